From an optimization exercise on the open Yosys and OpenROAD flow, aimed at small area, a short achievable clock period and few clock cycles; shortcuts taken in it are not production practice.
At most, simulation tests tie the RTL to the original design; equivalence was not proved.
The runs stand in the order in which they began. Some may have run side by side, so a run need not build on the results above it, and the first need not be the original design.
Some runs may be left out. An edit can pass the tests and still lose a function that they never use.
Function not checked in runs 2 to 4, 12, 13, 15 and 16: the RTL went through the layout flow alone.

### design/flow/run.sh
#!/bin/bash
# synth_recipe.tcl (not shown) runs the flow's synth.tcl, then flattens the netlist and writes it again
# the make line also repeats each setting of config.mk as NAME=value (left out here)
make -C /OpenROAD-flow-scripts/flow DESIGN_CONFIG=/design/flow/config.mk WORK_HOME=/design/flow/orfs CLKGATE_MAP_FILE= SYNTH_SCRIPT=/design/flow/synth_recipe.tcl finish
### design/flow/config.mk
export PLATFORM = sky130hd
export DESIGN_NAME = expression_lexer_core
export DESIGN_NICKNAME = expression_lexer_core
export VERILOG_FILES = /design/flow/design.v
export SDC_FILE = /design/flow/constraint.sdc
export NUM_CORES = 4
export LEC_CHECK = 0
export CAP_MARGIN = 20
export CORE_MARGIN = 2
export CORE_UTILIZATION = 40
export SLEW_MARGIN = 20
### design/flow/constraint.sdc
create_clock -name core_clock -period 7.0 [get_ports {clk}]
set_input_delay 1.4000 -clock core_clock [delete_from_list [all_inputs] [get_ports {clk}]]
set_output_delay 1.4000 -clock core_clock [all_outputs]
set_load 0.01 [all_outputs]
### design/flow/design.v
`default_nettype none
package elx_pkg;
  typedef enum logic [1:0] {
    RUN_NONE  = 2'd0,
    RUN_NUM   = 2'd1,
    RUN_LOWER = 2'd2,
    RUN_UPPER = 2'd3
  } run_mode_t;
  typedef enum logic [3:0] {
    TK_LPAREN   = 4'd0,
    TK_RPAREN   = 4'd1,
    TK_MUL      = 4'd2,
    TK_DIV      = 4'd3,
    TK_ADD      = 4'd4,
    TK_SUB      = 4'd5,
    TK_MOD      = 4'd6,
    TK_ASSIGN   = 4'd7,
    TK_NUMBER   = 4'd8,
    TK_PRINT    = 4'd9,
    TK_READ     = 4'd10,
    TK_VARIABLE = 4'd11,
    TK_FUNCTION = 4'd12,
    TK_ERROR    = 4'd13
  } token_kind_t;
  localparam int VALUE_W = 31;
  localparam int NAME_W  = 64;
  localparam int LEN_W   = 4;
  localparam int LINE_W  = 16;
  localparam logic [7:0] CH_0      = 8'h30;
  localparam logic [7:0] CH_9      = 8'h39;
  localparam logic [7:0] CH_LA     = 8'h61;
  localparam logic [7:0] CH_LZ     = 8'h7A;
  localparam logic [7:0] CH_UA     = 8'h41;
  localparam logic [7:0] CH_UZ     = 8'h5A;
  localparam logic [7:0] CH_SPACE  = 8'h20;
  localparam logic [7:0] CH_NL     = 8'h0A;
  localparam logic [7:0] CH_LPAREN = 8'h28;
  localparam logic [7:0] CH_RPAREN = 8'h29;
  localparam logic [7:0] CH_STAR   = 8'h2A;
  localparam logic [7:0] CH_SLASH  = 8'h2F;
  localparam logic [7:0] CH_PLUS   = 8'h2B;
  localparam logic [7:0] CH_MINUS  = 8'h2D;
  localparam logic [7:0] CH_PCT    = 8'h25;
  localparam logic [7:0] CH_EQ     = 8'h3D;
  localparam logic [NAME_W-1:0] KW_PRINT     = 64'h0000_0074_6E69_7270;
  localparam logic [NAME_W-1:0] KW_READ      = 64'h0000_0000_6461_6572;
  localparam logic [LEN_W-1:0]  KW_PRINT_LEN = 4'd5;
  localparam logic [LEN_W-1:0]  KW_READ_LEN  = 4'd4;
  localparam logic [VALUE_W-1:0] VALUE_MAX = '1;
  localparam logic [3:0]         RADIX     = 4'd10;
  localparam int Q_DEPTH = 4;
  localparam int Q_PTR_W = 2;
  localparam int Q_CNT_W = 3;
  typedef struct packed {
    token_kind_t         kind;
    logic [VALUE_W-1:0]  value;
    logic [NAME_W-1:0]   name;
    logic [LEN_W-1:0]    len;
    logic                trunc;
    logic                ovf;
    logic [LINE_W-1:0]   line;
    logic                last;
  } token_t;
  typedef struct packed {
    logic   push0;
    logic   push1;
    token_t tok0;
    token_t tok1;
  } push_t;
  typedef struct packed {
    logic room2;
    logic not_empty;
  } queue_stat_t;
endpackage
`default_nettype wire
`default_nettype none
module elx_front #(
  parameter int MAX_NAME_CHARS = 8,
  parameter int LINE_BITS      = 16
) (
  input  logic                clk,
  input  logic                rst_n,
  input  logic                in_valid,
  output logic                in_stall,
  input  logic [7:0]          in_char_code,
  input  logic                in_end_of_source,
  input  elx_pkg::queue_stat_t q_stat,
  output elx_pkg::push_t      push
);
  localparam int NB = 8 * MAX_NAME_CHARS;
  localparam int LW = (LINE_BITS < elx_pkg::LINE_W) ? LINE_BITS : elx_pkg::LINE_W;
  elx_pkg::run_mode_t          mode_r, mode_nxt;
  logic [elx_pkg::VALUE_W-1:0] acc_r, acc_nxt;
  logic                        ovf_r, ovf_nxt;
  logic [NB-1:0]               buf_r, buf_nxt;
  logic [elx_pkg::LEN_W-1:0]   cnt_r, cnt_nxt;
  logic                        trunc_r, trunc_nxt;
  logic [LW-1:0]               line_r, line_nxt;
  elx_pkg::run_mode_t          mid_mode;
  logic [elx_pkg::VALUE_W-1:0] mid_acc;
  logic                        mid_ovf;
  logic [NB-1:0]               mid_buf;
  logic [elx_pkg::LEN_W-1:0]   mid_cnt;
  logic                        mid_trunc;
  logic                        accept;
  elx_pkg::run_mode_t          cls;
  logic                        cont;
  logic                        is_space;
  logic                        is_nl;
  logic [3:0]                  digit;
  logic [elx_pkg::VALUE_W-1:0] acc_base;
  logic [elx_pkg::VALUE_W+3:0] acc_sum;
  logic [elx_pkg::VALUE_W-1:0] acc_upd;
  logic                        ovf_upd;
  logic [NB-1:0]               buf_upd;
  logic [elx_pkg::LEN_W-1:0]   cnt_upd;
  logic                        trunc_upd;
  logic                        flush_a;
  logic                        sym_hit;
  logic                        eos_hit;
  elx_pkg::token_kind_t        sym_kind;
  elx_pkg::token_t             old_tok;
  elx_pkg::token_t             new_tok;
  elx_pkg::token_t             sym_tok;
  assign accept   = in_valid & q_stat.room2;
  assign in_stall = ~q_stat.room2;
  always_comb begin
    if (in_char_code >= elx_pkg::CH_0 && in_char_code <= elx_pkg::CH_9) begin
      cls = elx_pkg::RUN_NUM;
    end else if (in_char_code >= elx_pkg::CH_LA && in_char_code <= elx_pkg::CH_LZ) begin
      cls = elx_pkg::RUN_LOWER;
    end else if (in_char_code >= elx_pkg::CH_UA && in_char_code <= elx_pkg::CH_UZ) begin
      cls = elx_pkg::RUN_UPPER;
    end else begin
      cls = elx_pkg::RUN_NONE;
    end
  end
  assign cont     = (cls != elx_pkg::RUN_NONE) && (cls == mode_r);
  assign is_space = (in_char_code == elx_pkg::CH_SPACE);
  assign is_nl    = (in_char_code == elx_pkg::CH_NL);
  assign digit    = 4'(in_char_code - elx_pkg::CH_0);
  assign acc_base = cont ? acc_r : '0;
  assign acc_sum  = {1'b0, acc_base, 3'b000} + {3'b000, acc_base, 1'b0}
                  + {31'd0, digit};
  always_comb begin
    if (acc_sum > (elx_pkg::VALUE_W + 4)'(elx_pkg::VALUE_MAX)) begin
      acc_upd = elx_pkg::VALUE_MAX;
      ovf_upd = 1'b1;
    end else begin
      acc_upd = acc_sum[elx_pkg::VALUE_W-1:0];
      ovf_upd = cont & ovf_r;
    end
  end
  always_comb begin
    buf_upd   = cont ? buf_r : '0;
    cnt_upd   = cont ? cnt_r : '0;
    trunc_upd = cont & trunc_r;
    if (cnt_upd < elx_pkg::LEN_W'(MAX_NAME_CHARS)) begin
      for (int i = 0; i < MAX_NAME_CHARS; i++) begin
        if (cnt_upd == elx_pkg::LEN_W'(i)) begin
          buf_upd[8*i +: 8] = in_char_code;
        end
      end
      cnt_upd = cnt_upd + 1'b1;
    end else begin
      trunc_upd = 1'b1;
    end
  end
  always_comb begin
    mid_mode  = cls;
    mid_acc   = '0;
    mid_ovf   = 1'b0;
    mid_buf   = '0;
    mid_cnt   = '0;
    mid_trunc = 1'b0;
    if (cls == elx_pkg::RUN_NUM) begin
      mid_acc = acc_upd;
      mid_ovf = ovf_upd;
    end else if (cls != elx_pkg::RUN_NONE) begin
      mid_buf   = buf_upd;
      mid_cnt   = cnt_upd;
      mid_trunc = trunc_upd;
    end
  end
  always_comb begin
    mode_nxt  = mode_r;
    acc_nxt   = acc_r;
    ovf_nxt   = ovf_r;
    buf_nxt   = buf_r;
    cnt_nxt   = cnt_r;
    trunc_nxt = trunc_r;
    line_nxt  = line_r;
    if (accept) begin
      if (in_end_of_source) begin
        mode_nxt  = elx_pkg::RUN_NONE;
        acc_nxt   = '0;
        ovf_nxt   = 1'b0;
        buf_nxt   = '0;
        cnt_nxt   = '0;
        trunc_nxt = 1'b0;
      end else begin
        mode_nxt  = mid_mode;
        acc_nxt   = mid_acc;
        ovf_nxt   = mid_ovf;
        buf_nxt   = mid_buf;
        cnt_nxt   = mid_cnt;
        trunc_nxt = mid_trunc;
      end
      if (is_nl && line_r != {LW{1'b1}}) begin
        line_nxt = line_r + 1'b1;
      end
    end
  end
  always_ff @(posedge clk) begin
    if (!rst_n) begin
      mode_r  <= elx_pkg::RUN_NONE;
      acc_r   <= '0;
      ovf_r   <= 1'b0;
      buf_r   <= '0;
      cnt_r   <= '0;
      trunc_r <= 1'b0;
      line_r  <= LW'(1);
    end else begin
      mode_r  <= mode_nxt;
      acc_r   <= acc_nxt;
      ovf_r   <= ovf_nxt;
      buf_r   <= buf_nxt;
      cnt_r   <= cnt_nxt;
      trunc_r <= trunc_nxt;
      line_r  <= line_nxt;
    end
  end
  function automatic elx_pkg::token_t run_token(
    input elx_pkg::run_mode_t          m,
    input logic [elx_pkg::VALUE_W-1:0] a,
    input logic                        o,
    input logic [NB-1:0]               b,
    input logic [elx_pkg::LEN_W-1:0]   n,
    input logic                        t,
    input logic [LW-1:0]               ln
  );
    elx_pkg::token_t tk;
    tk      = '0;
    tk.line = elx_pkg::LINE_W'(ln);
    unique case (m)
      elx_pkg::RUN_NUM: begin
        tk.kind  = elx_pkg::TK_NUMBER;
        tk.value = a;
        tk.ovf   = o;
      end
      elx_pkg::RUN_LOWER: begin
        if (!t && n == elx_pkg::KW_PRINT_LEN
            && elx_pkg::NAME_W'(b) == elx_pkg::KW_PRINT) begin
          tk.kind = elx_pkg::TK_PRINT;
        end else if (!t && n == elx_pkg::KW_READ_LEN
                     && elx_pkg::NAME_W'(b) == elx_pkg::KW_READ) begin
          tk.kind = elx_pkg::TK_READ;
        end else begin
          tk.kind  = elx_pkg::TK_VARIABLE;
          tk.name  = elx_pkg::NAME_W'(b);
          tk.len   = n;
          tk.trunc = t;
        end
      end
      elx_pkg::RUN_UPPER: begin
        tk.kind  = elx_pkg::TK_FUNCTION;
        tk.name  = elx_pkg::NAME_W'(b);
        tk.len   = n;
        tk.trunc = t;
      end
      default: tk.kind = elx_pkg::TK_ERROR;
    endcase
    run_token = tk;
  endfunction
  always_comb begin
    unique case (in_char_code)
      elx_pkg::CH_LPAREN: sym_kind = elx_pkg::TK_LPAREN;
      elx_pkg::CH_RPAREN: sym_kind = elx_pkg::TK_RPAREN;
      elx_pkg::CH_STAR:   sym_kind = elx_pkg::TK_MUL;
      elx_pkg::CH_SLASH:  sym_kind = elx_pkg::TK_DIV;
      elx_pkg::CH_PLUS:   sym_kind = elx_pkg::TK_ADD;
      elx_pkg::CH_MINUS:  sym_kind = elx_pkg::TK_SUB;
      elx_pkg::CH_PCT:    sym_kind = elx_pkg::TK_MOD;
      elx_pkg::CH_EQ:     sym_kind = elx_pkg::TK_ASSIGN;
      default:            sym_kind = elx_pkg::TK_ERROR;
    endcase
  end
  assign flush_a = ~cont && (mode_r != elx_pkg::RUN_NONE);
  assign sym_hit = (cls == elx_pkg::RUN_NONE) && ~is_space && ~is_nl;
  assign eos_hit = in_end_of_source && (mid_mode != elx_pkg::RUN_NONE);
  always_comb begin
    old_tok      = run_token(mode_r, acc_r, ovf_r, buf_r, cnt_r, trunc_r, line_r);
    new_tok      = run_token(mid_mode, mid_acc, mid_ovf, mid_buf, mid_cnt, mid_trunc,
                             line_r);
    sym_tok      = '0;
    sym_tok.kind = sym_kind;
    sym_tok.line = elx_pkg::LINE_W'(line_r);
    push.push0 = accept & (flush_a | sym_hit | eos_hit);
    push.push1 = accept & flush_a & (sym_hit | eos_hit);
    if (flush_a) begin
      push.tok0 = old_tok;
    end else if (sym_hit) begin
      push.tok0 = sym_tok;
    end else begin
      push.tok0 = new_tok;
    end
    push.tok0.last = ~(flush_a & (sym_hit | eos_hit));
    push.tok1      = sym_hit ? sym_tok : new_tok;
    push.tok1.last = 1'b1;
  end
endmodule
`default_nettype wire
`default_nettype none
module elx_queue (
  input  logic                 clk,
  input  logic                 rst_n,
  input  elx_pkg::push_t       push,
  input  logic                 pop,
  output elx_pkg::token_t      head,
  output elx_pkg::queue_stat_t q_stat
);
  localparam int TOK_W = 4 + elx_pkg::VALUE_W + elx_pkg::NAME_W + elx_pkg::LEN_W + 2
                         + elx_pkg::LINE_W + 1;
  logic [TOK_W-1:0]              mem_r [0:elx_pkg::Q_DEPTH-1];
  logic [elx_pkg::Q_PTR_W-1:0]   wr_ptr_r, wr_ptr_nxt;
  logic [elx_pkg::Q_PTR_W-1:0]   rd_ptr_r, rd_ptr_nxt;
  logic [elx_pkg::Q_CNT_W-1:0]   cnt_r, cnt_nxt;
  logic [elx_pkg::Q_PTR_W-1:0]   wr_ptr_p1;
  assign wr_ptr_p1 = wr_ptr_r + 1'b1;
  always_comb begin
    wr_ptr_nxt = wr_ptr_r + elx_pkg::Q_PTR_W'(push.push0)
               + elx_pkg::Q_PTR_W'(push.push1);
    rd_ptr_nxt = rd_ptr_r + elx_pkg::Q_PTR_W'(pop);
    cnt_nxt    = cnt_r + elx_pkg::Q_CNT_W'(push.push0)
               + elx_pkg::Q_CNT_W'(push.push1) - elx_pkg::Q_CNT_W'(pop);
  end
  always_ff @(posedge clk) begin
    if (!rst_n) begin
      wr_ptr_r <= '0;
      rd_ptr_r <= '0;
      cnt_r    <= '0;
    end else begin
      wr_ptr_r <= wr_ptr_nxt;
      rd_ptr_r <= rd_ptr_nxt;
      cnt_r    <= cnt_nxt;
    end
  end
  always_ff @(posedge clk) begin
    if (push.push0) begin
      mem_r[wr_ptr_r] <= push.tok0;
    end
    if (push.push1) begin
      mem_r[wr_ptr_p1] <= push.tok1;
    end
  end
  assign head             = mem_r[rd_ptr_r];
  assign q_stat.not_empty = (cnt_r != '0);
  assign q_stat.room2     = (cnt_r <= elx_pkg::Q_CNT_W'(elx_pkg::Q_DEPTH - 2));
endmodule
`default_nettype wire
`default_nettype none
module elx_back (
  input  logic                 clk,
  input  logic                 rst_n,
  input  elx_pkg::token_t      head,
  input  elx_pkg::queue_stat_t q_stat,
  output logic                 pop,
  output logic                 out_valid,
  input  logic                 out_stall,
  output logic [3:0]           out_token_kind,
  output logic [30:0]          out_number_value,
  output logic [63:0]          out_name_chars,
  output logic [3:0]           out_name_length,
  output logic                 out_name_truncated,
  output logic                 out_number_overflow,
  output logic [15:0]          out_line_number,
  output logic                 out_last_of_run
);
  logic            valid_r, valid_nxt;
  elx_pkg::token_t tok_r;
  assign pop       = q_stat.not_empty & (~valid_r | ~out_stall);
  assign valid_nxt = pop | (valid_r & out_stall);
  always_ff @(posedge clk) begin
    if (!rst_n) begin
      valid_r <= 1'b0;
    end else begin
      valid_r <= valid_nxt;
    end
  end
  always_ff @(posedge clk) begin
    if (pop) begin
      tok_r <= head;
    end
  end
  assign out_valid           = valid_r;
  assign out_token_kind      = tok_r.kind;
  assign out_number_value    = tok_r.value;
  assign out_name_chars      = tok_r.name;
  assign out_name_length     = tok_r.len;
  assign out_name_truncated  = tok_r.trunc;
  assign out_number_overflow = tok_r.ovf;
  assign out_line_number     = tok_r.line;
  assign out_last_of_run     = tok_r.last;
endmodule
`default_nettype wire
`default_nettype none
module expression_lexer_core #(
  parameter int MAX_NAME_CHARS = 8,
  parameter int LINE_BITS      = 16
) (
  input  logic        clk,
  input  logic        rst_n,
  input  logic        in_valid,
  output logic        in_stall,
  input  logic [7:0]  in_char_code,
  input  logic        in_end_of_source,
  output logic        out_valid,
  input  logic        out_stall,
  output logic [3:0]  out_token_kind,
  output logic [30:0] out_number_value,
  output logic [63:0] out_name_chars,
  output logic [3:0]  out_name_length,
  output logic        out_name_truncated,
  output logic        out_number_overflow,
  output logic [15:0] out_line_number,
  output logic        out_last_of_run
);
  elx_pkg::push_t       push;
  elx_pkg::queue_stat_t q_stat;
  elx_pkg::token_t      head;
  logic                 pop;
  elx_front #(
    .MAX_NAME_CHARS (MAX_NAME_CHARS),
    .LINE_BITS      (LINE_BITS)
  ) u_front (
    .clk              (clk),
    .rst_n            (rst_n),
    .in_valid         (in_valid),
    .in_stall         (in_stall),
    .in_char_code     (in_char_code),
    .in_end_of_source (in_end_of_source),
    .q_stat           (q_stat),
    .push             (push)
  );
  elx_queue u_queue (
    .clk    (clk),
    .rst_n  (rst_n),
    .push   (push),
    .pop    (pop),
    .head   (head),
    .q_stat (q_stat)
  );
  elx_back u_back (
    .clk                 (clk),
    .rst_n               (rst_n),
    .head                (head),
    .q_stat              (q_stat),
    .pop                 (pop),
    .out_valid           (out_valid),
    .out_stall           (out_stall),
    .out_token_kind      (out_token_kind),
    .out_number_value    (out_number_value),
    .out_name_chars      (out_name_chars),
    .out_name_length     (out_name_length),
    .out_name_truncated  (out_name_truncated),
    .out_number_overflow (out_number_overflow),
    .out_line_number     (out_line_number),
    .out_last_of_run     (out_last_of_run)
  );
endmodule
`default_nettype wire
==> metrics.cfg, run 1 <==
[drt]
drt-total-wl_um=106800
drcViolationCount=0
wire_per_inst_um=25.56
dr.first_iter.drc_count=2447
dr.pass1.iters=6
num_vias=25430
ant_nets=0
via_per_inst=6.083

[place]
dp_slack_ps=-294.8
dp.cells=4031
gp_congestion=0.9405
dpl.hpwl_um=66480
io_buffers=136

[cts]
cts-root-buf=clkbuf_16
clkSinkCount=737
h-tree-depth=3
cts_tree=built
cts_setup_buffers=0
cts_made_buffers=79
clkTransAtPathRegs_ps=60
insertion_delay_ps=640
ctsHoldBuffers=0
post_cts_resized=0
clockBufferDepth=3

[global_route]
grt_start_max_net_pins=96
track_usage=0.2344
grt_pass1_wl_um=161600
grt_pass1_vias=25960
antenna_found_initial=8
overflow=0

[logic_synthesis]
ys_types=92
netlist_instances=2819
synthesis.area_um2=35280
yosysSeqAreaShare=0.5902
synth_comb_area_leader=compound AO/OA/AOI/OAI gates
synth_nets=2912
yosys_warnings=3
yosys.area_share.simple=0.1234
synth_area_leader_cell=edfxtp_1
yosys-top-cells-area=edfxtp_1 (52%), mux4_2 (7.8%), dfxtp_1 (7.4%)
avgSynthCellArea_um2=12.51
synth_fa_ha_area_frac=0.02951
async_reset_ff_frac=0
synth_edf_count=606
netlist.area_leader.share=0.5159
synth_xor_xnor_area_share=0.01092
synth_compound_area_frac=0.1343
synth-seq-cells=737
ys.flop_type=edfxtp_1
synth_mux_area_frac=0.08147

[worst_setup_path]
r2r-start=u_front.mode_r[1]$_SDFFE_PN0P_
r2r-end=u_queue.mem_r[0][61]$_DFFE_PP_
crit_buf_inv=7
crit_path_end=u_queue.mem_r[0][61]$_DFFE_PP_
worstSetupStartpoint=in_char_code[1]
crit_family=simple AND/OR/NAND/NOR gates
crit_top_cell=buf_4
arrival_ps=6950
critPathSlowestCell=clkdlybuf4s50_1
crit_fanout=6
end_kind=register
reg2reg_depth=21
cp.depth=25
cp-start-kind=input pin
critical_path_class=input pin to register
required_ps=7350
critPathMaxStageDelay_ps=480
r2r_setup_slack_ps=1730

[cells_and_area]
final_net_count=3051
syn_to_final_growth_pct=16.49
drive_gt1_frac=0.1508
final_cells=4180

[timing]
slew_violations=0
tightest_slew_ps=988.2
min_period_ps=6606
slew_headroom=0.3351
finalHoldViolations=0
fmax_mhz=151.4
rsz0062_at_grt=false
fin_skew_ps=27.24
setup_ws_ps=393.6
setup_viol=0
fin_crit_sh=0.9438

[outcome]
status=timing/DRC/antenna clean

[die]
io_pins=137
start_util=0.4054
die_area_um2=90580
die_y_um=301.0
core-area_um2=87020
num_rows=108
fp.dieW_um=301.0

[worst_hold_path]
hold_path_class=register to register

[job]
drv_cap=0

==> metal layers <==
layer,global-route usage,vias up,part of all wire
met4,0.07226,8,0.024
met1,0.3186,12840,0.42
met5,0,-,0.00047
met3,0.04473,171,0.081
met2,0.3808,1107,0.48
li1,-,11300,-
==> cell usage in the layout (no fill, tap or decap), drive strengths merged, types with 11 or more instances in the layout <==
cell,instances
nor3,35
mux4,122
clkdlybuf4s50,135
nand2,221
nand2b,12
a22oi,67
a21o,15
xnor2,29
and3,21
xor2,15
nand3,36
nor2,243
dfxtp,131
o21ai,84
and2,124
nor4,20
clkinv,30
o22ai,221
a21oi,68
ha,76
buf,144
o32ai,63
nand4,24
a32o,13
or3,11
a31oi,23
a22o,17
a32oi,34
inv,47
nor2b,74
edfxtp,606
clkbuf,106
==> through the flow <==
step / area [um^2] / setup TNS [ps] / util / hold WS (ps)
finish: 41090 / 0 / 0.4722 / 472.3
global placement: 38600 / -5727 / 0.4436 / 444.0
floorplan: 35380 / -24.92 / - / 431.6
detailed placement: 38600 / -15310 / 0.4436 / 456.4
global route: 41090 / 0 / 0.4722 / 492.3
CTS: 41070 / 0 / 0.4719 / 469.6
==> final cells by class <==
class | count | area (um^2)
fillers | 7758 | 45930
clock inverters | 40 | 315.3
multi-input cells | 1817 | 13570
repair buffers | 279 | 2613
diodes | 2 | 5.005
clock buffers | 106 | 2151
inverters | 44 | 167.7
well taps | 1155 | 1445
flip-flops and latches | 737 | 20830
==> how the worst min path moves through the flow <==
stage | start | to | cells after the start
global placement | u_queue.mem_r[1][0]$_SDFFE_PP1P_ | u_queue.mem_r[1][0]$_SDFFE_PP1P_ | 1
global route | u_queue.mem_r[1][0]$_SDFFE_PP1P_ | u_queue.mem_r[1][0]$_SDFFE_PP1P_ | 1
detailed placement | u_queue.mem_r[1][0]$_SDFFE_PP1P_ | u_queue.mem_r[1][0]$_SDFFE_PP1P_ | 1
CTS | u_queue.mem_r[1][0]$_SDFFE_PP1P_ | u_queue.mem_r[1][0]$_SDFFE_PP1P_ | 1
finish | u_queue.mem_r[1][0]$_SDFFE_PP1P_ | u_queue.mem_r[1][0]$_SDFFE_PP1P_ | 1
floorplan | u_queue.mem_r[1][0]$_SDFFE_PP1P_ | u_queue.mem_r[1][0]$_SDFFE_PP1P_ | 1
==> sequential cells by signal, indices dropped and copies added, names as in the netlist <==
signal / cells
u_queue.rd_ptr_r: 2
u_queue.mem_r: 488
u_back.tok_r: 122
u_front.buf_r: 64
u_queue.wr_ptr_r: 2
u_front.acc_r: 31
u_front.cnt_r: 4
u_front.trunc_r: 1
u_back.valid_r: 1
u_front.mode_r: 2
u_queue.cnt_r: 3
u_front.ovf_r: 1
u_front.line_r: 16
==> Yosys cell counts, drive strengths merged (11+ instances only) <==
library cell / instances
a21o: 15
a21oi: 68
a22o: 17
a22oi: 67
a31oi: 23
a32o: 13
a32oi: 34
and2: 124
and3: 21
buf: 49
clkbuf: 172
dfxtp: 131
edfxtp: 606
ha: 76
inv: 44
mux4: 122
nand2: 221
nand2b: 12
nand3: 36
nand4: 24
nor2: 243
nor2b: 74
nor3: 35
nor4: 20
o21ai: 84
o22ai: 221
o32ai: 63
or3: 11
xnor2: 29
xor2: 15
==> kinds of logic (layout without fill, tap and decap cells) <==
| kind of cell | Yosys count | count (layout) |
|---|---|---|
| multiplexers | 134 | 134 |
| flip-flops | 737 | 737 |
| AND/OR/NAND/NOR | 873 | 873 |
| XOR/XNOR | 44 | 44 |
| other | 0 | 2 |
| AO/OA/AOI/OAI | 685 | 685 |
| buffers and inverters | 265 | 469 |
| adder cells (fa/ha/maj) | 81 | 81 |
==> worst reg2reg max path, delay by kind of cell (launching register included) <==
family / cells / cell delay [ps]
buffers and inverters: 6 / 1050
AO/OA/AOI/OAI: 7 / 1310
adder cells (fa/ha/maj): 1 / 320
AND/OR/NAND/NOR: 7 / 1810
flip-flops: 1 / 500
Testbench counts, summed over its fixed seeds: cycles 24,069.
Power of run 1 is not shown: the default activity estimate is doubtful for this run.
==> run 2: changes to the inputs <==
==> design/flow/design.v (replaced) <==
`default_nettype none
package elx_pkg;
  localparam logic [1:0] RUN_NONE  = 2'd0;
  localparam logic [1:0] RUN_NUM   = 2'd1;
  localparam logic [1:0] RUN_LOWER = 2'd2;
  localparam logic [1:0] RUN_UPPER = 2'd3;
  localparam logic [3:0] TK_LPAREN   = 4'd0;
  localparam logic [3:0] TK_RPAREN   = 4'd1;
  localparam logic [3:0] TK_MUL      = 4'd2;
  localparam logic [3:0] TK_DIV      = 4'd3;
  localparam logic [3:0] TK_ADD      = 4'd4;
  localparam logic [3:0] TK_SUB      = 4'd5;
  localparam logic [3:0] TK_MOD      = 4'd6;
  localparam logic [3:0] TK_ASSIGN   = 4'd7;
  localparam logic [3:0] TK_NUMBER   = 4'd8;
  localparam logic [3:0] TK_PRINT    = 4'd9;
  localparam logic [3:0] TK_READ     = 4'd10;
  localparam logic [3:0] TK_VARIABLE = 4'd11;
  localparam logic [3:0] TK_FUNCTION = 4'd12;
  localparam logic [3:0] TK_ERROR    = 4'd13;
  localparam logic [7:0] CH_SPACE  = 8'h20;
  localparam logic [7:0] CH_NL     = 8'h0A;
  localparam logic [7:0] CH_LPAREN = 8'h28;
  localparam logic [7:0] CH_RPAREN = 8'h29;
  localparam logic [7:0] CH_STAR   = 8'h2A;
  localparam logic [7:0] CH_SLASH  = 8'h2F;
  localparam logic [7:0] CH_PLUS   = 8'h2B;
  localparam logic [7:0] CH_MINUS  = 8'h2D;
  localparam logic [7:0] CH_PCT    = 8'h25;
  localparam logic [7:0] CH_EQ     = 8'h3D;
  localparam logic [39:0] KW_PRINT = 40'h74_6E69_7270;
  localparam logic [31:0] KW_READ  = 32'h6461_6572;
  localparam logic [30:0] VALUE_MAX = '1;
  localparam logic [30:0] SAT_EDGE  = 31'd214748364;
endpackage
`default_nettype wire
`default_nettype none
module expression_lexer_core #(
  parameter int MAX_NAME_CHARS = 8,
  parameter int LINE_BITS      = 16
) (
  input  logic        clk,
  input  logic        rst_n,
  input  logic        in_valid,
  output logic        in_stall,
  input  logic [7:0]  in_char_code,
  input  logic        in_end_of_source,
  output logic        out_valid,
  input  logic        out_stall,
  output logic [3:0]  out_token_kind,
  output logic [30:0] out_number_value,
  output logic [63:0] out_name_chars,
  output logic [3:0]  out_name_length,
  output logic        out_name_truncated,
  output logic        out_number_overflow,
  output logic [15:0] out_line_number,
  output logic        out_last_of_run
);
  localparam logic [1:0] RUN_NONE  = elx_pkg::RUN_NONE;
  localparam logic [1:0] RUN_NUM   = elx_pkg::RUN_NUM;
  localparam logic [1:0] RUN_LOWER = elx_pkg::RUN_LOWER;
  localparam logic [1:0] RUN_UPPER = elx_pkg::RUN_UPPER;
  function automatic logic [1:0] byte_class(input logic [7:0] c);
    if (c >= 8'h30 && c <= 8'h39)      byte_class = RUN_NUM;
    else if (c >= 8'h61 && c <= 8'h7A) byte_class = RUN_LOWER;
    else if (c >= 8'h41 && c <= 8'h5A) byte_class = RUN_UPPER;
    else                               byte_class = RUN_NONE;
  endfunction
  function automatic logic [3:0] sym_kind(input logic [7:0] c);
    case (c)
      elx_pkg::CH_LPAREN: sym_kind = elx_pkg::TK_LPAREN;
      elx_pkg::CH_RPAREN: sym_kind = elx_pkg::TK_RPAREN;
      elx_pkg::CH_STAR:   sym_kind = elx_pkg::TK_MUL;
      elx_pkg::CH_SLASH:  sym_kind = elx_pkg::TK_DIV;
      elx_pkg::CH_PLUS:   sym_kind = elx_pkg::TK_ADD;
      elx_pkg::CH_MINUS:  sym_kind = elx_pkg::TK_SUB;
      elx_pkg::CH_PCT:    sym_kind = elx_pkg::TK_MOD;
      elx_pkg::CH_EQ:     sym_kind = elx_pkg::TK_ASSIGN;
      default:            sym_kind = elx_pkg::TK_ERROR;
    endcase
  endfunction
  logic       ib_v0_r, ib_v1_r;
  logic [8:0] ib_d0_r, ib_d1_r;       
  logic       accept;
  logic       pop;
  assign in_stall = ib_v1_r;
  assign accept   = in_valid & ~ib_v1_r;
  always_ff @(posedge clk) begin
    if (!rst_n) begin
      ib_v0_r <= 1'b0;
      ib_v1_r <= 1'b0;
    end else if (pop) begin
      ib_v0_r <= ib_v1_r | accept;
      ib_v1_r <= ib_v1_r & accept;
    end else begin
      ib_v0_r <= ib_v0_r | accept;
      ib_v1_r <= ib_v1_r | (ib_v0_r & accept);
    end
  end
  always_ff @(posedge clk) begin
    if (pop) begin
      ib_d0_r <= ib_v1_r ? ib_d1_r : {in_end_of_source, in_char_code};
    end else if (!ib_v0_r) begin
      ib_d0_r <= {in_end_of_source, in_char_code};
    end
    if ((pop ? ib_v1_r : ib_v0_r) && accept) begin
      ib_d1_r <= {in_end_of_source, in_char_code};
    end
  end
  logic [1:0]  mode_r;       
  logic        fin_r;        
  logic [30:0] vb_r;         
  logic        ovf_r;        
  logic [63:0] nb_r;         
  logic [3:0]  len_r;        
  logic        trunc_r;      
  logic [15:0] line_r;       
  logic        pend_r;       
  logic        sl_v_r;       
  logic [3:0]  sl_k_r;
  logic        o_v_r;        
  logic [3:0]  o_kind_r;
  logic        o_last_r;
  logic        o_num_r;      
  logic [7:0]  o_lane_r;     
  logic [7:0] b;
  logic       eos;
  logic [1:0] cls;
  logic       cont, flush_a, sym, newrun, same_regs;
  logic       o_free, split, close, wait_sl, bs, sel_r;
  assign b         = ib_d0_r[7:0];
  assign eos       = ib_d0_r[8];
  assign cls       = byte_class(b);
  assign cont      = (cls != RUN_NONE) && (cls == mode_r);
  assign flush_a   = ~cont && (mode_r != RUN_NONE);
  assign sym       = (cls == RUN_NONE) && (b != elx_pkg::CH_SPACE) && (b != elx_pkg::CH_NL);
  assign newrun    = (cls != RUN_NONE) && ~cont;
  assign same_regs = cls[1] & mode_r[1];
  assign o_free  = ~o_v_r | ~out_stall;
  assign split   = ib_v0_r & flush_a & newrun & (eos | same_regs);
  assign close   = fin_r | split;
  assign wait_sl = sl_v_r & newrun & eos;
  assign bs      = o_free & ib_v0_r & ~close & ~wait_sl;
  assign pop     = bs;
  assign sel_r   = fin_r | (ib_v0_r & flush_a);
  logic        sat;
  logic [30:0] acc10;
  assign sat   = (vb_r > elx_pkg::SAT_EDGE) || (vb_r == elx_pkg::SAT_EDGE && b[3:0] > 4'd7);
  assign acc10 = {vb_r[27:0], 3'b000} + {vb_r[29:0], 1'b0} + {27'd0, b[3:0]};
  always_ff @(posedge clk) begin
    if (bs) begin
      if (newrun) begin
        if (cls == RUN_NUM) begin
          vb_r  <= {27'd0, b[3:0]};
          ovf_r <= 1'b0;
        end else begin
          nb_r[7:0] <= b;
          len_r     <= 4'd1;
          trunc_r   <= 1'b0;
        end
      end else if (cont) begin
        if (mode_r == RUN_NUM) begin
          vb_r  <= sat ? elx_pkg::VALUE_MAX : acc10;
          ovf_r <= ovf_r | sat;
        end else if (len_r[3]) begin
          trunc_r <= 1'b1;
        end else begin
          for (int i = 1; i < 8; i++) begin
            if (len_r[2:0] == 3'(i)) nb_r[8*i +: 8] <= b;
          end
          len_r <= len_r + 4'd1;
        end
      end
    end
  end
  always_ff @(posedge clk) begin
    if (!rst_n) begin
      mode_r <= RUN_NONE;
      fin_r  <= 1'b0;
    end else if (o_free) begin
      if (close) begin
        mode_r <= RUN_NONE;
        fin_r  <= 1'b0;
      end else if (bs) begin
        if (cont) begin
          fin_r <= eos;
        end else begin
          mode_r <= eos ? RUN_NONE : cls;
        end
      end
    end
  end
  logic       kw_print, kw_read, r_name;
  logic [3:0] r_kind;
  logic [7:0] r_lane;
  assign kw_print = (len_r == 4'd5) && (nb_r[39:0] == elx_pkg::KW_PRINT) && !trunc_r;
  assign kw_read  = (len_r == 4'd4) && (nb_r[31:0] == elx_pkg::KW_READ) && !trunc_r;
  assign r_name   = mode_r[1] && !(mode_r == RUN_LOWER && (kw_print || kw_read));
  always_comb begin
    case (mode_r)
      RUN_NUM:   r_kind = elx_pkg::TK_NUMBER;
      RUN_UPPER: r_kind = elx_pkg::TK_FUNCTION;
      default:   r_kind = kw_print ? elx_pkg::TK_PRINT
                        : kw_read  ? elx_pkg::TK_READ : elx_pkg::TK_VARIABLE;
    endcase
    for (int i = 0; i < 8; i++) r_lane[i] = r_name && (len_r > 4'(i));
  end
  logic [3:0] b_kind;
  always_comb begin
    case (cls)
      RUN_NUM:   b_kind = elx_pkg::TK_NUMBER;
      RUN_LOWER: b_kind = elx_pkg::TK_VARIABLE;
      RUN_UPPER: b_kind = elx_pkg::TK_FUNCTION;
      default:   b_kind = sym_kind(b);
    endcase
  end
  always_ff @(posedge clk) begin
    if (!rst_n) begin
      o_v_r  <= 1'b0;
      sl_v_r <= 1'b0;
      line_r <= 16'd1;
      pend_r <= 1'b0;
    end else if (o_free) begin
      o_v_r  <= close | sl_v_r | (bs & (flush_a | sym | (newrun & eos)));
      sl_v_r <= bs & sym & (sl_v_r | flush_a);
      if (line_r != 16'hFFFF) line_r <= line_r + 16'(pend_r);
      pend_r <= bs & (b == elx_pkg::CH_NL);
    end
  end
  always_ff @(posedge clk) begin
    if (o_free) begin
      sl_k_r <= sym_kind(b);
      if (sel_r) begin
        o_kind_r <= r_kind;
        o_last_r <= fin_r | ~(sym | (newrun & eos));
        o_num_r  <= (mode_r == RUN_NUM);
        o_lane_r <= r_lane;
      end else if (sl_v_r) begin
        o_kind_r <= sl_k_r;
        o_last_r <= 1'b1;
        o_num_r  <= 1'b0;
        o_lane_r <= 8'd0;
      end else begin
        o_kind_r <= b_kind;
        o_last_r <= 1'b1;
        o_num_r  <= (cls == RUN_NUM);
        o_lane_r <= {7'd0, cls[1]};
      end
    end
  end
  always_comb begin
    for (int i = 0; i < 8; i++) out_name_chars[8*i +: 8] = nb_r[8*i +: 8] & {8{o_lane_r[i]}};
  end
  assign out_valid           = o_v_r;
  assign out_token_kind      = o_kind_r;
  assign out_number_value    = vb_r & {31{o_num_r}};
  assign out_name_length     = len_r & {4{o_lane_r[0]}};
  assign out_name_truncated  = trunc_r & o_lane_r[0];
  assign out_number_overflow = ovf_r & o_num_r;
  assign out_line_number     = line_r;
  assign out_last_of_run     = o_last_r;
endmodule
`default_nettype wire
==> run 2 against run 1 <==
  * First-iteration DRC count is 78% lower
  * Maximum frequency is 43% higher
  * Design area fell by 72%
  * Sequential share of layout area down 10 points
  * Non-clock buffer count fell by 139
  * Register-to-register slack gained 640 ps
  * Die area fell by 73%
  * Core utilization is 3.4 points higher
  * Clock skew decreased by 17 ps
  * Critical path type is now register to register
  * Critical endpoint is now nb_r[52]$_DFFE_PP_
  * Largest cell class unchanged
==> metrics.cfg, run 2 <==
[timing]
slew_headroom=0.3786  ; +0.04353
fin_crit_sh=0.6615  ; -0.2822
setup-tns-final_ps=0  ; unchanged
whs_ps=544.4  ; +72.09 ps
tightest_slew_ps=932.0  ; -56.18 ps
setup_viol=0  ; unchanged
slew_violations=0  ; unchanged
min_period_ps=4631  ; -1976 ps
rsz0062_at_grt=false
fmax_mhz=215.9  ; +43%
fin_skew_ps=9.780  ; -17.46 ps
finalHoldViolations=0  ; unchanged

[global_route]
antenna_found_initial=0  ; -8
grt_pass1_wl_um=36490  ; -77%
track_usage=0.1944  ; -0.04001
grt_start_max_net_pins=37  ; -61%
grt_pass1_vias=6590  ; -75%
overflow=0  ; unchanged

[worst_setup_path]
end_kind=register
arrival_ps=4730  ; -2220 ps
critPathMaxStageDelay_ps=710  ; +230 ps
cp-start-kind=register
reg2reg_depth=10  ; -52%
r2r-start=ib_d0_r[1]$_DFFE_PP_
r2r-end=nb_r[52]$_DFFE_PP_
crit_buf_inv=0  ; -7
critPathSlowestCell=edfxtp_1
crit_fanout=20  ; +14
crit_family=simple AND/OR/NAND/NOR gates
r2r_setup_slack_ps=2370  ; +640 ps
cp_cell_sequence=a21oi_1 > o221ai_4 > nor2_1 > ha_1 > mux2_2 > nand3_1 > a21oi_1 > nor3_1 > and3_1 > and3_1
critical_path_class=register to register
cp.depth=10  ; -60%
required_ps=7100  ; -250 ps

[logic_synthesis]
yosysSeqAreaShare=0.4999  ; -0.09029
synth_nets=930  ; -68%
synthesis.area_um2=9190  ; -74%
avgSynthCellArea_um2=10.81  ; -14%
synth_area_leader_cell=edfxtp_1
netlist.area_leader.share=0.4477  ; -0.06822
ys_top_cells_by_count=edfxtp_1 (137), and2_1 (109), a21oi_1 (69), nor2_1 (66), ha_1 (65)
synth_most_common_cell=edfxtp_1
synth_edf_count=137  ; -77%
yosys_warnings=1  ; -2
async_reset_ff_frac=0  ; unchanged
yosys-top-cells-area=edfxtp_1 (45%), ha_1 (8.8%), and2_1 (7.4%)
netlist_instances=850  ; -70%
ys.flop_type=edfxtp_1
synth-seq-cells=161  ; -78%
ys_types=69  ; -25%

[drt]
wl_met3_um=1153  ; -87%
wl_met2_um=10410  ; -80%
wire_per_inst_um=18.10  ; -29%
num_vias=6962  ; -73%
routed.top_layer=met4
dr.first_iter.drc_count=529  ; -78%
ant_nets=0  ; unchanged
via_per_inst=5.435  ; -11%
drcViolationCount=0  ; unchanged
drt-total-wl_um=23190  ; -78%
drt-met1-wl_um=11250  ; -75%
dr.pass1.iters=5  ; -1

[place]
gp_congestion=0.9103  ; -3.2%
dpl.hpwl_um=16650  ; -75%
dp.cells=1248  ; -69%
io_buffers=136  ; unchanged

[cts]
clkSinkCount=161  ; -78%
insertion_delay_ps=440  ; -200 ps
cts_setup_buffers=0  ; unchanged
post_cts_resized=0  ; unchanged
clockBufferDepth=2  ; -1
cts-root-buf=clkbuf_16
cts_made_buffers=17  ; -78%
clkTransAtPathRegs_ps=70  ; about the same
ctsHoldBuffers=0  ; unchanged
h-tree-depth=4  ; +1
cts_tree=built

[cells_and_area]
final_util=0.5061  ; +0.03389
layout_common_cells=edfxtp_1 (137), clkdlybuf4s50_1 (136), and2_1 (109), a21oi_1 (69)
top_regs=nb_r (64), vb_r (31), line_r (16)
final_net_count=1062  ; -65%
largest_reg_flops=64  ; -87%
final_common_cell=edfxtp_1
top_register=nb_r
drive_gt1_frac=0.06432  ; -0.08652
final_cells=1281  ; -69%
fill_cells=2075  ; -73%
syn_to_final_growth_pct=24.30

[die]
num_rows=55  ; -49%
fp.dieW_um=155.6  ; -48%
io_pins=137  ; unchanged
die_area_um2=24200  ; -73%
die_y_um=155.6  ; -48%
start_util=0.4072  ; +0.001799
core-area_um2=22570  ; -74%

[worst_hold_path]
whs_path_depth=2  ; +1
hold_path_class=register to register
hp-start=sl_k_r[3]$_DFFE_PN_
min_to=o_kind_r[3]$_SDFFCE_PN1N_

[job]
drv_cap=0  ; unchanged

[outcome]
status=timing/DRC/antenna clean

run 2: cell count changes in the layout (fill, tap and decap cells not counted), sizes merged, moves of 64 or more:
cell / before / now
clkbuf: 106 / 17
nor2b: 74 / 4
mux4: 122 / 0
o22ai: 221 / 2
a22oi: 67 / 3
buf: 144 / 4
nand2: 221 / 51
dfxtp: 131 / 24
edfxtp: 606 / 137
nor2: 243 / 66
run 2: metrics by stage:
stage	worst slack (ps)	instance area (um^2)
finish	2369	11420
global placement	2554	10820
floorplan	2328	9190
global route	2032	11420
detailed placement	2402	10820
CTS	2389	11420
run 2: worst max-delay path by stage:
| stage | endpoint | start |
|---|---|---|
| 5_1_grt | nb_r[17]$_DFFE_PP_ | ib_d0_r[1]$_DFFE_PP_ |
| 4_1_cts | nb_r[54]$_DFFE_PP_ | ib_d0_r[1]$_DFFE_PP_ |
| 3_5_place_dp | nb_r[50]$_DFFE_PP_ | out_stall |
| 2_1_floorplan | ovf_r$_SDFFCE_PP0P_ | ib_d0_r[1]$_DFFE_PP_ |
| 3_3_place_gp | nb_r[47]$_DFFE_PP_ | ib_d0_r[1]$_DFFE_PP_ |
| 6_report | nb_r[52]$_DFFE_PP_ | ib_d0_r[1]$_DFFE_PP_ |
run 2: worst register-to-register path, delay by kind of cell (launching register included):
family | cells | cell delay (ps)
AND/OR/NAND/NOR | 5 | 2050
AO/OA/AOI/OAI | 3 | 740
flip-flops | 1 | 710
adder cells (fa/ha/maj) | 1 | 490
multiplexers | 1 | 320
run 2: logic make-up after synthesis:
family,share of synthesized area
adder cells (fa/ha/maj),0.09285
AO/OA/AOI/OAI,0.1259
buffers and inverters,0.02383
XOR/XNOR,0.03907
AND/OR/NAND/NOR,0.1971
flip-flops,0.4999
multiplexers,0.02124
run 2: layer usage:
| layer | global-route usage | vias to the layer above |
|---|---|---|
| li1 | - | 3423 |
| met1 | 0.2844 | 3309 |
| met2 | 0.2935 | 204 |
| met4 | 0.05636 | 0 |
| met3 | 0.03806 | 26 |
| met5 | 0 | - |
run 2: area by class of cell:
class / instances / area, um^2 / area share
Sequential cell: 161 / 4594 / 0.4022
Multi-Input combinational cell: 640 / 4388 / 0.3841
Timing Repair Buffer: 140 / 1391 / 0.1218
Clock buffer: 17 / 425.4 / 0.03724
Tap cell: 285 / 356.6 / 0.03122
Clock inverter: 15 / 170.2 / 0.01490
Inverter: 22 / 95.09 / 0.008324
Antenna cell: 1 / 2.502 / 0.0002191
Power of run 2 is not shown: the default activity estimate is doubtful for this run.
==> run 3: changes to the inputs <==
--- a/design/flow/config.mk
+++ b/design/flow/config.mk
@@ -7,2 +7,3 @@
 export LEC_CHECK = 0
+export ABC_CLOCK_PERIOD_IN_PS = 2500
 export CAP_MARGIN = 20
@@ -10,2 +11,3 @@
 export CORE_UTILIZATION = 40
+export SETUP_SLACK_MARGIN = 4.2
 export SLEW_MARGIN = 20
==> run 3 against run 2 <==
  * Still clean on timing, DRC and antenna
  * Hold slack got worse by 2.9 ps
  * Register-to-register slack better by 1400 ps
  * Wire length grew 17%
  * Synthesized cell count unchanged
  * Largest cell class is now multi-input combinational cells
==> metrics.cfg, run 3 <==
[logic_synthesis]
yosys-top-cells-area=edfxtp_1 (45%), ha_1 (8.8%), and2_1 (7.4%)
synth_area_leader_cell=edfxtp_1
yosysSeqAreaShare=0.4999  ; unchanged
netlist.area_leader.share=0.4477  ; unchanged
synth_most_common_cell=edfxtp_1
synthesis.area_um2=9190  ; unchanged
ys.flop_type=edfxtp_1
synth-seq-cells=161  ; unchanged
ys_types=69  ; unchanged
synth_nets=930  ; unchanged
synth_edf_count=137  ; unchanged
yosys_warnings=1  ; unchanged
avgSynthCellArea_um2=10.81  ; unchanged
async_reset_ff_frac=0  ; unchanged
netlist_instances=850  ; unchanged
ys_top_cells_by_count=edfxtp_1 (137), and2_1 (109), a21oi_1 (69), nor2_1 (66), ha_1 (65)

[timing]
tightest_slew_ps=837.2  ; -94.84 ps
min_period_ps=3238  ; -1393 ps
slew_violations=0  ; unchanged
setup-tns-final_ps=0  ; unchanged
finalHoldViolations=0  ; unchanged
fin_skew_ps=12.82  ; +3.041 ps
slew_headroom=0.4413  ; +0.06261
rsz0062_at_grt=true
fmax_mhz=308.8  ; +43%
setup_ws_ps=3762  ; +1393 ps
setup_viol=0  ; unchanged
fin_crit_sh=0.4626  ; -0.1990

[drt]
dr.pass1.iters=7  ; +2
dr.first_iter.drc_count=569  ; +7.6%
num_vias=7817  ; +12%
wire_per_inst_um=19.32  ; +6.7%
ant_nets=0  ; unchanged
via_per_inst=5.548  ; +2.1%
drcViolationCount=0  ; unchanged
drt-total-wl_um=27220  ; +17%

[global_route]
track_usage=0.2156  ; +0.02122
grt_pass1_vias=7289  ; +11%
grt_start_max_net_pins=37  ; unchanged
overflow=0  ; unchanged
grt_pass1_wl_um=40390  ; +11%
antenna_found_initial=0  ; unchanged

[die]
core-area_um2=22570  ; unchanged
num_rows=55  ; unchanged
die_y_um=155.6  ; unchanged
fp.dieW_um=155.6  ; unchanged
die_area_um2=24200  ; unchanged
io_pins=137  ; unchanged
start_util=0.4072  ; unchanged

[worst_setup_path]
arrival_ps=3370  ; -1360 ps
r2r-end=nb_r[9]$_DFFE_PP_
critical_path_class=register to register
critPathMaxStageDelay_ps=490  ; -220 ps
end_kind=register
cp_cell_sequence=or3_4 > o221ai_4 > nor2_4 > ha_4 > mux2_4 > nand3_4 > a21oi_4 > nor3_4 > buf_4 > and3_4 > and3_4
cp-start-kind=register
r2r_setup_slack_ps=3760  ; +1390 ps
r2r-start=ib_d0_r[0]$_DFFE_PP_
critPathSlowestCell=edfxtp_1
required_ps=7130  ; +30 ps
crit_fanout=8  ; -60%
reg2reg_depth=11  ; +1
crit_top_cell=and3_4

[worst_hold_path]
min_to=line_r[5]$_SDFFE_PN0P_
whs_path_depth=2  ; unchanged
hold_path_class=register to register
hp-start=line_r[5]$_SDFFE_PN0P_

[cells_and_area]
antenna_cells=0  ; -1
final_net_count=1191  ; +12%
top_register=nb_r
syn_to_final_growth_pct=47.50
fill_cells=1835  ; -12%
final_common_cell=edfxtp_1
layout_common_cells=edfxtp_1 (137), buf_6 (84), buf_4 (80), a21oi_1 (60), nor2_1 (60)
top_regs=nb_r (64), vb_r (31), line_r (16)
drive_gt1_frac=0.3692  ; +0.3049
final_cells=1409  ; +10%
largest_reg_flops=64  ; unchanged

[outcome]
status=timing/DRC/antenna clean

[cts]
cts_tree=built
insertion_delay_ps=430  ; about the same
cts_made_buffers=17  ; unchanged
h-tree-depth=4  ; unchanged
ctsHoldBuffers=0  ; unchanged
clockBufferDepth=2  ; unchanged
clkTransAtPathRegs_ps=70  ; about the same
clkSinkCount=161  ; unchanged
cts-root-buf=clkbuf_16

[place]
dp.cells=1247  ; -0.080%
io_buffers=136  ; unchanged
dpl.hpwl_um=16690  ; +0.25%
dp_slack_ps=2840  ; +438.3 ps
gp_congestion=0.8821  ; -3.1%

[job]
drv_cap=0  ; unchanged

## run 3: cell counts after synthesis
Identical to the previous run, type by type.
## run 3: layout make-up
| type | instances | area, um^2 | share of cell area |
|---|---|---|---|
| timing repair buffer | 265 | 2532 | 0.1868 |
| sequential | 161 | 4607 | 0.3399 |
| tap | 285 | 356.6 | 0.02631 |
| multi-input combinational | 644 | 5358 | 0.3952 |
| clock inverter | 14 | 177.7 | 0.01311 |
| inverter | 22 | 95.09 | 0.007015 |
| clock buffer | 18 | 429.2 | 0.03166 |
## run 3: what timing repair did
item                       CTS  global route
pin swaps                   49            86
gates resized for setup    302           279
setup buffers               84            39
gates cloned                 6             1
setup endpoints to repair  306           280
## run 3: how the worst max path moves through the flow
| stage | startpoint | endpoint | slack [ps] | cells after the start |
|---|---|---|---|---|
| after global routing | ib_d0_r[3]$_DFFE_PP_ | vb_r[14]$_SDFFCE_PP0P_ | 3690 | 10 |
| after CTS | ib_d0_r[3]$_DFFE_PP_ | nb_r[54]$_DFFE_PP_ | 3810 | 12 |
| after detailed placement | ib_d0_r[1]$_DFFE_PP_ | vb_r[9]$_SDFFCE_PP0P_ | 2840 | 10 |
| final | ib_d0_r[0]$_DFFE_PP_ | nb_r[9]$_DFFE_PP_ | 3760 | 11 |
| after floorplan | ib_d0_r[2]$_DFFE_PP_ | ovf_r$_SDFFCE_PP0P_ | 3550 | 13 |
| after global placement | ib_d0_r[1]$_DFFE_PP_ | vb_r[7]$_SDFFCE_PP0P_ | 2970 | 10 |
## run 3: metrics by stage
step	hold slack (ps)	cell area, um^2	utilization
after floorplan	507.9	9479	-
after global placement	515.5	11060	0.4900
after detailed placement	525.0	11060	0.4900
after CTS	545.1	12680	0.5618
after global routing	563.8	13560	0.6006
final	541.5	13560	0.6006
## run 3: logic make-up (layout without fill, tap and decap cells)
family	count (synthesis)	after routing	share of synthesized area
AND/OR/NAND/NOR	333	337	0.1971
buffers and inverters	49	319	0.02383
flip-flops	161	161	0.4999
AO/OA/AOI/OAI	181	181	0.1259
adder cells (fa/ha/maj)	67	67	0.09285
XOR/XNOR	41	41	0.03907
multiplexers	18	18	0.02124
## run 3: metal layers
layer  GRT usage  up-vias  routed length (um)
li1            -     3673                   -
met2      0.3603      280               13210
met3     0.04139       55                1361
met5           0        -                   0
met4     0.06073        0                 797
met1      0.2872     3809               11850
## run 3: critical path: cells and delay by family (launching register included)
family,cells,cell delay (ps)
flops,1,490
compound gates,2,310
buf+inv,1,170
fa+ha+maj,1,290
mux,1,280
simple gates,6,1400
Power of run 3 is not shown: the default activity estimate is doubtful for this run.
==> run 4: changes to the inputs <==
--- a/design/flow/config.mk
+++ b/design/flow/config.mk
@@ -11,3 +11,2 @@
 export CORE_UTILIZATION = 40
-export SETUP_SLACK_MARGIN = 4.2
 export SLEW_MARGIN = 20
==> run 4 against run 3 <==
  * Maximum frequency down 30%
  * Count of clock-buffer cells in the layout decreased by 1
  * Register-to-register slack got worse by 1400 ps
  * Critical path depth decreased by 1
  * Via count decreased by 11%
  * Synthesized area unchanged
  * Non-clock buffer count decreased by 125
  * Sequential share of layout area rose by 6.2 points
  * Core utilization shrank 9.4 points
  * Flip-flop and latch count stayed put
  * Synthesized cell count stayed put
==> metrics.cfg, run 4 <==
[outcome]
status=timing/DRC/antenna clean

[logic_synthesis]
synth_area_leader_cell=edfxtp_1
synth_nets=930  ; unchanged
synth_most_common_cell=edfxtp_1
netlist.area_leader.share=0.4477  ; unchanged
async_reset_ff_frac=0  ; unchanged
ys.flop_type=edfxtp_1
netlist_instances=850  ; unchanged
avgSynthCellArea_um2=10.81  ; unchanged
synth_edf_count=137  ; unchanged
yosys_warnings=1  ; unchanged
yosys-top-cells-area=edfxtp_1 (45%), ha_1 (8.8%), and2_1 (7.4%)
yosysSeqAreaShare=0.4999  ; unchanged
synthesis.area_um2=9190  ; unchanged
ys_types=69  ; unchanged
ys_top_cells_by_count=edfxtp_1 (137), and2_1 (109), a21oi_1 (69), nor2_1 (66), ha_1 (65)
synth-seq-cells=161  ; unchanged

[worst_setup_path]
cp-start-kind=register
required_ps=7100  ; -30 ps
worstSetupStartpoint=ib_d0_r[1]$_DFFE_PP_
crit_fanout=20  ; +12
arrival_ps=4730  ; +1360 ps
r2r-start=ib_d0_r[1]$_DFFE_PP_
end_kind=register
critical_path_class=register to register

[die]
die_y_um=155.6  ; unchanged
io_pins=137  ; unchanged
die_area_um2=24200  ; unchanged
num_rows=55  ; unchanged
start_util=0.4072  ; unchanged
core-area_um2=22570  ; unchanged
fp.dieW_um=155.6  ; unchanged

[timing]
setup_ws_ps=2369  ; -1393 ps
setup_viol=0  ; unchanged
finalHoldViolations=0  ; unchanged
fin_skew_ps=9.780  ; -3.041 ps
whs_ps=544.4  ; +2.878 ps
fmax_mhz=215.9  ; -30%
slew_violations=0  ; unchanged
slew_headroom=0.3786  ; -0.06261
min_period_ps=4631  ; +1393 ps
setup-tns-final_ps=0  ; unchanged
fin_crit_sh=0.6615  ; +0.1990
rsz0062_at_grt=false
tightest_slew_ps=932.0  ; +94.84 ps

[cells_and_area]
syn_to_final_growth_pct=24.30
largest_reg_flops=64  ; unchanged
final_net_count=1062  ; -11%
top_register=nb_r
layout_common_cells=edfxtp_1 (137), clkdlybuf4s50_1 (136), and2_1 (109), a21oi_1 (69)
final_common_cell=edfxtp_1
top_regs=nb_r (64), vb_r (31), line_r (16)
drive_gt1_frac=0.06432  ; -0.3049

[cts]
post_cts_resized=0  ; -100%
clkSinkCount=161  ; unchanged
cts_setup_buffers=0  ; -100%
ctsHoldBuffers=0  ; unchanged
h-tree-depth=4  ; unchanged
cts_made_buffers=17  ; unchanged
clockBufferDepth=2  ; unchanged
cts-root-buf=clkbuf_16
insertion_delay_ps=440  ; about the same
clkTransAtPathRegs_ps=70  ; about the same
cts_tree=built

[worst_hold_path]
hp-start=sl_k_r[3]$_DFFE_PN_
hold_path_class=register to register

[drt]
drt-total-wl_um=23190  ; -15%
dr.first_iter.drc_count=529  ; -7.0%
via_per_inst=5.435  ; -2.0%
num_vias=6962  ; -11%
wire_per_inst_um=18.10  ; -6.3%
ant_nets=0  ; unchanged
dr.pass1.iters=5  ; -2
drcViolationCount=0  ; unchanged

[place]
io_buffers=136  ; unchanged
dpl.hpwl_um=16650  ; -0.25%
dp_slack_ps=2402  ; -438.3 ps
gp_congestion=0.9103  ; +3.2%

[job]
drv_cap=0  ; unchanged

[global_route]
grt_pass1_wl_um=36490  ; -9.7%
grt_pass1_vias=6590  ; -9.6%
antenna_found_initial=0  ; unchanged
grt_start_max_net_pins=37  ; unchanged
overflow=0  ; unchanged
track_usage=0.1944  ; -0.02122

-- run 4: worst paths after layout --
check	to	slack [ps]	cells past startpoint
max reg2reg	nb_r[52]$_DFFE_PP_	2370	10
min reg2reg	o_kind_r[3]$_SDFFCE_PN1N_	540	2
max	nb_r[52]$_DFFE_PP_	2370	10
min	o_kind_r[3]$_SDFFCE_PN1N_	540	2
-- run 4: worst max-delay path: stages, from the launching register on --
cell and delay, ps:
edfxtp_1 710, a21oi_1 400, o221ai_4 170, nor2_1 600, ha_1 490, mux2_2 320, nand3_1 80, a21oi_1 160
nor3_1 500, and3_1 440, and3_1 420
-- run 4: per-layer routing --
metal	global-route usage	routed length [um]	vias up
li1	-	-	3423
met1	0.2844	11250	3309
met2	0.2935	10410	204
met3	0.03806	1153	26
met4	0.05636	378	0
met5	0	0	-
-- run 4: cell families (layout without fill, tap and decap cells) --
| kind of cell | Yosys count | count (layout) | share of synthesized area |
|---|---|---|---|
| fa+ha+maj | 67 | 67 | 0.09285 |
| mux | 18 | 18 | 0.02124 |
| compound gates | 181 | 181 | 0.1259 |
| buf+inv | 49 | 194 | 0.02383 |
| xor+xnor | 41 | 41 | 0.03907 |
| other cells | 0 | 1 | 0 |
| simple gates | 333 | 333 | 0.1971 |
| flops | 161 | 161 | 0.4999 |
-- run 4: area by class of cell --
class | instances | area, um^2
clock buffers | 17 | 425.4
inverters | 22 | 95.09
flip-flops and latches | 161 | 4594
repair buffers | 140 | 1391
fillers | 2075 | 11150
clock inverters | 15 | 170.2
multi-input cells | 640 | 4388
diodes | 1 | 2.502
well taps | 285 | 356.6
-- run 4: per-stage QoR --
step / cell area, um^2 / util / instances
2_1_floorplan: 9190 / - / 850
3_3_place_gp: 10820 / 0.4795 / 1248
3_5_place_dp: 10820 / 0.4795 / 1248
4_1_cts: 11420 / 0.5059 / 1280
5_1_grt: 11420 / 0.5060 / 1280
6_report: 11420 / 0.5061 / 1281
Power of run 4 is not shown: the default activity estimate is doubtful for this run.
==> run 5: changes to the inputs <==
--- a/design/flow/design.v
+++ b/design/flow/design.v
@@ -81,8 +81,14 @@
   endfunction
-  logic       ib_v0_r, ib_v1_r;
-  logic [8:0] ib_d0_r, ib_d1_r;       
-  logic       accept;
-  logic       pop;
+  localparam int IBW = 13;
+  logic           ib_v0_r, ib_v1_r;
+  logic [IBW-1:0] ib_d0_r, ib_d1_r;
+  logic [IBW-1:0] in_word;
+  logic [1:0]     in_cls;
+  logic           accept;
+  logic           pop;
   assign in_stall = ib_v1_r;
   assign accept   = in_valid & ~ib_v1_r;
+  assign in_cls   = byte_class(in_char_code);
+  assign in_word  = {in_char_code == elx_pkg::CH_NL, in_cls == RUN_UPPER, in_cls == RUN_LOWER,
+                     in_cls == RUN_NUM, in_end_of_source, in_char_code};
   always_ff @(posedge clk) begin
@@ -101,8 +107,8 @@
     if (pop) begin
-      ib_d0_r <= ib_v1_r ? ib_d1_r : {in_end_of_source, in_char_code};
+      ib_d0_r <= ib_v1_r ? ib_d1_r : in_word;
     end else if (!ib_v0_r) begin
-      ib_d0_r <= {in_end_of_source, in_char_code};
+      ib_d0_r <= in_word;
     end
     if ((pop ? ib_v1_r : ib_v0_r) && accept) begin
-      ib_d1_r <= {in_end_of_source, in_char_code};
+      ib_d1_r <= in_word;
     end
@@ -130,10 +136,17 @@
   logic       o_free, split, close, wait_sl, bs, sel_r;
+  logic       is_num, is_low, is_up, is_nl, is_run;
   assign b         = ib_d0_r[7:0];
   assign eos       = ib_d0_r[8];
-  assign cls       = byte_class(b);
-  assign cont      = (cls != RUN_NONE) && (cls == mode_r);
+  assign is_num    = ib_d0_r[9];
+  assign is_low    = ib_d0_r[10];
+  assign is_up     = ib_d0_r[11];
+  assign is_nl     = ib_d0_r[12];
+  assign is_run    = is_num | is_low | is_up;
+  assign cls       = {is_low | is_up, is_num | is_up};
+  assign cont      = (is_num & (mode_r == RUN_NUM)) | (is_low & (mode_r == RUN_LOWER))
+                   | (is_up & (mode_r == RUN_UPPER));
   assign flush_a   = ~cont && (mode_r != RUN_NONE);
-  assign sym       = (cls == RUN_NONE) && (b != elx_pkg::CH_SPACE) && (b != elx_pkg::CH_NL);
-  assign newrun    = (cls != RUN_NONE) && ~cont;
-  assign same_regs = cls[1] & mode_r[1];
+  assign sym       = ~is_run && (b != elx_pkg::CH_SPACE) && ~is_nl;
+  assign newrun    = is_run && ~cont;
+  assign same_regs = (is_low | is_up) & mode_r[1];
   assign o_free  = ~o_v_r | ~out_stall;
@@ -167,5 +180,2 @@
         end else begin
-          for (int i = 1; i < 8; i++) begin
-            if (len_r[2:0] == 3'(i)) nb_r[8*i +: 8] <= b;
-          end
           len_r <= len_r + 4'd1;
@@ -173,2 +183,7 @@
       end
+    end
+  end
+  always_ff @(posedge clk) begin
+    for (int i = 1; i < 8; i++) begin
+      if (len_r == 4'(i)) nb_r[8*i +: 8] <= b;
     end
@@ -226,3 +241,3 @@
       if (line_r != 16'hFFFF) line_r <= line_r + 16'(pend_r);
-      pend_r <= bs & (b == elx_pkg::CH_NL);
+      pend_r <= bs & is_nl;
     end
--- a/design/flow/config.mk
+++ b/design/flow/config.mk
@@ -7,3 +7,2 @@
 export LEC_CHECK = 0
-export ABC_CLOCK_PERIOD_IN_PS = 2500
 export CAP_MARGIN = 20
@@ -11,2 +10,3 @@
 export CORE_UTILIZATION = 40
+export SETUP_SLACK_MARGIN = 4.6
 export SLEW_MARGIN = 20
==> run 5 against run 4 <==
  * Clock skew grew 1.3 ps
  * Flip-flop and latch count is 8 higher
  * First-iteration DRC count grew 11%
  * Largest cell class is now multi-input combinational cells
  * Core utilization up 8.5 points
  * Via count increased by 13%
  * Count of clock-buffer cells in the layout is 1 higher
  * Critical path type unchanged
==> metrics.cfg, run 5 <==
[cells_and_area]
largest_reg_flops=64  ; unchanged
multiInputGateArea_um2=5464  ; +25%
syn_to_final_growth_pct=44.74
top_regs=nb_r (64), vb_r (31), line_r (16)
top_register=nb_r
fill_cells=1971  ; -5.0%
antenna_cells=0  ; -1
final_net_count=1203  ; +13%
layout_common_cells=edfxtp_1 (145), buf_6 (132), and2_4 (96), buf_4 (70), ha_1 (55)
final_common_cell=edfxtp_1
drive_gt1_frac=0.4464  ; +0.3821
regArea_um2=4875  ; +6.1%

[timing]
finalHoldViolations=0  ; unchanged
tightest_slew_ps=877.4  ; -54.65 ps
setup-tns-final_ps=0  ; unchanged
fin_crit_sh=0.4426  ; -0.2190
fin_skew_ps=11.10  ; +1.325 ps
slew_headroom=0.4089  ; +0.03025
fmax_mhz=322.8  ; +49%
slew_violations=0  ; unchanged
min_period_ps=3098  ; -1533 ps
setup_viol=0  ; unchanged
rsz0062_at_grt=true

[die]
io_pins=137  ; unchanged
fp.dieW_um=159.0  ; +2.2%
core-area_um2=23540  ; +4.3%
start_util=0.4084  ; +0.001225
die_area_um2=25290  ; +4.5%
die_y_um=159.0  ; +2.2%
num_rows=56  ; +1.8%

[cts]
clkTransAtPathRegs_ps=70  ; about the same
ctsHoldBuffers=0  ; unchanged
insertion_delay_ps=430  ; about the same
cts-root-buf=clkbuf_16
clkSinkCount=169  ; +5.0%
cts_tree=built
cts_made_buffers=17  ; unchanged
h-tree-depth=4  ; unchanged
clockBufferDepth=2  ; unchanged

[global_route]
track_usage=0.2123  ; +0.01785
grt_pass1_vias=7615  ; +16%
antenna_found_initial=0  ; unchanged
overflow=0  ; unchanged
grt_start_max_net_pins=43  ; +16%
grt_pass1_wl_um=42580  ; +17%

[logic_synthesis]
synth_edf_count=145  ; +5.8%
netlist_instances=874  ; +2.8%
synth_xor_xnor_area_share=0.03462  ; -0.004457
avgSynthCellArea_um2=11.00  ; +1.7%
synth_compound_area_frac=0.1186  ; -0.007378
ys_top_cells_by_count=edfxtp_1 (145), and2_1 (122), ha_1 (63), a21oi_1 (61), nor2_1 (51)
synth_comb_area_leader=simple AND/OR/NAND/NOR gates
async_reset_ff_frac=0  ; unchanged
synth_fa_ha_area_frac=0.08719  ; -0.005658
synth_area_leader_cell=edfxtp_1
yosysSeqAreaShare=0.5029  ; +0.002931
yosys.area_share.simple=0.2072  ; +0.01004
yosys-top-cells-area=edfxtp_1 (45%), ha_1 (8.2%), and2_1 (7.9%)
ys_types=72  ; +4.3%
ys.flop_type=edfxtp_1
synth-seq-cells=169  ; +5.0%
synth_nets=952  ; +2.4%
yosys_warnings=1  ; unchanged
synthesis.area_um2=9614  ; +4.6%
synth_most_common_cell=edfxtp_1
netlist.area_leader.share=0.4529  ; +0.005238
synth_mux_area_frac=0.02564  ; +0.004399

[job]
drv_cap=0  ; unchanged

[drt]
wire_per_inst_um=18.84  ; +4.1%
via_per_inst=5.423  ; -0.22%
drcViolationCount=0  ; unchanged
ant_nets=0  ; unchanged
dr.first_iter.drc_count=589  ; +11%
dr.pass1.iters=5  ; unchanged
num_vias=7901  ; +13%
drt-total-wl_um=27450  ; +18%

[worst_setup_path]
arrival_ps=3250  ; -1480 ps
crit_fanout=3  ; -85%
reg2reg_depth=10  ; unchanged
critical_path_class=register to register
end_kind=register
cp-start-kind=register
required_ps=7150  ; +50 ps

[place]
dpl.hpwl_um=16660  ; about the same
gp_congestion=0.8865  ; -2.6%
io_buffers=136  ; unchanged

[worst_hold_path]
hold_path_class=register to register
whs_path_depth=2  ; unchanged

[outcome]
status=timing/DRC/antenna clean

[run 5: metrics by stage]
step	setup WS [ps]	utilization	std cells	hold WS [ps]	area, um^2
2_1_floorplan	3964	-	874	475.1	9807
3_3_place_gp	3289	0.4853	1299	497.2	11430
5_1_grt	3807	0.5911	1457	552.8	13920
3_5_place_dp	3233	0.4853	1299	509.2	11430
4_1_cts	3987	0.5482	1428	506.5	12910
6_report	3902	0.5911	1457	489.9	13920
[run 5: routing by layer]
metal  up-vias  part of all wire  global-route usage
li1       3769                 -                   -
met1      3864              0.45              0.2842
met2       231              0.48              0.3447
met3        37             0.051             0.04454
met4         0             0.022             0.06983
met5         -                 0                   0
[run 5: cell families (layout without fill, tap and decap cells)]
kind of cell / count (synthesis) / in the layout
AOI/OAI and AO/OA: 177 / 179
xor gates and xnor gates: 38 / 38
adders and majority gates: 66 / 66
buffers and inverters: 54 / 313
DFF: 169 / 169
muxes: 19 / 19
and+or+nand+nor: 351 / 354
[run 5: area by class of cell]
type / instances / share of cell area
multi-input cells: 656 / 0.3926
flip-flops and latches: 169 / 0.3503
repair buffers: 257 / 0.1787
clock buffers: 18 / 0.03084
well taps: 319 / 0.02868
clock inverters: 14 / 0.01169
inverters: 23 / 0.006833
repair inverters: 1 / 0.0003596
[run 5: worst paths after layout]
path / start / slack [ps] / to
worst max-delay path: ib_d0_r[3]$_DFFE_PP_ / 3900 / vb_r[28]$_SDFFCE_PN0P_
worst min-delay path: line_r[4]$_SDFFE_PN0P_ / 490 / line_r[4]$_SDFFE_PN0P_
worst max register to register: ib_d0_r[3]$_DFFE_PP_ / 3900 / vb_r[28]$_SDFFCE_PN0P_
worst min register to register: line_r[4]$_SDFFE_PN0P_ / 490 / line_r[4]$_SDFFE_PN0P_
[run 5: worst max-delay path, cell delays in order (launching register included)]
cell and delay (ps):
edfxtp_1 500, fa_1 510, fa_2 380, a211oi_2 250
o21ai_2 110, a2111oi_4 310, buf_6 180, nor4b_4 60
o31ai_2 250, xor2_1 170, a21oi_1 90
[run 5: repair_timing]
item,4_1_cts,5_1_grt
setup buffers,89,28
resized for setup,638,221
setup endpoints to repair,289,205
pin swaps,85,54
cloned,8,1
Testbench counts for the RTL of run 5, summed over its fixed seeds: cycles 24,069.
Power of run 5 is not shown: the default activity estimate is doubtful for this run.
==> run 6: changes to the inputs <==
--- a/design/flow/config.mk
+++ b/design/flow/config.mk
@@ -10,3 +10,3 @@
 export CORE_UTILIZATION = 40
-export SETUP_SLACK_MARGIN = 4.6
+export SETUP_SLACK_MARGIN = 4.2
 export SLEW_MARGIN = 20
==> run 6 against run 5 <==
  * Core utilization fell by 4.4 points
  * Synthesized area did not move
  * Still clean
  * Flip-flop and latch count did not move
  * Synthesized cell count did not move
  * Global-route usage fell by 1.2 points
  * Cell count fell by 3.8%
  * Register-to-register slack got worse by 30 ps
  * Hold slack improved by 29 ps
  * Count of clock-buffer cells in the layout rose by 1
  * Design area fell by 7.4%
==> metrics.cfg, run 6 <==
[outcome]
status=timing/DRC/antenna clean

[cts]
ctsHoldBuffers=0  ; unchanged
insertion_delay_ps=430  ; about the same
cts_made_buffers=17  ; unchanged
cts-root-buf=clkbuf_16
clkTransAtPathRegs_ps=70  ; about the same
h-tree-depth=4  ; unchanged
clkSinkCount=169  ; unchanged
cts_tree=built
clockBufferDepth=2  ; unchanged

[logic_synthesis]
yosysSeqAreaShare=0.5029  ; unchanged
synth_edf_count=145  ; unchanged
synth_compound_area_frac=0.1186  ; unchanged
synthesis.area_um2=9614  ; unchanged
ys_types=72  ; unchanged
async_reset_ff_frac=0  ; unchanged
synth_fa_ha_area_frac=0.08719  ; unchanged
synth_most_common_cell=edfxtp_1
synth_nets=952  ; unchanged
synth_area_leader_cell=edfxtp_1
synth-seq-cells=169  ; unchanged
synth_comb_area_leader=simple AND/OR/NAND/NOR gates
yosys_warnings=1  ; unchanged
ys_top_cells_by_count=edfxtp_1 (145), and2_1 (122), ha_1 (63), a21oi_1 (61), nor2_1 (51)
avgSynthCellArea_um2=11.00  ; unchanged
netlist_instances=874  ; unchanged
netlist.area_leader.share=0.4529  ; unchanged
synth_mux_area_frac=0.02564  ; unchanged
yosys-top-cells-area=edfxtp_1 (45%), ha_1 (8.2%), and2_1 (7.9%)
synth_xor_xnor_area_share=0.03462  ; unchanged
yosys.area_share.simple=0.2072  ; unchanged
ys.flop_type=edfxtp_1

[worst_setup_path]
crit_family=compound AO/OA/AOI/OAI gates
required_ps=7160  ; about the same
r2r-end=vb_r[28]$_SDFFCE_PN0P_
reg2reg_depth=10  ; unchanged
arrival_ps=3290  ; +40 ps
end_kind=register
critPathSlowestCell=fa_1
cp_cell_sequence=fa_1 > fa_2 > a211oi_2 > o21ai_2 > a2111oi_4 > buf_4 > nor4b_2 > o31ai_1 > xor2_1 > a21oi_1
cp-start-kind=register
critical_path_class=register to register
crit_fanout=4  ; +1
r2r-start=vb_r[0]$_DFFE_PP_
r2r_setup_slack_ps=3870  ; -30 ps
critPathMaxStageDelay_ps=520  ; about the same
crit_buf_inv=1  ; unchanged

[timing]
slew_headroom=0.4258  ; +0.01692
slew_violations=0  ; unchanged
setup_viol=0  ; unchanged
fin_crit_sh=0.4474  ; +0.004853
finalHoldViolations=0  ; unchanged
fin_skew_ps=12.21  ; +1.104 ps
fmax_mhz=319.3  ; -1.1%
tightest_slew_ps=852.3  ; -25.11 ps
whs_ps=519.1  ; +29.19 ps
setup-tns-final_ps=0  ; unchanged
min_period_ps=3132  ; +33.97 ps
rsz0062_at_grt=true

[place]
io_buffers=136  ; unchanged
postPlaceCellArea_um2=11360  ; -0.59%
gp_congestion=0.8383  ; -5.4%
dpl.hpwl_um=16210  ; -2.7%
dp.cells=1299  ; unchanged

[global_route]
grt_pass1_vias=7176  ; -5.8%
grt_pass1_wl_um=40080  ; -5.9%
track_usage=0.2002  ; -0.01207
antenna_found_initial=0  ; unchanged
overflow=0  ; unchanged
grt_start_max_net_pins=43  ; unchanged

[worst_hold_path]
min_to=line_r[13]$_SDFFE_PN0P_
hold_path_class=register to register
hp-start=line_r[13]$_SDFFE_PN0P_
whs_path_depth=2  ; unchanged

[cells_and_area]
drive_gt1_frac=0.2659  ; -0.1805
largest_reg_flops=64  ; unchanged
layout_common_cells=edfxtp_1 (145), and2_1 (99), ha_1 (57), a21oi_1 (53)
post-route-cell-area_um2=12880  ; -7.4%
fill_cells=2081  ; +5.6%
top_regs=nb_r (64), vb_r (31), line_r (16)
final_net_count=1148  ; -4.6%
multiInputGateArea_um2=5157  ; -5.6%
antenna_cells=0  ; unchanged
top_register=nb_r
final_cells=1402  ; -3.8%
final_common_cell=edfxtp_1
syn_to_final_growth_pct=34.01
regArea_um2=4847  ; -0.56%

[die]
die_area_um2=25290  ; unchanged
core-area_um2=23540  ; unchanged
start_util=0.4084  ; unchanged
die_y_um=159.0  ; unchanged
num_rows=56  ; unchanged
io_pins=137  ; unchanged
fp.dieW_um=159.0  ; unchanged

[drt]
dr.pass1.iters=5  ; unchanged
drcViolationCount=0  ; unchanged
num_vias=7506  ; -5.0%
via_per_inst=5.354  ; -1.3%
ant_nets=0  ; unchanged
wire_per_inst_um=18.42  ; -2.2%
drt-total-wl_um=25820  ; -5.9%
dr.first_iter.drc_count=532  ; -9.7%

[job]
drv_cap=0  ; unchanged

-- run 6: cell counts after synthesis --
No cell type changed its count.
-- run 6: tightest hold or removal path: cells and delay by family (launching register included) --
kind / cells / cell delay (ps)
AOI/OAI and AO/OA: 2 / 140
DFF: 1 / 330
-- run 6: layout make-up --
class                           instances  area share
Clock buffer                           19     0.03438
Multi-Input combinational cell        654      0.4003
Clock inverter                         13     0.01165
Tap cell                              319     0.03098
Timing Repair Buffer                  204      0.1387
Sequential cell                       169      0.3762
Timing Repair inverter                  1   0.0003885
Inverter                               23    0.007381
-- run 6: logic make-up (layout without fill, tap and decap cells) --
logic type               count (synthesis)  count (layout)
flip-flops                             169             169
AND/OR/NAND/NOR                        351             352
buffers and inverters                   54             260
multiplexers                            19              19
adder cells (fa/ha/maj)                 66              66
XOR/XNOR                                38              38
AO/OA/AOI/OAI                          177             179
-- run 6: repair_timing --
action                                  in CTS  in global routing
gates resized for setup                    225                178
endpoints found under the hold margin        0                  0
pin swaps                                   51                 56
setup buffers                               47                 20
endpoints found under the setup margin     231                182
gates cloned                                 4                  0
-- run 6: how the worst max path moves through the flow --
stage                    startpoint                endpoint  slack, ps  depth (start not counted)
2_1_floorplan  ib_d0_r[3]$_DFFE_PP_  vb_r[28]$_SDFFCE_PN0P_       3960                          9
3_3_place_gp   ib_d0_r[3]$_DFFE_PP_  vb_r[28]$_SDFFCE_PN0P_       3300                          9
3_5_place_dp   ib_d0_r[3]$_DFFE_PP_  vb_r[28]$_SDFFCE_PN0P_       3230                          9
4_1_cts           o_num_r$_DFFE_PN_    out_number_value[18]       3900                          3
5_1_grt           vb_r[0]$_DFFE_PP_  vb_r[22]$_SDFFCE_PN0P_       3750                         11
6_report          vb_r[0]$_DFFE_PP_  vb_r[28]$_SDFFCE_PN0P_       3870                         10
-- run 6: routing by layer --
| layer | share of wire | vias to the layer above | global-route usage |
|---|---|---|---|
| li1 | - | 3639 | - |
| met1 | 0.46 | 3614 | 0.2724 |
| met2 | 0.46 | 218 | 0.3206 |
| met3 | 0.052 | 35 | 0.03881 |
| met4 | 0.023 | 0 | 0.06983 |
| met5 | 0 | - | 0 |
-- run 6: per-stage QoR --
stage                       util  worst slack (ps)
after CTS                 0.5350              3895
after global placement    0.4825              3304
after global routing      0.5472              3751
after detailed placement  0.4825              3228
after floorplan                -              3962
final                     0.5472              3868
Power of run 6 is not shown: the default activity estimate is doubtful for this run.
==> run 7: changes to the inputs <==
==> design/flow/flow/run.sh (new file) <==
#!/bin/bash
# Standard synthesis unchanged, then the standard layout with every port
# buffered by a buf_2 (instead of the delay buffer buffer_ports picks).
set -euo pipefail
bash standard.sh synth > synth.log 2>&1
bash standard.sh "BUFFER_PORTS_ARGS=-buffer_cell sky130_fd_sc_hd__buf_2" finish > layout.log 2>&1
==> design/flow/standard.sh (new file) <==
#!/bin/bash
# synth_recipe.tcl (not shown) runs the flow's synth.tcl, then flattens the netlist and writes it again
# the make line also repeats each setting of config.mk as NAME=value (left out here)
make -C /OpenROAD-flow-scripts/flow DESIGN_CONFIG=/design/flow/config.mk WORK_HOME=/design/flow/orfs CLKGATE_MAP_FILE= SYNTH_SCRIPT=/design/flow/synth_recipe.tcl "${@:-finish}"
removed: design/flow/run.sh
==> run 7 against run 6 <==
  * Still clean
  * Design area is 6.6% lower
  * Count of clock-buffer cells in the layout shrank 2
  * Worst setup slack lost 76 ps
  * Die area unchanged
  * Maximum frequency down 2.4%
  * Hold slack got worse by 2.5 ps
  * Synthesized cell count unchanged
  * Clock skew grew 0.54 ps
  * Wire length down 3.5%
  * Core utilization is 3.6 points lower
  * Cell count shrank 1.9%
  * Non-clock buffer count fell by 26
  * Critical endpoint is now vb_r[30]$_SDFFCE_PN0P_
  * Highest routed layer unchanged
==> metrics.cfg, run 7 <==
[outcome]
status=timing/DRC/antenna clean

[job]
drv_cap=0  ; unchanged

[cells_and_area]
final_common_cell=edfxtp_1
fill_cells=2127  ; +2.2%
final_net_count=1122  ; -2.3%
syn_to_final_growth_pct=25.18
top_register=nb_r
top_regs=nb_r (64), vb_r (31), line_r (16)
layout_common_cells=edfxtp_1 (145), buf_2 (134), and2_1 (118), ha_1 (53), a21oi_1 (52)
regArea_um2=4840  ; -0.15%
multiInputGateArea_um2=5072  ; -1.6%
antenna_cells=0  ; unchanged
drive_gt1_frac=0.2980  ; +0.03209
largest_reg_flops=64  ; unchanged

[die]
start_util=0.4084  ; unchanged
die_area_um2=25290  ; unchanged
fp.dieW_um=159.0  ; unchanged
io_pins=137  ; unchanged
die_y_um=159.0  ; unchanged
num_rows=56  ; unchanged
core-area_um2=23540  ; unchanged

[global_route]
overflow=0  ; unchanged
grt_pass1_wl_um=38270  ; -4.5%
grt_start_max_net_pins=43  ; unchanged
grt_pass1_vias=6834  ; -4.8%
track_usage=0.1898  ; -0.01040
antenna_found_initial=0  ; unchanged

[cts]
cts_tree=built
insertion_delay_ps=440  ; about the same
cts_made_buffers=17  ; unchanged
clkTransAtPathRegs_ps=70  ; about the same
ctsHoldBuffers=0  ; unchanged
cts-root-buf=clkbuf_16
h-tree-depth=4  ; unchanged
clkSinkCount=169  ; unchanged
clockBufferDepth=2  ; unchanged

[timing]
tightest_slew_ps=877.0  ; +24.76 ps
slew_headroom=0.4091  ; -0.01668
fin_skew_ps=12.75  ; +0.5445 ps
rsz0062_at_grt=true
finalHoldViolations=0  ; unchanged
slew_violations=0  ; unchanged
setup_viol=0  ; unchanged
min_period_ps=3208  ; +75.55 ps
fmax_mhz=311.8  ; -2.4%
fin_crit_sh=0.4582  ; +0.01079
setup-tns-final_ps=0  ; unchanged

[logic_synthesis]
synth_most_common_cell=edfxtp_1
yosys.area_share.simple=0.2072  ; unchanged
synth_nets=952  ; unchanged
synthesis.area_um2=9614  ; unchanged
ys.flop_type=edfxtp_1
synth_fa_ha_area_frac=0.08719  ; unchanged
yosys_warnings=1  ; unchanged
netlist_instances=874  ; unchanged
synth-seq-cells=169  ; unchanged
ys_top_cells_by_count=edfxtp_1 (145), and2_1 (122), ha_1 (63), a21oi_1 (61), nor2_1 (51)
synth_edf_count=145  ; unchanged
ys_types=72  ; unchanged
netlist.area_leader.share=0.4529  ; unchanged
synth_area_leader_cell=edfxtp_1
async_reset_ff_frac=0  ; unchanged
yosysSeqAreaShare=0.5029  ; unchanged
yosys-top-cells-area=edfxtp_1 (45%), ha_1 (8.2%), and2_1 (7.9%)
synth_xor_xnor_area_share=0.03462  ; unchanged
avgSynthCellArea_um2=11.00  ; unchanged
synth_compound_area_frac=0.1186  ; unchanged
synth_mux_area_frac=0.02564  ; unchanged
synth_comb_area_leader=simple AND/OR/NAND/NOR gates

[drt]
drcViolationCount=0  ; unchanged
dr.first_iter.drc_count=467  ; -12%
ant_nets=0  ; unchanged
routed.top_layer=met4
num_vias=7435  ; -0.95%
via_per_inst=5.403  ; +0.93%
dr.pass1.iters=5  ; unchanged
wl_met2_um=11730  ; -2.2%
drt-met1-wl_um=11470  ; -3.6%
drt-total-wl_um=24920  ; -3.5%
wire_per_inst_um=18.11  ; -1.7%
wl_met3_um=1205  ; -10%

[worst_hold_path]
whs_path_depth=2  ; unchanged
hold_path_class=register to register
min_to=line_r[15]$_SDFFE_PN0P_
hp-start=line_r[15]$_SDFFE_PN0P_

[worst_setup_path]
r2r-end=vb_r[30]$_SDFFCE_PN0P_
crit_fanout=3  ; -1
end_kind=register
r2r-start=vb_r[0]$_DFFE_PP_
critical_path_class=register to register
reg2reg_depth=10  ; unchanged
r2r_setup_slack_ps=3790  ; -80 ps
cp-start-kind=register
arrival_ps=3390  ; +100 ps
required_ps=7180  ; +20 ps

[place]
dpl.hpwl_um=16000  ; -1.3%
io_buffers=136  ; unchanged
gp_congestion=0.8786  ; +4.8%

==> run 7: how the worst max path moves through the flow <==
stage                         start                      to  slack, ps  depth (start not counted)
3_3_place_gp   ib_d0_r[3]$_DFFE_PP_  vb_r[28]$_SDFFCE_PN0P_       3330                          9
6_report          vb_r[0]$_DFFE_PP_  vb_r[30]$_SDFFCE_PN0P_       3790                         10
4_1_cts        ib_d0_r[3]$_DFFE_PP_  vb_r[30]$_SDFFCE_PN0P_       3860                         10
2_1_floorplan  ib_d0_r[3]$_DFFE_PP_  vb_r[28]$_SDFFCE_PN0P_       3960                          9
3_5_place_dp   ib_d0_r[3]$_DFFE_PP_  vb_r[30]$_SDFFCE_PN0P_       3260                          9
5_1_grt           vb_r[0]$_DFFE_PP_  vb_r[30]$_SDFFCE_PN0P_       3660                         10
==> run 7: critical path: stages, from the launching register on <==
cell and delay, ps:
edfxtp_1 470, fa_2 530, fa_2 400, a211oi_4 250, o21ai_2 120, a2111oi_4 450
buf_4 210, nor3_2 50, nor4_2 220, o211a_1 200, nor3_1 60
==> run 7: kinds of logic (layout without fill, tap and decap cells) <==
group,Yosys count,after routing
AND/OR/NAND/NOR,351,352
adder cells (fa/ha/maj),66,66
buffers and inverters,54,234
flip-flops,169,169
AO/OA/AOI/OAI,177,179
XOR/XNOR,38,38
multiplexers,19,19
==> run 7: cell type report <==
cell class	instances	area share
Clock buffer	17	0.03535
Clock inverter	15	0.01268
Inverter	23	0.007901
Multi-Input combinational cell	654	0.4215
Sequential cell	169	0.4021
Tap cell	319	0.03316
Timing Repair Buffer	178	0.08691
Timing Repair inverter	1	0.0004158
==> run 7: per-stage QoR <==
step | worst slack (ps) | hold slack [ps] | area, um^2 | std cells | utilization
6_report | 3792 | 516.6 | 12040 | 1376 | 0.5112
3_5_place_dp | 3259 | 505.6 | 10680 | 1299 | 0.4536
4_1_cts | 3860 | 520.8 | 11560 | 1352 | 0.4910
2_1_floorplan | 3962 | 475.1 | 9737 | 874 | -
5_1_grt | 3661 | 550.9 | 12040 | 1376 | 0.5112
3_3_place_gp | 3332 | 487.0 | 10680 | 1299 | 0.4536
==> run 7: routing by layer <==
metal | GRT usage | vias to the layer above
li1 | - | 3577
met1 | 0.2625 | 3599
met2 | 0.3053 | 224
met3 | 0.03621 | 35
met4 | 0.05331 | 0
met5 | 0 | -
==> run 7: repair_timing <==
| action | 4_1_cts | 5_1_grt |
|---|---|---|
| cloned | 4 | 0 |
| pin swaps | 24 | 28 |
| endpoints found under the setup margin | 137 | 56 |
| resized for setup | 34 | 61 |
| setup buffers | 17 | 24 |
Power of run 7 is not shown: the default activity estimate is doubtful for this run.
==> run 8: changes to the inputs <==
--- a/design/flow/config.mk
+++ b/design/flow/config.mk
@@ -7,2 +7,3 @@
 export LEC_CHECK = 0
+export ABC_AREA = 1
 export CAP_MARGIN = 20
==> run 8 against run 7 <==
  * Still clean on timing, DRC and antenna
  * Count of clock-buffer cells in the layout unchanged
  * Design area increased by 3.1%
  * Worst setup slack improved by 430 ps
  * Clock skew decreased by 2.2 ps
  * Hold slack got worse by 40 ps
  * Cell count increased by 34%
  * Critical endpoint is now out_number_value[5]
  * Highest routed layer unchanged
==> metrics.cfg, run 8 <==
[logic_synthesis]
async_reset_ff_frac=0  ; unchanged
synthesis.area_um2=10500  ; +9.2%
netlist_instances=1334  ; +53%
synth_most_common_cell=nand2_1
ys.flop_type=edfxtp_1
yosys_warnings=1  ; unchanged
avgSynthCellArea_um2=7.867  ; -28%
synth_nets=1412  ; +48%
synth_fa_ha_area_frac=0.07892  ; -0.008272
ys_top_cells_by_count=nand2_1 (418), inv_1 (229), edfxtp_1 (145), nor2_1 (117), nand3_1 (68)
synth_mux_area_frac=0  ; -0.02564
synth-seq-cells=169  ; unchanged
ys_types=39  ; -46%
netlist.area_leader.share=0.4149  ; -0.03801
synth_comb_area_leader=simple AND/OR/NAND/NOR gates
yosysSeqAreaShare=0.4607  ; -0.04221
synth_compound_area_frac=0.06330  ; -0.05525
synth_xor_xnor_area_share=0.02170  ; -0.01292
synth_area_leader_cell=edfxtp_1
yosys.area_share.simple=0.2794  ; +0.07226
yosys-top-cells-area=edfxtp_1 (41%), nand2_1 (15%), inv_1 (8.2%)
synth_edf_count=145  ; unchanged

[cells_and_area]
final_net_count=1567  ; +40%
drive_gt1_frac=0.1598  ; -0.1382
layout_common_cells=nand2_1 (413), inv_1 (228), edfxtp_1 (145), buf_2 (136), nor2_1 (113)
antenna_cells=0  ; unchanged
largest_reg_flops=64  ; unchanged
top_register=nb_r
top_regs=nb_r (64), vb_r (31), line_r (16)
final_common_cell=nand2_1
syn_to_final_growth_pct=18.23

[drt]
wire_per_inst_um=15.14  ; -16%
dr.first_iter.drc_count=659  ; +41%
num_vias=9153  ; +23%
drt-total-wl_um=27820  ; +12%
ant_nets=0  ; unchanged
dr.pass1.iters=8  ; +3
via_per_inst=4.983  ; -7.8%
drcViolationCount=0  ; unchanged

[outcome]
status=timing/DRC/antenna clean

[global_route]
grt_use_met3=0.04051  ; +0.004307
grt_use_met2=0.3105  ; +0.005146
grt_pass1_wl_um=44590  ; +17%
grt_start_max_net_pins=32  ; -26%
top_usage_layer=met2
track_usage=0.2027  ; +0.01292
antenna_found_initial=0  ; unchanged
grt_use_met1=0.2887  ; +0.02617
grt_pass1_vias=8450  ; +24%
overflow=0  ; unchanged

[timing]
min_period_ps=2775  ; -432.2 ps
setup-tns-final_ps=0  ; unchanged
setup_viol=0  ; unchanged
fin_skew_ps=10.57  ; -2.179 ps
finalHoldViolations=0  ; unchanged
whs_ps=476.8  ; -39.80 ps
tightest_slew_ps=701.7  ; -175.4 ps
fmax_mhz=360.3  ; +16%
slew_violations=0  ; unchanged
slew_headroom=0.5305  ; +0.1214
fin_crit_sh=0.3965  ; -0.06174
rsz0062_at_grt=true

[worst_setup_path]
end_kind=output port
cp-start-kind=register
critPathSlowestCell=edfxtp_1
crit_family=flip-flops
required_ps=5600  ; -1580 ps
crit_buf_inv=3  ; +2
critical_path_class=register to output port
cp_cell_sequence=buf_12 > nand2_1 > inv_1 > buf_2
critPathMaxStageDelay_ps=470  ; -60 ps
arrival_ps=1380  ; -2010 ps
crit_fanout=16  ; +13

[place]
io_buffers=136  ; unchanged
dpl.hpwl_um=20650  ; +29%
gp_congestion=0.8912  ; +1.4%

[die]
num_rows=59  ; +5.4%
die_area_um2=27550  ; +8.9%
io_pins=137  ; unchanged
fp.dieW_um=166.0  ; +4.4%
core-area_um2=25910  ; +10%
start_util=0.4050  ; -0.003335
die_y_um=166.0  ; +4.4%

[job]
drv_cap=0  ; unchanged

[worst_hold_path]
hold_path_class=register to register

[cts]
clkSinkCount=169  ; unchanged
clkTransAtPathRegs_ps=70  ; about the same
ctsHoldBuffers=0  ; unchanged
clockBufferDepth=2  ; unchanged
h-tree-depth=4  ; unchanged
cts-root-buf=clkbuf_16
cts_tree=built
cts_made_buffers=17  ; unchanged
insertion_delay_ps=430  ; about the same

==> run 8: cell types whose count changed after synthesis, moves of 11 or more <==
| cell | change |
|---|---|
| nand4_1 | +24 |
| nand3_1 | +43 |
| nor2_1 | +66 |
| inv_1 | +207 |
| nand2_1 | +370 |
| and2_1 | -122 |
| nor2b_1 | -11 |
==> run 8: final cells by class <==
cell class | instances | area [um^2]
Tap cell | 335 | 419.2
Inverter | 235 | 882.1
Sequential cell | 169 | 4835
Timing Repair Buffer | 161 | 917.1
Multi-Input combinational cell | 905 | 4742
Fill cell | 2509 | 13500
Clock buffer | 17 | 425.4
Clock inverter | 15 | 187.7
==> run 8: per-layer routing <==
layer  vias up  wire length [um]
li1       4615                 -
met1      4200             13110
met2       296             12170
met3        42              1760
met4         0               774
met5         -                 0
==> run 8: final timing paths <==
check | cells past startpoint | slack (ps) | startpoint | endpoint
worst min register to register | 2 | 480 | pend_r$_SDFFE_PN0N_ | pend_r$_SDFFE_PN0N_
worst max register to register | 14 | 4340 | vb_r[0]$_DFFE_PP_ | vb_r[27]$_SDFFCE_PN0P_
worst min-delay path | 2 | 480 | pend_r$_SDFFE_PN0N_ | pend_r$_SDFFE_PN0N_
worst max-delay path | 4 | 4220 | o_num_r$_DFFE_PN_ | out_number_value[5]
==> run 8: kinds of logic (layout without fill, tap and decap cells) <==
group           after synthesis  count (layout)
simple gates                692             693
buf+inv                     261             428
flops                       169             169
compound gates              121             121
fa+ha+maj                    65              65
xor+xnor                     26              26
==> run 8: repair_timing <==
item,in CTS,in global routing
gates cloned,1,0
setup endpoints to repair,106,69
resized for setup,3,10
setup buffers,8,16
pin swaps,2,6
==> run 8: through the flow <==
step | worst slack (ps) | util | instances | cell area (um^2)
after CTS | 4202 | 0.4717 | 1821 | 12220
after global placement | 3580 | 0.4443 | 1780 | 11510
after floorplan | 4041 | - | 1334 | 10530
after global routing | 4149 | 0.4789 | 1837 | 12410
final | 4225 | 0.4789 | 1837 | 12410
after detailed placement | 3530 | 0.4443 | 1780 | 11510
==> run 8: tightest hold or removal path: cells and delay by family (launching register included) <==
family | cells | cell delay [ps]
AO/OA/AOI/OAI | 1 | 50
flip-flops | 1 | 320
AND/OR/NAND/NOR | 1 | 60
Power of run 8 is not shown: the default activity estimate is doubtful for this run.
==> run 9: changes to the inputs <==
--- a/design/flow/config.mk
+++ b/design/flow/config.mk
@@ -7,3 +7,2 @@
 export LEC_CHECK = 0
-export ABC_AREA = 1
 export CAP_MARGIN = 20
@@ -11,3 +10,3 @@
 export CORE_UTILIZATION = 40
-export SETUP_SLACK_MARGIN = 4.2
+export SETUP_SLACK_MARGIN = 3.6
 export SLEW_MARGIN = 20
==> run 9 against run 8 <==
  * Hold slack better by 35 ps
  * Wire length fell by 18%
  * Flip-flop and latch count unchanged
  * Critical path type is now register to register
  * Critical endpoint is now vb_r[28]$_SDFFCE_PN0P_
  * Highest routed layer unchanged
==> metrics.cfg, run 9 <==
[timing]
tightest_slew_ps=935.1  ; +233.5 ps
slew_headroom=0.3766  ; -0.1539
finalHoldViolations=0  ; unchanged
fin_skew_ps=12.99  ; +2.415 ps
fin_crit_sh=0.4637  ; +0.06725
setup-tns-final_ps=0  ; unchanged
setup_viol=0  ; unchanged
fmax_mhz=308.1  ; -15%
whs_ps=511.6  ; +34.74 ps
slew_violations=0  ; unchanged
rsz0062_at_grt=true
min_period_ps=3246  ; +470.7 ps

[worst_setup_path]
r2r-start=vb_r[0]$_DFFE_PP_
required_ps=7160  ; +1560 ps
crit_fanout=4  ; -12
end_kind=register
worstSetupStartpoint=vb_r[0]$_DFFE_PP_
arrival_ps=3410  ; +2030 ps
critical_path_class=register to register
cp-start-kind=register

[die]
die_area_um2=25290  ; -8.2%
fp.dieW_um=159.0  ; -4.2%
num_rows=56  ; -5.1%
core-area_um2=23540  ; -9.1%
io_pins=137  ; unchanged
die_y_um=159.0  ; -4.2%
start_util=0.4084  ; +0.003335

[cells_and_area]
final_common_cell=edfxtp_1
largest_reg_flops=64  ; unchanged
top_regs=nb_r (64), vb_r (31), line_r (16)
multiInputGateArea_um2=4591  ; -3.2%
final_cells=1338  ; -27%
drive_gt1_frac=0.2071  ; +0.04728
fill_cells=2243  ; -11%
regArea_um2=4835  ; unchanged
syn_to_final_growth_pct=17.14
final_net_count=1084  ; -31%
antenna_cells=0  ; unchanged
top_register=nb_r
layout_common_cells=edfxtp_1 (145), buf_2 (136), and2_1 (122), ha_1 (63), a21oi_1 (60)

[logic_synthesis]
synth_nets=952  ; -33%
ys_types=72  ; +85%
yosys_warnings=1  ; unchanged
synth_edf_count=145  ; unchanged
yosysSeqAreaShare=0.5029  ; +0.04221
yosys-top-cells-area=edfxtp_1 (45%), ha_1 (8.2%), and2_1 (7.9%)
synth_most_common_cell=edfxtp_1
synth_area_leader_cell=edfxtp_1
ys_top_cells_by_count=edfxtp_1 (145), and2_1 (122), ha_1 (63), a21oi_1 (61), nor2_1 (51)
synth-seq-cells=169  ; unchanged
async_reset_ff_frac=0  ; unchanged
synthesis.area_um2=9614  ; -8.4%
avgSynthCellArea_um2=11.00  ; +40%
ys.flop_type=edfxtp_1
netlist.area_leader.share=0.4529  ; +0.03801
netlist_instances=874  ; -34%

[global_route]
grt_start_max_net_pins=42  ; +31%
overflow=0  ; unchanged
antenna_found_initial=0  ; unchanged
track_usage=0.1836  ; -0.01908
grt_pass1_vias=6823  ; -19%
grt_pass1_wl_um=37300  ; -16%

[drt]
ant_nets=0  ; unchanged
wire_per_inst_um=17.11  ; +13%
dr.first_iter.drc_count=497  ; -25%
num_vias=7126  ; -22%
drcViolationCount=0  ; unchanged
via_per_inst=5.326  ; +6.9%
dr.pass1.iters=5  ; -3
drt-total-wl_um=22890  ; -18%

[cts]
cts_made_buffers=17  ; unchanged
clkTransAtPathRegs_ps=80  ; about the same
cts-root-buf=clkbuf_16
ctsHoldBuffers=0  ; unchanged
insertion_delay_ps=430  ; about the same
cts_tree=built
clockBufferDepth=2  ; unchanged
clkSinkCount=169  ; unchanged
h-tree-depth=4  ; unchanged

[outcome]
status=timing/DRC/antenna clean

[job]
drv_cap=0  ; unchanged

[worst_hold_path]
hold_path_class=register to register
hp-start=line_r[13]$_SDFFE_PN0P_

[place]
dp.cells=1300  ; -27%
dpl.hpwl_um=16170  ; -22%
gp_congestion=0.8446  ; -5.2%
io_buffers=136  ; unchanged

## run 9: changes by cell type after synthesis, moves of 24 or more
cell | before | now
inv_1 | 229 | 22
nand2_1 | 418 | 48
nand4_1 | 33 | 9
and2_1 | 0 | 122
nor2_1 | 117 | 51
nand3_1 | 68 | 25
## run 9: routing by layer
metal	up-vias	global-route usage	part of all wire
li1	3504	-	-
met4	0	0.05702	0.0098
met2	173	0.2816	0.45
met1	3433	0.2649	0.49
met3	16	0.03308	0.046
met5	-	0	0
## run 9: cell families (layout without fill, tap and decap cells)
logic type,Yosys count,in the layout,synth area share
buffers and inverters,54,199,0.02395
AOI/OAI and AO/OA,177,177,0.1186
and+or+nand+nor,351,351,0.2072
muxes,19,19,0.02564
DFF,169,169,0.5029
adders and majority gates,66,66,0.08719
xor gates and xnor gates,38,38,0.03462
## run 9: per-stage QoR
stage | setup slack, ps | util | cell area, um^2
floorplan | 3645 | - | 9617
global placement | 3148 | 0.4494 | 10580
detailed placement | 3098 | 0.4494 | 10580
CTS | 3611 | 0.4768 | 11230
global route | 3546 | 0.4784 | 11260
finish | 3754 | 0.4784 | 11260
## run 9: final timing paths
path	slack, ps	end	cells past startpoint
max reg2reg	3750	vb_r[28]$_SDFFCE_PN0P_	10
max	3750	vb_r[28]$_SDFFCE_PN0P_	10
min	510	line_r[13]$_SDFFE_PN0P_	2
min reg2reg	510	line_r[13]$_SDFFE_PN0P_	2
## run 9: final cells by class
type	instances	share of cell area
multi-input cells	651	0.4076
clock inverters	15	0.01566
well taps	319	0.03544
flip-flops and latches	169	0.4293
clock buffers	17	0.03777
repair buffers	144	0.06577
inverters	23	0.008443
## run 9: timing repair
item,CTS,global route
setup buffers,4,2
endpoints found under the setup margin,27,9
gates resized for setup,3,5
pin swaps,1,3
## run 9: critical path: stages (launching register included)
cell and delay, ps:
edfxtp_1 470, fa_1 560, fa_2 440, a211oi_2 260, o21ai_1 140, a2111oi_2 310, buf_4 180, nor4b_1 60
o31ai_1 300, xor2_1 180, a21oi_1 80
Power of run 9 is not shown: the default activity estimate is doubtful for this run.
==> run 10: changes to the inputs <==
--- a/design/flow/design.v
+++ b/design/flow/design.v
@@ -117,7 +117,5 @@
   logic        fin_r;        
-  logic [30:0] vb_r;         
-  logic        ovf_r;        
-  logic [63:0] nb_r;         
+  logic [63:0] x_r;          
   logic [3:0]  len_r;        
-  logic        trunc_r;      
+  logic        flag_r;       
   logic [15:0] line_r;       
@@ -134,3 +132,3 @@
   logic [1:0] cls;
-  logic       cont, flush_a, sym, newrun, same_regs;
+  logic       cont, flush_a, sym, newrun;
   logic       o_free, split, close, wait_sl, bs, sel_r;
@@ -150,5 +148,4 @@
   assign newrun    = is_run && ~cont;
-  assign same_regs = (is_low | is_up) & mode_r[1];
   assign o_free  = ~o_v_r | ~out_stall;
-  assign split   = ib_v0_r & flush_a & newrun & (eos | same_regs);
+  assign split   = ib_v0_r & flush_a & newrun;
   assign close   = fin_r | split;
@@ -160,14 +157,18 @@
   logic [30:0] acc10;
-  assign sat   = (vb_r > elx_pkg::SAT_EDGE) || (vb_r == elx_pkg::SAT_EDGE && b[3:0] > 4'd7);
-  assign acc10 = {vb_r[27:0], 3'b000} + {vb_r[29:0], 1'b0} + {27'd0, b[3:0]};
-  always_ff @(posedge clk) begin
+  assign sat   = (x_r[30:0] > elx_pkg::SAT_EDGE)
+              || (x_r[30:0] == elx_pkg::SAT_EDGE && b[3:0] > 4'd7);
+  assign acc10 = {x_r[27:0], 3'b000} + {x_r[29:0], 1'b0} + {27'd0, b[3:0]};
+  always_ff @(posedge clk) begin
+    for (int i = 1; i < 8; i++) begin
+      if (len_r == 4'(i)) x_r[8*i +: 8] <= b;
+    end
     if (bs) begin
       if (newrun) begin
-        if (cls == RUN_NUM) begin
-          vb_r  <= {27'd0, b[3:0]};
-          ovf_r <= 1'b0;
+        flag_r <= 1'b0;
+        if (is_num) begin
+          x_r[30:0] <= {27'd0, b[3:0]};
+          len_r     <= 4'd0;
         end else begin
-          nb_r[7:0] <= b;
-          len_r     <= 4'd1;
-          trunc_r   <= 1'b0;
+          x_r[7:0] <= b;
+          len_r    <= 4'd1;
         end
@@ -175,6 +176,6 @@
         if (mode_r == RUN_NUM) begin
-          vb_r  <= sat ? elx_pkg::VALUE_MAX : acc10;
-          ovf_r <= ovf_r | sat;
+          x_r[30:0] <= sat ? elx_pkg::VALUE_MAX : acc10;
+          flag_r    <= flag_r | sat;
         end else if (len_r[3]) begin
-          trunc_r <= 1'b1;
+          flag_r <= 1'b1;
         end else begin
@@ -183,7 +184,2 @@
       end
-    end
-  end
-  always_ff @(posedge clk) begin
-    for (int i = 1; i < 8; i++) begin
-      if (len_r == 4'(i)) nb_r[8*i +: 8] <= b;
     end
@@ -210,4 +206,4 @@
   logic [7:0] r_lane;
-  assign kw_print = (len_r == 4'd5) && (nb_r[39:0] == elx_pkg::KW_PRINT) && !trunc_r;
-  assign kw_read  = (len_r == 4'd4) && (nb_r[31:0] == elx_pkg::KW_READ) && !trunc_r;
+  assign kw_print = (len_r == 4'd5) && (x_r[39:0] == elx_pkg::KW_PRINT) && !flag_r;
+  assign kw_read  = (len_r == 4'd4) && (x_r[31:0] == elx_pkg::KW_READ) && !flag_r;
   assign r_name   = mode_r[1] && !(mode_r == RUN_LOWER && (kw_print || kw_read));
@@ -266,3 +262,3 @@
   always_comb begin
-    for (int i = 0; i < 8; i++) out_name_chars[8*i +: 8] = nb_r[8*i +: 8] & {8{o_lane_r[i]}};
+    for (int i = 0; i < 8; i++) out_name_chars[8*i +: 8] = x_r[8*i +: 8] & {8{o_lane_r[i]}};
   end
@@ -270,6 +266,6 @@
   assign out_token_kind      = o_kind_r;
-  assign out_number_value    = vb_r & {31{o_num_r}};
+  assign out_number_value    = x_r[30:0] & {31{o_num_r}};
   assign out_name_length     = len_r & {4{o_lane_r[0]}};
-  assign out_name_truncated  = trunc_r & o_lane_r[0];
-  assign out_number_overflow = ovf_r & o_num_r;
+  assign out_name_truncated  = flag_r & o_lane_r[0];
+  assign out_number_overflow = flag_r & o_num_r;
   assign out_line_number     = line_r;
--- a/design/flow/config.mk
+++ b/design/flow/config.mk
@@ -7,2 +7,3 @@
 export LEC_CHECK = 0
+export ABC_AREA = 1
 export CAP_MARGIN = 20
@@ -10,3 +11,3 @@
 export CORE_UTILIZATION = 40
-export SETUP_SLACK_MARGIN = 3.6
+export SETUP_SLACK_MARGIN = 3.9
 export SLEW_MARGIN = 20
==> run 10 against run 9 <==
  * Count of clock-buffer cells in the layout unchanged
  * Register-to-register slack better by 280 ps
  * Worst setup slack better by 280 ps
  * First-iteration DRC count up 26%
  * Core utilization down 0.98 points
  * Hold slack worse by 32 ps
  * Highest routed layer unchanged
==> metrics.cfg, run 10 <==
[die]
num_rows=58  ; +3.6%
fp.dieW_um=163.1  ; +2.6%
die_y_um=163.1  ; +2.6%
io_pins=137  ; unchanged
die_area_um2=26600  ; +5.2%
start_util=0.4044  ; -0.003928
core-area_um2=25040  ; +6.3%

[cells_and_area]
final_net_count=1732  ; +60%
top_register=x_r
top_regs=x_r (64), line_r (16)
largest_reg_flops=64  ; unchanged
syn_to_final_growth_pct=15.85
antenna_cells=0  ; unchanged
layout_common_cells=nand2_1 (540), inv_1 (285), nor2_1 (154), buf_2 (136), edfxtp_1 (90)
final_common_cell=nand2_1
drive_gt1_frac=0.1152  ; -0.09189

[drt]
ant_nets=0  ; unchanged
wire_per_inst_um=15.08  ; -12%
via_per_inst=4.929  ; -7.5%
dr.first_iter.drc_count=628  ; +26%
dr.pass1.iters=7  ; +2
drcViolationCount=0  ; unchanged
drt-total-wl_um=30110  ; +32%
num_vias=9843  ; +38%

[timing]
whs_ps=479.5  ; -32.04 ps
setup_viol=0  ; unchanged
min_period_ps=2963  ; -282.7 ps
slew_headroom=0.4412  ; +0.06460
setup-tns-final_ps=0  ; unchanged
setup_ws_ps=4037  ; +282.7 ps
fmax_mhz=337.5  ; +9.5%
finalHoldViolations=0  ; unchanged
tightest_slew_ps=835.1  ; -99.99 ps
slew_violations=0  ; unchanged
fin_crit_sh=0.4233  ; -0.04038
fin_skew_ps=11.79  ; -1.200 ps
rsz0062_at_grt=false

[logic_synthesis]
async_reset_ff_frac=0  ; unchanged
synth_nets=1599  ; +68%
netlist.area_leader.share=0.2669  ; -0.1860
synth-seq-cells=137  ; -19%
ys_top_cells_by_count=nand2_1 (540), inv_1 (285), nor2_1 (156), edfxtp_1 (90), nand3_1 (86)
yosysSeqAreaShare=0.3598  ; -0.1430
avgSynthCellArea_um2=6.657  ; -39%
yosys_warnings=1  ; unchanged
ys_types=41  ; -43%
synthesis.area_um2=10130  ; +5.3%
synth_most_common_cell=nand2_1
ys.flop_type=edfxtp_1
yosys-top-cells-area=edfxtp_1 (27%), nand2_1 (20%), inv_1 (11%)
netlist_instances=1521  ; +74%
synth_edf_count=90  ; -38%
synth_area_leader_cell=edfxtp_1

[place]
dpl.hpwl_um=23260  ; +44%
io_buffers=136  ; unchanged
gp_congestion=0.9083  ; +7.5%
dp_slack_ps=3401  ; +302.5 ps

[cts]
h-tree-depth=4  ; unchanged
cts_made_buffers=17  ; unchanged
cts_tree=built
cts-root-buf=clkbuf_16
clockBufferDepth=2  ; unchanged
clkSinkCount=137  ; -19%
clkTransAtPathRegs_ps=60  ; -20 ps
insertion_delay_ps=430  ; about the same

[worst_setup_path]
end_kind=register
required_ps=7150  ; about the same
r2r-end=x_r[7]$_DFFE_PP_
cp-start-kind=register
cp_cell_sequence=inv_1 > fa_1 > inv_1 > ha_1 > nand3_1 > nand3_1 > nand2_1 > nand2_1 > o21ai_0 > o211ai_1
arrival_ps=3110  ; -300 ps
r2r_setup_slack_ps=4040  ; +280 ps
reg2reg_depth=10  ; unchanged
critPathMaxStageDelay_ps=610  ; +50 ps
critical_path_class=register to register
crit_fanout=5  ; +1
r2r-start=x_r[0]$_DFFE_PP_
critPathSlowestCell=fa_1

[global_route]
grt_pass1_vias=8905  ; +31%
antenna_found_initial=0  ; unchanged
track_usage=0.2271  ; +0.04350
overflow=0  ; unchanged
grt_pass1_wl_um=47160  ; +26%
grt_start_max_net_pins=28  ; -33%

[worst_hold_path]
min_to=pend_r$_SDFFE_PN0N_
hp-start=pend_r$_SDFFE_PN0N_
whs_path_depth=2  ; unchanged
hold_path_class=register to register

[job]
drv_cap=0  ; unchanged

[outcome]
status=timing/DRC/antenna clean

## run 10: cell types whose count changed after synthesis, sizes merged, moves of 9 or more
cell / before / now
nand3: 25 / 87
nor2: 52 / 159
a31oi: 12 / 3
inv: 23 / 288
nor2b: 12 / 0
and3: 13 / 1
mux2: 15 / 0
nand2: 49 / 547
edfxtp: 145 / 90
and2: 122 / 4
dfxtp: 24 / 47
nand4: 9 / 25
## run 10: area by class of cell
| cell class | instances | area, um^2 |
|---|---|---|
| well taps | 330 | 412.9 |
| inverters | 290 | 1089 |
| flip-flops and latches | 137 | 3643 |
| multi-input cells | 1066 | 5276 |
| clock buffers | 17 | 425.4 |
| repair buffers | 142 | 725.7 |
| fillers | 2596 | 13310 |
| clock inverters | 15 | 158.9 |
## run 10: logic make-up (layout without fill, tap and decap cells)
logic type                 Yosys count  in the layout  share of synthesized area
DFF                                137            137                     0.3598
xor gates and xnor gates            25             25                    0.02162
and+or+nand+nor                    855            855                     0.3496
adders and majority gates           65             65                    0.08180
buffers and inverters              318            464                     0.1206
AOI/OAI and AO/OA                  121            121                    0.06660
## run 10: metrics by stage
step / cell area (um^2) / utilization / std cells
CTS: 11720 / 0.4683 / 1997
finish: 11730 / 0.4686 / 1997
global placement: 11120 / 0.4441 / 1963
detailed placement: 11120 / 0.4441 / 1963
floorplan: 10130 / - / 1521
global route: 11730 / 0.4686 / 1997
## run 10: worst max-delay path by stage
stage                          from                   end  slack, ps  cells past startpoint
4_1_cts                   out_stall      x_r[1]$_DFFE_PP_       3930                      6
2_1_floorplan             out_stall  ib_d1_r[0]$_DFFE_PP_       3930                      6
6_report           x_r[0]$_DFFE_PP_      x_r[7]$_DFFE_PP_       4040                     10
3_5_place_dp              out_stall  ib_d1_r[2]$_DFFE_PP_       3400                      7
5_1_grt        ib_d0_r[2]$_DFFE_PP_       x_r[16]$_DFF_P_       3910                     15
3_3_place_gp              out_stall  ib_d1_r[1]$_DFFE_PP_       3440                      7
## run 10: critical path, delay by kind of cell (launching register included)
family,cells,cell delay [ps]
AOI/OAI and AO/OA,2,490
adders and majority gates,2,910
buffers and inverters,2,220
DFF,1,520
and+or+nand+nor,4,530
## run 10: what timing repair did
| action | CTS | global route |
|---|---|---|
| gates cloned | 0 | 0 |
| gates resized for setup | 1 | 2 |
| setup buffers | 2 | 0 |
| hold buffers | 0 | 0 |
| endpoints found under the setup margin | 48 | 22 |
## run 10: layer usage
metal	vias to the layer above	wire (um)	GRT usage
met5	-	0	0
met4	0	491	0.05310
met3	36	1817	0.03606
met2	327	13780	0.3735
met1	4446	14030	0.3138
li1	5034	-	-
Testbench counts for the RTL of run 10, summed over its fixed seeds: cycles 24,069.
Power of run 10 is not shown: the default activity estimate is doubtful for this run.
==> run 11: changes to the inputs <==
--- a/design/flow/config.mk
+++ b/design/flow/config.mk
@@ -10,4 +10,4 @@
 export CORE_MARGIN = 2
-export CORE_UTILIZATION = 40
-export SETUP_SLACK_MARGIN = 3.9
+export CORE_UTILIZATION = 65
+export SETUP_SLACK_MARGIN = 4.2
 export SLEW_MARGIN = 20
==> run 11 against run 10 <==
  * Critical endpoint is now out_number_value[13]
  * First-iteration DRC count is 66% higher
  * Largest cell class unchanged
  * Via count is 5.0% higher
  * Worst setup slack gained 200 ps
  * Critical path depth fell by 6
  * Synthesized cell count is the same
==> metrics.cfg, run 11 <==
[outcome]
status=timing/DRC/antenna clean

[timing]
fin_skew_ps=12.57  ; +0.7815 ps
slew_violations=0  ; unchanged
whs_ps=481.4  ; +1.823 ps
min_period_ps=2762  ; -201.8 ps
fin_crit_sh=0.3945  ; -0.02883
tightest_slew_ps=700.0  ; -135.1 ps
slew_headroom=0.5316  ; +0.09043
finalHoldViolations=0  ; unchanged
rsz0062_at_grt=true
fmax_mhz=362.1  ; +7.3%
setup_viol=0  ; unchanged
setup-tns-final_ps=0  ; unchanged

[logic_synthesis]
ys_types=41  ; unchanged
synth_area_leader_cell=edfxtp_1
ys.flop_type=edfxtp_1
ys_top_cells_by_count=nand2_1 (540), inv_1 (285), nor2_1 (156), edfxtp_1 (90), nand3_1 (86)
synth-seq-cells=137  ; unchanged
yosys_warnings=1  ; unchanged
yosys-top-cells-area=edfxtp_1 (27%), nand2_1 (20%), inv_1 (11%)
netlist_instances=1521  ; unchanged
synth_edf_count=90  ; unchanged
synth_most_common_cell=nand2_1
avgSynthCellArea_um2=6.657  ; unchanged
synthesis.area_um2=10130  ; unchanged
async_reset_ff_frac=0  ; unchanged
synth_nets=1599  ; unchanged
yosysSeqAreaShare=0.3598  ; unchanged
netlist.area_leader.share=0.2669  ; unchanged

[cells_and_area]
final_common_cell=nand2_1
largest_reg_flops=64  ; unchanged
syn_to_final_growth_pct=16.11
antenna_cells=0  ; unchanged
top_regs=x_r (64), line_r (16)
top_register=x_r
fill_cells=1192  ; -54%
layout_common_cells=nand2_1 (538), inv_1 (280), nor2_1 (152), buf_2 (136), edfxtp_1 (90)
final_net_count=1752  ; +1.2%
final_cells=1875  ; -6.1%
drive_gt1_frac=0.1393  ; +0.02412

[cts]
cts-root-buf=clkbuf_16
cts_made_buffers=17  ; unchanged
clkTransAtPathRegs_ps=70  ; about the same
cts_tree=built
clockBufferDepth=2  ; unchanged
insertion_delay_ps=420  ; about the same
h-tree-depth=4  ; unchanged
clkSinkCount=137  ; unchanged

[worst_hold_path]
hold_path_class=register to register
min_to=line_r[15]$_SDFFE_PN0P_
whs_path_depth=2  ; unchanged
hp-start=line_r[15]$_SDFFE_PN0P_

[global_route]
grt_pass1_wl_um=44680  ; -5.3%
grt_pass1_vias=9232  ; +3.7%
overflow=0  ; unchanged
grt_start_max_net_pins=28  ; unchanged
track_usage=0.3452  ; +0.1180
antenna_found_initial=0  ; unchanged

[worst_setup_path]
cp-start-kind=register
arrival_ps=1360  ; -1750 ps
r2r_setup_slack_ps=4380  ; +340 ps
crit_fanout=16  ; +11
critPathSlowestCell=edfxtp_1
r2r-start=mode_r[0]$_SDFFE_PN0P_
required_ps=5600  ; -1550 ps
critPathMaxStageDelay_ps=480  ; -130 ps
r2r-end=x_r[23]$_DFF_P_
cp_cell_sequence=buf_12 > nand2_1 > inv_1 > buf_2
critical_path_class=register to output port
end_kind=output port
reg2reg_depth=7  ; -3

[drt]
dr.first_iter.drc_count=1045  ; +66%
wl_met3_um=2558  ; +41%
drt-total-wl_um=29080  ; -3.4%
ant_nets=0  ; unchanged
drt-met1-wl_um=11600  ; -17%
wire_per_inst_um=15.51  ; +2.8%
via_per_inst=5.512  ; +12%
dr.pass1.iters=6  ; -1
drcViolationCount=0  ; unchanged
wl_met2_um=13580  ; -1.4%
num_vias=10340  ; +5.0%
routed.top_layer=met4

[job]
drv_cap=0  ; unchanged

[die]
io_pins=137  ; unchanged
die_area_um2=16590  ; -38%
core-area_um2=15200  ; -39%
fp.dieW_um=128.8  ; -21%
die_y_um=128.8  ; -21%
start_util=0.6661  ; +0.2616
num_rows=45  ; -22%

[place]
dpl.hpwl_um=21000  ; -9.7%
gp_congestion=0.9671  ; +6.5%
dp.cells=1818  ; -7.4%
io_buffers=136  ; unchanged

[run 11: cell counts after synthesis]
Identical to the previous run, type by type.
[run 11: final cells by class]
class / count / area (um^2) / area share
well taps: 188 / 235.2 / 0.02001
clock inverters: 14 / 115.1 / 0.009790
inverters: 290 / 1092 / 0.09290
flip-flops and latches: 137 / 3655 / 0.3108
multi-input cells: 1067 / 5343 / 0.4544
repair buffers: 161 / 888.4 / 0.07556
clock buffers: 18 / 429.2 / 0.03650
[run 11: logic make-up (layout without fill, tap and decap cells)]
logic type	Yosys count	count (layout)	synth area share
flops	137	137	0.3598
compound gates	121	122	0.06660
xor+xnor	25	25	0.02162
simple gates	855	855	0.3496
fa+ha+maj	65	65	0.08180
buf+inv	318	483	0.1206
[run 11: layer usage]
layer,global-route usage,vias up
met5,0,-
met1,0.4409,4600
met2,0.5795,552
li1,-,5074
met3,0.05239,109
met4,0.1605,0
[run 11: repair_timing]
item	in CTS	in global routing
endpoints found under the setup margin	73	57
setup buffers	6	18
gates cloned	0	1
hold buffers	0	0
resized for setup	2	23
[run 11: stage by stage]
step,setup slack [ps],cell area (um^2),util
6_report,4238,11760,0.7734
5_1_grt,4197,11760,0.7734
4_1_cts,4223,11560,0.7607
3_5_place_dp,3493,10940,0.7198
3_3_place_gp,3555,10940,0.7198
2_1_floorplan,4307,10150,-
[run 11: critical path, delay by kind of cell, from the launching register on]
kind / cells / cell delay [ps]
buffers and inverters: 3 / 370
AND/OR/NAND/NOR: 1 / 80
flip-flops: 1 / 480
[run 11: how the worst max path moves through the flow]
| stage | startpoint | cells past startpoint | to | slack (ps) |
|---|---|---|---|---|
| 3_5_place_dp | out_stall | 8 | line_r[2]$_SDFFE_PN0P_ | 3490 |
| 3_3_place_gp | out_stall | 8 | line_r[2]$_SDFFE_PN0P_ | 3550 |
| 6_report | o_num_r$_DFFE_PN_ | 4 | out_number_value[13] | 4240 |
| 5_1_grt | o_num_r$_DFFE_PN_ | 4 | out_number_value[29] | 4200 |
| 4_1_cts | out_stall | 8 | line_r[2]$_SDFFE_PN0P_ | 4220 |
| 2_1_floorplan | out_stall | 6 | ib_d1_r[0]$_DFFE_PP_ | 4310 |
Power of run 11 is not shown: the default activity estimate is doubtful for this run.
==> run 12: changes to the inputs <==
--- a/design/flow/design.v
+++ b/design/flow/design.v
@@ -111,3 +111,3 @@
     end
-    if ((pop ? ib_v1_r : ib_v0_r) && accept) begin
+    if (!ib_v1_r) begin
       ib_d1_r <= in_word;
--- a/design/flow/config.mk
+++ b/design/flow/config.mk
@@ -10,3 +10,3 @@
 export CORE_MARGIN = 2
-export CORE_UTILIZATION = 65
+export CORE_UTILIZATION = 40
 export SETUP_SLACK_MARGIN = 4.2
==> run 12 against run 11 <==
  * Flip-flop and latch count did not move
  * Via count fell by 1.6%
  * Core utilization fell by 29 points
  * Clock skew barely moved
  * Non-clock buffer count rose by 6
  * Sequential share of layout area fell by 1.7 points
  * Critical path depth did not move
  * Worst setup slack improved by 5.9 ps
  * Critical endpoint is now out_name_chars[1]
==> metrics.cfg, run 12 <==
[die]
start_util=0.4039  ; -0.2622
core-area_um2=24960  ; +64%
die_y_um=162.8  ; +26%
die_area_um2=26490  ; +60%
fp.dieW_um=162.8  ; +26%
io_pins=137  ; unchanged
num_rows=58  ; +29%

[job]
drv_cap=0  ; unchanged

[timing]
rsz0062_at_grt=true
min_period_ps=2756  ; -5.900 ps
fin_crit_sh=0.3937  ; -0.0008429
tightest_slew_ps=697.3  ; -2.677 ps
fin_skew_ps=12.29  ; -0.2797 ps
setup_ws_ps=4244  ; +5.900 ps
fmax_mhz=362.9  ; +0.21%
slew_violations=0  ; unchanged
slew_headroom=0.5326  ; +0.0009750
setup-tns-final_ps=0  ; unchanged
setup_viol=0  ; unchanged
finalHoldViolations=0  ; unchanged

[place]
dp.cells=1948  ; +7.2%
io_buffers=136  ; unchanged
postPlaceCellArea_um2=11020  ; +0.70%
dpl.hpwl_um=23810  ; +13%
dp_slack_ps=3219  ; -274.1 ps
gp_congestion=0.9152  ; -5.4%

[logic_synthesis]
yosys_warnings=1  ; unchanged
ys_types=44  ; +7.3%
synthesis.area_um2=10080  ; -0.43%
yosysSeqAreaShare=0.3485  ; -0.01134
yosys-top-cells-area=edfxtp_1 (23%), nand2_1 (19%), dfxtp_1 (12%)
ys.flop_type=edfxtp_1
netlist.area_leader.share=0.2293  ; -0.03756
netlist_instances=1512  ; -0.59%
async_reset_ff_frac=0  ; unchanged
ys_top_cells_by_count=nand2_1 (511), inv_1 (266), nor2_1 (146), nand3_1 (79), edfxtp_1 (77)
synth_edf_count=77  ; -14%
avgSynthCellArea_um2=6.668  ; +0.16%
synth_area_leader_cell=edfxtp_1
synth-seq-cells=137  ; unchanged
synth_most_common_cell=nand2_1
synth_nets=1590  ; -0.56%

[drt]
drt-total-wl_um=31740  ; +9.2%
dr.pass1.iters=5  ; -1
drcViolationCount=0  ; unchanged
num_vias=10170  ; -1.6%
ant_nets=0  ; unchanged
wire_per_inst_um=15.79  ; +1.8%
dr.first_iter.drc_count=853  ; -18%
via_per_inst=5.059  ; -8.2%

[worst_setup_path]
cp-start-kind=register
end_kind=output port
crit_fanout=4  ; -12
arrival_ps=1360  ; about the same
required_ps=5600  ; about the same
reg2reg_depth=14  ; +7
critical_path_class=register to output port

[worst_hold_path]
hold_path_class=register to register
whs_path_depth=2  ; unchanged

[outcome]
status=timing/DRC/antenna clean

[cts]
clockBufferDepth=2  ; unchanged
clkTransAtPathRegs_ps=70  ; about the same
insertion_delay_ps=430  ; about the same
clkSinkCount=137  ; unchanged
h-tree-depth=4  ; unchanged
cts-root-buf=clkbuf_16
cts_made_buffers=17  ; unchanged
cts_tree=built

[global_route]
track_usage=0.2369  ; -0.1082
grt_start_max_net_pins=31  ; +11%
grt_pass1_wl_um=48600  ; +8.8%
antenna_found_initial=0  ; unchanged
overflow=0  ; unchanged
grt_pass1_vias=9036  ; -2.1%

[cells_and_area]
final_common_cell=nand2_1
post-route-cell-area_um2=12000  ; +2.0%
final_cells=2010  ; +7.2%
final_net_count=1745  ; -0.40%
drive_gt1_frac=0.1601  ; +0.02082
layout_common_cells=nand2_1 (506), inv_1 (262), nor2_1 (144), buf_2 (136), edfxtp_1 (77)
top_register=x_r
antenna_cells=0  ; unchanged
top_regs=x_r (64), line_r (16)
largest_reg_flops=64  ; unchanged
syn_to_final_growth_pct=19.00

-- run 12: changes by cell type after synthesis, sizes merged, moves of 5 or more --
cell	previous run	this run
a21oi	54	47
dfxtp	47	60
edfxtp	90	77
inv	288	272
nand2	547	527
nand3	87	81
nand4	25	31
o21ai	39	68
o21bai	5	11
xor2	13	8
-- run 12: path summary, 6_finish.rpt --
kind	slack [ps]	end	from
worst max-delay path	4240	out_name_chars[1]	x_r[1]$_DFFE_PP_
worst min-delay path	470	ib_d1_r[11]$_DFF_P_	ib_d1_r[11]$_DFF_P_
worst max register to register	4270	x_r[29]$_DFF_P_	ib_d0_r[3]$_DFFE_PP_
worst min register to register	470	ib_d1_r[11]$_DFF_P_	ib_d1_r[11]$_DFF_P_
-- run 12: what timing repair did --
action                     CTS  global route
setup buffers               13            16
pin swaps                    1             5
resized for setup           11            30
hold buffers                 0             0
cloned                       1             0
setup endpoints to repair  103            62
-- run 12: cell families after synthesis --
| kind of cell | share of synthesized area |
|---|---|
| flops | 0.3485 |
| simple gates | 0.3481 |
| buf+inv | 0.1194 |
| xor+xnor | 0.01824 |
| compound gates | 0.08365 |
| fa+ha+maj | 0.08215 |
-- run 12: worst max-delay path: stages (launching register included) --
cell and delay, ps:
edfxtp_1 480, buf_4 180, nand2_1 80, inv_1 50, buf_2 140
-- run 12: cell type report --
cell class / instances / area (um^2)
Clock inverter: 15 / 185.2
Timing Repair Buffer: 167 / 944.7
Sequential cell: 137 / 3526
Inverter: 274 / 1035
Clock buffer: 17 / 425.4
Fill cell: 2557 / 12970
Tap cell: 330 / 412.9
Multi-Input combinational cell: 1070 / 5469
-- run 12: per-stage QoR --
| stage | utilization | hold WS (ps) |
|---|---|---|
| floorplan | - | 425.4 |
| global placement | 0.4414 | 441.2 |
| detailed placement | 0.4414 | 453.0 |
| CTS | 0.4719 | 469.4 |
| global route | 0.4806 | 501.1 |
| finish | 0.4806 | 468.0 |
-- run 12: routing by layer --
layer / global-route usage / vias up / share of wire
met5: 0 / - / 0
met4: 0.06677 / 0 / 0.021
met2: 0.3835 / 348 / 0.46
met1: 0.3249 / 4698 / 0.45
met3: 0.04176 / 35 / 0.062
li1: - / 5088 / -
Power of run 12 is not shown: the default activity estimate is doubtful for this run.
==> run 13: changes to the inputs <==
--- a/design/flow/design.v
+++ b/design/flow/design.v
@@ -81,3 +81,3 @@
   endfunction
-  localparam int IBW = 13;
+  localparam int IBW = 9;
   logic           ib_v0_r, ib_v1_r;
@@ -85,3 +85,2 @@
   logic [IBW-1:0] in_word;
-  logic [1:0]     in_cls;
   logic           accept;
@@ -90,5 +89,3 @@
   assign accept   = in_valid & ~ib_v1_r;
-  assign in_cls   = byte_class(in_char_code);
-  assign in_word  = {in_char_code == elx_pkg::CH_NL, in_cls == RUN_UPPER, in_cls == RUN_LOWER,
-                     in_cls == RUN_NUM, in_end_of_source, in_char_code};
+  assign in_word  = {in_end_of_source, in_char_code};
   always_ff @(posedge clk) begin
@@ -137,6 +134,6 @@
   assign eos       = ib_d0_r[8];
-  assign is_num    = ib_d0_r[9];
-  assign is_low    = ib_d0_r[10];
-  assign is_up     = ib_d0_r[11];
-  assign is_nl     = ib_d0_r[12];
+  assign is_num    = byte_class(b) == RUN_NUM;
+  assign is_low    = byte_class(b) == RUN_LOWER;
+  assign is_up     = byte_class(b) == RUN_UPPER;
+  assign is_nl     = b == elx_pkg::CH_NL;
   assign is_run    = is_num | is_low | is_up;
==> run 13 against run 12 <==
  * Clock skew shrank 1.4 ps
  * Global-route usage grew 1.3 points
  * Design area shrank 3.3%
  * Largest cell class unchanged
==> metrics.cfg, run 13 <==
[outcome]
status=timing/DRC/antenna clean

[global_route]
grt_start_max_net_pins=26  ; -16%
track_usage=0.2503  ; +0.01336
grt_pass1_vias=8680  ; -3.9%
antenna_found_initial=0  ; unchanged
overflow=0  ; unchanged
grt_pass1_wl_um=47400  ; -2.5%

[cells_and_area]
final_cells=1826  ; -9.2%
regArea_um2=3332  ; -5.5%
multiInputGateArea_um2=5202  ; -4.9%
drive_gt1_frac=0.2135  ; +0.05336
antenna_cells=0  ; unchanged
final_net_count=1578  ; -9.6%
layout_common_cells=nand2_1 (350), inv_1 (217), buf_2 (127), nor2_1 (93), o21ai_0 (84)
largest_reg_flops=64  ; unchanged
syn_to_final_growth_pct=24.30
final_common_cell=nand2_1
top_register=x_r
top_regs=x_r (64), line_r (16)
fill_cells=2314  ; -9.5%

[timing]
whs_ps=468.9  ; +0.9500 ps
fin_crit_sh=0.4047  ; +0.01102
setup-tns-final_ps=0  ; unchanged
rsz0062_at_grt=true
setup_viol=0  ; unchanged
slew_headroom=0.5389  ; +0.006328
fin_skew_ps=10.84  ; -1.449 ps
slew_violations=0  ; unchanged
tightest_slew_ps=689.1  ; -8.237 ps
min_period_ps=2833  ; +77.17 ps
finalHoldViolations=0  ; unchanged
fmax_mhz=353.0  ; -2.7%

[logic_synthesis]
synth_edf_count=73  ; -5.2%
yosys-top-cells-area=edfxtp_1 (23%), nand2_1 (15%), dfxtp_1 (12%)
yosysSeqAreaShare=0.3549  ; +0.006439
netlist.area_leader.share=0.2348  ; +0.005484
async_reset_ff_frac=0  ; unchanged
avgSynthCellArea_um2=7.040  ; +5.6%
synth_area_leader_cell=edfxtp_1
synth_nets=1404  ; -12%
ys_top_cells_by_count=nand2_1 (370), inv_1 (223), nor2_1 (97), o21ai_0 (87), nand3_1 (83)
yosys_warnings=1  ; unchanged
synthesis.area_um2=9335  ; -7.4%
netlist_instances=1326  ; -12%
ys_types=44  ; unchanged
synth_most_common_cell=nand2_1
ys.flop_type=edfxtp_1
synth-seq-cells=129  ; -5.8%

[drt]
dr.first_iter.drc_count=1022  ; +20%
num_vias=9565  ; -5.9%
via_per_inst=5.238  ; +3.5%
drcViolationCount=0  ; unchanged
ant_nets=0  ; unchanged
dr.pass1.iters=7  ; +2
wire_per_inst_um=16.88  ; +6.9%
drt-total-wl_um=30830  ; -2.9%

[worst_setup_path]
cp_cell_sequence=buf_12 > buf_12 > nand2_1 > inv_1 > buf_2
critPathSlowestCell=edfxtp_1
crit_buf_inv=4  ; +1
critical_path_class=register to output port
crit_top_cell=buf_12
critPathMaxStageDelay_ps=430  ; -50 ps
required_ps=5600  ; about the same
crit_family=buffers and inverters
crit_fanout=7  ; +3
arrival_ps=1430  ; +70 ps
end_kind=output port
cp-start-kind=register

[cts]
cts_tree=built
h-tree-depth=4  ; unchanged
ctsHoldBuffers=0  ; unchanged
cts_made_buffers=17  ; unchanged
insertion_delay_ps=420  ; about the same
cts-root-buf=clkbuf_16
clkSinkCount=129  ; -5.8%
clockBufferDepth=2  ; unchanged
clkTransAtPathRegs_ps=60  ; about the same

[place]
io_buffers=136  ; unchanged
dpl.hpwl_um=22160  ; -7.0%
gp_congestion=0.9531  ; +4.1%
dp.cells=1749  ; -10%

[die]
num_rows=55  ; -5.2%
die_y_um=156.8  ; -3.7%
fp.dieW_um=156.8  ; -3.7%
start_util=0.4098  ; +0.005963
die_area_um2=24580  ; -7.2%
io_pins=137  ; unchanged
core-area_um2=22780  ; -8.8%

[job]
drv_cap=0  ; unchanged

[worst_hold_path]
hold_path_class=register to register

## run 13: cell count changes after synthesis, moves of 7 or more
cell	previous run	this run
a21oi_1	46	60
o21ai_1	8	1
o21ai_2	0	7
o21bai_1	11	2
inv_1	266	223
o21ai_0	60	87
nand2_1	511	370
nor3_1	20	29
nor2_1	146	97
nand2_2	14	7
nand4_1	30	39
## run 13: cells by family (layout without fill, tap and decap cells)
family                     after synthesis  after routing  share of synthesized area
DFF                                    129            129                     0.3549
and+or+nand+nor                        668            670                     0.3205
buffers and inverters                  259            444                     0.1075
AOI/OAI and AO/OA                      185            185                     0.1096
xor gates and xnor gates                20             20                    0.01876
adders and majority gates               65             65                    0.08873
## run 13: final cells by class
type | instances | share of cell area
clock buffer | 20 | 0.04033
sequential | 129 | 0.2871
multi-input combinational | 940 | 0.4484
clock inverter | 12 | 0.01542
inverter | 230 | 0.07440
timing repair buffer | 182 | 0.1006
tap | 313 | 0.03375
## run 13: layer usage
layer / track usage / routed length [um]
met5: 0 / 0
met4: 0.06116 / 558
met3: 0.04237 / 2238
met2: 0.3985 / 13990
met1: 0.3535 / 14040
## run 13: timing repair
item,CTS,global route
setup buffers,26,15
endpoints found under the setup margin,90,88
gates cloned,2,2
gates resized for setup,7,72
pin swaps,3,9
## run 13: per-stage QoR
step | setup slack, ps | cell area, um^2 | utilization
after detailed placement | 3653 | 10310 | 0.4525
final | 4167 | 11600 | 0.5094
after global placement | 3710 | 10290 | 0.4519
after global routing | 4149 | 11600 | 0.5094
after floorplan | 4241 | 9345 | -
after CTS | 4190 | 11200 | 0.4917
## run 13: worst reg2reg max path, stage by stage, from the launching register on
cell,delay (ps)
edfxtp_1,500
buf_4,190
inv_1,250
nand2_1,90
nand3_1,130
nand4_1,110
nand2_2,140
inv_1,60
nand4_1,60
nand2_1,170
nand2_2,150
nand2_2,180
nor2_4,310
## run 13: path summary, 6_finish.rpt
kind                            slack [ps]  cells after the start                  end            startpoint
worst max-delay path                  4170                      5  out_number_overflow     o_num_r$_DFFE_PN_
worst min-delay path                   470                      2   ib_d1_r[1]$_DFF_P_    ib_d1_r[1]$_DFF_P_
worst max register to register        4340                     12     x_r[3]$_DFFE_PP_  ib_d0_r[2]$_DFFE_PP_
worst min register to register         470                      2   ib_d1_r[1]$_DFF_P_    ib_d1_r[1]$_DFF_P_
Power of run 13 is not shown: the default activity estimate is doubtful for this run.
==> run 14: changes to the inputs <==
--- a/design/flow/design.v
+++ b/design/flow/design.v
@@ -81,3 +81,3 @@
   endfunction
-  localparam int IBW = 9;
+  localparam int IBW = 13;
   logic           ib_v0_r, ib_v1_r;
@@ -85,2 +85,3 @@
   logic [IBW-1:0] in_word;
+  logic [1:0]     in_cls;
   logic           accept;
@@ -89,3 +90,5 @@
   assign accept   = in_valid & ~ib_v1_r;
-  assign in_word  = {in_end_of_source, in_char_code};
+  assign in_cls   = byte_class(in_char_code);
+  assign in_word  = {in_char_code == elx_pkg::CH_NL, in_cls == RUN_UPPER, in_cls == RUN_LOWER,
+                     in_cls == RUN_NUM, in_end_of_source, in_char_code};
   always_ff @(posedge clk) begin
@@ -108,3 +111,3 @@
     end
-    if (!ib_v1_r) begin
+    if ((pop ? ib_v1_r : ib_v0_r) && accept) begin
       ib_d1_r <= in_word;
@@ -134,6 +137,6 @@
   assign eos       = ib_d0_r[8];
-  assign is_num    = byte_class(b) == RUN_NUM;
-  assign is_low    = byte_class(b) == RUN_LOWER;
-  assign is_up     = byte_class(b) == RUN_UPPER;
-  assign is_nl     = b == elx_pkg::CH_NL;
+  assign is_num    = ib_d0_r[9];
+  assign is_low    = ib_d0_r[10];
+  assign is_up     = ib_d0_r[11];
+  assign is_nl     = ib_d0_r[12];
   assign is_run    = is_num | is_low | is_up;
==> run 14 against run 13 <==
  * Still clean
  * Via count is 4.2% higher
  * Wire length is 1.9% lower
  * Sequential share of layout area rose by 2.0 points
  * Register-to-register slack about the same
  * Worst setup slack improved by 130 ps
  * Core utilization fell by 3.4 points
  * Clock skew up 0.86 ps
  * Design area grew 2.5%
  * Count of clock-buffer cells in the layout shrank 2
  * Synthesized cell count increased by 15%
  * Cell count is 10% higher
==> metrics.cfg, run 14 <==
[outcome]
status=timing/DRC/antenna clean

[worst_setup_path]
arrival_ps=1300  ; -130 ps
crit_fanout=8  ; +1
critPathSlowestCell=edfxtp_1
required_ps=5600  ; about the same
end_kind=output port
critical_path_class=register to output port
cp-start-kind=register
cp_cell_sequence=buf_12 > nand2_1 > inv_1 > buf_2
critPathMaxStageDelay_ps=430  ; about the same

[drt]
drt-total-wl_um=30240  ; -1.9%
ant_nets=0  ; unchanged
via_per_inst=4.946  ; -5.6%
dr.pass1.iters=5  ; -2
wire_per_inst_um=15.02  ; -11%
drt-met1-wl_um=13880  ; -1.2%
dr.first_iter.drc_count=724  ; -29%
drcViolationCount=0  ; unchanged
wl_met2_um=13780  ; -1.5%
num_vias=9962  ; +4.2%
wl_met3_um=1873  ; -16%
routed.top_layer=met4

[cells_and_area]
syn_to_final_growth_pct=17.43
antenna_cells=0  ; unchanged
largest_reg_flops=64  ; unchanged
top_regs=x_r (64), line_r (16)
top_register=x_r
layout_common_cells=nand2_1 (538), inv_1 (282), nor2_1 (153), buf_2 (136), edfxtp_1 (90)
drive_gt1_frac=0.1336  ; -0.07987
final_net_count=1751  ; +11%
final_common_cell=nand2_1

[logic_synthesis]
ys_top_cells_by_count=nand2_1 (540), inv_1 (285), nor2_1 (156), edfxtp_1 (90), nand3_1 (86)
yosysSeqAreaShare=0.3598  ; +0.004905
avgSynthCellArea_um2=6.657  ; -5.4%
synthesis.area_um2=10130  ; +8.5%
netlist_instances=1521  ; +15%
async_reset_ff_frac=0  ; unchanged
synth-seq-cells=137  ; +6.2%
ys.flop_type=edfxtp_1
synth_edf_count=90  ; +23%
netlist.area_leader.share=0.2669  ; +0.03208
yosys-top-cells-area=edfxtp_1 (27%), nand2_1 (20%), inv_1 (11%)
synth_area_leader_cell=edfxtp_1
synth_most_common_cell=nand2_1
synth_nets=1599  ; +14%
yosys_warnings=1  ; unchanged
ys_types=41  ; -6.8%

[timing]
setup_viol=0  ; unchanged
whs_ps=472.3  ; +3.353 ps
rsz0062_at_grt=true
slew_headroom=0.5330  ; -0.005913
finalHoldViolations=0  ; unchanged
tightest_slew_ps=697.9  ; +8.836 ps
min_period_ps=2701  ; -131.8 ps
slew_violations=0  ; unchanged
setup-tns-final_ps=0  ; unchanged
fin_crit_sh=0.3859  ; -0.01883
fin_skew_ps=11.70  ; +0.8585 ps
fmax_mhz=370.2  ; +4.9%

[die]
io_pins=137  ; unchanged
start_util=0.4044  ; -0.005385
die_area_um2=26600  ; +8.3%
num_rows=58  ; +5.5%
core-area_um2=25040  ; +9.9%
die_y_um=163.1  ; +4.0%
fp.dieW_um=163.1  ; +4.0%

[cts]
ctsHoldBuffers=0  ; unchanged
insertion_delay_ps=420  ; about the same
clockBufferDepth=2  ; unchanged
clkTransAtPathRegs_ps=60  ; about the same
clkSinkCount=137  ; +6.2%
cts_made_buffers=17  ; unchanged
h-tree-depth=4  ; unchanged
cts-root-buf=clkbuf_16
cts_tree=built

[global_route]
track_usage=0.2263  ; -0.02398
antenna_found_initial=0  ; unchanged
overflow=0  ; unchanged
grt_pass1_vias=9013  ; +3.8%
grt_start_max_net_pins=28  ; +7.7%
grt_pass1_wl_um=46860  ; -1.2%

[place]
io_buffers=136  ; unchanged
dpl.hpwl_um=23280  ; +5.1%
gp_congestion=0.9061  ; -4.9%

[job]
drv_cap=0  ; unchanged

[worst_hold_path]
hold_path_class=register to register

[run 14: area by class of cell]
class,count,area (um^2)
inverters,290,1095
clock inverters,12,103.9
repair buffers,161,884.6
flip-flops and latches,137,3655
clock buffers,18,429.2
well taps,330,412.9
multi-input cells,1066,5311
fillers,2609,13150
[run 14: through the flow]
step / worst slack [ps] / instances / cell area (um^2) / util
after floorplan: 4307 / 1521 / 10150 / -
after global placement: 3482 / 1962 / 11130 / 0.4446
after detailed placement: 3382 / 1962 / 11130 / 0.4446
after CTS: 4169 / 2001 / 11760 / 0.4696
after global routing: 4168 / 2014 / 11890 / 0.4750
final: 4299 / 2014 / 11890 / 0.4750
[run 14: worst paths after layout]
path	from	to	slack, ps	cells after the start
hold reg to reg	pend_r$_SDFFE_PN0N_	pend_r$_SDFFE_PN0N_	470	2
setup / recovery	o_lane_r[0]$_DFFE_PN_	out_name_chars[6]	4300	4
hold / removal	pend_r$_SDFFE_PN0N_	pend_r$_SDFFE_PN0N_	470	2
setup reg to reg	ib_d0_r[3]$_DFFE_PP_	x_r[25]$_DFF_P_	4330	14
[run 14: worst max-delay path: cells and delay by family (launching register included)]
| kind | cells | cell delay, ps |
|---|---|---|
| flops | 1 | 430 |
| buf+inv | 3 | 380 |
| simple gates | 1 | 70 |
[run 14: what timing repair did]
item                       in CTS  in global routing
resized for setup               2                 18
setup buffers                   9                 13
pin swaps                       0                  0
setup endpoints to repair      86                 65
gates cloned                    0                  0
[run 14: layer usage]
layer | track usage | vias to the layer above
met4 | 0.06919 | 0
met2 | 0.3667 | 308
met3 | 0.03911 | 46
met5 | 0 | -
met1 | 0.3087 | 4531
li1 | - | 5077
[run 14: cells by family (layout without fill, tap and decap cells)]
group           count (synthesis)  in the layout  share of synthesized area
compound gates                121            121                    0.06660
flops                         137            137                     0.3598
simple gates                  855            855                     0.3496
xor+xnor                       25             25                    0.02162
fa+ha+maj                      65             65                    0.08180
buf+inv                       318            481                     0.1206
Testbench counts for the RTL of run 14, summed over its fixed seeds: cycles 24,069.
Power of run 14 is not shown: the default activity estimate is doubtful for this run.
==> run 15: changes to the inputs <==
--- a/design/flow/design.v
+++ b/design/flow/design.v
@@ -81,3 +81,3 @@
   endfunction
-  localparam int IBW = 13;
+  localparam int IBW = 9;
   logic           ib_v0_r, ib_v1_r;
@@ -85,3 +85,2 @@
   logic [IBW-1:0] in_word;
-  logic [1:0]     in_cls;
   logic           accept;
@@ -90,5 +89,3 @@
   assign accept   = in_valid & ~ib_v1_r;
-  assign in_cls   = byte_class(in_char_code);
-  assign in_word  = {in_char_code == elx_pkg::CH_NL, in_cls == RUN_UPPER, in_cls == RUN_LOWER,
-                     in_cls == RUN_NUM, in_end_of_source, in_char_code};
+  assign in_word  = {in_end_of_source, in_char_code};
   always_ff @(posedge clk) begin
@@ -111,3 +108,3 @@
     end
-    if ((pop ? ib_v1_r : ib_v0_r) && accept) begin
+    if (!ib_v1_r) begin
       ib_d1_r <= in_word;
@@ -137,6 +134,6 @@
   assign eos       = ib_d0_r[8];
-  assign is_num    = ib_d0_r[9];
-  assign is_low    = ib_d0_r[10];
-  assign is_up     = ib_d0_r[11];
-  assign is_nl     = ib_d0_r[12];
+  assign is_num    = byte_class(b) == RUN_NUM;
+  assign is_low    = byte_class(b) == RUN_LOWER;
+  assign is_up     = byte_class(b) == RUN_UPPER;
+  assign is_nl     = b == elx_pkg::CH_NL;
   assign is_run    = is_num | is_low | is_up;
--- a/design/flow/config.mk
+++ b/design/flow/config.mk
@@ -11,3 +11,4 @@
 export CORE_UTILIZATION = 40
-export SETUP_SLACK_MARGIN = 4.2
+export CTS_BUF_LIST = sky130_fd_sc_hd__clkbuf_8
+export SETUP_SLACK_MARGIN = 4.35
 export SLEW_MARGIN = 20
==> run 15 against run 14 <==
  * Die area shrank 7.6%
  * Core utilization grew 6.3 points
  * Register-to-register slack gained 20 ps
  * Critical path type unchanged
  * Maximum frequency shrank 4.7%
  * Wire length grew 6.2%
  * First-iteration DRC count grew 44%
  * Largest cell class unchanged
  * Flip-flop and latch count shrank 8
==> metrics.cfg, run 15 <==
[outcome]
status=timing/DRC/antenna clean

[die]
start_util=0.4098  ; +0.005385
fp.dieW_um=156.8  ; -3.9%
core-area_um2=22780  ; -9.0%
die_y_um=156.8  ; -3.9%
die_area_um2=24580  ; -7.6%
num_rows=55  ; -5.2%
io_pins=137  ; unchanged

[logic_synthesis]
ys_top_cells_by_count=nand2_1 (370), inv_1 (223), nor2_1 (97), o21ai_0 (87), nand3_1 (83)
yosys_warnings=1  ; unchanged
synth_most_common_cell=nand2_1
yosysSeqAreaShare=0.3549  ; -0.004905
ys_types=44  ; +7.3%
netlist.area_leader.share=0.2348  ; -0.03208
avgSynthCellArea_um2=7.040  ; +5.7%
synth_area_leader_cell=edfxtp_1
synth-seq-cells=129  ; -5.8%
ys.flop_type=edfxtp_1
synthesis.area_um2=9335  ; -7.8%
netlist_instances=1326  ; -13%
synth_nets=1404  ; -12%
synth_edf_count=73  ; -19%
async_reset_ff_frac=0  ; unchanged
yosys-top-cells-area=edfxtp_1 (23%), nand2_1 (15%), dfxtp_1 (12%)

[worst_setup_path]
end_kind=output port
arrival_ps=1430  ; +130 ps
required_ps=5600  ; about the same
cp-start-kind=register
reg2reg_depth=13  ; -1
crit_fanout=7  ; -1
crit_path_end=out_number_value[13]
r2r-end=x_r[17]$_DFF_P_
critical_path_class=register to output port
worstSetupStartpoint=o_num_r$_DFFE_PN_
r2r-start=x_r[0]$_DFFE_PP_
r2r_setup_slack_ps=4350  ; +20 ps

[place]
gp_congestion=0.9579  ; +5.7%
dpl.hpwl_um=22460  ; -3.5%
io_buffers=136  ; unchanged

[timing]
fin_crit_sh=0.4047  ; +0.01883
fin_skew_ps=11.78  ; +0.07560 ps
setup_viol=0  ; unchanged
slew_violations=0  ; unchanged
fmax_mhz=353.0  ; -4.7%
setup-tns-final_ps=0  ; unchanged
finalHoldViolations=0  ; unchanged
min_period_ps=2833  ; +131.8 ps
rsz0062_at_grt=true
tightest_slew_ps=685.4  ; -12.47 ps
slew_headroom=0.5413  ; +0.008342

[job]
drv_cap=0  ; unchanged

[drt]
ant_nets=0  ; unchanged
num_vias=9844  ; -1.2%
via_per_inst=5.298  ; +7.1%
drcViolationCount=0  ; unchanged
dr.first_iter.drc_count=1041  ; +44%
drt-total-wl_um=32110  ; +6.2%
dr.pass1.iters=8  ; +3
wire_per_inst_um=17.28  ; +15%

[worst_hold_path]
hold_path_class=register to register

[cells_and_area]
multiInputGateArea_um2=5544  ; +4.4%
regArea_um2=3369  ; -7.8%
layout_common_cells=nand2_1 (326), inv_1 (190), buf_2 (104), nor2_1 (89), o21ai_0 (81)
final_net_count=1610  ; -8.1%
drive_gt1_frac=0.2841  ; +0.1505
syn_to_final_growth_pct=31.34
top_regs=x_r (64), line_r (16)
fill_cells=2165  ; -17%
antenna_cells=0  ; unchanged
final_common_cell=nand2_1
top_register=x_r
largest_reg_flops=64  ; unchanged

[cts]
ctsHoldBuffers=0  ; unchanged
cts_made_buffers=17  ; unchanged
clkSinkCount=129  ; -5.8%
clockBufferDepth=2  ; unchanged
h-tree-depth=4  ; unchanged
cts_tree=built
clkTransAtPathRegs_ps=70  ; about the same
insertion_delay_ps=460  ; +40 ps
cts-root-buf=clkbuf_8

[global_route]
antenna_found_initial=0  ; unchanged
overflow=0  ; unchanged
grt_pass1_wl_um=47850  ; +2.1%
grt_start_max_net_pins=26  ; -7.1%
track_usage=0.2537  ; +0.02741
grt_pass1_vias=8858  ; -1.7%

run 15: cell types whose count changed after synthesis, moves of 9 or more:
cell,change
o21ai_0,+56
inv_1,-62
nand2_1,-170
edfxtp_1,-17
nor3_1,+12
nand4_1,+15
nor2_1,-59
dfxtp_1,+9
run 15: final cells by class:
type	count	share of cell area
flip-flops and latches	129	0.2748
multi-input cells	940	0.4522
repair buffers	214	0.1338
well taps	313	0.03194
clock buffers	19	0.02133
clock inverters	13	0.01490
inverters	230	0.07103
run 15: kinds of logic after synthesis:
kind of cell | count (synthesis) | share of synthesized area
simple gates | 668 | 0.3205
buf+inv | 259 | 0.1075
compound gates | 185 | 0.1096
flops | 129 | 0.3549
fa+ha+maj | 65 | 0.08873
xor+xnor | 20 | 0.01876
run 15: routing by layer:
metal	vias up	GRT usage	wire [um]
met3	58	0.05816	2717
met4	0	0.08956	861
met1	4512	0.3510	14040
met5	-	0	0
li1	4772	-	-
met2	502	0.3878	14490
run 15: repair_timing:
| action | in CTS | in global routing |
|---|---|---|
| cloned | 3 | 3 |
| setup endpoints to repair | 180 | 163 |
| setup buffers | 46 | 25 |
| pin swaps | 35 | 30 |
| gates resized for setup | 54 | 184 |
run 15: worst min-delay path by stage:
| stage | from | endpoint | slack (ps) | cells after the start |
|---|---|---|---|---|
| after floorplan | ib_d1_r[7]$_DFF_P_ | ib_d1_r[7]$_DFF_P_ | 430 | 2 |
| after global placement | ib_d1_r[3]$_DFF_P_ | ib_d1_r[3]$_DFF_P_ | 450 | 2 |
| after detailed placement | ib_d1_r[3]$_DFF_P_ | ib_d1_r[3]$_DFF_P_ | 460 | 2 |
| after CTS | ib_d1_r[7]$_DFF_P_ | ib_d1_r[7]$_DFF_P_ | 480 | 2 |
| after global routing | ib_d1_r[2]$_DFF_P_ | ib_d1_r[2]$_DFF_P_ | 490 | 2 |
| final | ib_d1_r[7]$_DFF_P_ | ib_d1_r[7]$_DFF_P_ | 480 | 2 |
run 15: through the flow:
stage                     cell area, um^2  setup WS, ps    util  instances  hold WS (ps)
after floorplan                      9356          4372       -       1326         433.7
after global placement              10300          3823  0.4523       1748         448.1
after detailed placement            10320          3792  0.4530       1749         457.8
after CTS                           11320          4181  0.4970       1830         476.4
after global routing                12260          4110  0.5383       1858         493.9
final                               12260          4167  0.5383       1858         475.5
run 15: worst max-delay path, cell delays in order, from the launching register on:
cell,delay [ps]
edfxtp_1,420
buf_12,180
clkbuf_16,170
nand2_4,60
inv_2,30
buf_6,110
Power of run 15 is not shown: the default activity estimate is doubtful for this run.
==> run 16: changes to the inputs <==
--- a/design/flow/config.mk
+++ b/design/flow/config.mk
@@ -12,3 +12,3 @@
 export CTS_BUF_LIST = sky130_fd_sc_hd__clkbuf_8
-export SETUP_SLACK_MARGIN = 4.35
+export SETUP_SLACK_MARGIN = 4.2
 export SLEW_MARGIN = 20
==> run 16 against run 15 <==
  * Hold slack lost 3.2 ps
  * Still clean
  * Count of clock-buffer cells in the layout shrank 1
  * Design area shrank 4.6%
  * Register-to-register slack lost 20 ps
  * First-iteration DRC count shrank 17%
  * Wire length shrank 4.0%
  * Highest routed layer unchanged
  * Global-route usage shrank 0.63 points
  * Synthesized cell count is the same
  * Cell count shrank 1.3%
  * Synthesized area is the same
  * Via count shrank 2.2%
  * Non-clock buffer count shrank 25
==> metrics.cfg, run 16 <==
[worst_hold_path]
whs_path_depth=2  ; unchanged
hp-start=ib_d1_r[1]$_DFF_P_
min_to=ib_d1_r[1]$_DFF_P_
hold_path_class=register to register

[cts]
insertion_delay_ps=450  ; about the same
clkTransAtPathRegs_ps=80  ; about the same
cts_made_buffers=17  ; unchanged
cts-root-buf=clkbuf_8
clkSinkCount=129  ; unchanged
clockBufferDepth=2  ; unchanged
ctsHoldBuffers=0  ; unchanged
h-tree-depth=4  ; unchanged
cts_tree=built

[logic_synthesis]
async_reset_ff_frac=0  ; unchanged
yosys-top-cells-area=edfxtp_1 (23%), nand2_1 (15%), dfxtp_1 (12%)
synth_area_leader_cell=edfxtp_1
avgSynthCellArea_um2=7.040  ; unchanged
synthesis.area_um2=9335  ; unchanged
netlist_instances=1326  ; unchanged
yosysSeqAreaShare=0.3549  ; unchanged
synth_most_common_cell=nand2_1
synth-seq-cells=129  ; unchanged
synth_edf_count=73  ; unchanged
synth_nets=1404  ; unchanged
yosys_warnings=1  ; unchanged
ys.flop_type=edfxtp_1
netlist.area_leader.share=0.2348  ; unchanged
ys_top_cells_by_count=nand2_1 (370), inv_1 (223), nor2_1 (97), o21ai_0 (87), nand3_1 (83)
ys_types=44  ; unchanged

[worst_setup_path]
crit_family=buffers and inverters
reg2reg_depth=13  ; unchanged
cp-start-kind=register
cp_cell_sequence=buf_12 > clkbuf_16 > nand2_1 > inv_1 > buf_2
critical_path_class=register to output port
crit_fanout=6  ; -1
arrival_ps=1450  ; +20 ps
required_ps=5600  ; about the same
end_kind=output port
r2r_setup_slack_ps=4330  ; -20 ps
critPathSlowestCell=edfxtp_1
r2r-end=x_r[15]$_DFF_P_
critPathMaxStageDelay_ps=410  ; about the same
crit_buf_inv=4  ; unchanged
r2r-start=ib_d0_r[3]$_DFFE_PP_

[die]
die_y_um=156.8  ; unchanged
fp.dieW_um=156.8  ; unchanged
io_pins=137  ; unchanged
die_area_um2=24580  ; unchanged
num_rows=55  ; unchanged
core-area_um2=22780  ; unchanged
start_util=0.4098  ; unchanged

[cells_and_area]
final_util=0.5137  ; -0.02461
fill_cells=2298  ; +6.1%
top_regs=x_r (64), line_r (16)
final_net_count=1585  ; -1.6%
antenna_cells=0  ; unchanged
drive_gt1_frac=0.2342  ; -0.04993
final_common_cell=nand2_1
layout_common_cells=nand2_1 (338), inv_1 (204), buf_2 (117), nor2_1 (93), o21ai_0 (84)
largest_reg_flops=64  ; unchanged
syn_to_final_growth_pct=25.33
top_register=x_r

[timing]
fmax_mhz=350.7  ; -0.65%
setup_viol=0  ; unchanged
rsz0062_at_grt=true
setup-tns-final_ps=0  ; unchanged
fin_skew_ps=13.64  ; +1.868 ps
fin_crit_sh=0.4073  ; +0.002646
whs_ps=472.2  ; -3.223 ps
min_period_ps=2851  ; +18.52 ps
slew_violations=0  ; unchanged
finalHoldViolations=0  ; unchanged
slew_headroom=0.5559  ; +0.01452
tightest_slew_ps=663.7  ; -21.70 ps

[place]
io_buffers=136  ; unchanged
gp_congestion=0.9531  ; -0.50%
dpl.hpwl_um=22160  ; -1.3%

[drt]
dr.pass1.iters=6  ; -2
drt-total-wl_um=30840  ; -4.0%
num_vias=9628  ; -2.2%
wire_per_inst_um=16.82  ; -2.7%
ant_nets=0  ; unchanged
dr.first_iter.drc_count=867  ; -17%
drcViolationCount=0  ; unchanged
via_per_inst=5.253  ; -0.86%

[global_route]
grt_pass1_wl_um=47110  ; -1.5%
overflow=0  ; unchanged
antenna_found_initial=0  ; unchanged
track_usage=0.2474  ; -0.006271
grt_pass1_vias=8687  ; -1.9%
grt_start_max_net_pins=26  ; unchanged

[outcome]
status=timing/DRC/antenna clean

[job]
drv_cap=0  ; unchanged

[run 16: worst max path at each step]
| stage | startpoint | end | slack (ps) | cells after the start |
|---|---|---|---|---|
| floorplan | out_stall | len_r[0]$_DFFE_PP_ | 4240 | 7 |
| global placement | out_stall | len_r[0]$_DFFE_PP_ | 3710 | 8 |
| detailed placement | out_stall | len_r[0]$_DFFE_PP_ | 3650 | 8 |
| CTS | o_num_r$_DFFE_PN_ | out_number_value[7] | 4130 | 5 |
| global route | o_num_r$_DFFE_PN_ | out_number_value[8] | 4080 | 5 |
| finish | o_num_r$_DFFE_PN_ | out_number_value[10] | 4150 | 5 |
[run 16: repair_timing]
item	CTS	global route
pin swaps	1	10
gates cloned	4	2
setup buffers	29	17
endpoints found under the setup margin	103	109
gates resized for setup	20	113
[run 16: cell type report]
cell class / count / area, um^2 / share of cell area
clock buffer: 18 / 247.7 / 0.02117
clock inverter: 14 / 212.7 / 0.01818
inverter: 230 / 865.8 / 0.07400
multi-input combinational: 940 / 5296 / 0.4527
sequential: 129 / 3333 / 0.2849
tap: 313 / 391.6 / 0.03347
timing repair buffer: 189 / 1353 / 0.1156
[run 16: per-stage QoR]
stage	setup WS, ps	cells	area [um^2]
5_1_grt	4078	1833	11700
3_3_place_gp	3710	1748	10290
6_report	4149	1833	11700
4_1_cts	4128	1814	11150
2_1_floorplan	4241	1326	9345
3_5_place_dp	3653	1749	10310
[run 16: cell families after synthesis]
group / share of synthesized area
AO/OA/AOI/OAI: 0.1096
adder cells (fa/ha/maj): 0.08873
AND/OR/NAND/NOR: 0.3205
buffers and inverters: 0.1075
flip-flops: 0.3549
XOR/XNOR: 0.01876
[run 16: per-layer routing]
| metal | part of all wire | global-route usage |
|---|---|---|
| met1 | 0.45 | 0.3514 |
| met2 | 0.46 | 0.3985 |
| met3 | 0.074 | 0.03655 |
| met4 | 0.016 | 0.05461 |
| met5 | 0 | 0 |
[run 16: worst reg2reg max path, delay by kind of cell, from the launching register on]
family	cells	cell delay [ps]
buffers and inverters	2	270
AOI/OAI and AO/OA	1	190
DFF	1	360
xor gates and xnor gates	1	250
adders and majority gates	2	860
and+or+nand+nor	7	630
Power of run 16 is not shown: the default activity estimate is doubtful for this run.
==> run 17: changes to the inputs <==
--- a/design/flow/design.v
+++ b/design/flow/design.v
@@ -81,3 +81,3 @@
   endfunction
-  localparam int IBW = 9;
+  localparam int IBW = 13;
   logic           ib_v0_r, ib_v1_r;
@@ -85,2 +85,3 @@
   logic [IBW-1:0] in_word;
+  logic [1:0]     in_cls;
   logic           accept;
@@ -89,3 +90,5 @@
   assign accept   = in_valid & ~ib_v1_r;
-  assign in_word  = {in_end_of_source, in_char_code};
+  assign in_cls   = byte_class(in_char_code);
+  assign in_word  = {in_char_code == elx_pkg::CH_NL, in_cls == RUN_UPPER, in_cls == RUN_LOWER,
+                     in_cls == RUN_NUM, in_end_of_source, in_char_code};
   always_ff @(posedge clk) begin
@@ -108,3 +111,3 @@
     end
-    if (!ib_v1_r) begin
+    if ((pop ? ib_v1_r : ib_v0_r) && accept) begin
       ib_d1_r <= in_word;
@@ -134,6 +137,6 @@
   assign eos       = ib_d0_r[8];
-  assign is_num    = byte_class(b) == RUN_NUM;
-  assign is_low    = byte_class(b) == RUN_LOWER;
-  assign is_up     = byte_class(b) == RUN_UPPER;
-  assign is_nl     = b == elx_pkg::CH_NL;
+  assign is_num    = ib_d0_r[9];
+  assign is_low    = ib_d0_r[10];
+  assign is_up     = ib_d0_r[11];
+  assign is_nl     = ib_d0_r[12];
   assign is_run    = is_num | is_low | is_up;
==> run 17 against run 16 <==
  * Largest cell class unchanged
  * Clock skew about the same
  * Count of clock-buffer cells in the layout is 1 lower
  * Wire length fell by 1.9%
  * Die area is 8.3% higher
==> metrics.cfg, run 17 <==
[outcome]
status=timing/DRC/antenna clean

[global_route]
grt_pass1_wl_um=46790  ; -0.69%
overflow=0  ; unchanged
grt_start_max_net_pins=28  ; +7.7%
track_usage=0.2262  ; -0.02124
antenna_found_initial=0  ; unchanged
grt_pass1_vias=9000  ; +3.6%

[timing]
tightest_slew_ps=678.0  ; +14.23 ps
finalHoldViolations=0  ; unchanged
slew_violations=0  ; unchanged
min_period_ps=2754  ; -97.12 ps
fin_crit_sh=0.3935  ; -0.01387
fin_skew_ps=14.13  ; +0.4865 ps
rsz0062_at_grt=true
slew_headroom=0.5464  ; -0.009521
fmax_mhz=363.1  ; +3.5%
setup-tns-final_ps=0  ; unchanged
setup_viol=0  ; unchanged
setup_ws_ps=4246  ; +97.12 ps

[logic_synthesis]
synth_edf_count=90  ; +23%
yosysSeqAreaShare=0.3598  ; +0.004905
netlist_instances=1521  ; +15%
ys_types=41  ; -6.8%
ys_top_cells_by_count=nand2_1 (540), inv_1 (285), nor2_1 (156), edfxtp_1 (90), nand3_1 (86)
synth-seq-cells=137  ; +6.2%
synth_nets=1599  ; +14%
avgSynthCellArea_um2=6.657  ; -5.4%
netlist.area_leader.share=0.2669  ; +0.03208
async_reset_ff_frac=0  ; unchanged
yosys-top-cells-area=edfxtp_1 (27%), nand2_1 (20%), inv_1 (11%)
synthesis.area_um2=10130  ; +8.5%
synth_area_leader_cell=edfxtp_1
synth_most_common_cell=nand2_1
yosys_warnings=1  ; unchanged
ys.flop_type=edfxtp_1

[cts]
clkSinkCount=137  ; +6.2%
cts-root-buf=clkbuf_8
insertion_delay_ps=460  ; about the same
ctsHoldBuffers=0  ; unchanged
cts_made_buffers=17  ; unchanged
clkTransAtPathRegs_ps=80  ; about the same
cts_tree=built
clockBufferDepth=2  ; unchanged
h-tree-depth=4  ; unchanged

[place]
gp_congestion=0.9061  ; -4.9%
dp_slack_ps=3382  ; -270.2 ps
dpl.hpwl_um=23280  ; +5.1%
io_buffers=136  ; unchanged

[worst_setup_path]
critical_path_class=register to output port
required_ps=5600  ; about the same
cp_cell_sequence=buf_4 > nand2_1 > inv_1 > buf_2
r2r_setup_slack_ps=4340  ; about the same
crit_fanout=10  ; +4
critPathSlowestCell=edfxtp_1
critPathMaxStageDelay_ps=430  ; +20 ps
cp-start-kind=register
end_kind=output port
arrival_ps=1350  ; -100 ps

[drt]
drt-total-wl_um=30250  ; -1.9%
dr.first_iter.drc_count=695  ; -20%
wire_per_inst_um=14.98  ; -11%
num_vias=9953  ; +3.4%
dr.pass1.iters=12  ; +6
drcViolationCount=0  ; unchanged
ant_nets=0  ; unchanged
via_per_inst=4.930  ; -6.1%

[die]
io_pins=137  ; unchanged
fp.dieW_um=163.1  ; +4.0%
num_rows=58  ; +5.5%
start_util=0.4044  ; -0.005385
die_y_um=163.1  ; +4.0%
core-area_um2=25040  ; +9.9%
die_area_um2=26600  ; +8.3%

[cells_and_area]
top_regs=x_r (64), line_r (16)
top_register=x_r
layout_common_cells=nand2_1 (539), inv_1 (282), nor2_1 (153), buf_2 (136), edfxtp_1 (90)
fill_cells=2646  ; +15%
final_common_cell=nand2_1
final_util=0.4688  ; -0.04488
syn_to_final_growth_pct=15.90
drive_gt1_frac=0.1362  ; -0.09804
antenna_cells=0  ; unchanged
largest_reg_flops=64  ; unchanged
final_net_count=1756  ; +11%

[worst_hold_path]
hold_path_class=register to register

[job]
drv_cap=0  ; unchanged

-- run 17: changes by cell type in the layout (fill, tap and decap cells not counted), sizes merged, moves of 17 or more --
cell	change
nand2	+166
inv	+56
o21ai	-56
nor2	+52
buf	-22
edfxtp	+17
-- run 17: cells by family after synthesis --
kind of cell,after synthesis,share of synthesized area
AND/OR/NAND/NOR,855,0.3496
buffers and inverters,318,0.1206
flip-flops,137,0.3598
AO/OA/AOI/OAI,121,0.06660
adder cells (fa/ha/maj),65,0.08180
XOR/XNOR,25,0.02162
-- run 17: layout make-up --
class	count	area (um^2)	share of cell area
inverters	290	1092	0.09307
multi-input cells	1066	5309	0.4523
flip-flops and latches	137	3655	0.3114
clock inverters	13	107.6	0.009168
clock buffers	17	234.0	0.01994
well taps	330	412.9	0.03518
repair buffers	166	925.9	0.07889
-- run 17: worst paths after layout --
check / start / to / depth (start not counted)
max: o_num_r$_DFFE_PN_ / out_number_value[4] / 4
min: pend_r$_SDFFE_PN0N_ / pend_r$_SDFFE_PN0N_ / 2
max reg2reg: x_r[2]$_DFFE_PP_ / x_r[16]$_DFF_P_ / 14
min reg2reg: pend_r$_SDFFE_PN0N_ / pend_r$_SDFFE_PN0N_ / 2
-- run 17: per-stage QoR --
step	cells	cell area, um^2	hold slack, ps
6_report	2019	11740	476.0
2_1_floorplan	1521	10150	449.1
5_1_grt	2019	11740	494.9
3_3_place_gp	1962	11130	464.0
4_1_cts	2004	11600	475.9
3_5_place_dp	1962	11130	464.1
-- run 17: critical path, delay by kind of cell (launching register included) --
family	cells	cell delay (ps)
buf+inv	3	390
flops	1	430
simple gates	1	80
-- run 17: timing repair --
action,CTS,global route
pin swaps,0,1
resized for setup,8,12
setup endpoints to repair,90,53
setup buffers,12,15
-- run 17: per-layer routing --
layer,global-route usage,share of wire,vias up
met1,0.3101,0.46,4533
met3,0.03377,0.054,41
met5,0,0,-
met4,0.07361,0.022,0
met2,0.3667,0.46,303
li1,-,-,5076
Testbench counts for the RTL of run 17, summed over its fixed seeds: cycles 24,069.
Power of run 17 is not shown: the default activity estimate is doubtful for this run.
==> run 18: changes to the inputs <==
--- a/design/flow/config.mk
+++ b/design/flow/config.mk
@@ -14 +14,2 @@
 export SLEW_MARGIN = 20
+export TNS_END_PERCENT = 5
==> run 18 against run 17 <==
  * Worst setup slack worse by 91 ps
  * Critical endpoint is now out_name_chars[8]
  * Flip-flop and latch count unchanged
  * Still clean
  * Core utilization down 0.41 points
  * Hold slack worse by 1.6 ps
  * Sequential share of layout area up 0.19 points
  * Count of clock-buffer cells in the layout unchanged
  * Global-route usage down 0.10 points
  * Clock skew down 2.7 ps
  * Die area unchanged
  * Register-to-register slack worse by 50 ps
  * Via count down 0.93%
  * Maximum frequency down 3.2%
==> metrics.cfg, run 18 <==
[place]
io_buffers=136  ; unchanged
dp_slack_ps=3382  ; unchanged
postPlaceCellArea_um2=11130  ; unchanged
dpl.hpwl_um=23280  ; unchanged
gp_congestion=0.9061  ; unchanged

[worst_setup_path]
cp-start-kind=register
crit_fanout=8  ; -2
critical_path_class=register to output port
required_ps=5600  ; about the same
arrival_ps=1450  ; +100 ps
end_kind=output port

[cells_and_area]
fill_cells=2655  ; +0.34%
top_register=x_r
multiInputGateArea_um2=5299  ; -0.19%
drive_gt1_frac=0.1251  ; -0.01110
top_regs=x_r (64), line_r (16)
final_util=0.4647  ; -0.004098
final_net_count=1746  ; -0.57%
layout_common_cells=nand2_1 (538), inv_1 (283), nor2_1 (153), buf_2 (136), edfxtp_1 (90)
post-route-cell-area_um2=11630  ; -0.87%
final_common_cell=nand2_1
regArea_um2=3645  ; -0.27%
syn_to_final_growth_pct=14.89
largest_reg_flops=64  ; unchanged
antenna_cells=0  ; unchanged

[global_route]
antenna_found_initial=0  ; unchanged
grt_start_max_net_pins=28  ; unchanged
overflow=0  ; unchanged
grt_pass1_wl_um=46590  ; -0.43%
grt_pass1_vias=8951  ; -0.54%
track_usage=0.2252  ; -0.001031

[logic_synthesis]
yosys_warnings=1  ; unchanged
avgSynthCellArea_um2=6.657  ; unchanged
netlist.area_leader.share=0.2669  ; unchanged
ys_top_cells_by_count=nand2_1 (540), inv_1 (285), nor2_1 (156), edfxtp_1 (90), nand3_1 (86)
yosysSeqAreaShare=0.3598  ; unchanged
ys.flop_type=edfxtp_1
synth_comb_area_leader=simple AND/OR/NAND/NOR gates
synth_nets=1599  ; unchanged
synth_fa_ha_area_frac=0.08180  ; unchanged
synth_most_common_cell=nand2_1
synth_compound_area_frac=0.06660  ; unchanged
synth-seq-cells=137  ; unchanged
yosys-top-cells-area=edfxtp_1 (27%), nand2_1 (20%), inv_1 (11%)
ys_types=41  ; unchanged
synth_mux_area_frac=0  ; unchanged
yosys.area_share.simple=0.3496  ; unchanged
synth_xor_xnor_area_share=0.02162  ; unchanged
synth_edf_count=90  ; unchanged
netlist_instances=1521  ; unchanged
synthesis.area_um2=10130  ; unchanged
async_reset_ff_frac=0  ; unchanged
synth_area_leader_cell=edfxtp_1

[cts]
cts-root-buf=clkbuf_8
insertion_delay_ps=460  ; about the same
clkTransAtPathRegs_ps=80  ; about the same
cts_made_buffers=17  ; unchanged
clockBufferDepth=2  ; unchanged
cts_tree=built
h-tree-depth=4  ; unchanged
clkSinkCount=137  ; unchanged

[worst_hold_path]
hold_path_class=register to register

[timing]
rsz0062_at_grt=true
setup_ws_ps=4155  ; -90.90 ps
fmax_mhz=351.5  ; -3.2%
tightest_slew_ps=671.1  ; -6.841 ps
fin_skew_ps=11.45  ; -2.677 ps
setup-tns-final_ps=0  ; unchanged
slew_headroom=0.5509  ; +0.004578
setup_viol=0  ; unchanged
min_period_ps=2845  ; +90.90 ps
slew_violations=0  ; unchanged
finalHoldViolations=0  ; unchanged
fin_crit_sh=0.4064  ; +0.01299

[die]
core-area_um2=25040  ; unchanged
num_rows=58  ; unchanged
io_pins=137  ; unchanged
die_area_um2=26600  ; unchanged
start_util=0.4044  ; unchanged
die_y_um=163.1  ; unchanged
fp.dieW_um=163.1  ; unchanged

[outcome]
status=timing/DRC/antenna clean

[drt]
drcViolationCount=0  ; unchanged
drt-total-wl_um=30000  ; -0.82%
dr.pass1.iters=7  ; -5
wire_per_inst_um=14.93  ; -0.33%
via_per_inst=4.908  ; -0.44%
ant_nets=0  ; unchanged
num_vias=9860  ; -0.93%
dr.first_iter.drc_count=632  ; -9.1%

[job]
drv_cap=0  ; unchanged

-- run 18: per-layer routing --
layer | vias up | part of all wire | track usage
li1 | 5063 | - | -
met1 | 4452 | 0.46 | 0.3101
met2 | 300 | 0.46 | 0.3642
met3 | 45 | 0.056 | 0.03377
met4 | 0 | 0.022 | 0.07120
met5 | - | 0 | 0
-- run 18: logic make-up (layout without fill, tap and decap cells) --
| family | Yosys count | after routing |
|---|---|---|
| and+or+nand+nor | 855 | 855 |
| AOI/OAI and AO/OA | 121 | 121 |
| buffers and inverters | 318 | 476 |
| adders and majority gates | 65 | 65 |
| xor gates and xnor gates | 25 | 25 |
| DFF | 137 | 137 |
-- run 18: worst paths after layout --
kind                                           from             endpoint  slack (ps)  cells past startpoint
worst max-delay path                 x_r[8]$_DFF_P_    out_name_chars[8]        4150                      3
worst max register to register      x_r[18]$_DFF_P_      x_r[29]$_DFF_P_        4290                     12
worst min-delay path            pend_r$_SDFFE_PN0N_  pend_r$_SDFFE_PN0N_         470                      2
worst min register to register  pend_r$_SDFFE_PN0N_  pend_r$_SDFFE_PN0N_         470                      2
-- run 18: what timing repair did --
action | 4_1_cts | 5_1_grt
hold buffers | 0 | 0
gates cloned | 0 | 0
gates resized for setup | 3 | 5
setup endpoints to repair | 90 | 67
hold endpoints to repair | 0 | 0
setup buffers | 4 | 13
-- run 18: area by class of cell --
cell class / count / share of cell area
Inverter: 290 / 0.09357
Clock buffer: 17 / 0.02011
Tap cell: 330 / 0.03549
Sequential cell: 137 / 0.3133
Multi-Input combinational cell: 1066 / 0.4555
Clock inverter: 13 / 0.009249
Timing Repair Buffer: 156 / 0.07281
-- run 18: critical path, cell delays in order, from the launching register on --
cell and delay [ps]:
dfxtp_1 680, nand2_1 100, inv_1 90, buf_2 130
-- run 18: stage by stage --
step	instances	hold WS (ps)
floorplan	1521	449.1
global placement	1962	464.0
detailed placement	1962	464.1
CTS	1996	475.9
global route	2009	494.9
finish	2009	474.4
Power of run 18 is not shown: the default activity estimate is doubtful for this run.
==> run 19: changes to the inputs <==
--- a/design/flow/config.mk
+++ b/design/flow/config.mk
@@ -12,4 +12,3 @@
 export CTS_BUF_LIST = sky130_fd_sc_hd__clkbuf_8
-export SETUP_SLACK_MARGIN = 4.2
+export SETUP_SLACK_MARGIN = 4.1
 export SLEW_MARGIN = 20
-export TNS_END_PERCENT = 5
==> run 19 against run 18 <==
  * Design area is 0.18% lower
  * Cell count is 0.30% lower
  * First-iteration DRC count is 18% higher
  * Global-route usage is 0.82 points higher
  * Clock skew is 1.0 ps higher
  * Worst setup slack worse by 16 ps
  * Maximum frequency is 0.57% lower
  * Synthesized cell count stayed put
  * Die area stayed put
  * Critical path type unchanged
==> metrics.cfg, run 19 <==
[logic_synthesis]
yosys-top-cells-area=edfxtp_1 (27%), nand2_1 (20%), inv_1 (11%)
synth_most_common_cell=nand2_1
synth_nets=1599  ; unchanged
netlist.area_leader.share=0.2669  ; unchanged
ys.flop_type=edfxtp_1
netlist_instances=1521  ; unchanged
synth_area_leader_cell=edfxtp_1
ys_types=41  ; unchanged
ys_top_cells_by_count=nand2_1 (540), inv_1 (285), nor2_1 (156), edfxtp_1 (90), nand3_1 (86)
avgSynthCellArea_um2=6.657  ; unchanged
synthesis.area_um2=10130  ; unchanged
synth-seq-cells=137  ; unchanged
async_reset_ff_frac=0  ; unchanged
synth_edf_count=90  ; unchanged
yosys_warnings=1  ; unchanged
yosysSeqAreaShare=0.3598  ; unchanged

[cells_and_area]
antenna_cells=0  ; unchanged
final_common_cell=nand2_1
drive_gt1_frac=0.1213  ; -0.003736
largest_reg_flops=64  ; unchanged
layout_common_cells=nand2_1 (540), inv_1 (283), nor2_1 (153), buf_2 (136), edfxtp_1 (90)
fill_cells=2626  ; -1.1%
top_register=x_r
top_regs=x_r (64), line_r (16)
syn_to_final_growth_pct=14.68
final_net_count=1739  ; -0.40%

[die]
io_pins=137  ; unchanged
num_rows=58  ; unchanged
core-area_um2=25040  ; unchanged
fp.dieW_um=163.1  ; unchanged
start_util=0.4044  ; unchanged
die_y_um=163.1  ; unchanged
die_area_um2=26600  ; unchanged

[cts]
cts_made_buffers=17  ; unchanged
insertion_delay_ps=450  ; about the same
clkSinkCount=137  ; unchanged
cts_tree=built
h-tree-depth=4  ; unchanged
cts-root-buf=clkbuf_8
ctsHoldBuffers=0  ; unchanged
clkTransAtPathRegs_ps=80  ; about the same
clockBufferDepth=2  ; unchanged

[timing]
fin_skew_ps=12.48  ; +1.031 ps
fmax_mhz=349.5  ; -0.57%
tightest_slew_ps=746.9  ; +75.72 ps
slew_violations=0  ; unchanged
fin_crit_sh=0.4088  ; +0.002320
slew_headroom=0.5003  ; -0.05067
min_period_ps=2861  ; +16.24 ps
finalHoldViolations=0  ; unchanged
rsz0062_at_grt=false
setup_viol=0  ; unchanged
setup-tns-final_ps=0  ; unchanged

[job]
drv_cap=0  ; unchanged

[global_route]
grt_start_max_net_pins=32  ; +14%
grt_pass1_vias=8932  ; -0.21%
antenna_found_initial=0  ; unchanged
overflow=0  ; unchanged
grt_pass1_wl_um=48170  ; +3.4%
track_usage=0.2333  ; +0.008173

[place]
dpl.hpwl_um=23680  ; +1.7%
io_buffers=136  ; unchanged
gp_congestion=0.9256  ; +2.2%

[worst_setup_path]
crit_fanout=8  ; unchanged
required_ps=5600  ; about the same
arrival_ps=1460  ; about the same
cp-start-kind=register
end_kind=output port
critical_path_class=register to output port

[drt]
num_vias=9910  ; +0.51%
wire_per_inst_um=15.53  ; +4.0%
dr.pass1.iters=6  ; -1
via_per_inst=4.948  ; +0.81%
drt-total-wl_um=31110  ; +3.7%
ant_nets=0  ; unchanged
drcViolationCount=0  ; unchanged
dr.first_iter.drc_count=747  ; +18%

[outcome]
status=timing/DRC/antenna clean

[worst_hold_path]
hold_path_class=register to register

run 19: cell type report:
type / count / area, um^2 / share of cell area
Inverter: 290 / 1089 / 0.09374
Timing Repair Buffer: 149 / 798.3 / 0.06874
Sequential cell: 137 / 3647 / 0.3141
Clock inverter: 14 / 147.6 / 0.01271
Clock buffer: 17 / 234.0 / 0.02015
Multi-Input combinational cell: 1066 / 5284 / 0.4550
Tap cell: 330 / 412.9 / 0.03556
run 19: per-stage QoR:
step / utilization / cell area (um^2) / hold slack, ps / setup slack, ps / cells
3_5_place_dp: 0.4444 / 11130 / 468.7 / 3688 / 1963
3_3_place_gp: 0.4444 / 11130 / 466.3 / 3746 / 1963
4_1_cts: 0.4613 / 11550 / 481.8 / 4141 / 1997
5_1_grt: 0.4638 / 11610 / 502.7 / 4108 / 2003
2_1_floorplan: - / 10140 / 449.1 / 4130 / 1521
6_report: 0.4638 / 11610 / 482.5 / 4139 / 2003
run 19: what timing repair did:
action	in CTS	in global routing
setup endpoints to repair	30	59
resized for setup	3	6
setup buffers	3	6
pin swaps	0	0
run 19: cells by family after synthesis:
family | count (synthesis) | synth area share
buffers and inverters | 318 | 0.1206
AO/OA/AOI/OAI | 121 | 0.06660
AND/OR/NAND/NOR | 855 | 0.3496
adder cells (fa/ha/maj) | 65 | 0.08180
XOR/XNOR | 25 | 0.02162
flip-flops | 137 | 0.3598
run 19: worst max-delay path: stages, from the launching register on:
cell     delay, ps
dfxtp_1        630
nand2_1        190
inv_1           80
buf_2          120
run 19: worst paths after layout:
path,start,to,slack (ps),cells past startpoint
max reg2reg,x_r[17]$_DFF_P_,x_r[21]$_DFF_P_,4200,11
max,x_r[14]$_DFF_P_,out_name_chars[14],4140,3
min reg2reg,pend_r$_SDFFE_PN0N_,pend_r$_SDFFE_PN0N_,480,2
min,pend_r$_SDFFE_PN0N_,pend_r$_SDFFE_PN0N_,480,2
run 19: metal layers:
layer	share of wire	wire, um	global-route usage
met5	0	0	0
met4	0.020	609	0.07401
met3	0.057	1768	0.03403
met2	0.45	14150	0.3717
met1	0.47	14580	0.3266
Power of run 19 is not shown: the default activity estimate is doubtful for this run.
==> run 20: changes to the inputs <==
--- a/design/flow/config.mk
+++ b/design/flow/config.mk
@@ -10,5 +10,5 @@
 export CORE_MARGIN = 2
-export CORE_UTILIZATION = 40
+export CORE_UTILIZATION = 50
 export CTS_BUF_LIST = sky130_fd_sc_hd__clkbuf_8
-export SETUP_SLACK_MARGIN = 4.1
+export SETUP_SLACK_MARGIN = 4.2
 export SLEW_MARGIN = 20
==> run 20 against run 19 <==
  * First-iteration DRC count decreased by 14%
  * Cell count decreased by 2.6%
  * Critical path depth increased by 1
  * Maximum frequency increased by 3.8%
  * Via count unchanged
==> metrics.cfg, run 20 <==
[cts]
clockBufferDepth=2  ; unchanged
cts-root-buf=clkbuf_8
cts_made_buffers=17  ; unchanged
clkTransAtPathRegs_ps=80  ; about the same
cts_tree=built
clkSinkCount=137  ; unchanged
h-tree-depth=4  ; unchanged
insertion_delay_ps=460  ; about the same

[drt]
drt-total-wl_um=29450  ; -5.3%
via_per_inst=5.082  ; +2.7%
wire_per_inst_um=15.10  ; -2.8%
num_vias=9910  ; unchanged
dr.first_iter.drc_count=644  ; -14%
ant_nets=0  ; unchanged
dr.pass1.iters=5  ; -1
drcViolationCount=0  ; unchanged

[timing]
fmax_mhz=362.8  ; +3.8%
setup_viol=0  ; unchanged
fin_crit_sh=0.3937  ; -0.01502
tightest_slew_ps=738.3  ; -8.508 ps
fin_skew_ps=14.15  ; +1.666 ps
slew_headroom=0.5060  ; +0.005693
finalHoldViolations=0  ; unchanged
slew_violations=0  ; unchanged
setup_ws_ps=4244  ; +105.1 ps
setup-tns-final_ps=0  ; unchanged
rsz0062_at_grt=true
min_period_ps=2756  ; -105.1 ps

[die]
core-area_um2=20040  ; -20%
io_pins=137  ; unchanged
die_y_um=146.3  ; -10%
start_util=0.5053  ; +0.1009
num_rows=52  ; -10%
die_area_um2=21410  ; -20%
fp.dieW_um=146.3  ; -10%

[job]
drv_cap=0  ; unchanged

[worst_setup_path]
r2r-end=x_r[16]$_DFF_P_
reg2reg_depth=14  ; +3
worstSetupStartpoint=x_r[0]$_DFFE_PP_
required_ps=5600  ; about the same
r2r_setup_slack_ps=4340  ; +140 ps
critical_path_class=register to output port
crit_path_end=out_name_chars[0]
arrival_ps=1360  ; -100 ps
cp-start-kind=register
end_kind=output port
crit_fanout=4  ; -4
r2r-start=x_r[0]$_DFFE_PP_

[global_route]
antenna_found_initial=0  ; unchanged
overflow=0  ; unchanged
grt_pass1_vias=9217  ; +3.2%
grt_start_max_net_pins=28  ; -13%
grt_pass1_wl_um=47040  ; -2.3%
track_usage=0.2775  ; +0.04419

[logic_synthesis]
synthesis.area_um2=10130  ; unchanged
async_reset_ff_frac=0  ; unchanged
yosysSeqAreaShare=0.3598  ; unchanged
synth_nets=1599  ; unchanged
yosys_warnings=1  ; unchanged
netlist.area_leader.share=0.2669  ; unchanged
netlist_instances=1521  ; unchanged
synth_edf_count=90  ; unchanged
ys_top_cells_by_count=nand2_1 (540), inv_1 (285), nor2_1 (156), edfxtp_1 (90), nand3_1 (86)
synth-seq-cells=137  ; unchanged
avgSynthCellArea_um2=6.657  ; unchanged
synth_area_leader_cell=edfxtp_1
ys_types=41  ; unchanged
synth_most_common_cell=nand2_1
ys.flop_type=edfxtp_1
yosys-top-cells-area=edfxtp_1 (27%), nand2_1 (20%), inv_1 (11%)

[cells_and_area]
final_common_cell=nand2_1
top_register=x_r
antenna_cells=0  ; unchanged
top_regs=x_r (64), line_r (16)
syn_to_final_growth_pct=14.88
final_net_count=1746  ; +0.40%
drive_gt1_frac=0.1351  ; +0.01378
layout_common_cells=nand2_1 (537), inv_1 (281), nor2_1 (153), buf_2 (136), edfxtp_1 (90)
largest_reg_flops=64  ; unchanged
fill_cells=2131  ; -19%

[place]
gp_congestion=0.8959  ; -3.2%
dp_slack_ps=3432  ; -256.1 ps
io_buffers=136  ; unchanged
dpl.hpwl_um=22370  ; -5.5%

[worst_hold_path]
whs_path_depth=2  ; unchanged
hold_path_class=register to register

[outcome]
status=timing/DRC/antenna clean

## run 20: cell counts after synthesis
No cell type changed its count.
## run 20: metal layers
layer,wire (um),vias up,track usage,part of all wire
li1,-,5052,-,-
met1,12980,4495,0.3606,0.44
met2,13830,306,0.4708,0.47
met3,1757,57,0.04875,0.060
met4,879,0,0.09223,0.030
met5,0,-,0,0
## run 20: final cells by class
type	instances	area, um^2	area share
multi-input cells	1066	5309	0.4564
flip-flops and latches	137	3657	0.3144
inverters	290	1092	0.09390
repair buffers	156	842.1	0.07239
well taps	270	337.8	0.02904
clock buffers	17	234.0	0.02011
clock inverters	14	160.2	0.01377
## run 20: how the worst min path moves through the flow
stage	from	end	slack, ps
global route	pend_r$_SDFFE_PN0N_	pend_r$_SDFFE_PN0N_	510
detailed placement	pend_r$_SDFFE_PN0N_	pend_r$_SDFFE_PN0N_	470
CTS	pend_r$_SDFFE_PN0N_	pend_r$_SDFFE_PN0N_	490
floorplan	pend_r$_SDFFE_PN0N_	pend_r$_SDFFE_PN0N_	450
finish	pend_r$_SDFFE_PN0N_	pend_r$_SDFFE_PN0N_	480
global placement	line_r[15]$_SDFFE_PN0P_	line_r[15]$_SDFFE_PN0P_	470
## run 20: kinds of logic (layout without fill, tap and decap cells)
logic type | after synthesis | after routing | synth area share
DFF | 137 | 137 | 0.3598
xor gates and xnor gates | 25 | 25 | 0.02162
adders and majority gates | 65 | 65 | 0.08180
and+or+nand+nor | 855 | 855 | 0.3496
AOI/OAI and AO/OA | 121 | 121 | 0.06660
buffers and inverters | 318 | 477 | 0.1206
## run 20: through the flow
| step | std cells | hold WS, ps | cell area (um^2) | utilization |
|---|---|---|---|---|
| 2_1_floorplan | 1521 | 449.1 | 10150 | - |
| 3_3_place_gp | 1901 | 466.4 | 11050 | 0.5513 |
| 3_5_place_dp | 1901 | 473.1 | 11050 | 0.5513 |
| 4_1_cts | 1942 | 488.5 | 11530 | 0.5754 |
| 5_1_grt | 1950 | 509.1 | 11630 | 0.5805 |
| 6_report | 1950 | 482.7 | 11630 | 0.5805 |
## run 20: worst max-delay path: stages (launching register included)
cell	delay, ps
edfxtp_1	480
buf_4	180
nand2_1	80
inv_1	40
buf_2	130
## run 20: repair_timing
item / CTS / global route
cloned: 0 / 0
hold buffers: 0 / 0
setup endpoints to repair: 86 / 52
setup buffers: 10 / 8
gates resized for setup: 2 / 21
Power of run 20 is not shown: the default activity estimate is doubtful for this run.
==> run 21: changes to the inputs <==
--- a/design/flow/config.mk
+++ b/design/flow/config.mk
@@ -10,4 +10,4 @@
 export CORE_MARGIN = 2
-export CORE_UTILIZATION = 50
-export CTS_BUF_LIST = sky130_fd_sc_hd__clkbuf_8
+export CORE_UTILIZATION = 40
+export CTS_BUF_LIST = sky130_fd_sc_hd__clkbuf_4 sky130_fd_sc_hd__clkbuf_8
 export SETUP_SLACK_MARGIN = 4.2
==> run 21 against run 20 <==
  * Still clean on timing, DRC and antenna
  * Core utilization down 11 points
  * Critical path depth unchanged
  * Count of clock-buffer cells in the layout rose by 1
  * Non-clock buffer count grew 10
  * Worst setup slack better by 1.7 ps
  * Global-route usage down 5.1 points
  * Maximum frequency about the same
  * Clock skew is 0.93 ps lower
  * Die area increased by 24%
  * First-iteration DRC count grew 4.5%
  * Critical path type unchanged
  * Critical endpoint is now out_number_value[4]
  * Highest routed layer unchanged
==> metrics.cfg, run 21 <==
[outcome]
status=timing/DRC/antenna clean

[cells_and_area]
layout_common_cells=nand2_1 (539), inv_1 (281), nor2_1 (153), buf_2 (136), edfxtp_1 (90)
post-route-cell-area_um2=11740  ; +0.93%
top_regs=x_r (64), line_r (16)
final_common_cell=nand2_1
largest_reg_flops=64  ; unchanged
final_net_count=1756  ; +0.57%
antenna_cells=0  ; unchanged
final_util=0.4689  ; -0.1116
drive_gt1_frac=0.1368  ; +0.001648
top_register=x_r
syn_to_final_growth_pct=15.94

[cts]
cts_tree=built
cts-root-buf=clkbuf_8
clkSinkCount=137  ; unchanged
clockBufferDepth=2  ; unchanged
cts_made_buffers=17  ; unchanged
h-tree-depth=4  ; unchanged
ctsHoldBuffers=0  ; unchanged
clkTransAtPathRegs_ps=80  ; about the same
insertion_delay_ps=460  ; about the same

[logic_synthesis]
avgSynthCellArea_um2=6.657  ; unchanged
synth_area_leader_cell=edfxtp_1
synthesis.area_um2=10130  ; unchanged
ys.flop_type=edfxtp_1
yosys_warnings=1  ; unchanged
synth_most_common_cell=nand2_1
synth_nets=1599  ; unchanged
yosys-top-cells-area=edfxtp_1 (27%), nand2_1 (20%), inv_1 (11%)
yosysSeqAreaShare=0.3598  ; unchanged
synth_edf_count=90  ; unchanged
netlist.area_leader.share=0.2669  ; unchanged
async_reset_ff_frac=0  ; unchanged
ys_types=41  ; unchanged
ys_top_cells_by_count=nand2_1 (540), inv_1 (285), nor2_1 (156), edfxtp_1 (90), nand3_1 (86)
netlist_instances=1521  ; unchanged
synth-seq-cells=137  ; unchanged

[worst_hold_path]
whs_path_depth=2  ; unchanged
hold_path_class=register to register

[job]
drv_cap=0  ; unchanged

[drt]
wire_per_inst_um=14.94  ; -1.1%
ant_nets=0  ; unchanged
dr.first_iter.drc_count=673  ; +4.5%
dr.pass1.iters=5  ; unchanged
num_vias=9887  ; -0.23%
drt-total-wl_um=30160  ; +2.4%
drcViolationCount=0  ; unchanged
via_per_inst=4.897  ; -3.6%

[worst_setup_path]
required_ps=5600  ; about the same
crit_fanout=10  ; +6
cp_cell_sequence=buf_4 > nand2_1 > inv_1 > buf_2
critPathSlowestCell=edfxtp_1
arrival_ps=1350  ; about the same
critPathMaxStageDelay_ps=430  ; -50 ps
reg2reg_depth=14  ; unchanged
end_kind=output port
cp-start-kind=register
critical_path_class=register to output port

[timing]
fin_skew_ps=13.22  ; -0.9311 ps
slew_headroom=0.5401  ; +0.03412
tightest_slew_ps=687.4  ; -50.99 ps
min_period_ps=2754  ; -1.740 ps
rsz0062_at_grt=true
fin_crit_sh=0.3935  ; about the same
setup-tns-final_ps=0  ; unchanged
setup_ws_ps=4246  ; +1.740 ps
setup_viol=0  ; unchanged
slew_violations=0  ; unchanged
fmax_mhz=363.0  ; about the same
finalHoldViolations=0  ; unchanged

[global_route]
grt_start_max_net_pins=28  ; unchanged
antenna_found_initial=0  ; unchanged
grt_pass1_wl_um=46800  ; -0.51%
overflow=0  ; unchanged
grt_pass1_vias=9002  ; -2.3%
track_usage=0.2262  ; -0.05133

[die]
fp.dieW_um=163.1  ; +11%
start_util=0.4044  ; -0.1009
die_area_um2=26600  ; +24%
die_y_um=163.1  ; +11%
core-area_um2=25040  ; +25%
num_rows=58  ; +12%
io_pins=137  ; unchanged

[place]
dp_slack_ps=3382  ; -49.65 ps
dpl.hpwl_um=23280  ; +4.1%
io_buffers=136  ; unchanged
postPlaceCellArea_um2=11130  ; +0.75%
gp_congestion=0.9061  ; +1.1%

[run 21: cell count changes in the layout (fill, tap and decap cells not counted), sizes merged]
cell / change
buf: +10
bufinv: -1
clkbuf: +1
clkinv: +6
clkinvlp: -1
inv: -6
[run 21: logic make-up after synthesis]
logic type,count (synthesis),share of synthesized area
and+or+nand+nor,855,0.3496
buffers and inverters,318,0.1206
AOI/OAI and AO/OA,121,0.06660
adders and majority gates,65,0.08180
xor gates and xnor gates,25,0.02162
DFF,137,0.3598
[run 21: what timing repair did]
| action | 4_1_cts | 5_1_grt |
|---|---|---|
| pin swaps | 0 | 1 |
| gates resized for setup | 8 | 12 |
| endpoints found under the setup margin | 90 | 53 |
| setup buffers | 12 | 15 |
[run 21: final cells by class]
class                      count  area [um^2]
fill                        2644        13300
multi-input combinational   1066         5309
sequential                   137         3655
inverter                     290         1092
timing repair buffer         166        925.9
tap                          330        412.9
clock buffer                  18        241.5
clock inverter                12        103.9
[run 21: path summary, 6_finish.rpt]
kind                       start             endpoint  slack (ps)
max            o_num_r$_DFFE_PN_  out_number_value[4]        4250
max reg2reg     x_r[2]$_DFFE_PP_      x_r[16]$_DFF_P_        4350
min          pend_r$_SDFFE_PN0N_  pend_r$_SDFFE_PN0N_         480
min reg2reg  pend_r$_SDFFE_PN0N_  pend_r$_SDFFE_PN0N_         480
[run 21: metrics by stage]
stage	instances	hold WS (ps)
2_1_floorplan	1521	449.1
3_3_place_gp	1962	464.0
3_5_place_dp	1962	464.1
4_1_cts	2004	477.9
5_1_grt	2019	497.5
6_report	2019	479.3
[run 21: metal layers]
layer	wire length, um	GRT usage
met5	0	0
met4	677	0.07361
met3	1776	0.03377
met2	13860	0.3667
met1	13850	0.3101
[run 21: critical path, delay by kind of cell (launching register included)]
kind	cells	cell delay, ps
AND/OR/NAND/NOR	1	80
flip-flops	1	430
buffers and inverters	3	390
Power of run 21 is not shown: the default activity estimate is doubtful for this run.
==> run 22: changes to the inputs <==
--- a/design/flow/config.mk
+++ b/design/flow/config.mk
@@ -11,3 +11,4 @@
 export CORE_UTILIZATION = 40
-export CTS_BUF_LIST = sky130_fd_sc_hd__clkbuf_4 sky130_fd_sc_hd__clkbuf_8
+export CTS_BUF_LIST = sky130_fd_sc_hd__clkbuf_8
+export PLACE_DENSITY = 0.8
 export SETUP_SLACK_MARGIN = 4.2
==> run 22 against run 21 <==
  * Still clean on timing, DRC and antenna
  * Largest cell class unchanged
  * Critical path depth is 1 higher
  * Via count is 4.0% higher
  * Die area stayed put
  * Register-to-register slack hardly changed
  * Critical path type unchanged
==> metrics.cfg, run 22 <==
[outcome]
status=timing/DRC/antenna clean

[die]
core-area_um2=25040  ; unchanged
io_pins=137  ; unchanged
start_util=0.4044  ; unchanged
num_rows=58  ; unchanged
fp.dieW_um=163.1  ; unchanged
die_area_um2=26600  ; unchanged
die_y_um=163.1  ; unchanged

[timing]
tightest_slew_ps=661.5  ; -25.81 ps
rsz0062_at_grt=true
finalHoldViolations=0  ; unchanged
fmax_mhz=353.4  ; -2.7%
setup_viol=0  ; unchanged
fin_skew_ps=8.815  ; -4.405 ps
fin_crit_sh=0.4043  ; +0.01079
slew_headroom=0.5573  ; +0.01727
slew_violations=0  ; unchanged
setup-tns-final_ps=0  ; unchanged
min_period_ps=2830  ; +75.53 ps

[logic_synthesis]
synth_nets=1599  ; unchanged
ys_top_cells_by_count=nand2_1 (540), inv_1 (285), nor2_1 (156), edfxtp_1 (90), nand3_1 (86)
async_reset_ff_frac=0  ; unchanged
synth_area_leader_cell=edfxtp_1
ys.flop_type=edfxtp_1
ys_types=41  ; unchanged
synth_edf_count=90  ; unchanged
synthesis.area_um2=10130  ; unchanged
netlist.area_leader.share=0.2669  ; unchanged
netlist_instances=1521  ; unchanged
yosys_warnings=1  ; unchanged
yosysSeqAreaShare=0.3598  ; unchanged
yosys-top-cells-area=edfxtp_1 (27%), nand2_1 (20%), inv_1 (11%)
synth-seq-cells=137  ; unchanged
avgSynthCellArea_um2=6.657  ; unchanged
synth_most_common_cell=nand2_1

[job]
drv_cap=0  ; unchanged

[cts]
cts_tree=built
ctsHoldBuffers=0  ; unchanged
clkTransAtPathRegs_ps=80  ; about the same
h-tree-depth=4  ; unchanged
cts-root-buf=clkbuf_8
cts_made_buffers=17  ; unchanged
clockBufferDepth=2  ; unchanged
clkSinkCount=137  ; unchanged
insertion_delay_ps=460  ; about the same

[worst_setup_path]
crit_fanout=8  ; -2
required_ps=5600  ; about the same
end_kind=output port
critical_path_class=register to output port
arrival_ps=1430  ; +80 ps
cp-start-kind=register

[global_route]
grt_pass1_wl_um=45630  ; -2.5%
grt_start_max_net_pins=28  ; unchanged
grt_pass1_vias=9074  ; +0.80%
track_usage=0.2194  ; -0.006764
overflow=0  ; unchanged
antenna_found_initial=0  ; unchanged

[cells_and_area]
top_regs=x_r (64), line_r (16)
final_common_cell=nand2_1
antenna_cells=0  ; unchanged
layout_common_cells=nand2_1 (531), inv_1 (277), nor2_1 (152), buf_2 (131), edfxtp_1 (90)
final_net_count=1752  ; -0.23%
syn_to_final_growth_pct=17.78
largest_reg_flops=64  ; unchanged
top_register=x_r
drive_gt1_frac=0.1429  ; +0.006090

[drt]
drcViolationCount=0  ; unchanged
via_per_inst=5.097  ; +4.1%
dr.first_iter.drc_count=1076  ; +60%
wire_per_inst_um=14.83  ; -0.73%
ant_nets=0  ; unchanged
dr.pass1.iters=6  ; +1
num_vias=10280  ; +4.0%
drt-total-wl_um=29910  ; -0.83%

[place]
io_buffers=136  ; unchanged
gp_congestion=0.9371  ; +3.4%
dpl.hpwl_um=21980  ; -5.6%

[worst_hold_path]
hold_path_class=register to register

[run 22: cell counts after synthesis]
Identical to the previous run, type by type.
[run 22: cell families after synthesis]
family	share of synthesized area
AND/OR/NAND/NOR	0.3496
AO/OA/AOI/OAI	0.06660
XOR/XNOR	0.02162
buffers and inverters	0.1206
flip-flops	0.3598
adder cells (fa/ha/maj)	0.08180
[run 22: critical path, cell delays in order, from the launching register on]
cell      delay (ps)
edfxtp_1         430
buf_12           170
buf_12           140
nand2_2           60
inv_1             40
buf_2            130
[run 22: through the flow]
| stage | hold slack [ps] | utilization | std cells | worst slack [ps] | instance area [um^2] |
|---|---|---|---|---|---|
| floorplan | 449.1 | - | 1521 | 4307 | 10150 |
| global placement | 464.7 | 0.4441 | 1960 | 3538 | 11120 |
| detailed placement | 470.1 | 0.4441 | 1960 | 3512 | 11120 |
| CTS | 493.0 | 0.4672 | 2003 | 4197 | 11700 |
| global route | 505.0 | 0.4764 | 2017 | 4121 | 11930 |
| finish | 494.5 | 0.4764 | 2017 | 4170 | 11930 |
[run 22: repair_timing]
| action | CTS | global route |
|---|---|---|
| gates resized for setup | 6 | 36 |
| setup buffers | 11 | 13 |
| pin swaps | 0 | 5 |
| setup endpoints to repair | 94 | 69 |
| cloned | 0 | 1 |
[run 22: area by class of cell]
cell class,count,area [um^2]
clock buffer,17,234.0
timing repair buffer,161,969.7
sequential,137,3655
clock inverter,15,181.4
fill,2394,13110
tap,330,412.9
multi-input combinational,1067,5381
inverter,290,1092
[run 22: final timing paths]
| kind | endpoint | slack (ps) | start | cells past startpoint |
|---|---|---|---|---|
| hold reg to reg | pend_r$_SDFFE_PN0N_ | 490 | pend_r$_SDFFE_PN0N_ | 2 |
| setup reg to reg | x_r[21]$_DFF_P_ | 4340 | x_r[15]$_DFF_P_ | 11 |
| setup / recovery | out_name_chars[6] | 4170 | o_lane_r[0]$_DFFE_PN_ | 5 |
| hold / removal | pend_r$_SDFFE_PN0N_ | 490 | pend_r$_SDFFE_PN0N_ | 2 |
[run 22: layer usage]
| metal | part of all wire | vias to the layer above | track usage |
|---|---|---|---|
| met5 | 0 | - | 0 |
| met4 | 0.041 | 0 | 0.09533 |
| met3 | 0.093 | 95 | 0.04749 |
| met2 | 0.43 | 538 | 0.3374 |
| met1 | 0.44 | 4572 | 0.2972 |
| li1 | - | 5075 | - |
Power of run 22 is not shown: the default activity estimate is doubtful for this run.

-- static timing again, ports no longer ideal --
In the flow no input, the clock included, has a driving cell. The finished layouts below were timed again as built, in two steps.
Step 1 (the two cells are an assumption about what drives the block):
set clk [get_ports {clk}]
set_driving_cell -lib_cell sky130_fd_sc_hd__clkbuf_16 $clk
set_driving_cell -lib_cell sky130_fd_sc_hd__buf_2 [delete_from_list [all_inputs] $clk]
Step 2 moves the port delays by t, midway between the first and last clock arrival at a register: inputs arrive t later, outputs are due t later. That takes back most of the time a late clock gives input paths.
Three values: ideal ports, drivers, drivers and shift; two values: the first two.
| run | t (ns) | slack for setup (ns) | latest minus earliest clock arrival (ns) | worst slew at a driven data input, ns |
|---|---|---|---|---|
| run 1 | 0.695 | 0.394 / 0.404 / -0.291 | 0.027 / 0.028 | 0.08 |
| run 2 | 0.475 | 2.369 / 2.369 / 2.369 | 0.010 / 0.011 | 0.04 |
| run 3 | 0.472 | 3.762 / 3.762 / 3.673 | 0.013 / 0.013 | 0.05 |
| run 4 | 0.475 | 2.369 / 2.369 / 2.369 | 0.010 / 0.011 | 0.04 |
| run 5 | 0.476 | 3.902 / 3.902 / 3.902 | 0.011 / 0.012 | 0.04 |
| run 6 | 0.476 | 3.868 / 3.833 / 3.810 | 0.013 / 0.013 | 0.03 |
| run 7 | 0.475 | 3.792 / 3.792 / 3.792 | 0.013 / 0.013 | 0.03 |
| run 8 | 0.465 | 4.225 / 4.180 / 3.915 | 0.011 / 0.010 | 0.04 |
| run 9 | 0.476 | 3.754 / 3.732 / 3.456 | 0.017 / 0.017 | 0.03 |
| run 10 | 0.469 | 4.037 / 4.037 / 3.809 | 0.014 / 0.015 | 0.03 |
| run 11 | 0.461 | 4.238 / 4.196 / 3.861 | 0.012 / 0.013 | 0.03 |
| run 12 | 0.475 | 4.244 / 4.198 / 3.842 | 0.015 / 0.015 | 0.03 |
| run 13 | 0.461 | 4.167 / 4.123 / 3.932 | 0.011 / 0.011 | 0.03 |
| run 14 | 0.462 | 4.299 / 4.253 / 3.953 | 0.013 / 0.012 | 0.03 |
| run 15 | 0.494 | 4.167 / 4.128 / 4.036 | 0.012 / 0.012 | 0.03 |
| run 16 | 0.487 | 4.149 / 4.109 / 3.905 | 0.016 / 0.015 | 0.03 |
| run 17 | 0.496 | 4.246 / 4.205 / 3.946 | 0.015 / 0.016 | 0.03 |
| run 18 | 0.495 | 4.155 / 4.114 / 3.698 | 0.015 / 0.016 | 0.03 |
| run 19 | 0.482 | 4.139 / 4.098 / 3.909 | 0.013 / 0.013 | 0.03 |
| run 20 | 0.490 | 4.244 / 4.205 / 3.840 | 0.015 / 0.016 | 0.03 |
| run 21 | 0.497 | 4.246 / 4.205 / 3.948 | 0.014 / 0.014 | 0.03 |
| run 22 | 0.495 | 4.170 / 4.134 / 3.830 | 0.012 / 0.012 | 0.04 |
With both steps, setup timing fails in run 1, where it was met with ideal ports. For run 1, which loses most, drivers alone change the setup slack by +0.010 ns; drivers and shift together by -0.685 ns.
